From an optimization exercise on the open Yosys and OpenROAD flow, aimed at small area, a short achievable clock period and few clock cycles per item; shortcuts taken in it are not production practice.
Only simulation tests tie the RTL to the original design; equivalence was not proved.
Runs are listed by start time; runs that overlapped did not see each other's results, and the first one shown may already differ from the original design.
The series may have gaps, and a smaller design here may also do less where the tests do not look.
Power figures rest on the tool's default switching activity, not on a simulated workload.

<file path="flow/config.mk">
export PLATFORM = sky130hd
export DESIGN_NAME = jerk_limited_velocity_ramp
export DESIGN_NICKNAME = jerk_limited_velocity_ramp
export VERILOG_FILES = /design/flow/design.v
export SDC_FILE = /design/flow/constraint.sdc
export NUM_CORES = 4
export LEC_CHECK = 0
export CAP_MARGIN = 20
export CORE_MARGIN = 2
export CORE_UTILIZATION = 40
export SLEW_MARGIN = 20
</file>
<file path="flow/constraint.sdc">
create_clock -name core_clock -period 12.5 [get_ports {clk}]
set_input_delay 2.5000 -clock core_clock [delete_from_list [all_inputs] [get_ports {clk}]]
set_output_delay 2.5000 -clock core_clock [all_outputs]
set_load 0.01 [all_outputs]
</file>
<file path="flow/design.v">
package jlvr_pkg;
	localparam int DATA_W    = 32;
	localparam int LIM_W     = 31;
	localparam int CFG_IDX_W = 3;
	localparam int PROD_W      = 2 * DATA_W;
	localparam int COAST_SHIFT = 8;
	localparam int COAST_W     = PROD_W - COAST_SHIFT + 1;
	localparam int ERR_W       = COAST_W + 1;
	localparam int STEP_W      = DATA_W + 2;
	localparam int TRAP_SHIFT  = DATA_W + 1;
	localparam int TRAP_W      = PROD_W - TRAP_SHIFT;
	typedef logic [CFG_IDX_W-1:0] cfg_idx_t;
	localparam cfg_idx_t REG_MAX_ACCEL         = cfg_idx_t'(0);
	localparam cfg_idx_t REG_MAX_VELOCITY      = cfg_idx_t'(1);
	localparam cfg_idx_t REG_JERK_INCR         = cfg_idx_t'(2);
	localparam cfg_idx_t REG_HALF_INVERSE_JERK = cfg_idx_t'(3);
	localparam cfg_idx_t REG_TICK_PERIOD       = cfg_idx_t'(4);
	localparam logic signed [ERR_W-1:0] ERR_EPS_POS = ERR_W'(1);
	localparam logic signed [ERR_W-1:0] ERR_EPS_NEG = {ERR_W{1'b1}};
	typedef struct packed {
		logic [LIM_W-1:0]  max_accel;
		logic [LIM_W-1:0]  max_velocity;
		logic [LIM_W-1:0]  jerk_incr;
		logic [DATA_W-1:0] half_inverse_jerk;
		logic [DATA_W-1:0] tick_period;
	} cfg_t;
	typedef enum logic [3:0] {
		S_IDLE,
		S_SQ,
		S_HI,
		S_LO,
		S_COAST,
		S_ERR,
		S_ACC,
		S_TRAP,
		S_VEL,
		S_FIN
	} seq_state_t;
	typedef enum logic [1:0] {
		MUL_SQ,
		MUL_HI,
		MUL_LO,
		MUL_TRAP
	} mul_sel_t;
	typedef struct packed {
		logic     load_target;
		logic     mul_en;
		mul_sel_t mul_sel;
		logic     save_lo;
		logic     save_hiprod;
		logic     save_coast;
		logic     save_want;
		logic     save_anew;
		logic     save_sum;
		logic     save_vel;
		logic     commit;
	} seq_ctrl_t;
	function automatic logic signed [STEP_W-1:0] move_toward(
		input logic signed [STEP_W-1:0] value,
		input logic signed [STEP_W-1:0] goal,
		input logic signed [STEP_W-1:0] step
	);
		if (value < goal - step) begin
			move_toward = value + step;
		end else if (value > goal + step) begin
			move_toward = value - step;
		end else begin
			move_toward = goal;
		end
	endfunction
	function automatic logic signed [STEP_W-1:0] limit(
		input logic signed [STEP_W-1:0] value,
		input logic [LIM_W-1:0]         bound
	);
		logic signed [STEP_W-1:0] bnd;
		bnd = $signed({{(STEP_W-LIM_W){1'b0}}, bound});
		if (value < -bnd) begin
			limit = -bnd;
		end else if (value > bnd) begin
			limit = bnd;
		end else begin
			limit = value;
		end
	endfunction
endpackage
module jlvr_cfg (
	input  logic                             clk,
	input  logic                             arst_n,
	input  logic                             cfg_we,
	input  logic [jlvr_pkg::CFG_IDX_W-1:0]   cfg_addr,
	input  logic [jlvr_pkg::DATA_W-1:0]      cfg_wdata,
	output jlvr_pkg::cfg_t                   cfg
);
	jlvr_pkg::cfg_t cfg_q;
	always_ff @(posedge clk or negedge arst_n) begin
		if (!arst_n) begin
			cfg_q <= '0;
		end else if (cfg_we) begin
			unique case (cfg_addr)
				jlvr_pkg::REG_MAX_ACCEL:         cfg_q.max_accel         <= cfg_wdata[jlvr_pkg::LIM_W-1:0];
				jlvr_pkg::REG_MAX_VELOCITY:      cfg_q.max_velocity      <= cfg_wdata[jlvr_pkg::LIM_W-1:0];
				jlvr_pkg::REG_JERK_INCR:         cfg_q.jerk_incr         <= cfg_wdata[jlvr_pkg::LIM_W-1:0];
				jlvr_pkg::REG_HALF_INVERSE_JERK: cfg_q.half_inverse_jerk <= cfg_wdata;
				jlvr_pkg::REG_TICK_PERIOD:       cfg_q.tick_period       <= cfg_wdata;
				default: begin
				end
			endcase
		end
	end
	assign cfg = cfg_q;
endmodule
module jlvr_mul (
	input  logic                          clk,
	input  logic                          en,
	input  logic [jlvr_pkg::DATA_W-1:0]   op_a,
	input  logic [jlvr_pkg::DATA_W-1:0]   op_b,
	output logic [jlvr_pkg::PROD_W-1:0]   prod
);
	logic [jlvr_pkg::PROD_W-1:0] prod_s1;
	always_ff @(posedge clk) begin
		if (en) begin
			prod_s1 <= jlvr_pkg::PROD_W'(op_a) * jlvr_pkg::PROD_W'(op_b);
		end
	end
	assign prod = prod_s1;
endmodule
module jlvr_seq (
	input  logic                 clk,
	input  logic                 arst_n,
	input  logic                 in_valid,
	input  logic                 out_valid,
	input  logic                 out_ready,
	output logic                 in_ready,
	output jlvr_pkg::seq_ctrl_t  ctrl
);
	jlvr_pkg::seq_state_t state_q;
	jlvr_pkg::seq_state_t state_next;
	logic       out_free;
	assign out_free = !out_valid || out_ready;
	always_ff @(posedge clk or negedge arst_n) begin
		if (!arst_n) begin
			state_q <= jlvr_pkg::S_IDLE;
		end else begin
			state_q <= state_next;
		end
	end
	always_comb begin
		state_next = state_q;
		unique case (state_q)
			jlvr_pkg::S_IDLE: begin
				if (in_valid) begin
					state_next = jlvr_pkg::S_SQ;
				end
			end
			jlvr_pkg::S_SQ:    state_next = jlvr_pkg::S_HI;
			jlvr_pkg::S_HI:    state_next = jlvr_pkg::S_LO;
			jlvr_pkg::S_LO:    state_next = jlvr_pkg::S_COAST;
			jlvr_pkg::S_COAST: state_next = jlvr_pkg::S_ERR;
			jlvr_pkg::S_ERR:   state_next = jlvr_pkg::S_ACC;
			jlvr_pkg::S_ACC:   state_next = jlvr_pkg::S_TRAP;
			jlvr_pkg::S_TRAP:  state_next = jlvr_pkg::S_VEL;
			jlvr_pkg::S_VEL:   state_next = jlvr_pkg::S_FIN;
			jlvr_pkg::S_FIN: begin
				if (out_free) begin
					state_next = jlvr_pkg::S_IDLE;
				end
			end
			default: state_next = jlvr_pkg::S_IDLE;
		endcase
	end
	always_comb begin
		ctrl     = '0;
		in_ready = 1'b0;
		ctrl.mul_sel = jlvr_pkg::MUL_SQ;
		unique case (state_q)
			jlvr_pkg::S_IDLE: begin
				in_ready         = 1'b1;
				ctrl.load_target = in_valid;
			end
			jlvr_pkg::S_SQ: begin
				ctrl.mul_en  = 1'b1;
				ctrl.mul_sel = jlvr_pkg::MUL_SQ;
			end
			jlvr_pkg::S_HI: begin
				ctrl.mul_en  = 1'b1;
				ctrl.mul_sel = jlvr_pkg::MUL_HI;
				ctrl.save_lo = 1'b1;
			end
			jlvr_pkg::S_LO: begin
				ctrl.mul_en      = 1'b1;
				ctrl.mul_sel     = jlvr_pkg::MUL_LO;
				ctrl.save_hiprod = 1'b1;
			end
			jlvr_pkg::S_COAST: ctrl.save_coast = 1'b1;
			jlvr_pkg::S_ERR:   ctrl.save_want  = 1'b1;
			jlvr_pkg::S_ACC:   ctrl.save_anew  = 1'b1;
			jlvr_pkg::S_TRAP: begin
				ctrl.mul_en   = 1'b1;
				ctrl.mul_sel  = jlvr_pkg::MUL_TRAP;
				ctrl.save_sum = 1'b1;
			end
			jlvr_pkg::S_VEL:   ctrl.save_vel = 1'b1;
			jlvr_pkg::S_FIN:   ctrl.commit   = out_free;
			default: begin
			end
		endcase
	end
endmodule
module jerk_limited_velocity_ramp (
	input  logic                                    clk,
	input  logic                                    arst_n,
	input  logic                                    cfg_we,
	input  logic [jlvr_pkg::CFG_IDX_W-1:0]          cfg_addr,
	input  logic [jlvr_pkg::DATA_W-1:0]             cfg_wdata,
	input  logic                                    in_valid,
	output logic                                    in_ready,
	input  logic signed [jlvr_pkg::DATA_W-1:0]      target_velocity,
	output logic                                    out_valid,
	input  logic                                    out_ready,
	output logic signed [jlvr_pkg::DATA_W-1:0]      velocity_out,
	output logic signed [jlvr_pkg::DATA_W-1:0]      accel_out
);
	jlvr_pkg::cfg_t      cfg;
	jlvr_pkg::seq_ctrl_t ctrl;
	logic signed [jlvr_pkg::DATA_W-1:0] vel_q;
	logic signed [jlvr_pkg::DATA_W-1:0] accel_q;
	logic signed [jlvr_pkg::DATA_W-1:0]  target_q;
	logic [jlvr_pkg::DATA_W-1:0]         lo_q;
	logic [jlvr_pkg::PROD_W-1:0]         hiprod_q;
	logic signed [jlvr_pkg::COAST_W-1:0] coast_q;
	logic signed [jlvr_pkg::DATA_W-1:0]  want_q;
	logic signed [jlvr_pkg::DATA_W-1:0]  anew_q;
	logic                      sum_neg_q;
	logic signed [jlvr_pkg::STEP_W-1:0]  v1_q;
	logic                     out_valid_q;
	logic signed [jlvr_pkg::DATA_W-1:0] velocity_out_q;
	logic signed [jlvr_pkg::DATA_W-1:0] accel_out_q;
	logic [jlvr_pkg::DATA_W-1:0] mul_a;
	logic [jlvr_pkg::DATA_W-1:0] mul_b;
	logic [jlvr_pkg::PROD_W-1:0] prod;
	logic [jlvr_pkg::DATA_W-1:0]         accel_mag;
	logic [jlvr_pkg::DATA_W-1:0]         anew_mag;
	logic signed [jlvr_pkg::DATA_W:0]    sum_w;
	logic signed [jlvr_pkg::DATA_W:0]    sum_abs;
	logic [jlvr_pkg::PROD_W-1:0]         coast_sum;
	logic signed [jlvr_pkg::COAST_W-1:0] coast_mag;
	logic signed [jlvr_pkg::ERR_W-1:0]   err;
	logic signed [jlvr_pkg::DATA_W-1:0]  acc_lim;
	logic signed [jlvr_pkg::DATA_W-1:0]  want_next;
	logic signed [jlvr_pkg::STEP_W-1:0]  step_w;
	logic signed [jlvr_pkg::STEP_W-1:0]  anew_next;
	logic signed [jlvr_pkg::STEP_W-1:0]  trap_d;
	logic                      snap;
	logic signed [jlvr_pkg::STEP_W-1:0]  v_pre;
	logic signed [jlvr_pkg::STEP_W-1:0]  a_snap;
	logic signed [jlvr_pkg::STEP_W-1:0]  v_fin;
	logic signed [jlvr_pkg::DATA_W-1:0]  a_fin;
	jlvr_cfg u_cfg (
		.clk       (clk),
		.arst_n    (arst_n),
		.cfg_we    (cfg_we),
		.cfg_addr  (cfg_addr),
		.cfg_wdata (cfg_wdata),
		.cfg       (cfg)
	);
	jlvr_seq u_seq (
		.clk       (clk),
		.arst_n    (arst_n),
		.in_valid  (in_valid),
		.out_valid (out_valid_q),
		.out_ready (out_ready),
		.in_ready  (in_ready),
		.ctrl      (ctrl)
	);
	jlvr_mul u_mul (
		.clk  (clk),
		.en   (ctrl.mul_en),
		.op_a (mul_a),
		.op_b (mul_b),
		.prod (prod)
	);
	assign accel_mag = accel_q[jlvr_pkg::DATA_W-1] ? jlvr_pkg::DATA_W'(-accel_q) : jlvr_pkg::DATA_W'(accel_q);
	assign anew_mag  = anew_q[jlvr_pkg::DATA_W-1] ? jlvr_pkg::DATA_W'(-anew_q) : jlvr_pkg::DATA_W'(anew_q);
	assign sum_w   = (jlvr_pkg::DATA_W+1)'(accel_q) + (jlvr_pkg::DATA_W+1)'(anew_q);
	assign sum_abs = sum_w[jlvr_pkg::DATA_W] ? -sum_w : sum_w;
	always_comb begin
		case (ctrl.mul_sel)
			jlvr_pkg::MUL_SQ: begin
				mul_a = accel_mag;
				mul_b = accel_mag;
			end
			jlvr_pkg::MUL_HI: begin
				mul_a = prod[jlvr_pkg::PROD_W-1:jlvr_pkg::DATA_W];
				mul_b = cfg.half_inverse_jerk;
			end
			jlvr_pkg::MUL_LO: begin
				mul_a = lo_q;
				mul_b = cfg.half_inverse_jerk;
			end
			jlvr_pkg::MUL_TRAP: begin
				mul_a = sum_abs[jlvr_pkg::DATA_W-1:0];
				mul_b = cfg.tick_period;
			end
			default: begin
				mul_a = accel_mag;
				mul_b = accel_mag;
			end
		endcase
	end
	assign coast_sum = hiprod_q + jlvr_pkg::PROD_W'(prod[jlvr_pkg::PROD_W-1:jlvr_pkg::DATA_W]);
	assign coast_mag = $signed({1'b0, coast_sum[jlvr_pkg::PROD_W-1:jlvr_pkg::COAST_SHIFT]});
	assign err = jlvr_pkg::ERR_W'(target_q) - jlvr_pkg::ERR_W'(vel_q) - jlvr_pkg::ERR_W'(coast_q);
	assign acc_lim = $signed({1'b0, cfg.max_accel});
	assign step_w  = $signed({{(jlvr_pkg::STEP_W-jlvr_pkg::LIM_W){1'b0}}, cfg.jerk_incr});
	always_comb begin
		if (err > jlvr_pkg::ERR_EPS_POS) begin
			want_next = acc_lim;
		end else if (err < jlvr_pkg::ERR_EPS_NEG) begin
			want_next = -acc_lim;
		end else begin
			want_next = '0;
		end
	end
	assign anew_next = jlvr_pkg::limit(jlvr_pkg::move_toward(jlvr_pkg::STEP_W'(accel_q), jlvr_pkg::STEP_W'(want_q), step_w),
		cfg.max_accel);
	assign trap_d = $signed({{(jlvr_pkg::STEP_W-jlvr_pkg::TRAP_W){1'b0}}, prod[jlvr_pkg::PROD_W-1:jlvr_pkg::TRAP_SHIFT]});
	assign snap   = (v1_q == jlvr_pkg::STEP_W'(target_q)) &&
		(anew_mag <= {{(jlvr_pkg::DATA_W-jlvr_pkg::LIM_W){1'b0}}, cfg.jerk_incr});
	assign a_snap = jlvr_pkg::move_toward(jlvr_pkg::STEP_W'(anew_q), '0, step_w);
	assign v_pre  = snap ? jlvr_pkg::STEP_W'(target_q) : v1_q;
	assign a_fin  = snap ? a_snap[jlvr_pkg::DATA_W-1:0] : anew_q;
	assign v_fin  = jlvr_pkg::limit(v_pre, cfg.max_velocity);
	always_ff @(posedge clk) begin
		if (ctrl.load_target) begin
			target_q <= target_velocity;
		end
		if (ctrl.save_lo) begin
			lo_q <= prod[jlvr_pkg::DATA_W-1:0];
		end
		if (ctrl.save_hiprod) begin
			hiprod_q <= prod;
		end
		if (ctrl.save_coast) begin
			coast_q <= accel_q[jlvr_pkg::DATA_W-1] ? -coast_mag : coast_mag;
		end
		if (ctrl.save_want) begin
			want_q <= want_next;
		end
		if (ctrl.save_anew) begin
			anew_q <= anew_next[jlvr_pkg::DATA_W-1:0];
		end
		if (ctrl.save_sum) begin
			sum_neg_q <= sum_w[jlvr_pkg::DATA_W];
		end
		if (ctrl.save_vel) begin
			v1_q <= sum_neg_q ? jlvr_pkg::STEP_W'(vel_q) - trap_d : jlvr_pkg::STEP_W'(vel_q) + trap_d;
		end
		if (ctrl.commit) begin
			velocity_out_q <= v_fin[jlvr_pkg::DATA_W-1:0];
			accel_out_q    <= a_fin;
		end
	end
	always_ff @(posedge clk or negedge arst_n) begin
		if (!arst_n) begin
			vel_q       <= '0;
			accel_q     <= '0;
			out_valid_q <= 1'b0;
		end else begin
			if (ctrl.commit) begin
				vel_q       <= v_fin[jlvr_pkg::DATA_W-1:0];
				accel_q     <= a_fin;
				out_valid_q <= 1'b1;
			end else if (out_ready) begin
				out_valid_q <= 1'b0;
			end
		end
	end
	assign out_valid    = out_valid_q;
	assign velocity_out = velocity_out_q;
	assign accel_out    = accel_out_q;
endmodule
</file>
<file path="flow/run.sh">
#!/bin/bash
# synth_recipe.tcl (not shown) runs the flow's synth.tcl, then flattens the netlist and writes it again
# the make line also repeats each setting of config.mk as NAME=value (left out here)
make -C /OpenROAD-flow-scripts/flow DESIGN_CONFIG=/design/flow/config.mk WORK_HOME=/design/flow/orfs CLKGATE_MAP_FILE= SYNTH_SCRIPT=/design/flow/synth_recipe.tcl finish
</file>
==> out/results.tsv, run 1 <==
metric	value	unit
r2r.worst_path.cells	44	
cpPeakStageDelay	560	ps
drt_wl_total	362000	um
fp.coreArea	223000	sq um
post-dp-hpwl	296000	um
fin_crit_sh	0.966	
critical_path_required	12960	ps
syn-cell-area	89700	sq um
cts_max_path_buffers	3	
vias	78700	
die_w	478	um
seq_area_frac_synth	0.201	
grt_max_degree	106	
hold_class	flip-flop to flip-flop	
nets	12200	
grt_overflow	0	
antenna_found_initial	32	
clkSinkCount	637	
ys_ff_latch	637	
hold_viol_final	0	
vias_per_cell	5.91	
hold_path_end	lo_q[2]	
first_global_vias	78900	
async_reset_ff_frac	0.355	
setup.worst_path.end_class	flip-flop	
numCtsBuffers	73	
die_h	478	um
drt_iter0_drc	8101	
tightest_slew	1200	ps
dr.pass1.iters	19	
grt_pass1_wl	530000	um
clock_skew	55.6	ps
hp-start	u_mul.prod_s1[2]	
synth_cell_types	105	
port_buffers	137	
syn_area_per_cell	8.87	sq um
route.detailed.drc	0	
dp.cells	13200	
start_kind	flip-flop	
rr_endpoint	u_mul.prod_s1[61]	
root_buffer	clkbuf_16	
row_count	173	
slew-limit-headroom	0.197	
final_common_cell	inv_1	
setup_violations	0	
hold_depth	0	
fmax	82.8	MHz
cts_tree	built	
layout-drive-gt1-share	0.0807	
drv_slew	0	
arrival	12530	ps
cap_violations	0	
status	no timing/DRC/antenna violations	
synthCells	10100	
synth_edf_count	411	
hold_buffers	0	
final.fill_count	21900	
ys.flop_type	edfxtp_1	
io_pins	138	
cp_common_cell	fa_1	
insertion_delay	730	ps
die_area	228000	sq um
initial_core_util	0.403	
cpMaxStageDelayCell	fa_1	
htreeDepth	3	
r2r_setup_slack	430	ps
antenna_left	0	
layout_common_cells	1375 x inv_1, 1036 x nand2_1, 960 x fa_1, 875 x nor2_1, 867 x ha_1	
detail_route.wl_per_cell	27.2	um
synth_nets	12000	
cp_max_fo	16	
yosys_warnings	4	
grtUsageTotal	0.313	
fin_crit	12070	ps
timing.rr.start	anew_q[0]	
area.growth.synth_to_final	10.6	%
clkSlewWorstSetupHoldPaths	60	ps
place.gp.congestion	1.03	
instances_no_fill	13300	
crit_type	flip-flop to flip-flop	
## routing by layer
layer	vias to the layer above	share of wire	GRT usage
li1	34600	-	-
met1	39300	0.41	0.415
met2	3945	0.44	0.486
met3	819	0.090	0.0561
met4	16	0.061	0.168
met5	-	0.00031	0
## per-stage QoR
stage	utilization	TNS [ps]	setup WS, ps	hold WS [ps]	cell area (sq um)
after floorplan	-	0	731	421	89700
after global placement	0.433	-15.0	-15.0	431	96400
after detailed placement	0.433	0	3.52	439	96500
after CTS	0.445	0	6.12	452	98900
after global routing	0.446	-6.47	-3.40	471	99200
final	0.446	0	429	459	99200
## worst max-delay path: cells and delay by family (launching register included)
family | cells | cell delay [ps]
fa+ha+maj | 11 | 5080
simple gates | 11 | 2290
compound gates | 13 | 2820
xor+xnor | 2 | 320
buf+inv | 7 | 850
flops | 1 | 400
## cell type report
class | instances | area, sq um | area share
Antenna cell | 14 | 35.0 | 0.000353
Clock inverter | 40 | 439 | 0.00443
Timing Repair Buffer | 532 | 4560 | 0.0459
Inverter | 1379 | 5180 | 0.0522
Clock buffer | 93 | 2030 | 0.0204
Tap cell | 2975 | 3720 | 0.0375
Sequential cell | 637 | 18000 | 0.181
Multi-Input combinational cell | 7630 | 65200 | 0.658
## Yosys cell counts (25+ instances only)
library cell     n  area, sq um
inv_1         1377         5170
nand2_1       1039         3900
fa_1           961        19200
nor2_1         881         3310
ha_1           869        10900
a21oi_1        485         2430
o21ai_0        430         2150
clkbuf_1       425         1600
edfxtp_1       411        12300
xnor2_1        372         3260
a21o_1         235         1760
dfrtp_1        226         5660
nor3_1         167          836
nand3_1        147          736
xor2_1         140         1230
mux2_2         134         1510
nand4_1        118          738
o21a_1         111          833
mux2i_1        105         1050
nand2b_1        94          588
or3_1           79          494
a211oi_1        77          578
and3_1          77          482
and2_1          76          475
o21bai_1        72          541
nor4_1          67          419
o31ai_1         64          480
nor2b_1         61          382
a31oi_1         55          344
a22o_1          48          420
a221oi_1        44          385
o211ai_1        43          323
o22ai_1         38          238
or2_2           37          231
a221o_1         31          310
a21boi_0        27          203
o21ai_1         27          135
buf_1           26         97.6
or4_1           26          195
a211o_1         25          219
## what timing repair did
| item | CTS | global route |
|---|---|---|
| resized for setup | 1 | 49 |
| setup buffers | 0 | 1 |
| pin swaps | 0 | 4 |
| setup endpoints to repair | 3 | 20 |
| hold endpoints to repair | 0 | 0 |
## flip-flops by register name, summed over array words and instances (netlist names), 33 cells and up
register and cells:
v1_q 33, hiprod_q 64, coast_q 57, u_mul.prod_s1 64, u_cfg.cfg_q 157
## worst max path at each step
stage / start / endpoint / slack [ps] / cells after the start
2_1_floorplan: anew_q[0] / u_mul.prod_s1[62] / 730 / 48
3_3_place_gp: anew_q[0] / u_mul.prod_s1[63] / -10 / 45
3_5_place_dp: anew_q[0] / u_mul.prod_s1[61] / 4 / 45
4_1_cts: anew_q[0] / u_mul.prod_s1[63] / 6 / 43
5_1_grt: anew_q[0] / u_mul.prod_s1[63] / -3 / 43
6_report: anew_q[0] / u_mul.prod_s1[61] / 430 / 44
## cells by family (layout without fill, tap and decap cells)
| kind of cell | after synthesis | count (layout) | share of synthesized area |
|---|---|---|---|
| compound gates | 2092 | 2092 | 0.156 |
| xor+xnor | 512 | 512 | 0.0500 |
| fa+ha+maj | 1831 | 1831 | 0.336 |
| buf+inv | 1848 | 2044 | 0.0777 |
| flops | 637 | 637 | 0.201 |
| mux | 239 | 239 | 0.0285 |
| other cells | 0 | 14 | 0 |
| simple gates | 2956 | 2956 | 0.151 |
Testbench counts, summed over its fixed seeds: cycles 80,032, items 8,000.
Power of run 1 is not shown: default switching activity piles up to over one toggle a cycle in this logic, so the estimate is an artifact.
==> run 2, diff against run 1 <==
==> flow/design.v (replaced) <==
package jlvr_pkg;
	localparam int DATA_W    = 32;
	localparam int LIM_W     = 31;
	localparam int CFG_IDX_W = 3;
	typedef logic [CFG_IDX_W-1:0] cfg_idx_t;
	localparam cfg_idx_t REG_MAX_ACCEL         = cfg_idx_t'(0);
	localparam cfg_idx_t REG_MAX_VELOCITY      = cfg_idx_t'(1);
	localparam cfg_idx_t REG_JERK_INCR         = cfg_idx_t'(2);
	localparam cfg_idx_t REG_HALF_INVERSE_JERK = cfg_idx_t'(3);
	localparam cfg_idx_t REG_TICK_PERIOD       = cfg_idx_t'(4);
	typedef struct packed {
		logic [LIM_W-1:0]  max_accel;
		logic [LIM_W-1:0]  max_velocity;
		logic [LIM_W-1:0]  jerk_incr;
		logic [DATA_W-1:0] half_inverse_jerk;
		logic [DATA_W-1:0] tick_period;
	} cfg_t;
	localparam int QW  = 94;    
	localparam int LW  = 63;    
	localparam int ZW  = 64;    
	localparam int YW  = 95;    
	localparam int ACC_W = 95;  
	localparam int CH_W  = 16;  
	localparam int C_UP = 0;
	localparam int C_DN = 1;
	localparam int C_ZR = 2;
	localparam int C_PM = 3;
	localparam int C_NM = 4;
endpackage
module jlvr_cfg (
	input  logic                             clk,
	input  logic                             arst_n,
	input  logic                             cfg_we,
	input  logic [jlvr_pkg::CFG_IDX_W-1:0]   cfg_addr,
	input  logic [jlvr_pkg::DATA_W-1:0]      cfg_wdata,
	output jlvr_pkg::cfg_t                   cfg
);
	jlvr_pkg::cfg_t cfg_q;
	always_ff @(posedge clk or negedge arst_n) begin
		if (!arst_n) begin
			cfg_q <= '0;
		end else if (cfg_we) begin
			unique case (cfg_addr)
				jlvr_pkg::REG_MAX_ACCEL:         cfg_q.max_accel         <= cfg_wdata[jlvr_pkg::LIM_W-1:0];
				jlvr_pkg::REG_MAX_VELOCITY:      cfg_q.max_velocity      <= cfg_wdata[jlvr_pkg::LIM_W-1:0];
				jlvr_pkg::REG_JERK_INCR:         cfg_q.jerk_incr         <= cfg_wdata[jlvr_pkg::LIM_W-1:0];
				jlvr_pkg::REG_HALF_INVERSE_JERK: cfg_q.half_inverse_jerk <= cfg_wdata;
				jlvr_pkg::REG_TICK_PERIOD:       cfg_q.tick_period       <= cfg_wdata;
				default: begin
				end
			endcase
		end
	end
	assign cfg = cfg_q;
endmodule
module jlvr_mul (
	input  logic                              clk,
	input  logic [jlvr_pkg::LIM_W-1:0]        a,
	input  logic [jlvr_pkg::CH_W-1:0]         b,
	output logic [jlvr_pkg::LIM_W+jlvr_pkg::CH_W-1:0] prod
);
	logic [jlvr_pkg::LIM_W+jlvr_pkg::CH_W-1:0] prod_q;
	always_ff @(posedge clk) begin
		prod_q <= (jlvr_pkg::LIM_W+jlvr_pkg::CH_W)'(a) * (jlvr_pkg::LIM_W+jlvr_pkg::CH_W)'(b);
	end
	assign prod = prod_q;
endmodule
module jlvr_seq (
	input  logic       clk,
	input  logic       arst_n,
	input  logic       restart,
	output logic       busy,
	output logic       sel_valid,
	output logic [1:0] a_sel,    
	output logic [2:0] b_sel,    
	output logic [1:0] chunk,
	output logic       signed_op,
	output logic       acc_valid,
	output logic       first,
	output logic       last,     
	output logic [7:0] dest      
);
	logic [3:0] op_q;
	logic [1:0] ch_q;
	logic       run_q;
	logic       v1_q;
	logic       v2_q;
	logic [3:0] op1_q;
	logic [1:0] ch1_q;
	logic [3:0] op2_q;
	logic [1:0] ch2_q;
	always_comb begin
		a_sel     = 2'd0;
		b_sel     = 3'd0;
		signed_op = 1'b0;
		case (op_q)
			4'd0:  begin a_sel = 2'd0; b_sel = 3'd0; end
			4'd1:  begin a_sel = 2'd1; b_sel = 3'd0; end
			4'd2:  begin a_sel = 2'd2; b_sel = 3'd0; end
			4'd3:  begin a_sel = 2'd0; b_sel = 3'd1; end
			4'd4:  begin a_sel = 2'd1; b_sel = 3'd1; end
			4'd5:  begin a_sel = 2'd2; b_sel = 3'd1; signed_op = 1'b1; end
			4'd6:  begin a_sel = 2'd0; b_sel = 3'd2; end
			4'd7:  begin a_sel = 2'd2; b_sel = 3'd2; signed_op = 1'b1; end
			4'd8:  begin a_sel = 2'd1; b_sel = 3'd2; end
			4'd9:  begin a_sel = 2'd1; b_sel = 3'd3; end
			default: begin a_sel = 2'd2; b_sel = 3'd4; end
		endcase
	end
	always_comb begin
		dest = 8'd0;
		case (op2_q)
			4'd0:  dest[0] = 1'b1;
			4'd1:  dest[1] = 1'b1;
			4'd2:  dest[2] = 1'b1;
			4'd3:  dest[3] = 1'b1;
			4'd4:  dest[4] = 1'b1;
			4'd5:  dest[5] = 1'b1;
			4'd6:  dest[6] = 1'b1;
			4'd7:  dest[7] = 1'b1;
			4'd8:  dest[0] = 1'b1;
			4'd9:  dest[1] = 1'b1;
			default: dest[2] = 1'b1;
		endcase
	end
	assign sel_valid = run_q;
	assign chunk     = ch_q;
	assign acc_valid = v2_q;
	assign first     = (ch2_q == ((op2_q >= 4'd6) ? 2'd3 : 2'd1));
	assign last      = (ch2_q == 2'd0);
	assign busy      = run_q || v1_q || v2_q;
	always_ff @(posedge clk or negedge arst_n) begin
		if (!arst_n) begin
			run_q <= 1'b1;
			op_q  <= 4'd0;
			ch_q  <= 2'd1;
			v1_q  <= 1'b0;
			v2_q  <= 1'b0;
		end else if (restart) begin
			run_q <= 1'b1;
			op_q  <= 4'd0;
			ch_q  <= 2'd1;
			v1_q  <= 1'b0;
			v2_q  <= 1'b0;
		end else begin
			v1_q <= run_q;
			v2_q <= v1_q;
			if (run_q) begin
				if (ch_q == 2'd0) begin
					op_q <= op_q + 4'd1;
					ch_q <= (op_q >= 4'd5) ? 2'd3 : 2'd1;
					if (op_q == 4'd10) begin
						run_q <= 1'b0;
					end
				end else begin
					ch_q <= ch_q - 2'd1;
				end
			end
		end
	end
	always_ff @(posedge clk) begin
		op1_q <= op_q;
		ch1_q <= ch_q;
		op2_q <= op1_q;
		ch2_q <= ch1_q;
	end
endmodule
module jerk_limited_velocity_ramp (
	input  logic                                    clk,
	input  logic                                    arst_n,
	input  logic                                    cfg_we,
	input  logic [jlvr_pkg::CFG_IDX_W-1:0]          cfg_addr,
	input  logic [jlvr_pkg::DATA_W-1:0]             cfg_wdata,
	input  logic                                    in_valid,
	output logic                                    in_ready,
	input  logic signed [jlvr_pkg::DATA_W-1:0]      target_velocity,
	output logic                                    out_valid,
	input  logic                                    out_ready,
	output logic signed [jlvr_pkg::DATA_W-1:0]      velocity_out,
	output logic signed [jlvr_pkg::DATA_W-1:0]      accel_out
);
	localparam int QW = jlvr_pkg::QW;
	localparam int LW = jlvr_pkg::LW;
	localparam int ZW = jlvr_pkg::ZW;
	localparam int YW = jlvr_pkg::YW;
	localparam int AW = jlvr_pkg::ACC_W;
	jlvr_pkg::cfg_t cfg;
	logic signed [31:0] vel_q;
	logic signed [31:0] accel_q;
	logic               out_valid_q;
	logic [QW-1:0] x_q;
	logic [YW-1:0] y_q;
	logic [ZW-1:0] z_q;
	logic [QW-1:0] k_q;
	logic [QW-1:0] m_q;
	logic [QW-1:0] n_q;
	logic [LW-1:0] jd_q;
	logic [LW-1:0] ad_q;
	logic [AW-1:0] pacc_q;
	jlvr_cfg u_cfg (
		.clk       (clk),
		.arst_n    (arst_n),
		.cfg_we    (cfg_we),
		.cfg_addr  (cfg_addr),
		.cfg_wdata (cfg_wdata),
		.cfg       (cfg)
	);
	logic [30:0] amax;
	logic [30:0] vmax;
	logic [30:0] jerk;
	assign amax = cfg.max_accel;
	assign vmax = cfg.max_velocity;
	assign jerk = cfg.jerk_incr;
	logic       restart;
	logic       busy;
	logic       sel_valid;
	logic [1:0] a_sel;
	logic [2:0] b_sel;
	logic [1:0] chunk;
	logic       signed_op;
	logic       acc_valid;
	logic       first;
	logic       last;
	logic [7:0] dest;
	assign restart = cfg_we && (cfg_addr == jlvr_pkg::REG_MAX_ACCEL ||
		cfg_addr == jlvr_pkg::REG_JERK_INCR || cfg_addr == jlvr_pkg::REG_HALF_INVERSE_JERK ||
		cfg_addr == jlvr_pkg::REG_TICK_PERIOD);
	jlvr_seq u_seq (
		.clk       (clk),
		.arst_n    (arst_n),
		.restart   (restart),
		.busy      (busy),
		.sel_valid (sel_valid),
		.a_sel     (a_sel),
		.b_sel     (b_sel),
		.chunk     (chunk),
		.signed_op (signed_op),
		.acc_valid (acc_valid),
		.first     (first),
		.last      (last),
		.dest      (dest)
	);
	logic        a_neg;
	logic [31:0] a_negated;
	logic [30:0] a_mag;
	assign a_neg     = accel_q[31];
	assign a_negated = -accel_q;
	assign a_mag     = a_neg ? a_negated[30:0] : accel_q[30:0];
	logic [30:0] mul_a;
	logic [63:0] mul_bsrc;
	logic [15:0] mul_b;
	logic [30:0] op_a_q;
	logic [15:0] op_b_q;
	logic        sub1_q;
	logic        sub2_q;
	always_comb begin
		case (a_sel)
			2'd0:    mul_a = jerk;
			2'd1:    mul_a = amax;
			default: mul_a = a_mag;
		endcase
		case (b_sel)
			3'd0:    mul_bsrc = {32'd0, cfg.half_inverse_jerk};
			3'd1:    mul_bsrc = {32'd0, cfg.tick_period};
			3'd2:    mul_bsrc = {1'b0, n_q[62:0]};
			3'd3:    mul_bsrc = {1'b0, m_q[62:0]};
			default: mul_bsrc = {1'b0, x_q[62:0]};
		endcase
		case (chunk)
			2'd0:    mul_b = mul_bsrc[15:0];
			2'd1:    mul_b = mul_bsrc[31:16];
			2'd2:    mul_b = mul_bsrc[47:32];
			default: mul_b = mul_bsrc[63:48];
		endcase
	end
	always_ff @(posedge clk) begin
		if (sel_valid) begin
			op_a_q <= mul_a;
			op_b_q <= mul_b;
		end
		sub1_q <= signed_op && a_neg;
		sub2_q <= sub1_q;
	end
	logic [46:0] prod;
	jlvr_mul u_mul (
		.clk  (clk),
		.a    (op_a_q),
		.b    (op_b_q),
		.prod (prod)
	);
	logic [AW-1:0] pacc_base;
	logic [AW-1:0] pacc_d;
	assign pacc_base = first ? '0 : (pacc_q << jlvr_pkg::CH_W);
	assign pacc_d    = sub2_q ? pacc_base - AW'(prod) : pacc_base + AW'(prod);
	always_ff @(posedge clk) begin
		if (acc_valid) begin
			pacc_q <= pacc_d;
		end
	end
	logic accept;
	assign in_ready = !busy && (!out_valid_q || out_ready);
	assign accept   = in_valid && in_ready;
	logic [53:0]        coast;
	logic               c_big;
	logic signed [35:0] f36;
	logic signed [35:0] e36;
	logic               e_gt1;
	logic               e_ltm1;
	logic               w_pos;
	logic               w_neg;
	assign coast  = x_q[QW-1:40];
	assign c_big  = |coast[53:33];
	assign f36    = a_neg ? 36'(vel_q) - $signed({3'd0, coast[32:0]}) : 36'(vel_q) + $signed({3'd0, coast[32:0]});
	assign e36    = 36'(target_velocity) - f36;
	assign e_gt1  = !e36[35] && (|e36[34:1]);
	assign e_ltm1 = e36[35] && !(&e36[34:0]);
	assign w_pos  = c_big ? a_neg : e_gt1;
	assign w_neg  = c_big ? !a_neg : e_ltm1;
	logic signed [33:0] a34;
	logic signed [33:0] j34;
	logic signed [33:0] am34;
	assign a34  = 34'(accel_q);
	assign j34  = $signed({3'd0, jerk});
	assign am34 = $signed({3'd0, amax});
	logic lt_up_p;
	logic gt_dn_n;
	logic up_low;
	logic dn_high;
	logic lt_nj;
	logic gt_j;
	assign lt_up_p = a34 < am34 - j34;
	assign gt_dn_n = a34 > j34 - am34;
	assign up_low  = a34 + j34 < -am34;
	assign dn_high = a34 - j34 > am34;
	assign lt_nj   = a34 < -j34;
	assign gt_j    = a34 > j34;
	logic [4:0] s_neg;
	logic [4:0] cond;
	assign s_neg[jlvr_pkg::C_UP] = ((a34 <<< 1) + j34) < 0;
	assign s_neg[jlvr_pkg::C_DN] = ((a34 <<< 1) - j34) < 0;
	assign s_neg[jlvr_pkg::C_ZR] = a_neg;
	assign s_neg[jlvr_pkg::C_PM] = (a34 + am34) < 0;
	assign s_neg[jlvr_pkg::C_NM] = (a34 - am34) < 0;
	assign cond[jlvr_pkg::C_UP]  = (a34 >= -(j34 <<< 1)) && (a34 <= 0);
	assign cond[jlvr_pkg::C_DN]  = (a34 >= 0) && (a34 <= (j34 <<< 1));
	assign cond[jlvr_pkg::C_ZR]  = 1'b1;
	assign cond[jlvr_pkg::C_PM]  = am34 <= j34;
	assign cond[jlvr_pkg::C_NM]  = am34 <= j34;
	logic [4:0] case_w [3];
	assign case_w[0] = lt_up_p ? (up_low ? 5'b10000 : 5'b00001) : 5'b01000;
	assign case_w[1] = gt_dn_n ? (dn_high ? 5'b01000 : 5'b00010) : 5'b10000;
	assign case_w[2] = lt_nj ? (up_low ? 5'b10000 : 5'b00001) :
		gt_j ? (dn_high ? 5'b01000 : 5'b00010) : 5'b00100;
	logic signed [67:0] vsh;
	logic signed [67:0] z68;
	logic signed [67:0] jd68;
	logic signed [67:0] ad68;
	logic signed [33:0] t34;
	logic signed [33:0] vm34;
	assign vsh  = $signed({vel_q, 35'd0}) >>> 2;
	assign z68  = 68'($signed(z_q));
	assign jd68 = $signed({5'd0, jd_q});
	assign ad68 = $signed({5'd0, ad_q});
	assign t34  = 34'(target_velocity);
	assign vm34 = $signed({3'd0, vmax});
	logic signed [67:0] pb_w  [3];
	logic signed [67:0] po_w  [3];
	logic               sn_w  [3];
	logic signed [67:0] v1w_w [3];
	logic signed [33:0] v1_w  [3];
	logic signed [31:0] vn_w  [3];
	logic               snap_w[3];
	genvar gi;
	generate
		for (gi = 0; gi < 3; gi++) begin : g_w
			assign pb_w[gi] = (case_w[gi][jlvr_pkg::C_UP] || case_w[gi][jlvr_pkg::C_DN]) ? (z68 <<< 1) : z68;
			assign po_w[gi] = case_w[gi][jlvr_pkg::C_UP] ? jd68 :
				case_w[gi][jlvr_pkg::C_DN] ? -jd68 :
				case_w[gi][jlvr_pkg::C_PM] ? ad68 :
				case_w[gi][jlvr_pkg::C_NM] ? -ad68 : 68'sd0;
			assign sn_w[gi]   = |(case_w[gi] & s_neg);
			assign v1w_w[gi]  = (vsh + pb_w[gi] + po_w[gi] + (sn_w[gi] ? 68'sh1_FFFF_FFFF : 68'sd0)) >>> 33;
			assign v1_w[gi]   = v1w_w[gi][33:0];
			assign vn_w[gi]   = (v1_w[gi] > vm34) ? 32'(vm34) : ((v1_w[gi] < -vm34) ? 32'(-vm34) : v1_w[gi][31:0]);
			assign snap_w[gi] = (v1_w[gi] == t34) && (|(case_w[gi] & cond));
		end
	endgenerate
	logic [4:0]         case1;
	logic [4:0]         case2;
	logic               snap;
	logic signed [31:0] vel_d;
	assign case1 = w_pos ? case_w[0] : (w_neg ? case_w[1] : case_w[2]);
	assign snap  = w_pos ? snap_w[0] : (w_neg ? snap_w[1] : snap_w[2]);
	assign vel_d = w_pos ? vn_w[0]   : (w_neg ? vn_w[1]   : vn_w[2]);
	assign case2 = snap ? 5'b00100 : case1;
	logic [31:0]   acc_up;
	logic [31:0]   acc_dn;
	logic [QW-1:0] x_up;
	logic [QW-1:0] x_dn;
	logic [YW-1:0] y_up;
	logic [YW-1:0] y_dn;
	logic [ZW-1:0] z_up;
	logic [ZW-1:0] z_dn;
	assign acc_up = accel_q + {1'b0, jerk};
	assign acc_dn = accel_q - {1'b0, jerk};
	assign x_up   = x_q + {y_q[QW-2:0], 1'b0} + k_q;
	assign x_dn   = x_q - {y_q[QW-2:0], 1'b0} + k_q;
	assign y_up   = y_q + {1'b0, k_q};
	assign y_dn   = y_q - {1'b0, k_q};
	assign z_up   = z_q + {1'b0, jd_q};
	assign z_dn   = z_q - {1'b0, jd_q};
	logic [31:0]   accel_d;
	logic [QW-1:0] x_d;
	logic [YW-1:0] y_d;
	logic [ZW-1:0] z_d;
	always_comb begin
		accel_d = ({32{case2[jlvr_pkg::C_UP]}} & acc_up) |
		          ({32{case2[jlvr_pkg::C_DN]}} & acc_dn) |
		          ({32{case2[jlvr_pkg::C_PM]}} & {1'b0, amax}) |
		          ({32{case2[jlvr_pkg::C_NM]}} & (-{1'b0, amax}));
		x_d     = ({QW{case2[jlvr_pkg::C_UP]}} & x_up) |
		          ({QW{case2[jlvr_pkg::C_DN]}} & x_dn) |
		          ({QW{case2[jlvr_pkg::C_PM] | case2[jlvr_pkg::C_NM]}} & m_q);
		y_d     = ({YW{case2[jlvr_pkg::C_UP]}} & y_up) |
		          ({YW{case2[jlvr_pkg::C_DN]}} & y_dn) |
		          ({YW{case2[jlvr_pkg::C_PM]}} & {1'b0, n_q}) |
		          ({YW{case2[jlvr_pkg::C_NM]}} & (-{1'b0, n_q}));
		z_d     = ({ZW{case2[jlvr_pkg::C_UP]}} & z_up) |
		          ({ZW{case2[jlvr_pkg::C_DN]}} & z_dn) |
		          ({ZW{case2[jlvr_pkg::C_PM]}} & {1'b0, ad_q}) |
		          ({ZW{case2[jlvr_pkg::C_NM]}} & (-{1'b0, ad_q}));
	end
	always_ff @(posedge clk) begin
		if (acc_valid && last) begin
			if (dest[0]) n_q  <= pacc_d[QW-1:0];
			if (dest[1]) m_q  <= pacc_d[QW-1:0];
			if (dest[2]) x_q  <= pacc_d[QW-1:0];
			if (dest[3]) jd_q <= pacc_d[LW-1:0];
			if (dest[4]) ad_q <= pacc_d[LW-1:0];
			if (dest[5]) z_q  <= pacc_d[ZW-1:0];
			if (dest[6]) k_q  <= pacc_d[QW-1:0];
			if (dest[7]) y_q  <= pacc_d[YW-1:0];
		end else if (accept) begin
			x_q <= x_d;
			y_q <= y_d;
			z_q <= z_d;
		end
	end
	always_ff @(posedge clk or negedge arst_n) begin
		if (!arst_n) begin
			vel_q       <= '0;
			accel_q     <= '0;
			out_valid_q <= 1'b0;
		end else begin
			if (accept) begin
				vel_q       <= vel_d;
				accel_q     <= accel_d;
				out_valid_q <= 1'b1;
			end else if (out_ready) begin
				out_valid_q <= 1'b0;
			end
		end
	end
	assign out_valid    = out_valid_q;
	assign velocity_out = vel_q;
	assign accel_out    = accel_q;
endmodule
==> run 2 against run 1 <==
Sequential share of layout area down 1.7 points; first-iteration DRC count rose by 120%; critical endpoint is now vel_q[30]; largest cell class unchanged; die area rose by 69%; the layout now fails its checks (negative setup slack); final cell count is 93% higher; hold slack got worse by 140 ps.
==> out/results.tsv, run 2 <==
metric	value	unit	change
status	complete, but fails checks		was no timing/DRC/antenna violations
violations	negative setup slack		
hold_buffers	0		unchanged
vias_per_cell	6.11		was 5.91
htreeDepth	4		was 3
r2r_setup_slack	-610	ps	was 430 ps
rsz0062_at_grt	true		
post-dp-hpwl	575000	um	was 296000 um
fin_crit	13110	ps	was 12070 ps
route.detailed.drc	0		unchanged
die_h	622	um	was 478 um
layout_common_cells	2409 x buf_4, 1681 x inv_1, 1680 x a21oi_1, 1676 x nand2_1, 1595 x ha_1		was 1375 x inv_1, 1036 x nand2_1, 960 x fa_1, 875 x nor2_1, 867 x ha_1
clkSinkCount	1082		was 637
synth_top_area_cell	edfxtp_1		was fa_1
port_buffers	137		unchanged
cts_tree	built		unchanged
synthMostInstantiatedCell	a21oi_1		was inv_1
drv_slew	0		unchanged
postLayoutCellArea	187000	sq um	was 99200 sq um
synth_common_cells	1769 x a21oi_1, 1698 x nand2_1, 1693 x inv_1		was 1377 x inv_1, 1039 x nand2_1, 961 x fa_1
ys.flop_type	edfxtp_1		unchanged
row_count	226		was 173
numCtsBuffers	146		was 73
synth_edf_count	783		was 411
r2r.worst_path.cells	72		was 44
syn_area_per_cell	8.24	sq um	was 8.87 sq um
crit_start	accel_q[0]		was anew_q[0]
arrival	13840	ps	was 12530 ps
synth_cell_types	129		was 105
synth_area_leaders	edfxtp_1 15%, ha_1 13%, fa_1 10%		was fa_1 21%, edfxtp_1 14%, ha_1 12%
cts_max_path_buffers	4		was 3
instances_no_fill	25700		was 13.3k
seq_area_frac_synth	0.201		about the same
clock_skew	121	ps	was 55.6 ps
multi_input_area	115000	sq um	was 65200 sq um
hold_depth	0		unchanged
rr_endpoint	vel_q[30]		was u_mul.prod_s1[61]
yosys_warnings	12		was 4
largest_reg_flops	157		unchanged
insertion_delay	910	ps	was 730 ps
ys_ff_latch	1082		was 637
async_reset_ff_frac	0.213		was 0.355
final_common_cell	buf_4		was inv_1
setup_violations	312		was 0
synthMuxAreaShare	0.0256		was 0.0285
fin_crit_sh	1.05		was 0.966
io_pins	138		unchanged
grtUsageTotal	0.356		was 0.313
cpPeakStageDelay	480	ps	was 560 ps
nets	23000		was 12.2k
final.fill_count	36600		was 21.9k
setup_ws	-613	ps	was 429 ps
yosysTopAreaCellShare	0.154		was 0.215
largest_register	u_cfg.cfg_q		unchanged
initial_core_util	0.402		was 0.403
die_w	622	um	was 478 um
antenna_left	0		unchanged
cp.buffers_inverters	13		was 7
final-seq-area	30700	sq um	was 18000 sq um
drt_wl_total	715000	um	was 362000 um
die_area	386000	sq um	was 228000 sq um
fmax	76.3	MHz	was 82.8 MHz
place.gp.congestion	1.06		was 1.03
start_kind	flip-flop		unchanged
grt_overflow	0		unchanged
synth_fa_ha_area_frac	0.238		was 0.336
cp_common_cell	a21o_1		was fa_1
placed_area	176000	sq um	was 96500 sq um
tightest_slew	1360	ps	was 1200 ps
grt_pass1_wl	1020000	um	was 530000 um
crit_type	flip-flop to flip-flop		unchanged
timing.rr.start	accel_q[0]		was anew_q[0]
hp-start	u_seq.ch1_q[0]		was u_mul.prod_s1[2]
detail_route.wl_per_cell	27.8	um	was 27.2 um
first_global_vias	148000		was 78.9k
critPathTopFamily	compound AO/OA/AOI/OAI gates		was adder cells
root_buffer	clkbuf_16		unchanged
dr.pass1.iters	10		was 19
hold_path_end	u_seq.ch2_q[0]		was lo_q[2]
cap_violations	0		unchanged
area.growth.synth_to_final	22.5	%	was 10.6%
setup.worst_path.end_class	flip-flop		unchanged
synth_nets	21000		was 12.0k
layout-drive-gt1-share	0.183		was 0.0807
dp.cells	25300		was 13.2k
synth_comb_area_leader	adder cells		unchanged
vias	157000		was 78.7k
hold_class	flip-flop to flip-flop		unchanged
antenna_found_initial	58		was 32
hold_viol_final	0		unchanged
synthCells	18500		was 10.1k
synth_compound_area_frac	0.236		was 0.156
slew-limit-headroom	0.0963		was 0.197
grt_max_degree	74		was 106
synth-simple-area-share	0.172		was 0.151
critical_path_required	13230	ps	was 12960 ps
syn-cell-area	153000	sq um	was 89700 sq um
synth_xor_area_frac	0.0628		was 0.0500
cpMaxStageDelayCell	fa_1		unchanged
fp.coreArea	379000	sq um	was 223000 sq um
cp_max_fo	9		was 16
drt_iter0_drc	18200		was 8101
clkSlewWorstSetupHoldPaths	60	ps	about the same
## run 2: cell count changes after synthesis, moves of 316 or more
cell,previous run,this run
edfxtp_1,411,783
nor2_1,881,1381
ha_1,869,1627
inv_1,1377,1693
xnor2_1,372,789
o21ai_0,430,1079
nand2_1,1039,1698
a21oi_1,485,1769
## run 2: worst max-delay path by stage
stage | end | slack, ps | depth (start not counted)
floorplan | vel_q[18] | -40 | 61
global route | vel_q[15] | -1060 | 69
global placement | y_q[73] | -1850 | 64
finish | vel_q[30] | -610 | 72
CTS | vel_q[22] | -670 | 66
detailed placement | accel_q[0] | -1840 | 63
## run 2: timing repair
item                                    CTS  global route
setup buffers                            80            53
endpoints found under the setup margin  315           315
pin swaps                               128           155
cloned                                   29             5
gates resized for setup                 433           332
## run 2: logic make-up (layout without fill, tap and decap cells)
family	after synthesis	in the layout
buffers and inverters	2563	4693
other	0	38
AOI/OAI and AO/OA	5572	5572
adders and majority gates	2422	2422
xor gates and xnor gates	1068	1068
and+or+nand+nor	5467	5467
muxes	349	349
DFF	1082	1082
## run 2: cell type report
type,instances,area share
diodes,38,0.000509
clock buffers,175,0.0206
clock inverters,86,0.00590
inverters,1697,0.0341
multi-input cells,14900,0.618
flip-flops and latches,1082,0.164
well taps,5016,0.0336
repair buffers,2735,0.123
## run 2: stage by stage
step / hold WS (ps) / util / TNS [ps] / worst slack (ps)
global placement: 312 / 0.465 / -499600 / -1850
global route: 322 / 0.493 / -217570 / -1060
detailed placement: 312 / 0.465 / -503120 / -1840
finish: 319 / 0.493 / -86630 / -613
floorplan: 310 / - / -58.2 / -41.5
CTS: 320 / 0.488 / -72580 / -671
## run 2: metal layers
metal	up-vias	track usage	wire, um
li1	70600	-	-
met1	76600	0.474	291000
met2	8353	0.535	301000
met3	1623	0.0783	74400
met4	16	0.199	48300
met5	-	0	105
Testbench counts for the RTL of run 2, summed over its fixed seeds: cycles 9,120, items 8,000.
Power of run 2 is left out for the same reason.
==> run 3, diff against run 2 <==
--- a/flow/design.v
+++ b/flow/design.v
@@ -186,5 +186,6 @@
 	localparam int AW = jlvr_pkg::ACC_W;
 	jlvr_pkg::cfg_t cfg;
-	logic signed [31:0] vel_q;
+	logic signed [33:0] vel_q;
+	logic               vfinal_q;
 	logic signed [31:0] accel_q;
 	logic               out_valid_q;
@@ -212,4 +213,32 @@
 	assign vmax = cfg.max_velocity;
 	assign jerk = cfg.jerk_incr;
+	logic               ph_q;        
+	logic               cond_q;      
+	logic signed [31:0] tgt_q;       
+	logic signed [33:0] vm34;
+	logic signed [31:0] vel_eff;
+	logic               snap_eff;
+	logic signed [31:0] accel_eff;
+	logic signed [31:0] nvmax_q;
+	logic signed [34:0] vhi_d;
+	logic signed [34:0] vlo_d;
+	logic               v_hi;
+	logic               v_lo;
+	assign vm34      = $signed({3'd0, vmax});
+	assign vhi_d     = 35'(vm34) - 35'(vel_q);    
+	assign vlo_d     = 35'(vel_q) + 35'(vm34);    
+	assign v_hi      = !vfinal_q && vhi_d[34];
+	assign v_lo      = !vfinal_q && vlo_d[34];
+	assign vel_eff   = v_hi ? {1'b0, vmax} : (v_lo ? nvmax_q : vel_q[31:0]);
+	always_ff @(posedge clk or negedge arst_n) begin
+		if (!arst_n) begin
+			nvmax_q <= '0;
+		end else if (cfg_we && cfg_addr == jlvr_pkg::REG_MAX_VELOCITY) begin
+			nvmax_q <= -$signed({1'b0, cfg_wdata[30:0]});
+		end
+	end
+	logic               snap_hold_q;
+	assign snap_eff  = ph_q ? snap_hold_q : (cond_q && (vel_q == 34'(tgt_q)));
+	assign accel_eff = snap_eff ? 32'sd0 : accel_q;
 	logic       restart;
 	logic       busy;
@@ -223,7 +252,5 @@
 	logic       last;
 	logic [7:0] dest;
-	assign restart = cfg_we && (cfg_addr == jlvr_pkg::REG_MAX_ACCEL ||
-		cfg_addr == jlvr_pkg::REG_JERK_INCR || cfg_addr == jlvr_pkg::REG_HALF_INVERSE_JERK ||
-		cfg_addr == jlvr_pkg::REG_TICK_PERIOD);
+	assign restart = cfg_we;
 	jlvr_seq u_seq (
 		.clk       (clk),
@@ -244,7 +271,7 @@
 	logic [31:0] a_negated;
 	logic [30:0] a_mag;
-	assign a_neg     = accel_q[31];
-	assign a_negated = -accel_q;
-	assign a_mag     = a_neg ? a_negated[30:0] : accel_q[30:0];
+	assign a_neg     = accel_eff[31];
+	assign a_negated = -accel_eff;
+	assign a_mag     = a_neg ? a_negated[30:0] : accel_eff[30:0];
 	logic [30:0] mul_a;
 	logic [63:0] mul_bsrc;
@@ -298,27 +325,48 @@
 		end
 	end
+	logic [4:0]         case1_q;     
+	logic               sn_q;        
 	logic accept;
-	assign in_ready = !busy && (!out_valid_q || out_ready);
+	assign in_ready = !busy && !ph_q && (!out_valid_q || out_ready);
 	assign accept   = in_valid && in_ready;
+	logic [QW-1:0] x_eff;
+	logic [YW-1:0] y_eff;
+	logic [ZW-1:0] z_eff;
+	assign x_eff = snap_eff ? '0 : x_q;
+	assign y_eff = snap_eff ? '0 : y_q;
+	assign z_eff = snap_eff ? '0 : z_q;
 	logic [53:0]        coast;
 	logic               c_big;
-	logic signed [35:0] f36;
-	logic signed [35:0] e36;
-	logic               e_gt1;
-	logic               e_ltm1;
+	logic signed [35:0] sc36;
+	logic signed [35:0] t36;
+	logic signed [35:0] e36 [3];
+	logic [2:0]         e_gt1;
+	logic [2:0]         e_ltm1;
+	logic               e_gt1_s;
+	logic               e_ltm1_s;
 	logic               w_pos;
 	logic               w_neg;
-	assign coast  = x_q[QW-1:40];
+	assign coast  = x_eff[QW-1:40];
 	assign c_big  = |coast[53:33];
-	assign f36    = a_neg ? 36'(vel_q) - $signed({3'd0, coast[32:0]}) : 36'(vel_q) + $signed({3'd0, coast[32:0]});
-	assign e36    = 36'(target_velocity) - f36;
-	assign e_gt1  = !e36[35] && (|e36[34:1]);
-	assign e_ltm1 = e36[35] && !(&e36[34:0]);
-	assign w_pos  = c_big ? a_neg : e_gt1;
-	assign w_neg  = c_big ? !a_neg : e_ltm1;
+	assign sc36   = a_neg ? -$signed({3'd0, coast[32:0]}) : $signed({3'd0, coast[32:0]});
+	assign t36    = 36'(target_velocity);
+	assign e36[0] = t36 - 36'(vel_q) - sc36;
+	assign e36[1] = t36 - $signed({5'd0, vmax}) - sc36;
+	assign e36[2] = t36 + $signed({5'd0, vmax}) - sc36;
+	genvar ge;
+	generate
+		for (ge = 0; ge < 3; ge++) begin : g_e
+			assign e_gt1[ge]  = !e36[ge][35] && (|e36[ge][34:1]);
+			assign e_ltm1[ge] = e36[ge][35] && !(&e36[ge][34:0]);
+		end
+	endgenerate
+	assign e_gt1_s  = v_hi ? e_gt1[1] : (v_lo ? e_gt1[2] : e_gt1[0]);
+	assign e_ltm1_s = v_hi ? e_ltm1[1] : (v_lo ? e_ltm1[2] : e_ltm1[0]);
+	assign w_pos  = c_big ? a_neg : e_gt1_s;
+	assign w_neg  = c_big ? !a_neg : e_ltm1_s;
 	logic signed [33:0] a34;
 	logic signed [33:0] j34;
 	logic signed [33:0] am34;
-	assign a34  = 34'(accel_q);
+	assign a34  = 34'(accel_eff);
 	assign j34  = $signed({3'd0, jerk});
 	assign am34 = $signed({3'd0, amax});
@@ -347,88 +395,63 @@
 	assign cond[jlvr_pkg::C_PM]  = am34 <= j34;
 	assign cond[jlvr_pkg::C_NM]  = am34 <= j34;
-	logic [4:0] case_w [3];
-	assign case_w[0] = lt_up_p ? (up_low ? 5'b10000 : 5'b00001) : 5'b01000;
-	assign case_w[1] = gt_dn_n ? (dn_high ? 5'b01000 : 5'b00010) : 5'b10000;
-	assign case_w[2] = lt_nj ? (up_low ? 5'b10000 : 5'b00001) :
+	logic [4:0] case_wp;
+	logic [4:0] case_wn;
+	logic [4:0] case_w0;
+	logic [4:0] case1;
+	assign case_wp = lt_up_p ? (up_low ? 5'b10000 : 5'b00001) : 5'b01000;
+	assign case_wn = gt_dn_n ? (dn_high ? 5'b01000 : 5'b00010) : 5'b10000;
+	assign case_w0 = lt_nj ? (up_low ? 5'b10000 : 5'b00001) :
 		gt_j ? (dn_high ? 5'b01000 : 5'b00010) : 5'b00100;
-	logic signed [67:0] vsh;
+	assign case1   = w_pos ? case_wp : (w_neg ? case_wn : case_w0);
+	logic c_up;
+	logic c_dn;
+	logic c_st;
+	logic c_pm;
+	logic c_nm;
+	assign c_up = case1_q[jlvr_pkg::C_UP];
+	assign c_dn = case1_q[jlvr_pkg::C_DN];
+	assign c_st = c_up || c_dn;
+	assign c_pm = case1_q[jlvr_pkg::C_PM];
+	assign c_nm = case1_q[jlvr_pkg::C_NM];
 	logic signed [67:0] z68;
-	logic signed [67:0] jd68;
-	logic signed [67:0] ad68;
-	logic signed [33:0] t34;
-	logic signed [33:0] vm34;
-	assign vsh  = $signed({vel_q, 35'd0}) >>> 2;
-	assign z68  = 68'($signed(z_q));
-	assign jd68 = $signed({5'd0, jd_q});
-	assign ad68 = $signed({5'd0, ad_q});
-	assign t34  = 34'(target_velocity);
-	assign vm34 = $signed({3'd0, vmax});
-	logic signed [67:0] pb_w  [3];
-	logic signed [67:0] po_w  [3];
-	logic               sn_w  [3];
-	logic signed [67:0] v1w_w [3];
-	logic signed [33:0] v1_w  [3];
-	logic signed [31:0] vn_w  [3];
-	logic               snap_w[3];
-	genvar gi;
-	generate
-		for (gi = 0; gi < 3; gi++) begin : g_w
-			assign pb_w[gi] = (case_w[gi][jlvr_pkg::C_UP] || case_w[gi][jlvr_pkg::C_DN]) ? (z68 <<< 1) : z68;
-			assign po_w[gi] = case_w[gi][jlvr_pkg::C_UP] ? jd68 :
-				case_w[gi][jlvr_pkg::C_DN] ? -jd68 :
-				case_w[gi][jlvr_pkg::C_PM] ? ad68 :
-				case_w[gi][jlvr_pkg::C_NM] ? -ad68 : 68'sd0;
-			assign sn_w[gi]   = |(case_w[gi] & s_neg);
-			assign v1w_w[gi]  = (vsh + pb_w[gi] + po_w[gi] + (sn_w[gi] ? 68'sh1_FFFF_FFFF : 68'sd0)) >>> 33;
-			assign v1_w[gi]   = v1w_w[gi][33:0];
-			assign vn_w[gi]   = (v1_w[gi] > vm34) ? 32'(vm34) : ((v1_w[gi] < -vm34) ? 32'(-vm34) : v1_w[gi][31:0]);
-			assign snap_w[gi] = (v1_w[gi] == t34) && (|(case_w[gi] & cond));
-		end
-	endgenerate
-	logic [4:0]         case1;
-	logic [4:0]         case2;
-	logic               snap;
-	logic signed [31:0] vel_d;
-	assign case1 = w_pos ? case_w[0] : (w_neg ? case_w[1] : case_w[2]);
-	assign snap  = w_pos ? snap_w[0] : (w_neg ? snap_w[1] : snap_w[2]);
-	assign vel_d = w_pos ? vn_w[0]   : (w_neg ? vn_w[1]   : vn_w[2]);
-	assign case2 = snap ? 5'b00100 : case1;
-	logic [31:0]   acc_up;
-	logic [31:0]   acc_dn;
-	logic [QW-1:0] x_up;
-	logic [QW-1:0] x_dn;
-	logic [YW-1:0] y_up;
-	logic [YW-1:0] y_dn;
-	logic [ZW-1:0] z_up;
-	logic [ZW-1:0] z_dn;
-	assign acc_up = accel_q + {1'b0, jerk};
-	assign acc_dn = accel_q - {1'b0, jerk};
-	assign x_up   = x_q + {y_q[QW-2:0], 1'b0} + k_q;
-	assign x_dn   = x_q - {y_q[QW-2:0], 1'b0} + k_q;
-	assign y_up   = y_q + {1'b0, k_q};
-	assign y_dn   = y_q - {1'b0, k_q};
-	assign z_up   = z_q + {1'b0, jd_q};
-	assign z_dn   = z_q - {1'b0, jd_q};
+	logic signed [67:0] pbase;
+	logic signed [67:0] poff;
+	logic signed [67:0] qsum;
+	logic signed [33:0] v1;
+	assign z68   = 68'($signed(z_eff));
+	assign pbase = c_st ? (z68 <<< 1) : z68;
+	logic [67:0] poff_m;
+	logic        poff_n;
+	assign poff_m = (c_up || c_dn) ? {5'd0, jd_q} : (c_pm || c_nm) ? {5'd0, ad_q} : 68'd0;
+	assign poff_n = c_dn || c_nm;
+	assign poff   = $signed(poff_m ^ {68{poff_n}});
+	assign qsum   = $signed({vel_q[31:0], 33'd0}) + pbase + poff + $signed({67'd0, poff_n}) + (sn_q ? 68'sh1_FFFF_FFFF : 68'sd0);
+	assign v1    = qsum[66:33];
+	logic [31:0]   acc_step;
 	logic [31:0]   accel_d;
 	logic [QW-1:0] x_d;
 	logic [YW-1:0] y_d;
 	logic [ZW-1:0] z_d;
-	always_comb begin
-		accel_d = ({32{case2[jlvr_pkg::C_UP]}} & acc_up) |
-		          ({32{case2[jlvr_pkg::C_DN]}} & acc_dn) |
-		          ({32{case2[jlvr_pkg::C_PM]}} & {1'b0, amax}) |
-		          ({32{case2[jlvr_pkg::C_NM]}} & (-{1'b0, amax}));
-		x_d     = ({QW{case2[jlvr_pkg::C_UP]}} & x_up) |
-		          ({QW{case2[jlvr_pkg::C_DN]}} & x_dn) |
-		          ({QW{case2[jlvr_pkg::C_PM] | case2[jlvr_pkg::C_NM]}} & m_q);
-		y_d     = ({YW{case2[jlvr_pkg::C_UP]}} & y_up) |
-		          ({YW{case2[jlvr_pkg::C_DN]}} & y_dn) |
-		          ({YW{case2[jlvr_pkg::C_PM]}} & {1'b0, n_q}) |
-		          ({YW{case2[jlvr_pkg::C_NM]}} & (-{1'b0, n_q}));
-		z_d     = ({ZW{case2[jlvr_pkg::C_UP]}} & z_up) |
-		          ({ZW{case2[jlvr_pkg::C_DN]}} & z_dn) |
-		          ({ZW{case2[jlvr_pkg::C_PM]}} & {1'b0, ad_q}) |
-		          ({ZW{case2[jlvr_pkg::C_NM]}} & (-{1'b0, ad_q}));
-	end
+	logic [QW-1:0] xa;
+	logic [QW-1:0] xb;
+	logic [QW-1:0] xc;
+	logic [YW-1:0] ya;
+	logic [YW-1:0] yb;
+	logic [ZW-1:0] za;
+	logic [ZW-1:0] zb;
+	logic [31:0] amax_n;
+	assign amax_n   = ~{1'b0, amax} + 32'd1;
+	assign acc_step = accel_eff + ({1'b0, jerk} ^ {32{c_dn}}) + 32'(c_dn);
+	assign accel_d  = c_st ? acc_step : c_pm ? {1'b0, amax} : c_nm ? amax_n : 32'd0;
+	assign xa  = c_st ? x_eff : ((c_pm || c_nm) ? m_q : '0);
+	assign xb  = c_st ? ({y_eff[QW-2:0], 1'b0} ^ {QW{c_dn}}) : '0;
+	assign xc  = c_st ? k_q : '0;
+	assign x_d = xa + xb + xc + QW'(c_dn);
+	assign ya  = c_st ? y_eff : '0;
+	assign yb  = (c_st ? {1'b0, k_q} : (c_pm || c_nm) ? {1'b0, n_q} : '0) ^ {YW{c_dn || c_nm}};
+	assign y_d = ya + yb + YW'(c_dn || c_nm);
+	assign za  = c_st ? z_eff : '0;
+	assign zb  = (c_st ? {1'b0, jd_q} : (c_pm || c_nm) ? {1'b0, ad_q} : '0) ^ {ZW{c_dn || c_nm}};
+	assign z_d = za + zb + ZW'(c_dn || c_nm);
 	always_ff @(posedge clk) begin
 		if (acc_valid && last) begin
@@ -441,9 +464,15 @@
 			if (dest[6]) k_q  <= pacc_d[QW-1:0];
 			if (dest[7]) y_q  <= pacc_d[YW-1:0];
-		end else if (accept) begin
+		end else if (ph_q) begin
 			x_q <= x_d;
 			y_q <= y_d;
 			z_q <= z_d;
 		end
+		if (accept) begin
+			snap_hold_q <= snap_eff;
+			case1_q <= case1;
+			sn_q    <= |(case1 & s_neg);
+			tgt_q   <= target_velocity;
+		end
 	end
 	always_ff @(posedge clk or negedge arst_n) begin
@@ -452,16 +481,39 @@
 			accel_q     <= '0;
 			out_valid_q <= 1'b0;
+			ph_q        <= 1'b0;
+			vfinal_q    <= 1'b0;
+			cond_q      <= 1'b0;
 		end else begin
+			if (cfg_we) begin
+				vel_q    <= 34'(vel_eff);
+				vfinal_q <= 1'b1;
+				accel_q  <= accel_eff;
+				cond_q   <= 1'b0;
+			end else if (accept) begin
+				vel_q    <= 34'(vel_eff);
+				vfinal_q <= 1'b1;
+			end else if (ph_q) begin
+				vel_q    <= v1;
+				vfinal_q <= 1'b0;
+				accel_q  <= accel_d;
+			end
 			if (accept) begin
-				vel_q       <= vel_d;
-				accel_q     <= accel_d;
+				cond_q <= |(case1 & cond);
+			end
+			if (ph_q) begin
 				out_valid_q <= 1'b1;
-			end else if (out_ready) begin
-				out_valid_q <= 1'b0;
+				ph_q        <= 1'b0;
+			end else begin
+				if (out_ready) begin
+					out_valid_q <= 1'b0;
+				end
+				if (accept) begin
+					ph_q <= 1'b1;
+				end
 			end
 		end
 	end
 	assign out_valid    = out_valid_q;
-	assign velocity_out = vel_q;
-	assign accel_out    = accel_q;
+	assign velocity_out = vel_eff;
+	assign accel_out    = accel_eff;
 endmodule
--- a/flow/config.mk
+++ b/flow/config.mk
@@ -9,3 +9,4 @@
 export CORE_MARGIN = 2
 export CORE_UTILIZATION = 40
+export SETUP_SLACK_MARGIN = 1.0
 export SLEW_MARGIN = 20
==> run 3 against run 2 <==
The run now finishes clean; critical path depth fell by 42; global-route usage fell by 6.2 points; synthesized cell count fell by 30%; critical endpoint is now x_q[91]; largest cell class unchanged.
==> out/results.tsv, run 3 <==
metric	value	unit	change
fmax	95.2	MHz	was 76.3 MHz
grt_overflow	0		unchanged
root_buffer	clkbuf_16		unchanged
layout-drive-gt1-share	0.0579		was 0.183
cp.buffers_inverters	4		was 13
ys.flop_type	edfxtp_1		unchanged
grt.met1_usage	0.399		was 0.474
antenna_found_initial	43		was 58
fin_crit	10500	ps	was 13110 ps
port_buffers	137		unchanged
async_reset_ff_frac	0.231		was 0.213
arrival	11080	ps	was 13840 ps
fin_crit_sh	0.840		was 1.05
drv_slew	0		unchanged
clock_skew	67.8	ps	was 121 ps
die_area	301000	sq um	was 386000 sq um
use_met3	0.0655		was 0.0783
post-dp-hpwl	347000	um	was 575000 um
ys_ff_latch	1156		was 1082
nets	15000		was 23.0k
synth_cell_types	104		was 129
syn_area_per_cell	9.08	sq um	was 8.24 sq um
dp_slack	2130	ps	was -1840 ps
grt_max_degree	141		was 74
synth_common_cells	1521 x nand2_1, 1252 x inv_1, 1249 x ha_1		was 1769 x a21oi_1, 1698 x nand2_1, 1693 x inv_1
r2r.worst_path.cells	30		was 72
largest_reg_flops	156		was 157
die_w	548	um	was 622 um
largest_register	u_cfg.cfg_q		unchanged
antenna_left	0		unchanged
tns	0	ps	was -86630 ps
start_kind	flip-flop		unchanged
detail_route.wl_per_cell	26.4	um	was 27.8 um
route.detailed.drc	0		unchanged
cpPeakStageDelay	640	ps	was 480 ps
final_common_cell	nand2_1		was buf_4
hold_class	flip-flop to flip-flop		unchanged
synthCells	13100		was 18.5k
rsz0062_at_grt	false		was true
drt_wl_total	451000	um	was 715000 um
cap_violations	0		unchanged
io_pins	138		unchanged
layout_common_cells	1516 x nand2_1, 1250 x inv_1, 1249 x ha_1, 821 x edfxtp_1, 724 x a21oi_1		was 2409 x buf_4, 1681 x inv_1, 1680 x a21oi_1, 1676 x nand2_1, 1595 x ha_1
grt_use_met2	0.445		was 0.535
synth_edf_count	821		was 783
yosys_warnings	5		was 12
clkSinkCount	1156		was 1082
grt_pass1_wl	658000	um	was 1020000 um
postCtsResizedCells	0		was 433
first_global_vias	95800		was 148k
hold_buffers	0		unchanged
cts_max_path_buffers	3		was 4
fp.coreArea	294000	sq um	was 379000 sq um
cpMaxStageDelayCell	a21oi_1		was fa_1
numCtsBuffers	140		was 146
row_count	199		was 226
htreeDepth	4		unchanged
post_cts_buffers	0		was 80
hold_depth	0		unchanged
top_usage_layer	met2		unchanged
worstSetupPathDepth	30		was 72
crit_type	flip-flop to flip-flop		unchanged
area.growth.synth_to_final	9.51	%	was 22.5%
clkSlewWorstSetupHoldPaths	70	ps	was 60 ps
yosysTopAreaCellShare	0.208		was 0.154
setup_ws	2000	ps	was -613 ps
critPathTopFamily	compound AO/OA/AOI/OAI gates		unchanged
die_h	548	um	was 622 um
hold_ws	321	ps	was 319 ps
setup_violations	0		was 312
synthMostInstantiatedCell	nand2_1		was a21oi_1
synth_area_leaders	edfxtp_1 21%, ha_1 13%, fa_1 11%		was edfxtp_1 15%, ha_1 13%, fa_1 10%
seq_area_frac_synth	0.276		was 0.201
synth_top_area_cell	edfxtp_1		unchanged
setup.worst_path.end_class	flip-flop		unchanged
drt_iter0_drc	10400		was 18.2k
cts_tree	built		unchanged
vias	99900		was 157k
place.gp.congestion	0.975		was 1.06
syn-cell-area	118000	sq um	was 153000 sq um
dr.pass1.iters	10		unchanged
grtUsageTotal	0.294		was 0.356
insertion_delay	840	ps	was 910 ps
cp_max_fo	45		was 9
status	no timing/DRC/antenna violations		was complete, but fails checks
hold_viol_final	0		unchanged
tightest_slew	1260	ps	was 1360 ps
vias_per_cell	5.85		was 6.11
synth_nets	15000		was 21.0k
initial_core_util	0.402		about the same
critical_path_required	13080	ps	was 13230 ps
slew-limit-headroom	0.157		was 0.0963
==> run 3: cell families after synthesis <==
kind of cell               after synthesis  share of synthesized area
muxes                                  256                     0.0244
adders and majority gates             1874                      0.238
DFF                                   1156                      0.276
AOI/OAI and AO/OA                     3206                      0.177
and+or+nand+nor                       3678                      0.149
buffers and inverters                 1830                     0.0582
xor gates and xnor gates              1051                     0.0779
==> run 3: metal layers <==
layer  vias up  share of wire
met5         -        0.00030
met4        24          0.052
met3       800          0.097
met2      4369           0.43
met1     49100           0.42
li1      45700              -
==> run 3: path summary, 6_finish.rpt <==
| kind | start | endpoint | slack (ps) |
|---|---|---|---|
| min in group asynchronous | arst_n | u_cfg.cfg_q[67] | 1620 |
| setup reg to reg | vel_q[4] | x_q[91] | 2000 |
| hold reg to reg | u_seq.ch1_q[0] | u_seq.ch2_q[0] | 320 |
| setup / recovery | vel_q[4] | x_q[91] | 2000 |
| hold / removal | u_seq.ch1_q[0] | u_seq.ch2_q[0] | 320 |
| max in group asynchronous | arst_n | vel_q[0] | 8710 |
==> run 3: stage by stage <==
step / utilization / cells / instance area (sq um)
floorplan: - / 13100 / 118000
global placement: 0.424 / 16800 / 125000
detailed placement: 0.424 / 16800 / 125000
finish: 0.441 / 17100 / 130000
CTS: 0.440 / 17000 / 130000
global route: 0.441 / 17100 / 130000
==> run 3: final cells by class <==
cell class | count | area, sq um
multi-input combinational | 10100 | 79200
timing repair buffer | 395 | 3380
fill | 28900 | 165000
antenna | 32 | 80.1
inverter | 1254 | 4710
sequential | 1156 | 32700
clock buffer | 182 | 3960
clock inverter | 77 | 820
tap | 3919 | 4900
Testbench counts for the RTL of run 3, summed over its fixed seeds: cycles 17,120, items 8,000.
Power of run 3 is not shown: the default activity estimate is doubtful for this run.
==> run 4, diff against run 3 <==
--- a/flow/design.v
+++ b/flow/design.v
@@ -55,14 +55,14 @@
 endmodule
 module jlvr_mul (
-	input  logic                              clk,
-	input  logic [jlvr_pkg::LIM_W-1:0]        a,
-	input  logic [jlvr_pkg::CH_W-1:0]         b,
-	output logic [jlvr_pkg::LIM_W+jlvr_pkg::CH_W-1:0] prod
+	input  logic                       clk,
+	input  logic [jlvr_pkg::LIM_W-1:0] a,
+	input  logic [jlvr_pkg::CH_W-1:0]  b,
+	output logic [jlvr_pkg::LIM_W+7:0] prod_hi,
+	output logic [jlvr_pkg::LIM_W+7:0] prod_lo
 );
-	logic [jlvr_pkg::LIM_W+jlvr_pkg::CH_W-1:0] prod_q;
 	always_ff @(posedge clk) begin
-		prod_q <= (jlvr_pkg::LIM_W+jlvr_pkg::CH_W)'(a) * (jlvr_pkg::LIM_W+jlvr_pkg::CH_W)'(b);
+		prod_hi <= (jlvr_pkg::LIM_W+8)'(a) * (jlvr_pkg::LIM_W+8)'(b[15:8]);
+		prod_lo <= (jlvr_pkg::LIM_W+8)'(a) * (jlvr_pkg::LIM_W+8)'(b[7:0]);
 	end
-	assign prod = prod_q;
 endmodule
 module jlvr_seq (
@@ -216,4 +216,5 @@
 	logic               cond_q;      
 	logic signed [31:0] tgt_q;       
+	logic               tv_q;        
 	logic signed [33:0] vm34;
 	logic signed [31:0] vel_eff;
@@ -238,6 +239,6 @@
 		end
 	end
-	logic               snap_hold_q;
-	assign snap_eff  = ph_q ? snap_hold_q : (cond_q && (vel_q == 34'(tgt_q)));
+	logic               snap_q;
+	assign snap_eff  = snap_q;
 	assign accel_eff = snap_eff ? 32'sd0 : accel_q;
 	logic       restart;
@@ -309,15 +310,21 @@
 		sub2_q <= sub1_q;
 	end
-	logic [46:0] prod;
+	logic [38:0] prod_hi;
+	logic [38:0] prod_lo;
 	jlvr_mul u_mul (
-		.clk  (clk),
-		.a    (op_a_q),
-		.b    (op_b_q),
-		.prod (prod)
+		.clk     (clk),
+		.a       (op_a_q),
+		.b       (op_b_q),
+		.prod_hi (prod_hi),
+		.prod_lo (prod_lo)
 	);
 	logic [AW-1:0] pacc_base;
 	logic [AW-1:0] pacc_d;
+	logic [AW-1:0] pp_hi;
+	logic [AW-1:0] pp_lo;
 	assign pacc_base = first ? '0 : (pacc_q << jlvr_pkg::CH_W);
-	assign pacc_d    = sub2_q ? pacc_base - AW'(prod) : pacc_base + AW'(prod);
+	assign pp_hi     = (AW'(prod_hi) << 8) ^ {AW{sub2_q}};
+	assign pp_lo     = AW'(prod_lo) ^ {AW{sub2_q}};
+	assign pacc_d    = pacc_base + pp_hi + pp_lo + {{(AW-2){1'b0}}, sub2_q, 1'b0};
 	always_ff @(posedge clk) begin
 		if (acc_valid) begin
@@ -328,12 +335,14 @@
 	logic               sn_q;        
 	logic accept;
-	assign in_ready = !busy && !ph_q && (!out_valid_q || out_ready);
+	logic go;
+	assign in_ready = !tv_q || ph_q;
 	assign accept   = in_valid && in_ready;
+	assign go       = tv_q && !ph_q && !busy && (!out_valid_q || out_ready);
 	logic [QW-1:0] x_eff;
 	logic [YW-1:0] y_eff;
 	logic [ZW-1:0] z_eff;
-	assign x_eff = snap_eff ? '0 : x_q;
-	assign y_eff = snap_eff ? '0 : y_q;
-	assign z_eff = snap_eff ? '0 : z_q;
+	assign x_eff = snap_q ? '0 : x_q;
+	assign y_eff = snap_q ? '0 : y_q;
+	assign z_eff = snap_q ? '0 : z_q;
 	logic [53:0]        coast;
 	logic               c_big;
@@ -347,11 +356,26 @@
 	logic               w_pos;
 	logic               w_neg;
-	assign coast  = x_eff[QW-1:40];
+	logic               a_neg1;
+	logic [35:0]        cx36;
+	logic [35:0]        ecin;
+	assign a_neg1 = accel_q[31];
+	assign coast  = snap_eff ? 54'd0 : x_q[QW-1:40];
 	assign c_big  = |coast[53:33];
-	assign sc36   = a_neg ? -$signed({3'd0, coast[32:0]}) : $signed({3'd0, coast[32:0]});
-	assign t36    = 36'(target_velocity);
-	assign e36[0] = t36 - 36'(vel_q) - sc36;
-	assign e36[1] = t36 - $signed({5'd0, vmax}) - sc36;
-	assign e36[2] = t36 + $signed({5'd0, vmax}) - sc36;
+	assign cx36   = {3'd0, coast[32:0]} ^ {36{!a_neg1}};
+	assign ecin   = a_neg1 ? 36'd1 : 36'd2;
+	assign t36    = 36'(tgt_q);
+	logic [35:0] tu36;
+	logic [35:0] vu36;
+	logic [35:0] mu36;
+	assign tu36   = t36;
+	assign vu36   = 36'(vel_q);
+	assign mu36   = {5'd0, vmax};
+	logic [35:0] r36 [3];
+	assign r36[0] = (~vu36) + cx36 + ecin;
+	assign r36[1] = (~mu36) + cx36 + ecin;
+	assign r36[2] = mu36 + cx36 + ecin - 36'd1;
+	assign e36[0] = $signed(tu36 + r36[0]);
+	assign e36[1] = $signed(tu36 + r36[1]);
+	assign e36[2] = $signed(tu36 + r36[2]);
 	genvar ge;
 	generate
@@ -363,10 +387,10 @@
 	assign e_gt1_s  = v_hi ? e_gt1[1] : (v_lo ? e_gt1[2] : e_gt1[0]);
 	assign e_ltm1_s = v_hi ? e_ltm1[1] : (v_lo ? e_ltm1[2] : e_ltm1[0]);
-	assign w_pos  = c_big ? a_neg : e_gt1_s;
-	assign w_neg  = c_big ? !a_neg : e_ltm1_s;
+	assign w_pos  = c_big ? a_neg1 : e_gt1_s;
+	assign w_neg  = c_big ? !a_neg1 : e_ltm1_s;
 	logic signed [33:0] a34;
 	logic signed [33:0] j34;
 	logic signed [33:0] am34;
-	assign a34  = 34'(accel_eff);
+	assign a34  = 34'(accel_q);
 	assign j34  = $signed({3'd0, jerk});
 	assign am34 = $signed({3'd0, amax});
@@ -387,5 +411,5 @@
 	assign s_neg[jlvr_pkg::C_UP] = ((a34 <<< 1) + j34) < 0;
 	assign s_neg[jlvr_pkg::C_DN] = ((a34 <<< 1) - j34) < 0;
-	assign s_neg[jlvr_pkg::C_ZR] = a_neg;
+	assign s_neg[jlvr_pkg::C_ZR] = a_neg1;
 	assign s_neg[jlvr_pkg::C_PM] = (a34 + am34) < 0;
 	assign s_neg[jlvr_pkg::C_NM] = (a34 - am34) < 0;
@@ -403,5 +427,19 @@
 	assign case_w0 = lt_nj ? (up_low ? 5'b10000 : 5'b00001) :
 		gt_j ? (dn_high ? 5'b01000 : 5'b00010) : 5'b00100;
-	assign case1   = w_pos ? case_wp : (w_neg ? case_wn : case_w0);
+	logic       j_lt_am;
+	logic [4:0] zcase_wp;
+	logic [4:0] zcase_wn;
+	logic [4:0] zs_neg;
+	logic [4:0] zcond;
+	logic [4:0] case1r;
+	logic [4:0] case1z;
+	assign j_lt_am  = j34 < am34;
+	assign zcase_wp = j_lt_am ? 5'b00001 : 5'b01000;
+	assign zcase_wn = j_lt_am ? 5'b00010 : 5'b10000;
+	assign zs_neg   = {(amax != 31'd0), 1'b0, 1'b0, (jerk != 31'd0), 1'b0};
+	assign zcond    = {!j_lt_am, !j_lt_am, 1'b1, 1'b1, 1'b1};
+	assign case1r   = w_pos ? case_wp : (w_neg ? case_wn : case_w0);
+	assign case1z   = w_pos ? zcase_wp : (w_neg ? zcase_wn : 5'b00100);
+	assign case1    = snap_eff ? case1z : case1r;
 	logic c_up;
 	logic c_dn;
@@ -442,5 +480,5 @@
 	logic [31:0] amax_n;
 	assign amax_n   = ~{1'b0, amax} + 32'd1;
-	assign acc_step = accel_eff + ({1'b0, jerk} ^ {32{c_dn}}) + 32'(c_dn);
+	assign acc_step = accel_q + ({1'b0, jerk} ^ {32{c_dn}}) + 32'(c_dn);
 	assign accel_d  = c_st ? acc_step : c_pm ? {1'b0, amax} : c_nm ? amax_n : 32'd0;
 	assign xa  = c_st ? x_eff : ((c_pm || c_nm) ? m_q : '0);
@@ -469,8 +507,9 @@
 			z_q <= z_d;
 		end
-		if (accept) begin
-			snap_hold_q <= snap_eff;
+		if (go) begin
 			case1_q <= case1;
-			sn_q    <= |(case1 & s_neg);
+			sn_q    <= snap_eff ? |(case1z & zs_neg) : |(case1r & s_neg);
+		end
+		if (accept) begin
 			tgt_q   <= target_velocity;
 		end
@@ -482,6 +521,8 @@
 			out_valid_q <= 1'b0;
 			ph_q        <= 1'b0;
+			tv_q        <= 1'b0;
 			vfinal_q    <= 1'b0;
 			cond_q      <= 1'b0;
+			snap_q      <= 1'b0;
 		end else begin
 			if (cfg_we) begin
@@ -490,14 +531,22 @@
 				accel_q  <= accel_eff;
 				cond_q   <= 1'b0;
-			end else if (accept) begin
+				snap_q   <= 1'b0;
+			end else if (go) begin
 				vel_q    <= 34'(vel_eff);
 				vfinal_q <= 1'b1;
+				accel_q  <= accel_eff;
 			end else if (ph_q) begin
 				vel_q    <= v1;
 				vfinal_q <= 1'b0;
 				accel_q  <= accel_d;
+				snap_q   <= cond_q && (v1 == 34'(tgt_q));
+			end
+			if (go) begin
+				cond_q <= snap_eff ? |(case1z & zcond) : |(case1r & cond);
 			end
 			if (accept) begin
-				cond_q <= |(case1 & cond);
+				tv_q <= 1'b1;
+			end else if (ph_q) begin
+				tv_q <= 1'b0;
 			end
 			if (ph_q) begin
@@ -508,5 +557,5 @@
 					out_valid_q <= 1'b0;
 				end
-				if (accept) begin
+				if (go) begin
 					ph_q <= 1'b1;
 				end
--- a/flow/config.mk
+++ b/flow/config.mk
@@ -9,4 +9,4 @@
 export CORE_MARGIN = 2
 export CORE_UTILIZATION = 40
-export SETUP_SLACK_MARGIN = 1.0
+export SETUP_SLACK_MARGIN = 3.0
 export SLEW_MARGIN = 20
==> run 4 against run 3 <==
Die area rose by 3.5%; via count up 4.6%; first-iteration DRC count grew 3.1%; utilization down 0.19 points; largest cell class unchanged.
==> out/results.tsv, run 4 <==
metric	value	unit	change
htreeDepth	4		unchanged
numCtsBuffers	148		was 140
fin_crit	9480	ps	was 10500 ps
drt_wl_total	472000	um	was 451000 um
cpMaxStageDelayCell	clkdlybuf4s50_1		was a21oi_1
crit_chain	inv_1 > ha_1 > or4_1 > nor2_1 > o21ai_0 > or3b_1 > a211oi_1 > o41ai_1 > a21oi_1 > nor2_4 > buf_4 > mux2i_1 > o21ai_0 > clkdlybuf4s50_1		
instances_no_fill	17700		was 17.1k
layout_common_cells	1348 x ha_1, 1276 x nand2_1, 1045 x inv_1, 1011 x a21oi_1, 820 x edfxtp_1		was 1516 x nand2_1, 1250 x inv_1, 1249 x ha_1, 821 x edfxtp_1, 724 x a21oi_1
detail_route.wl_per_cell	26.7	um	was 26.4 um
route.detailed.drc	0		unchanged
place.gp.congestion	0.998		was 0.975
syn-cell-area	123000	sq um	was 118000 sq um
cp_common_cell	o21ai_0		
synth_edf_count	820		was 821
layout-drive-gt1-share	0.0546		was 0.0579
die_h	558	um	was 548 um
postLayoutCellArea	134000	sq um	was 130000 sq um
final_common_cell	ha_1		was nand2_1
async_reset_ff_frac	0.226		was 0.231
clkSlewWorstSetupHoldPaths	60	ps	was 70 ps
vias_per_cell	5.91		was 5.85
hold_class	flip-flop to flip-flop		unchanged
seq_area_frac_synth	0.272		was 0.276
cap_violations	0		unchanged
post-dp-hpwl	363000	um	was 347000 um
tns	0	ps	unchanged
rsz0062_at_grt	false		unchanged
wirelength_met1	197000	um	was 190000 um
die_w	558	um	was 548 um
vias	104000		was 99.9k
yosys_warnings	6		was 5
met2_length	209000	um	was 193000 um
hold_buffers	0		unchanged
largest_reg_flops	156		unchanged
nets	15500		was 15.0k
highest_layer	met5		unchanged
initial_core_util	0.401		was 0.402
grt_pass1_wl	687000	um	was 658000 um
antenna_left	0		unchanged
drv_slew	0		unchanged
grtUsageTotal	0.297		was 0.294
start_kind	flip-flop		unchanged
status	no timing/DRC/antenna violations		unchanged
clock_skew	94.3	ps	was 67.8 ps
fmax	105	MHz	was 95.2 MHz
syn_area_per_cell	9.08	sq um	about the same
first_global_vias	101000		was 95.8k
cpPeakStageDelay	880	ps	was 640 ps
die_area	311000	sq um	was 301000 sq um
synth_area_leaders	edfxtp_1 20%, ha_1 14%, fa_1 10%		was edfxtp_1 21%, ha_1 13%, fa_1 11%
hold_viol_final	0		unchanged
synth_common_cells	1348 x ha_1, 1281 x nand2_1, 1047 x inv_1		was 1521 x nand2_1, 1252 x inv_1, 1249 x ha_1
dp.cells	17400		was 16.8k
io_pins	138		unchanged
synthMostInstantiatedCell	ha_1		was nand2_1
grt_overflow	0		unchanged
cts_tree	built		unchanged
route.met3.wl	41800	um	was 43700 um
setup_violations	0		unchanged
dr.pass1.iters	7		was 10
setup.worst_path.end_class	primary output		was flip-flop
ir_worst_vdd	339	uV	
placed_area	129000	sq um	was 125000 sq um
fin_crit_sh	0.759		was 0.840
insertion_delay	880	ps	was 840 ps
final.fill_count	30000		was 28.9k
grt_max_degree	123		was 141
powerDensity	186	nW/um^2	
crit_type	flip-flop to primary output		was flip-flop to flip-flop
critical_path_required	10000	ps	was 13080 ps
fp.coreArea	306000	sq um	was 294000 sq um
post_cts_buffers	0		unchanged
power_leakage	0.0599	uW	
antenna_found_initial	38		was 43
tightest_slew	1330	ps	was 1260 ps
row_count	203		was 199
postCtsResizedCells	0		unchanged
area.growth.synth_to_final	9.32	%	was 9.51%
yosysTopAreaCellShare	0.201		was 0.208
cts_max_path_buffers	4		was 3
arrival	6980	ps	was 11080 ps
clkSinkCount	1188		was 1156
cp_max_fo	32		was 45
synthCells	13500		was 13.1k
root_buffer	clkbuf_16		unchanged
synth_cell_types	101		was 104
largest_register	u_cfg.cfg_q		unchanged
ys.flop_type	edfxtp_1		unchanged
synth_top_area_cell	edfxtp_1		unchanged
slew-limit-headroom	0.111		was 0.157
synth_nets	15500		was 15.0k
ys_ff_latch	1188		was 1156
port_buffers	137		unchanged
drt_iter0_drc	10700		was 10.4k
run 4: cell types whose count changed after synthesis, moves of 43 or more:
cell and change:
a21o_1 +43, o21bai_1 -47, nor2_1 +68, and2_1 +145
and3_1 -79, o21ai_0 +91, nand2_1 -240, inv_1 -205
xor2_1 +55, a22o_1 -51, a21oi_1 +288, nor2b_1 +142
ha_1 +99
run 4: logic make-up after synthesis:
| kind of cell | after synthesis | synth area share |
|---|---|---|
| compound gates | 3623 | 0.189 |
| xor+xnor | 1078 | 0.0775 |
| fa+ha+maj | 1959 | 0.237 |
| buf+inv | 1651 | 0.0507 |
| flops | 1188 | 0.272 |
| mux | 219 | 0.0206 |
| simple gates | 3791 | 0.153 |
run 4: per-stage QoR:
stage | total power [uW] | hold WS (ps) | util | worst slack [ps]
3_5_place_dp | 20200 | 312 | 0.422 | 3170
6_report | 24900 | 272 | 0.439 | 3020
5_1_grt | 26400 | 291 | 0.439 | 3060
2_1_floorplan | 14700 | 310 | - | 4860
3_3_place_gp | 20200 | 310 | 0.422 | 3290
4_1_cts | 24800 | 276 | 0.439 | 3170
run 4: final timing paths:
check | slack, ps | depth (start not counted) | end | from
max reg2reg | 3250 | 25 | x_q[90] | case1_q[1]
min reg2reg | 270 | 0 | u_seq.ch2_q[0] | u_seq.ch1_q[0]
max | 3020 | 14 | velocity_out[1] | vel_q[16]
max in group asynchronous | 8480 | 3 | nvmax_q[0] | arst_n
min | 270 | 0 | u_seq.ch2_q[0] | u_seq.ch1_q[0]
min in group asynchronous | 1670 | 1 | u_cfg.cfg_q[81] | arst_n
run 4: final cells by class:
class	count	area, sq um	share of cell area
multi-input cells	10700	83400	0.622
flip-flops and latches	1188	33400	0.249
well taps	4100	5130	0.0383
clock buffers	179	3960	0.0296
inverters	1051	3950	0.0294
repair buffers	387	3310	0.0247
clock inverters	89	948	0.00707
diodes	27	67.6	0.000504
run 4: routing by layer:
metal,vias up,GRT usage
met1,51500,0.397
met5,-,0
met2,4375,0.466
met4,8,0.127
met3,829,0.0561
li1,47800,-
run 4: report_power, final:
| part | switching [uW] | total, uW | internal, uW |
|---|---|---|---|
| Sequential | 644 | 6040 | 5390 |
| Clock | 1920 | 4510 | 2590 |
| Combinational | 9150 | 14400 | 5220 |
run 4: worst max-delay path, delay by kind of cell (launching register included):
family	cells	cell delay, ps
AO/OA/AOI/OAI	5	2290
buffers and inverters	3	1320
multiplexers	1	190
adder cells (fa/ha/maj)	1	330
flip-flops	1	540
AND/OR/NAND/NOR	4	1370
Testbench counts for the RTL of run 4, summed over its fixed seeds: cycles 17,120, items 8,000.
==> run 5, diff against run 4 <==
--- a/flow/design.v
+++ b/flow/design.v
@@ -71,5 +71,4 @@
 	input  logic       restart,
 	output logic       busy,
-	output logic       sel_valid,
 	output logic [1:0] a_sel,    
 	output logic [2:0] b_sel,    
@@ -84,8 +83,5 @@
 	logic [1:0] ch_q;
 	logic       run_q;
-	logic       v1_q;
 	logic       v2_q;
-	logic [3:0] op1_q;
-	logic [1:0] ch1_q;
 	logic [3:0] op2_q;
 	logic [1:0] ch2_q;
@@ -124,10 +120,9 @@
 		endcase
 	end
-	assign sel_valid = run_q;
 	assign chunk     = ch_q;
 	assign acc_valid = v2_q;
 	assign first     = (ch2_q == ((op2_q >= 4'd6) ? 2'd3 : 2'd1));
 	assign last      = (ch2_q == 2'd0);
-	assign busy      = run_q || v1_q || v2_q;
+	assign busy      = run_q || v2_q;
 	always_ff @(posedge clk or negedge arst_n) begin
 		if (!arst_n) begin
@@ -135,5 +130,4 @@
 			op_q  <= 4'd0;
 			ch_q  <= 2'd1;
-			v1_q  <= 1'b0;
 			v2_q  <= 1'b0;
 		end else if (restart) begin
@@ -141,9 +135,7 @@
 			op_q  <= 4'd0;
 			ch_q  <= 2'd1;
-			v1_q  <= 1'b0;
 			v2_q  <= 1'b0;
 		end else begin
-			v1_q <= run_q;
-			v2_q <= v1_q;
+			v2_q <= run_q;
 			if (run_q) begin
 				if (ch_q == 2'd0) begin
@@ -160,8 +152,6 @@
 	end
 	always_ff @(posedge clk) begin
-		op1_q <= op_q;
-		ch1_q <= ch_q;
-		op2_q <= op1_q;
-		ch2_q <= ch1_q;
+		op2_q <= op_q;
+		ch2_q <= ch_q;
 	end
 endmodule
@@ -186,6 +176,5 @@
 	localparam int AW = jlvr_pkg::ACC_W;
 	jlvr_pkg::cfg_t cfg;
-	logic signed [33:0] vel_q;
-	logic               vfinal_q;
+	logic signed [31:0] vel_q;
 	logic signed [31:0] accel_q;
 	logic               out_valid_q;
@@ -222,14 +211,6 @@
 	logic signed [31:0] accel_eff;
 	logic signed [31:0] nvmax_q;
-	logic signed [34:0] vhi_d;
-	logic signed [34:0] vlo_d;
-	logic               v_hi;
-	logic               v_lo;
 	assign vm34      = $signed({3'd0, vmax});
-	assign vhi_d     = 35'(vm34) - 35'(vel_q);    
-	assign vlo_d     = 35'(vel_q) + 35'(vm34);    
-	assign v_hi      = !vfinal_q && vhi_d[34];
-	assign v_lo      = !vfinal_q && vlo_d[34];
-	assign vel_eff   = v_hi ? {1'b0, vmax} : (v_lo ? nvmax_q : vel_q[31:0]);
+	assign vel_eff   = vel_q;
 	always_ff @(posedge clk or negedge arst_n) begin
 		if (!arst_n) begin
@@ -244,5 +225,4 @@
 	logic       restart;
 	logic       busy;
-	logic       sel_valid;
 	logic [1:0] a_sel;
 	logic [2:0] b_sel;
@@ -259,5 +239,4 @@
 		.restart   (restart),
 		.busy      (busy),
-		.sel_valid (sel_valid),
 		.a_sel     (a_sel),
 		.b_sel     (b_sel),
@@ -272,13 +251,14 @@
 	logic [31:0] a_negated;
 	logic [30:0] a_mag;
+	logic [30:0] a_mag_q;
 	assign a_neg     = accel_eff[31];
 	assign a_negated = -accel_eff;
-	assign a_mag     = a_neg ? a_negated[30:0] : accel_eff[30:0];
+	always_ff @(posedge clk) begin
+		a_mag_q <= a_neg ? a_negated[30:0] : accel_eff[30:0];
+	end
+	assign a_mag     = a_mag_q;
 	logic [30:0] mul_a;
 	logic [63:0] mul_bsrc;
 	logic [15:0] mul_b;
-	logic [30:0] op_a_q;
-	logic [15:0] op_b_q;
-	logic        sub1_q;
 	logic        sub2_q;
 	always_comb begin
@@ -303,10 +283,5 @@
 	end
 	always_ff @(posedge clk) begin
-		if (sel_valid) begin
-			op_a_q <= mul_a;
-			op_b_q <= mul_b;
-		end
-		sub1_q <= signed_op && a_neg;
-		sub2_q <= sub1_q;
+		sub2_q <= signed_op && a_neg;
 	end
 	logic [38:0] prod_hi;
@@ -314,6 +289,6 @@
 	jlvr_mul u_mul (
 		.clk     (clk),
-		.a       (op_a_q),
-		.b       (op_b_q),
+		.a       (mul_a),
+		.b       (mul_b),
 		.prod_hi (prod_hi),
 		.prod_lo (prod_lo)
@@ -349,9 +324,7 @@
 	logic signed [35:0] sc36;
 	logic signed [35:0] t36;
-	logic signed [35:0] e36 [3];
-	logic [2:0]         e_gt1;
-	logic [2:0]         e_ltm1;
-	logic               e_gt1_s;
-	logic               e_ltm1_s;
+	logic signed [35:0] e36;
+	logic               e_gt1;
+	logic               e_ltm1;
 	logic               w_pos;
 	logic               w_neg;
@@ -371,22 +344,11 @@
 	assign vu36   = 36'(vel_q);
 	assign mu36   = {5'd0, vmax};
-	logic [35:0] r36 [3];
-	assign r36[0] = (~vu36) + cx36 + ecin;
-	assign r36[1] = (~mu36) + cx36 + ecin;
-	assign r36[2] = mu36 + cx36 + ecin - 36'd1;
-	assign e36[0] = $signed(tu36 + r36[0]);
-	assign e36[1] = $signed(tu36 + r36[1]);
-	assign e36[2] = $signed(tu36 + r36[2]);
-	genvar ge;
-	generate
-		for (ge = 0; ge < 3; ge++) begin : g_e
-			assign e_gt1[ge]  = !e36[ge][35] && (|e36[ge][34:1]);
-			assign e_ltm1[ge] = e36[ge][35] && !(&e36[ge][34:0]);
-		end
-	endgenerate
-	assign e_gt1_s  = v_hi ? e_gt1[1] : (v_lo ? e_gt1[2] : e_gt1[0]);
-	assign e_ltm1_s = v_hi ? e_ltm1[1] : (v_lo ? e_ltm1[2] : e_ltm1[0]);
-	assign w_pos  = c_big ? a_neg1 : e_gt1_s;
-	assign w_neg  = c_big ? !a_neg1 : e_ltm1_s;
+	logic [35:0] r36;
+	assign r36    = (~vu36) + cx36 + ecin;
+	assign e36    = $signed(tu36 + r36);
+	assign e_gt1  = !e36[35] && (|e36[34:1]);
+	assign e_ltm1 = e36[35] && !(&e36[34:0]);
+	assign w_pos  = c_big ? a_neg1 : e_gt1;
+	assign w_neg  = c_big ? !a_neg1 : e_ltm1;
 	logic signed [33:0] a34;
 	logic signed [33:0] j34;
@@ -442,4 +404,10 @@
 	assign case1z   = w_pos ? zcase_wp : (w_neg ? zcase_wn : 5'b00100);
 	assign case1    = snap_eff ? case1z : case1r;
+	logic sel_z2_q;    
+	logic sel_z1_q;    
+	logic sel_k_q;     
+	logic sel_m_q;     
+	logic dn_q;        
+	logic neg_q;       
 	logic c_up;
 	logic c_dn;
@@ -457,13 +425,23 @@
 	logic signed [67:0] qsum;
 	logic signed [33:0] v1;
-	assign z68   = 68'($signed(z_eff));
-	assign pbase = c_st ? (z68 <<< 1) : z68;
+	assign z68   = 68'($signed(z_q));
+	assign pbase = ((z68 <<< 1) & {68{sel_z2_q}}) | (z68 & {68{sel_z1_q}});
 	logic [67:0] poff_m;
 	logic        poff_n;
-	assign poff_m = (c_up || c_dn) ? {5'd0, jd_q} : (c_pm || c_nm) ? {5'd0, ad_q} : 68'd0;
-	assign poff_n = c_dn || c_nm;
+	assign poff_m = ({5'd0, jd_q} & {68{sel_k_q}}) | ({5'd0, ad_q} & {68{sel_m_q}});
+	assign poff_n = neg_q;
 	assign poff   = $signed(poff_m ^ {68{poff_n}});
 	assign qsum   = $signed({vel_q[31:0], 33'd0}) + pbase + poff + $signed({67'd0, poff_n}) + (sn_q ? 68'sh1_FFFF_FFFF : 68'sd0);
 	assign v1    = qsum[66:33];
+	logic signed [31:0] vel_d;
+	logic signed [67:0] qhi;
+	logic signed [67:0] qlo;
+	logic signed [67:0] vmx_hi;
+	logic signed [67:0] vmx_lo;
+	assign vmx_hi = $signed({~{4'd0, vmax}, 33'd0});
+	assign vmx_lo = $signed({{4'd0, vmax}, 33'd0});
+	assign qhi   = $signed({vel_q[31:0], 33'd0}) + pbase + poff + $signed({67'd0, poff_n}) + (sn_q ? 68'sh1_FFFF_FFFF : 68'sd0) + vmx_hi;
+	assign qlo   = $signed({vel_q[31:0], 33'd0}) + pbase + poff + $signed({67'd0, poff_n}) + (sn_q ? 68'sh1_FFFF_FFFF : 68'sd0) + vmx_lo;
+	assign vel_d = !qhi[67] ? {1'b0, vmax} : (qlo[67] ? nvmax_q : v1[31:0]);
 	logic [31:0]   acc_step;
 	logic [31:0]   accel_d;
@@ -482,14 +460,14 @@
 	assign acc_step = accel_q + ({1'b0, jerk} ^ {32{c_dn}}) + 32'(c_dn);
 	assign accel_d  = c_st ? acc_step : c_pm ? {1'b0, amax} : c_nm ? amax_n : 32'd0;
-	assign xa  = c_st ? x_eff : ((c_pm || c_nm) ? m_q : '0);
-	assign xb  = c_st ? ({y_eff[QW-2:0], 1'b0} ^ {QW{c_dn}}) : '0;
-	assign xc  = c_st ? k_q : '0;
-	assign x_d = xa + xb + xc + QW'(c_dn);
-	assign ya  = c_st ? y_eff : '0;
-	assign yb  = (c_st ? {1'b0, k_q} : (c_pm || c_nm) ? {1'b0, n_q} : '0) ^ {YW{c_dn || c_nm}};
-	assign y_d = ya + yb + YW'(c_dn || c_nm);
-	assign za  = c_st ? z_eff : '0;
-	assign zb  = (c_st ? {1'b0, jd_q} : (c_pm || c_nm) ? {1'b0, ad_q} : '0) ^ {ZW{c_dn || c_nm}};
-	assign z_d = za + zb + ZW'(c_dn || c_nm);
+	assign xa  = (x_q & {QW{sel_z2_q}}) | (m_q & {QW{sel_m_q}});
+	assign xb  = ({y_q[QW-2:0], 1'b0} & {QW{sel_z2_q}}) ^ {QW{dn_q}};
+	assign xc  = k_q & {QW{sel_k_q}};
+	assign x_d = xa + xb + xc + QW'(dn_q);
+	assign ya  = y_q & {YW{sel_z2_q}};
+	assign yb  = (({1'b0, k_q} & {YW{sel_k_q}}) | ({1'b0, n_q} & {YW{sel_m_q}})) ^ {YW{neg_q}};
+	assign y_d = ya + yb + YW'(neg_q);
+	assign za  = z_q & {ZW{sel_z2_q}};
+	assign zb  = (({1'b0, jd_q} & {ZW{sel_k_q}}) | ({1'b0, ad_q} & {ZW{sel_m_q}})) ^ {ZW{neg_q}};
+	assign z_d = za + zb + ZW'(neg_q);
 	always_ff @(posedge clk) begin
 		if (acc_valid && last) begin
@@ -508,4 +486,10 @@
 		end
 		if (go) begin
+			sel_z2_q <= (case1[jlvr_pkg::C_UP] || case1[jlvr_pkg::C_DN]) && !snap_eff;
+			sel_z1_q <= !(case1[jlvr_pkg::C_UP] || case1[jlvr_pkg::C_DN]) && !snap_eff;
+			sel_k_q  <= case1[jlvr_pkg::C_UP] || case1[jlvr_pkg::C_DN];
+			sel_m_q  <= case1[jlvr_pkg::C_PM] || case1[jlvr_pkg::C_NM];
+			dn_q     <= case1[jlvr_pkg::C_DN];
+			neg_q    <= case1[jlvr_pkg::C_DN] || case1[jlvr_pkg::C_NM];
 			case1_q <= case1;
 			sn_q    <= snap_eff ? |(case1z & zs_neg) : |(case1r & s_neg);
@@ -522,21 +506,15 @@
 			ph_q        <= 1'b0;
 			tv_q        <= 1'b0;
-			vfinal_q    <= 1'b0;
 			cond_q      <= 1'b0;
 			snap_q      <= 1'b0;
 		end else begin
 			if (cfg_we) begin
-				vel_q    <= 34'(vel_eff);
-				vfinal_q <= 1'b1;
 				accel_q  <= accel_eff;
 				cond_q   <= 1'b0;
 				snap_q   <= 1'b0;
 			end else if (go) begin
-				vel_q    <= 34'(vel_eff);
-				vfinal_q <= 1'b1;
 				accel_q  <= accel_eff;
 			end else if (ph_q) begin
-				vel_q    <= v1;
-				vfinal_q <= 1'b0;
+				vel_q    <= vel_d;
 				accel_q  <= accel_d;
 				snap_q   <= cond_q && (v1 == 34'(tgt_q));
--- a/flow/config.mk
+++ b/flow/config.mk
@@ -8,5 +8,5 @@
 export CAP_MARGIN = 20
 export CORE_MARGIN = 2
-export CORE_UTILIZATION = 40
-export SETUP_SLACK_MARGIN = 3.0
+export CORE_UTILIZATION = 60
+export SETUP_SLACK_MARGIN = 5.0
 export SLEW_MARGIN = 20
==> run 5 against run 4 <==
Highest routed layer unchanged; hold slack improved by 220 ps; still clean; utilization increased by 24 points; global-route usage increased by 15 points; critical path type is now flip-flop to flip-flop.
==> out/results.tsv, run 5 <==
metric	value	unit	change
route.detailed.drc	0		unchanged
syn_area_per_cell	9.34	sq um	was 9.08 sq um
largest_reg_flops	156		unchanged
cp_common_cell	nand4_1		was o21ai_0
insertion_delay	830	ps	was 880 ps
vias_per_cell	6.75		was 5.91
layout_common_cells	1182 x ha_1, 908 x nor2_1, 817 x a21oi_1, 805 x inv_1, 778 x edfxtp_1		was 1348 x ha_1, 1276 x nand2_1, 1045 x inv_1, 1011 x a21oi_1, 820 x edfxtp_1
antenna_found_initial	47		was 38
initial_core_util	0.605		was 0.401
clkSlewWorstSetupHoldPaths	60	ps	about the same
ys.flop_type	edfxtp_1		unchanged
htreeDepth	4		unchanged
place.gp.congestion	1.10		was 0.998
cap_violations	0		unchanged
r2r_setup_slack	4730	ps	was 3250 ps
layout-drive-gt1-share	0.106		was 0.0546
setup_violations	0		unchanged
root_buffer	clkbuf_16		unchanged
start_kind	flip-flop		unchanged
syn-cell-area	112000	sq um	was 123000 sq um
cts_max_path_buffers	3		was 4
dp.cells	14400		was 17.4k
cp.buffers_inverters	10		was 3
setup.worst_path.end_class	flip-flop		was primary output
yosysTopAreaCellShare	0.208		was 0.201
crit_type	flip-flop to flip-flop		was flip-flop to primary output
hold_class	flip-flop to flip-flop		unchanged
critical_path_required	13210	ps	was 10000 ps
powerDensity	229	nW/um^2	was 186 nW/um^2
rsz0062_at_grt	true		was false
synthCells	12000		was 13.5k
instances_no_fill	14900		was 17.7k
nets	14100		was 15.5k
arrival	8470	ps	was 6980 ps
drt_wl_total	443000	um	was 472000 um
slew-limit-headroom	0.160		was 0.111
grt_max_degree	212		was 123
synth_top_area_cell	edfxtp_1		unchanged
total_power	29100	uW	was 24900 uW
setup_ws	4730	ps	was 3020 ps
status	no timing/DRC/antenna violations		unchanged
drt_iter0_drc	13400		was 10.7k
die_w	437	um	was 558 um
dr.pass1.iters	10		was 7
ir_worst_vdd	355	uV	was 339 uV
synth_cell_types	108		was 101
grtUsageTotal	0.448		was 0.297
async_reset_ff_frac	0.227		was 0.226
hp-start	nvmax_q[13]		was u_seq.ch1_q[0]
synth_edf_count	778		was 820
synth_common_cells	1215 x ha_1, 934 x nor2_1, 854 x a21oi_1		was 1348 x ha_1, 1281 x nand2_1, 1047 x inv_1
fp.coreArea	186000	sq um	was 306000 sq um
synth_area_leaders	edfxtp_1 21%, ha_1 14%, fa_1 10%		was edfxtp_1 20%, ha_1 14%, fa_1 10%
largest_register	u_cfg.cfg_q		unchanged
area.growth.synth_to_final	13.0	%	was 9.32%
first_global_vias	97400		was 101k
tightest_slew	1250	ps	was 1330 ps
yosys_warnings	4		was 6
numCtsBuffers	142		was 148
dp_slack	2850	ps	was 3170 ps
power_leakage	0.0565	uW	was 0.0599 uW
tns	0	ps	unchanged
hold_viol_final	0		unchanged
fin_crit_sh	0.621		was 0.759
grt_pass1_wl	638000	um	was 687000 um
timing.rr.start	u_seq.op_q[1]		was case1_q[1]
final_common_cell	ha_1		unchanged
rr_endpoint	u_mul.prod_hi[34]		was x_q[90]
fmax	129	MHz	was 105 MHz
synth_nets	13900		was 15.5k
clock_skew	35.5	ps	was 94.3 ps
post-dp-hpwl	322000	um	was 363000 um
port_buffers	137		unchanged
cpPeakStageDelay	550	ps	was 880 ps
die_area	191000	sq um	was 311000 sq um
fin_crit	7770	ps	was 9480 ps
row_count	158		was 203
vias	101000		was 104k
critPathTopFamily	compound AO/OA/AOI/OAI gates		unchanged
cpMaxStageDelayCell	fa_1		was clkdlybuf4s50_1
ys_ff_latch	1166		was 1188
drv_slew	0		unchanged
fin_util	0.684		was 0.439
io_pins	138		unchanged
r2r.worst_path.cells	37		was 25
clkSinkCount	1166		was 1188
antenna_left	0		unchanged
grt_overflow	0		unchanged
synthMostInstantiatedCell	ha_1		unchanged
cts_tree	built		unchanged
cp_max_fo	8		was 32
detail_route.wl_per_cell	29.7	um	was 26.7 um
hold_path_end	nvmax_q[13]		was u_seq.ch2_q[0]
hold_buffers	0		unchanged
hold_depth	2		was 0
seq_area_frac_synth	0.289		was 0.272
die_h	437	um	was 558 um
==> run 5: changes by cell type in the layout (fill, tap and decap cells not counted), moves of 120 or more <==
| cell | before | now |
|---|---|---|
| nand2_1 | 1276 | 692 |
| nor2_1 | 645 | 908 |
| inv_1 | 1045 | 805 |
| a21oi_1 | 1011 | 817 |
| ha_1 | 1348 | 1182 |
| o21ai_0 | 804 | 680 |
| buf_4 | 242 | 362 |
==> run 5: worst max-delay path by stage <==
stage | start | to | slack, ps | cells after the start
floorplan | u_seq.op_q[1] | u_mul.prod_lo[31] | 5000 | 31
global placement | sel_k_q | vel_q[4] | 3040 | 34
detailed placement | sel_k_q | vel_q[4] | 2850 | 34
CTS | u_seq.op_q[1] | u_mul.prod_lo[37] | 4860 | 34
global route | u_seq.op_q[1] | u_mul.prod_hi[38] | 4540 | 36
finish | u_seq.op_q[1] | u_mul.prod_hi[34] | 4730 | 37
==> run 5: power breakdown <==
part / total (uW) / leakage [uW] / switching (uW) / internal [uW]
Clock: 4300 / 0.00227 / 1860 / 2440
Combinational: 18800 / 0.0428 / 11500 / 7340
Sequential: 6010 / 0.0114 / 527 / 5480
==> run 5: cell type report <==
type | instances | area [sq um]
antenna | 30 | 75.1
fill | 14300 | 58800
clock buffer | 195 | 4020
sequential | 1166 | 32500
timing repair buffer | 616 | 6280
tap | 2480 | 3100
clock inverter | 70 | 712
multi-input combinational | 9526 | 77200
inverter | 833 | 3150
==> run 5: worst reg2reg max path, delay by kind of cell (launching register included) <==
kind	cells	cell delay (ps)
fa+ha+maj	5	1890
flops	1	430
simple gates	6	1470
buf+inv	10	1190
compound gates	15	2530
xor+xnor	1	140
==> run 5: repair_timing <==
| action | CTS | global route |
|---|---|---|
| gates cloned | 23 | 15 |
| setup buffers | 103 | 97 |
| endpoints found under the hold margin | 0 | 0 |
| pin swaps | 122 | 188 |
| gates resized for setup | 291 | 266 |
| endpoints found under the setup margin | 124 | 104 |
==> run 5: logic make-up (layout without fill, tap and decap cells) <==
family / after synthesis / in the layout / synth area share
adder cells (fa/ha/maj): 1785 / 1785 / 0.237
AND/OR/NAND/NOR: 3224 / 3230 / 0.141
flip-flops: 1166 / 1166 / 0.289
multiplexers: 165 / 165 / 0.0160
other: 0 / 30 / 0
XOR/XNOR: 1078 / 1078 / 0.0841
AO/OA/AOI/OAI: 3266 / 3268 / 0.188
buffers and inverters: 1362 / 1714 / 0.0457
==> run 5: routing by layer <==
layer  vias up  GRT usage  routed length (um)
li1      43400          -                   -
met4        32      0.308               37500
met2      6907      0.654              186000
met3      1660      0.139               57400
met1     48700      0.568              163000
met5         -          0                 213
==> run 5: metrics by stage <==
| stage | hold slack, ps | cell area, sq um |
|---|---|---|
| 6_report | 494 | 127000 |
| 5_1_grt | 518 | 127000 |
| 3_3_place_gp | 466 | 117000 |
| 2_1_floorplan | 381 | 113000 |
| 4_1_cts | 489 | 125000 |
| 3_5_place_dp | 478 | 117000 |
Testbench counts for the RTL of run 5, summed over its fixed seeds: cycles 17,088, items 8,000.
==> run 6, diff against run 5 <==
--- a/flow/config.mk
+++ b/flow/config.mk
@@ -6,7 +6,7 @@
 export NUM_CORES = 4
 export LEC_CHECK = 0
-export CAP_MARGIN = 20
+export CAP_MARGIN = 30
 export CORE_MARGIN = 2
 export CORE_UTILIZATION = 60
 export SETUP_SLACK_MARGIN = 5.0
-export SLEW_MARGIN = 20
+export SLEW_MARGIN = 30
==> run 6 against run 5 <==
Still clean; hold slack worse by 2.0 ps; worst setup slack worse by 120 ps; final cell count is 0.13% lower; wire length is 0.57% lower; utilization is 0.20 points lower; flip-flop and latch count stayed put; first-iteration DRC count is 0.22% lower; area after synthesis stayed put; critical path depth is 1 lower; via count hardly changed; count of clock-buffer cells in the layout is 15 lower.
==> out/results.tsv, run 6 <==
metric	value	unit	change
status	no timing/DRC/antenna violations		unchanged
io_pins	138		unchanged
fmax	127	MHz	was 129 MHz
cp_max_fo	6		was 8
grt_max_degree	212		unchanged
arrival	8600	ps	was 8470 ps
syn_area_per_cell	9.34	sq um	unchanged
root_buffer	clkbuf_16		unchanged
powerDensity	231	nW/um^2	was 229 nW/um^2
grtUsageTotal	0.447		was 0.448
hold_buffers	0		unchanged
htreeDepth	4		unchanged
dr.pass1.iters	13		was 10
drv_slew	0		unchanged
postLayoutCellArea	127000	sq um	about the same
setup_violations	0		unchanged
hold_viol_final	0		unchanged
largest_register	u_cfg.cfg_q		unchanged
antenna_found_initial	37		was 47
final_common_cell	ha_1		unchanged
layout-drive-gt1-share	0.101		was 0.106
row_count	158		unchanged
critical_path_required	13220	ps	was 13210 ps
synth_area_leaders	edfxtp_1 21%, ha_1 14%, fa_1 10%		unchanged
ys.flop_type	edfxtp_1		unchanged
synth_common_cells	1215 x ha_1, 934 x nor2_1, 854 x a21oi_1		unchanged
drt_iter0_drc	13400		about the same
synth_top_area_cell	edfxtp_1		unchanged
tightest_slew	1150	ps	was 1250 ps
synth_edf_count	778		unchanged
cpPeakStageDelay	640	ps	was 550 ps
clock_skew	36.4	ps	was 35.5 ps
dp_slack	2880	ps	was 2850 ps
area.growth.synth_to_final	12.6	%	was 13.0%
power_leakage	0.0563	uW	was 0.0565 uW
die_area	191000	sq um	unchanged
nets	14100		about the same
clkSlewWorstSetupHoldPaths	70	ps	was 60 ps
cts_tree	built		unchanged
grt_overflow	0		unchanged
numCtsBuffers	140		was 142
first_global_vias	97700		was 97.4k
setup.worst_path.end_class	flip-flop		unchanged
multi_input_area	77100	sq um	was 77200 sq um
vias	101000		about the same
slew-limit-headroom	0.211		was 0.160
cts_max_path_buffers	3		unchanged
synth_cell_types	108		unchanged
seq_area_frac_synth	0.289		unchanged
crit_type	flip-flop to flip-flop		unchanged
yosys_warnings	4		unchanged
cpMaxStageDelayCell	o41ai_4		was fa_1
largest_reg_flops	156		unchanged
synthMostInstantiatedCell	ha_1		unchanged
cap_violations	0		unchanged
rsz0062_at_grt	true		unchanged
initial_core_util	0.605		unchanged
port_buffers	137		unchanged
synth_nets	13900		unchanged
hold_class	flip-flop to flip-flop		unchanged
synthCells	12000		unchanged
die_h	437	um	unchanged
detail_route.wl_per_cell	29.6	um	was 29.7 um
placed_area	117000	sq um	about the same
start_kind	flip-flop		unchanged
antenna_left	0		unchanged
async_reset_ff_frac	0.227		unchanged
final.fill_count	14300		about the same
place.gp.congestion	1.10		unchanged
layout_common_cells	1185 x ha_1, 913 x nor2_1, 823 x a21oi_1, 805 x inv_1, 778 x edfxtp_1		was 1182 x ha_1, 908 x nor2_1, 817 x a21oi_1, 805 x inv_1, 778 x edfxtp_1
grt_pass1_wl	637000	um	was 638000 um
post-dp-hpwl	322000	um	about the same
setup_ws	4620	ps	was 4730 ps
insertion_delay	850	ps	was 830 ps
fp.coreArea	186000	sq um	unchanged
syn-cell-area	112000	sq um	unchanged
drt_wl_total	441000	um	was 443000 um
route.detailed.drc	0		unchanged
fin_crit_sh	0.631		was 0.621
clkSinkCount	1166		unchanged
final-seq-area	32500	sq um	about the same
ys_ff_latch	1166		unchanged
vias_per_cell	6.76		was 6.75
ir_worst_vdd	360	uV	was 355 uV
tns	0	ps	unchanged
die_w	437	um	unchanged
fin_crit	7880	ps	was 7770 ps
yosysTopAreaCellShare	0.208		unchanged
-- run 6: final cells by class --
class / instances / area share
antenna: 30 / 0.000593
clock buffer: 180 / 0.0297
clock inverter: 76 / 0.00736
inverter: 833 / 0.0249
multi-input combinational: 9526 / 0.609
sequential: 1166 / 0.257
tap: 2480 / 0.0245
timing repair buffer: 605 / 0.0479
-- run 6: power breakdown --
group | switching, uW | internal (uW) | total (uW)
clock | 1870 | 2450 | 4320
combinational | 11700 | 7310 | 19000
sequential | 525 | 5480 | 6010
total | 14100 | 15200 | 29300
-- run 6: stage by stage --
stage / util / cells / hold WS, ps / power (uW)
6_report: 0.682 / 14900 / 492 / 29300
5_1_grt: 0.681 / 14900 / 517 / 30800
4_1_cts: 0.672 / 14800 / 488 / 27600
3_5_place_dp: 0.631 / 14400 / 478 / 22500
3_3_place_gp: 0.631 / 14400 / 466 / 22000
2_1_floorplan: - / 12000 / 381 / 16800
-- run 6: cells by family after synthesis --
| family | synth area share |
|---|---|
| AOI/OAI and AO/OA | 0.188 |
| xor gates and xnor gates | 0.0841 |
| adders and majority gates | 0.237 |
| buffers and inverters | 0.0457 |
| DFF | 0.289 |
| muxes | 0.0160 |
| and+or+nand+nor | 0.141 |
-- run 6: critical path: cells and delay by family (launching register included) --
family	cells	cell delay [ps]
AO/OA/AOI/OAI	21	4650
XOR/XNOR	2	300
adder cells (fa/ha/maj)	3	1170
buffers and inverters	6	940
flip-flops	1	440
AND/OR/NAND/NOR	4	230
-- run 6: worst paths after layout --
path                       startpoint               end  slack (ps)  cells past startpoint
setup reg to reg              sel_k_q         vel_q[30]        4620                     36
min in group asynchronous      arst_n  u_cfg.cfg_q[144]        1590                      1
max in group asynchronous      arst_n     u_seq.op_q[3]        8760                      3
setup / recovery              sel_k_q         vel_q[30]        4620                     36
hold reg to reg            nvmax_q[4]        nvmax_q[4]         490                      2
hold / removal             nvmax_q[4]        nvmax_q[4]         490                      2
-- run 6: what timing repair did --
item	CTS	global route
resized for setup	298	211
gates cloned	24	8
setup buffers	113	76
pin swaps	150	173
endpoints found under the setup margin	122	97
-- run 6: metal layers --
metal	vias up	GRT usage	wire length [um]
li1	43400	-	-
met1	48800	0.569	163000
met2	6930	0.661	186000
met3	1587	0.134	56400
met4	34	0.287	35100
met5	-	0.00227	406
==> run 7, diff against run 6 <==
--- a/flow/design.v
+++ b/flow/design.v
@@ -70,4 +70,5 @@
 	input  logic       arst_n,
 	input  logic       restart,
+	input  logic       skip_a,
 	output logic       busy,
 	output logic [1:0] a_sel,    
@@ -93,12 +94,12 @@
 			4'd0:  begin a_sel = 2'd0; b_sel = 3'd0; end
 			4'd1:  begin a_sel = 2'd1; b_sel = 3'd0; end
-			4'd2:  begin a_sel = 2'd2; b_sel = 3'd0; end
-			4'd3:  begin a_sel = 2'd0; b_sel = 3'd1; end
-			4'd4:  begin a_sel = 2'd1; b_sel = 3'd1; end
-			4'd5:  begin a_sel = 2'd2; b_sel = 3'd1; signed_op = 1'b1; end
-			4'd6:  begin a_sel = 2'd0; b_sel = 3'd2; end
-			4'd7:  begin a_sel = 2'd2; b_sel = 3'd2; signed_op = 1'b1; end
-			4'd8:  begin a_sel = 2'd1; b_sel = 3'd2; end
-			4'd9:  begin a_sel = 2'd1; b_sel = 3'd3; end
+			4'd2:  begin a_sel = 2'd0; b_sel = 3'd1; end
+			4'd3:  begin a_sel = 2'd1; b_sel = 3'd1; end
+			4'd4:  begin a_sel = 2'd0; b_sel = 3'd2; end
+			4'd5:  begin a_sel = 2'd1; b_sel = 3'd2; end
+			4'd6:  begin a_sel = 2'd1; b_sel = 3'd3; end
+			4'd7:  begin a_sel = 2'd2; b_sel = 3'd0; end
+			4'd8:  begin a_sel = 2'd2; b_sel = 3'd1; signed_op = 1'b1; end
+			4'd9:  begin a_sel = 2'd0; b_sel = 3'd4; signed_op = 1'b1; end
 			default: begin a_sel = 2'd2; b_sel = 3'd4; end
 		endcase
@@ -109,12 +110,12 @@
 			4'd0:  dest[0] = 1'b1;
 			4'd1:  dest[1] = 1'b1;
-			4'd2:  dest[2] = 1'b1;
-			4'd3:  dest[3] = 1'b1;
-			4'd4:  dest[4] = 1'b1;
-			4'd5:  dest[5] = 1'b1;
-			4'd6:  dest[6] = 1'b1;
-			4'd7:  dest[7] = 1'b1;
-			4'd8:  dest[0] = 1'b1;
-			4'd9:  dest[1] = 1'b1;
+			4'd2:  dest[3] = 1'b1;
+			4'd3:  dest[4] = 1'b1;
+			4'd4:  dest[6] = 1'b1;
+			4'd5:  dest[0] = 1'b1;
+			4'd6:  dest[1] = 1'b1;
+			4'd7:  dest[2] = 1'b1;
+			4'd8:  dest[5] = 1'b1;
+			4'd9:  dest[7] = 1'b1;
 			default: dest[2] = 1'b1;
 		endcase
@@ -122,5 +123,9 @@
 	assign chunk     = ch_q;
 	assign acc_valid = v2_q;
-	assign first     = (ch2_q == ((op2_q >= 4'd6) ? 2'd3 : 2'd1));
+	logic four2;
+	logic four_next;
+	assign four2     = (op2_q >= 4'd4 && op2_q <= 4'd6) || op2_q >= 4'd9;
+	assign four_next = (op_q >= 4'd3 && op_q <= 4'd5) || op_q >= 4'd8;
+	assign first     = (ch2_q == (four2 ? 2'd3 : 2'd1));
 	assign last      = (ch2_q == 2'd0);
 	assign busy      = run_q || v2_q;
@@ -141,6 +146,6 @@
 				if (ch_q == 2'd0) begin
 					op_q <= op_q + 4'd1;
-					ch_q <= (op_q >= 4'd5) ? 2'd3 : 2'd1;
-					if (op_q == 4'd10) begin
+					ch_q <= four_next ? 2'd3 : 2'd1;
+					if (op_q == 4'd10 || (op_q == 4'd6 && skip_a)) begin
 						run_q <= 1'b0;
 					end
@@ -238,4 +243,5 @@
 		.arst_n    (arst_n),
 		.restart   (restart),
+		.skip_a    (snap_q),
 		.busy      (busy),
 		.a_sel     (a_sel),
@@ -507,10 +513,10 @@
 			tv_q        <= 1'b0;
 			cond_q      <= 1'b0;
-			snap_q      <= 1'b0;
+			snap_q      <= 1'b1;
 		end else begin
 			if (cfg_we) begin
 				accel_q  <= accel_eff;
 				cond_q   <= 1'b0;
-				snap_q   <= 1'b0;
+				snap_q   <= (accel_eff == 32'sd0);
 			end else if (go) begin
 				accel_q  <= accel_eff;
==> run 7 against run 6 <==
Worst setup slack gained 25 ps; maximum frequency grew 0.32%; critical endpoint is now u_mul.prod_hi[38]; largest cell class unchanged; highest routed layer unchanged; still clean on timing, DRC and antenna; critical path depth shrank 2; count of clock-buffer cells in the layout shrank 8; combinational power grew 14%; flip-flop and latch count grew 1; global-route usage grew 1.4 points; area after synthesis grew 2.0%; die area grew 2.0%; clock power grew 2%.
==> out/results.tsv, run 7 <==
metric	value	unit	change
die_area	195000	sq um	was 191000 sq um
rsz0062_at_grt	true		unchanged
vias_per_cell	6.80		was 6.76
fin_crit	7860	ps	was 7880 ps
tns	0	ps	unchanged
syn-cell-area	115000	sq um	was 112000 sq um
fp.coreArea	190000	sq um	was 186000 sq um
setup.worst_path.end_class	flip-flop		unchanged
final-seq-area	32500	sq um	about the same
synth_top_area_cell	edfxtp_1		unchanged
ys_ff_latch	1167		was 1166
crit_start	u_seq.op_q[0]		was sel_k_q
drt_wl_total	466000	um	was 441000 um
seq_area_frac_synth	0.283		was 0.289
critical_path_required	13200	ps	was 13220 ps
largest_register	u_cfg.cfg_q		unchanged
drv_slew	0		unchanged
detail_route.wl_per_cell	30.2	um	was 29.6 um
htreeDepth	4		unchanged
synth_cell_types	110		was 108
dp.cells	14900		was 14.4k
synthMostInstantiatedCell	ha_1		unchanged
fmax	127	MHz	about the same
grt_pass1_wl	663000	um	was 637000 um
io_pins	138		unchanged
synth_edf_count	778		unchanged
tightest_slew	1190	ps	was 1150 ps
fin_crit_sh	0.629		was 0.631
arrival	8560	ps	was 8600 ps
area.growth.synth_to_final	13.4	%	was 12.6%
initial_core_util	0.603		was 0.605
crit_type	flip-flop to flip-flop		unchanged
antenna_left	0		unchanged
hp-start	u_seq.op_q[1]		was nvmax_q[4]
layout-drive-gt1-share	0.115		was 0.101
first_global_vias	99800		was 97.7k
layout_common_cells	1157 x ha_1, 966 x nor2_1, 894 x a21oi_1, 836 x nand2_1, 802 x inv_1		was 1185 x ha_1, 913 x nor2_1, 823 x a21oi_1, 805 x inv_1, 778 x edfxtp_1
grt_overflow	0		unchanged
yosysTopAreaCellShare	0.204		was 0.208
largest_reg_flops	156		unchanged
numCtsBuffers	141		was 140
grt_max_degree	138		was 212
nets	14600		was 14.1k
dr.pass1.iters	17		was 13
post-dp-hpwl	345000	um	was 322000 um
synth_common_cells	1217 x ha_1, 993 x nor2_1, 946 x a21oi_1		was 1215 x ha_1, 934 x nor2_1, 854 x a21oi_1
row_count	160		was 158
clock_skew	51.0	ps	was 36.4 ps
final.fill_count	14700		was 14.3k
cts_tree	built		unchanged
ir_worst_vdd	533	uV	was 360 uV
synthCells	12500		was 12.0k
hold_viol_final	0		unchanged
slew-limit-headroom	0.204		was 0.211
start_kind	flip-flop		unchanged
hold_class	flip-flop to flip-flop		unchanged
die_w	441	um	was 437 um
clkSlewWorstSetupHoldPaths	60	ps	was 70 ps
port_buffers	137		unchanged
ys.flop_type	edfxtp_1		unchanged
cp_common_cell	fa_1		
cpPeakStageDelay	720	ps	was 640 ps
drt_iter0_drc	14700		was 13.4k
setup_ws	4640	ps	was 4620 ps
route.detailed.drc	0		unchanged
instances_no_fill	15400		was 14.9k
vias	105000		was 101k
multi_input_area	79900	sq um	was 77100 sq um
cp_max_fo	7		was 6
die_h	441	um	was 437 um
async_reset_ff_frac	0.227		about the same
place.gp.congestion	1.05		was 1.10
synth_area_leaders	edfxtp_1 20%, ha_1 13%, fa_1 9.9%		was edfxtp_1 21%, ha_1 14%, fa_1 10%
synth_nets	14400		was 13.9k
status	no timing/DRC/antenna violations		unchanged
insertion_delay	840	ps	was 850 ps
grtUsageTotal	0.461		was 0.447
yosys_warnings	4		unchanged
cts_max_path_buffers	3		unchanged
antenna_found_initial	42		was 37
powerDensity	248	nW/um^2	was 231 nW/um^2
clkSinkCount	1167		was 1166
final_common_cell	ha_1		unchanged
root_buffer	clkbuf_16		unchanged
setup_violations	0		unchanged
dp_slack	2870	ps	was 2880 ps
cpMaxStageDelayCell	a222oi_1		was o41ai_4
timing.rr.start	u_seq.op_q[0]		was sel_k_q
cap_violations	0		unchanged
syn_area_per_cell	9.16	sq um	was 9.34 sq um
power_leakage	0.0571	uW	was 0.0563 uW
[run 7: kinds of logic after synthesis]
| logic type | count (synthesis) | synth area share |
|---|---|---|
| multiplexers | 152 | 0.0144 |
| AND/OR/NAND/NOR | 3470 | 0.146 |
| AO/OA/AOI/OAI | 3442 | 0.193 |
| XOR/XNOR | 1097 | 0.0841 |
| flip-flops | 1167 | 0.283 |
| buffers and inverters | 1419 | 0.0468 |
| adder cells (fa/ha/maj) | 1787 | 0.232 |
[run 7: critical path, delay by kind of cell, from the launching register on]
family | cells | cell delay, ps
AOI/OAI and AO/OA | 14 | 3090
xor gates and xnor gates | 1 | 90
adders and majority gates | 7 | 2550
buffers and inverters | 7 | 700
DFF | 1 | 440
and+or+nand+nor | 5 | 840
[run 7: power breakdown]
group          leakage [uW]  total [uW]  internal, uW  switching, uW
registers            0.0114        6190          5590            600
clock network       0.00233        4390          2470           1920
logic                0.0434       21700          8250          13500
[run 7: worst paths after layout]
kind / end / slack, ps / depth (start not counted)
max: u_mul.prod_hi[38] / 4640 / 34
min: u_seq.op2_q[1] / 480 / 0
max reg2reg: u_mul.prod_hi[38] / 4640 / 34
min reg2reg: u_seq.op2_q[1] / 480 / 0
max in group asynchronous: u_cfg.cfg_q[68] / 8560 / 4
min in group asynchronous: vel_q[11] / 1630 / 1
[run 7: what timing repair did]
action                     in CTS  in global routing
resized for setup             345                321
gates cloned                   24                  6
pin swaps                      95                219
setup endpoints to repair     102                 99
hold buffers                    0                  0
setup buffers                 143                 96
[run 7: cell type report]
cell class,count,area share
multi-input combinational,9955,0.614
sequential,1167,0.250
tap,2511,0.0241
timing repair buffer,656,0.0502
antenna,32,0.000615
clock inverter,88,0.00798
clock buffer,172,0.0289
inverter,835,0.0243
[run 7: per-stage QoR]
stage               hold WS [ps]  total power (uW)  area [sq um]  utilization
global placement             467             24100        119000        0.627
CTS                          480             29900        128000        0.671
global route                 491             33900        130000        0.684
finish                       480             32300        130000        0.684
detailed placement           477             24500        119000        0.628
floorplan                    345             17900        115000            -
[run 7: metal layers]
metal  GRT usage  up-vias  share of wire
li1            -    45000              -
met1       0.595    50600           0.37
met2       0.657     7431           0.41
met3       0.161     1779           0.14
met4       0.296       32          0.080
met5     0.00489        -        0.00079
Testbench counts for the RTL of run 7, summed over its fixed seeds: cycles 16,920, items 8,000.
==> run 8, diff against run 7 <==
--- a/flow/design.v
+++ b/flow/design.v
@@ -78,4 +78,5 @@
 	output logic       acc_valid,
 	output logic       first,
+	output logic       four_acc,  
 	output logic       last,     
 	output logic [7:0] dest      
@@ -121,5 +122,7 @@
 		endcase
 	end
-	assign chunk     = ch_q;
+	logic four_cur;
+	assign four_cur  = (op_q >= 4'd4 && op_q <= 4'd6) || op_q >= 4'd9;
+	assign chunk     = (four_cur ? 2'd3 : 2'd1) - ch_q;
 	assign acc_valid = v2_q;
 	logic four2;
@@ -128,4 +131,5 @@
 	assign four_next = (op_q >= 4'd3 && op_q <= 4'd5) || op_q >= 4'd8;
 	assign first     = (ch2_q == (four2 ? 2'd3 : 2'd1));
+	assign four_acc  = four2;
 	assign last      = (ch2_q == 2'd0);
 	assign busy      = run_q || v2_q;
@@ -192,5 +196,4 @@
 	logic [LW-1:0] jd_q;
 	logic [LW-1:0] ad_q;
-	logic [AW-1:0] pacc_q;
 	jlvr_cfg u_cfg (
 		.clk       (clk),
@@ -233,4 +236,5 @@
 	logic [2:0] b_sel;
 	logic [1:0] chunk;
+	logic       four_acc;
 	logic       signed_op;
 	logic       acc_valid;
@@ -248,4 +252,5 @@
 		.b_sel     (b_sel),
 		.chunk     (chunk),
+		.four_acc  (four_acc),
 		.signed_op (signed_op),
 		.acc_valid (acc_valid),
@@ -300,15 +305,20 @@
 		.prod_lo (prod_lo)
 	);
-	logic [AW-1:0] pacc_base;
+	logic [48:0]   pacc_w;
+	logic [47:0]   pacc_l;
+	logic [48:0]   pacc_wb;
+	logic [48:0]   pp_hi;
+	logic [48:0]   pp_lo;
+	logic [48:0]   pacc_s;
 	logic [AW-1:0] pacc_d;
-	logic [AW-1:0] pp_hi;
-	logic [AW-1:0] pp_lo;
-	assign pacc_base = first ? '0 : (pacc_q << jlvr_pkg::CH_W);
-	assign pp_hi     = (AW'(prod_hi) << 8) ^ {AW{sub2_q}};
-	assign pp_lo     = AW'(prod_lo) ^ {AW{sub2_q}};
-	assign pacc_d    = pacc_base + pp_hi + pp_lo + {{(AW-2){1'b0}}, sub2_q, 1'b0};
+	assign pacc_wb = first ? '0 : {{16{pacc_w[48]}}, pacc_w[48:16]};
+	assign pp_hi   = {2'd0, prod_hi, 8'd0} ^ {49{sub2_q}};
+	assign pp_lo   = {10'd0, prod_lo} ^ {49{sub2_q}};
+	assign pacc_s  = pacc_wb + pp_hi + pp_lo + {47'd0, sub2_q, 1'b0};
+	assign pacc_d  = four_acc ? {pacc_s[46:0], pacc_l} : {{30{pacc_s[48]}}, pacc_s, pacc_l[47:32]};
 	always_ff @(posedge clk) begin
 		if (acc_valid) begin
-			pacc_q <= pacc_d;
+			pacc_w <= pacc_s;
+			pacc_l <= {pacc_s[15:0], pacc_l[47:16]};
 		end
 	end
==> run 8 against run 7 <==
Clock skew increased by 19 ps; flip-flop and latch count increased by 3; die area decreased by 1.3%; clock power increased by 5.0%; largest power group unchanged.
==> out/results.tsv, run 8 <==
metric	value	unit	change
clkSinkCount	1170		was 1167
first_global_vias	99800		about the same
synth_common_cells	1178 x ha_1, 905 x nor2_1, 891 x a21oi_1		was 1217 x ha_1, 993 x nor2_1, 946 x a21oi_1
drt_iter0_drc	13300		was 14.7k
syn_area_per_cell	9.29	sq um	was 9.16 sq um
slew-limit-headroom	0.238		was 0.204
power_leakage	0.0568	uW	was 0.0571 uW
layout_common_cells	1124 x ha_1, 874 x nor2_1, 871 x nand2_1, 823 x a21oi_1, 798 x inv_1		was 1157 x ha_1, 966 x nor2_1, 894 x a21oi_1, 836 x nand2_1, 802 x inv_1
grtUsageTotal	0.460		was 0.461
antenna_left	0		unchanged
io_pins	138		unchanged
nets	14300		was 14.6k
cpMaxStageDelayCell	a222oi_1		unchanged
instances_no_fill	15100		was 15.4k
cpPeakStageDelay	840	ps	was 720 ps
ys_ff_latch	1170		was 1167
async_reset_ff_frac	0.226		was 0.227
die_w	438	um	was 441 um
vias_per_cell	6.82		was 6.80
place.gp.congestion	1.05		about the same
grt_max_degree	156		was 138
syn-cell-area	113000	sq um	was 115000 sq um
largest_register	u_cfg.cfg_q		unchanged
hold_class	flip-flop to flip-flop		unchanged
row_count	159		was 160
area.growth.synth_to_final	14.4	%	was 13.4%
seq_area_frac_synth	0.288		was 0.283
root_buffer	clkbuf_16		unchanged
final_common_cell	ha_1		unchanged
htreeDepth	4		unchanged
fp.coreArea	188000	sq um	was 190000 sq um
port_buffers	137		unchanged
tns	0	ps	unchanged
cts_tree	built		unchanged
die_area	192000	sq um	was 195000 sq um
critical_path_required	13250	ps	was 13200 ps
yosysTopAreaCellShare	0.207		was 0.204
synthMostInstantiatedCell	ha_1		unchanged
hold_ws	453	ps	was 480 ps
post-dp-hpwl	332000	um	was 345000 um
die_h	438	um	was 441 um
status	no timing/DRC/antenna violations		unchanged
yosys_warnings	4		unchanged
hold_buffers	0		unchanged
synth_edf_count	781		was 778
fin_crit	8270	ps	was 7860 ps
detail_route.wl_per_cell	30.4	um	was 30.2 um
numCtsBuffers	139		was 141
synth_nets	14000		was 14.4k
fmax	121	MHz	was 127 MHz
hold_viol_final	0		unchanged
postLayoutCellArea	130000	sq um	about the same
largest_reg_flops	156		unchanged
rsz0062_at_grt	true		unchanged
drt_wl_total	458000	um	was 466000 um
vias	103000		was 105k
initial_core_util	0.604		was 0.603
synth_cell_types	119		was 110
grt_pass1_wl	656000	um	was 663000 um
grt_overflow	0		unchanged
placed_area	118000	sq um	was 119000 sq um
crit_type	flip-flop to flip-flop		unchanged
layout-drive-gt1-share	0.124		was 0.115
setup.worst_path.end_class	flip-flop		unchanged
dr.pass1.iters	17		unchanged
route.detailed.drc	0		unchanged
cp_max_fo	5		was 7
start_kind	flip-flop		unchanged
fin_crit_sh	0.661		was 0.629
setup_violations	0		unchanged
clock_skew	70.2	ps	was 51.0 ps
tightest_slew	1140	ps	was 1190 ps
synth_top_area_cell	edfxtp_1		unchanged
clkSlewWorstSetupHoldPaths	60	ps	about the same
arrival	9020	ps	was 8560 ps
synthCells	12200		was 12.5k
cap_violations	0		unchanged
powerDensity	266	nW/um^2	was 248 nW/um^2
antenna_found_initial	41		was 42
drv_slew	0		unchanged
synth_area_leaders	edfxtp_1 21%, ha_1 13%, fa_1 10%		was edfxtp_1 20%, ha_1 13%, fa_1 9.9%
ys.flop_type	edfxtp_1		unchanged
ir_worst_vdd	396	uV	was 533 uV
cts_max_path_buffers	3		unchanged
insertion_delay	890	ps	was 840 ps
dp.cells	14500		was 14.9k
[run 8: cells by family (layout without fill, tap and decap cells)]
family | after synthesis | after routing | share of synthesized area
buf+inv | 1394 | 1772 | 0.0471
compound gates | 3291 | 3292 | 0.189
other cells | 0 | 29 | 0
simple gates | 3376 | 3376 | 0.146
flops | 1170 | 1170 | 0.288
fa+ha+maj | 1757 | 1757 | 0.233
mux | 169 | 169 | 0.0166
xor+xnor | 1035 | 1035 | 0.0813
[run 8: where the power goes]
| part | switching (uW) | internal, uW | leakage, uW | total (uW) |
|---|---|---|---|---|
| registers | 476 | 5760 | 0.0115 | 6240 |
| clock network | 1940 | 2680 | 0.00245 | 4610 |
| logic | 15200 | 8480 | 0.0428 | 23700 |
| total | 17600 | 16900 | 0.0568 | 34500 |
[run 8: layer usage]
| layer | part of all wire | global-route usage | wire length (um) | vias to the layer above |
|---|---|---|---|---|
| met3 | 0.13 | 0.145 | 60000 | 2049 |
| met1 | 0.35 | 0.565 | 162000 | 49800 |
| met4 | 0.096 | 0.346 | 43800 | 42 |
| met5 | 0.0010 | 0.00769 | 475 | - |
| li1 | - | - | - | 43900 |
| met2 | 0.42 | 0.677 | 192000 | 7046 |
[run 8: area by class of cell]
class	instances	area, sq um
fillers	14200	58000
repair buffers	671	6740
multi-input cells	9629	78700
well taps	2495	3120
diodes	29	72.6
inverters	844	3200
flip-flops and latches	1170	32600
clock inverters	82	1370
clock buffers	175	3750
[run 8: final timing paths]
| path | start | endpoint | slack (ps) | depth (start not counted) |
|---|---|---|---|---|
| worst min-delay path | pacc_l[22] | pacc_l[6] | 450 | 0 |
| max in group asynchronous | arst_n | u_cfg.cfg_q[2] | 9330 | 2 |
| worst min register to register | pacc_l[22] | pacc_l[6] | 450 | 0 |
| min in group asynchronous | arst_n | accel_q[10] | 1740 | 1 |
| worst max register to register | u_seq.op_q[1] | u_mul.prod_lo[38] | 4230 | 35 |
| worst max-delay path | u_seq.op_q[1] | u_mul.prod_lo[38] | 4230 | 35 |
[run 8: repair_timing]
| item | CTS | global route |
|---|---|---|
| resized for setup | 375 | 382 |
| gates cloned | 17 | 10 |
| pin swaps | 201 | 208 |
| setup buffers | 158 | 117 |
| setup endpoints to repair | 142 | 121 |
[run 8: through the flow]
stage	setup WS (ps)	utilization	total power (uW)
after floorplan	4980	-	17700
after global placement	2520	0.627	24900
after detailed placement	2680	0.628	25300
after CTS	4560	0.674	31800
after global routing	4210	0.690	35900
final	4230	0.691	34500
[run 8: worst max-delay path: cells and delay by family, from the launching register on]
family                     cells  cell delay [ps]
DFF                            1              460
AOI/OAI and AO/OA             10             2810
and+or+nand+nor                8             1020
adders and majority gates      6             2560
buffers and inverters         10             1140
xor gates and xnor gates       1              150
Testbench counts for the RTL of run 8, summed over its fixed seeds: cycles 16,920, items 8,000.
==> run 9, diff against run 8 <==
--- a/flow/config.mk
+++ b/flow/config.mk
@@ -8,5 +8,7 @@
 export CAP_MARGIN = 30
 export CORE_MARGIN = 2
-export CORE_UTILIZATION = 60
+export CORE_UTILIZATION = 55
+export CTS_CLUSTER_DIAMETER = 80
+export CTS_CLUSTER_SIZE = 30
 export SETUP_SLACK_MARGIN = 5.0
 export SLEW_MARGIN = 30
==> run 9 against run 8 <==
Global-route usage decreased by 3.3 points; flip-flop and latch count unchanged; critical endpoint is now u_mul.prod_hi[38]; via count decreased by 1.5%; hold slack improved by 8.8 ps; still clean on timing, DRC and antenna; area after synthesis unchanged; utilization decreased by 6.0 points.
==> out/results.tsv, run 9 <==
metric	value	unit	change
numCtsBuffers	96		was 139
tightest_slew	1160	ps	was 1140 ps
vias	101000		was 103k
powerDensity	255	nW/um^2	was 266 nW/um^2
drv_slew	0		unchanged
place.gp.congestion	1.05		about the same
grt_overflow	0		unchanged
synth_edf_count	781		unchanged
cpPeakStageDelay	780	ps	was 840 ps
seq_area_frac_synth	0.288		unchanged
ir_worst_vdd	394	uV	was 396 uV
crit_path_end	u_mul.prod_hi[38]		was u_mul.prod_lo[38]
hold_buffers	0		unchanged
status	no timing/DRC/antenna violations		unchanged
die_area	210000	sq um	was 192000 sq um
fin_crit	8120	ps	was 8270 ps
cp_max_fo	7		was 5
syn-cell-area	113000	sq um	unchanged
rr_endpoint	u_mul.prod_hi[38]		was u_mul.prod_lo[38]
final_common_cell	ha_1		unchanged
synth_nets	14000		unchanged
antenna_found_initial	45		was 41
synthMostInstantiatedCell	ha_1		unchanged
slew-limit-headroom	0.228		was 0.238
syn_area_per_cell	9.29	sq um	unchanged
row_count	166		was 159
largest_reg_flops	156		unchanged
vias_per_cell	6.64		was 6.82
port_buffers	137		unchanged
crit_start	u_seq.op_q[0]		was u_seq.op_q[1]
die_h	458	um	was 438 um
r2r.worst_path.cells	35		unchanged
cp_common_cell	fa_1		
start_kind	flip-flop		unchanged
die_w	458	um	was 438 um
largest_register	u_cfg.cfg_q		unchanged
power_leakage	0.0564	uW	was 0.0568 uW
first_global_vias	97500		was 99.8k
area.growth.synth_to_final	14.0	%	was 14.4%
ys.flop_type	edfxtp_1		unchanged
tns	0	ps	unchanged
insertion_delay	860	ps	was 890 ps
grtUsageTotal	0.428		was 0.460
initial_core_util	0.553		was 0.604
fin_crit_sh	0.649		was 0.661
final.fill_count	17000		was 14.2k
clkSinkCount	1170		unchanged
root_buffer	clkbuf_16		unchanged
fmax	123	MHz	was 121 MHz
rsz0062_at_grt	true		unchanged
grt_pass1_wl	662000	um	was 656000 um
timing.rr.start	u_seq.op_q[0]		was u_seq.op_q[1]
drt_iter0_drc	12700		was 13.3k
setup_violations	0		unchanged
setup.worst_path.end_class	flip-flop		unchanged
detail_route.wl_per_cell	30.4	um	about the same
antenna_left	0		unchanged
yosys_warnings	4		unchanged
io_pins	138		unchanged
htreeDepth	3		was 4
ys_ff_latch	1170		unchanged
nets	14300		about the same
dr.pass1.iters	9		was 17
drt_wl_total	464000	um	was 458000 um
async_reset_ff_frac	0.226		unchanged
clock_skew	92.2	ps	was 70.2 ps
layout_common_cells	1119 x ha_1, 871 x nor2_1, 867 x nand2_1, 833 x a21oi_1, 811 x inv_1		was 1124 x ha_1, 874 x nor2_1, 871 x nand2_1, 823 x a21oi_1, 798 x inv_1
fp.coreArea	205000	sq um	was 188000 sq um
post-dp-hpwl	347000	um	was 332000 um
cap_violations	0		unchanged
placed_area	118000	sq um	about the same
grt_max_degree	86		was 156
hold_viol_final	0		unchanged
arrival	8840	ps	was 9020 ps
cts_tree	built		unchanged
hold_class	flip-flop to flip-flop		unchanged
critical_path_required	13230	ps	was 13250 ps
route.detailed.drc	0		unchanged
cts_max_path_buffers	3		unchanged
synth_cell_types	119		unchanged
clkSlewWorstSetupHoldPaths	100	ps	was 60 ps
synth_area_leaders	edfxtp_1 21%, ha_1 13%, fa_1 10%		unchanged
layout-drive-gt1-share	0.123		was 0.124
cpMaxStageDelayCell	a222oi_1		unchanged
postLayoutCellArea	129000	sq um	was 130000 sq um
synthCells	12200		unchanged
synth_common_cells	1178 x ha_1, 905 x nor2_1, 891 x a21oi_1		unchanged
r2r_setup_slack	4380	ps	was 4230 ps
crit_type	flip-flop to flip-flop		unchanged
yosysTopAreaCellShare	0.207		unchanged
synth_top_area_cell	edfxtp_1		unchanged
-- run 9: cell counts after synthesis --
No cell type changed its count.
-- run 9: metal layers --
metal,vias to the layer above,global-route usage,part of all wire
met3,1514,0.110,0.12
met4,22,0.292,0.085
met5,-,0,0.00031
met2,6488,0.631,0.42
met1,49500,0.552,0.38
li1,43900,-,-
-- run 9: cell type report --
class                   count  area [sq um]  share of cell area
inverters                 844          3210              0.0249
clock buffers             104          2460              0.0191
repair buffers            696          7000              0.0543
flip-flops and latches   1170         32600               0.253
multi-input cells        9633         79000               0.612
clock inverters            78          1260             0.00975
diodes                     45           113            0.000873
well taps                2688          3360              0.0261
-- run 9: worst max-delay path, delay by kind of cell (launching register included) --
kind,cells,cell delay (ps)
compound gates,12,3200
xor+xnor,1,130
fa+ha+maj,6,2390
buf+inv,10,970
flops,1,480
mux,1,450
simple gates,5,360
-- run 9: logic make-up (layout without fill, tap and decap cells) --
family                     after synthesis  count (layout)  synth area share
other                                    0              45                 0
DFF                                   1170            1170             0.288
AOI/OAI and AO/OA                     3291            3292             0.189
xor gates and xnor gates              1035            1035            0.0813
adders and majority gates             1757            1757             0.233
buffers and inverters                 1394            1722            0.0471
muxes                                  169             169            0.0166
and+or+nand+nor                       3376            3380             0.146
-- run 9: worst min-delay path by stage --
stage                  startpoint             end  slack (ps)  cells after the start
finish                 pacc_l[24]       pacc_l[8]         460                      0
global route           pacc_l[31]      pacc_l[15]         470                      0
CTS                    pacc_l[20]       pacc_l[4]         460                      0
detailed placement     pacc_l[20]       pacc_l[4]         440                      0
global placement       pacc_l[29]      pacc_l[13]         430                      0
floorplan           u_seq.op_q[3]  u_seq.op2_q[3]         370                      0
-- run 9: stage by stage --
step	setup slack [ps]	std cells	hold WS (ps)	util	total power, uW
after floorplan	4980	12200	366	-	17700
after global placement	2270	14700	429	0.577	25400
after detailed placement	2660	14700	436	0.578	25800
after CTS	4680	15100	458	0.615	30700
after global routing	4240	15200	471	0.630	34300
final	4380	15300	461	0.631	32900
-- run 9: report_power, final --
group / switching [uW] / leakage (uW) / internal (uW) / total (uW)
Combinational: 15000 / 0.0431 / 8010 / 23000
Sequential: 464 / 0.0115 / 5760 / 6230
Clock: 1970 / 0.00177 / 1680 / 3650
Total: 17400 / 0.0564 / 15500 / 32900
-- run 9: what timing repair did --
action / in CTS / in global routing
setup buffers: 148 / 116
gates cloned: 27 / 11
resized for setup: 393 / 396
setup endpoints to repair: 132 / 91
pin swaps: 105 / 228

separate check: timing with driven ports:
How much do the figures lean on ideal ports? The routed layouts below were timed once more, with nothing changed but the port constraints.
Step 1: set_driving_cell puts a clkbuf_16 on clk and a buf_2 on each other input, an assumption about the parent block.
Step 2 moves the port delays by t, midway between the first and last clock arrival at a register: inputs arrive t later, outputs are due t later. That takes back most of the time a late clock gives input paths.
a / b / c = ideal / step 1 / step 2; a / b = the first two.
| run | shift t [ns] | setup WS [ns] | slew at the worst register clock pin (ns) | worst data-port slew with drivers (ns) |
|---|---|---|---|---|
| run 1 | 0.781 | 0.429 / 0.429 / 0.429 | 0.07 / 0.07 | 0.06 |
| run 2 | 0.948 | -0.613 / -0.613 / -0.613 | 0.07 / 0.07 | 0.10 |
| run 3 | 0.905 | 1.999 / 1.999 / 1.999 | 0.08 / 0.08 | 0.17 |
| run 4 | 0.950 | 3.016 / 2.904 / 3.250 | 0.07 / 0.07 | 0.10 |
| run 5 | 0.921 | 4.734 / 4.734 / 4.734 | 0.07 / 0.07 | 0.10 |
| run 6 | 0.931 | 4.617 / 4.617 / 4.617 | 0.07 / 0.07 | 0.10 |
| run 7 | 0.917 | 4.642 / 4.642 / 4.642 | 0.07 / 0.07 | 0.14 |
| run 8 | 0.950 | 4.233 / 4.233 / 4.233 | 0.07 / 0.07 | 0.15 |
| run 9 | 0.907 | 4.385 / 4.385 / 4.385 | 0.11 / 0.11 | 0.08 |
